This is an optimization exercise on Yosys and OpenROAD, whose aim is small area and a short achievable clock period, not a production implementation.
At most, simulation tests tie the RTL to the original design; equivalence was not proved.
Order is by start time. A run may have started before the one above it ended, and the first run may already hold edits.
Some runs may be left out. An edit can pass the tests and still lose a function that they never use.
Only the layout flow was run in runs 2 to 5, 9, 10, 15, 17 and 18; the RTL was not checked for function there.
The clock cells of runs 7 and 9 to 19 come from the design's own scripts or RTL, not from TritonCTS.
The flow treats the clock pin as an ideal source. Dropping or thinning the clock tree relies on that and would not hold on a real chip.

==> config.mk <==
export PLATFORM = sky130hd
export DESIGN_NAME = generic_fifo
export DESIGN_NICKNAME = generic_fifo
export VERILOG_FILES = /design/flow/design.v
export SDC_FILE = /design/flow/constraint.sdc
export NUM_CORES = 4
export LEC_CHECK = 0
export CAP_MARGIN = 20
export CORE_MARGIN = 2
export CORE_UTILIZATION = 40
export SLEW_MARGIN = 20
==> constraint.sdc <==
create_clock -name core_clock -period 6.0 [get_ports {aclk}]
set_input_delay 1.2000 -clock core_clock [delete_from_list [all_inputs] [get_ports {aclk}]]
set_output_delay 1.2000 -clock core_clock [all_outputs]
set_load 0.01 [all_outputs]
==> design.v <==
package utils_pkg;
    typedef enum logic [2:0] {
        ST_IDLE = 3'd0,
        ST_HDR  = 3'd1,
        ST_DATA = 3'd2,
        ST_ERR  = 3'd3,
        ST_DONE = 3'd4
    } state_t;
    typedef struct packed {
        logic [7:0]  header;
        logic [3:0]  opcode;
        logic [63:0] data;
        logic [3:0]  error;
        state_t      m_state;
    } packet_t;
endpackage
module fifo_ptr #(
    parameter int DEPTH      = 16,
    parameter int COUNT_SIZE = (DEPTH <= 1) ? 1 : $clog2(DEPTH)
) (
    input  logic                  aclk,
    input  logic                  resetn,
    input  logic                  adv,
    output logic [COUNT_SIZE-1:0] ptr
);
    always_ff @(posedge aclk or negedge resetn) begin
        if (!resetn)
            ptr <= '0;
        else if (adv)
            ptr <= (ptr == COUNT_SIZE'(DEPTH - 1)) ? '0 : ptr + 1'b1;
    end
endmodule
module generic_fifo #(
    parameter int DEPTH      = 16,
    parameter int COUNT_SIZE = (DEPTH <= 1) ? 1 : $clog2(DEPTH)
) (
    input  logic                  aclk,
    input  logic                  resetn,
    input  logic                  push,
    input  logic                  pop,
    output logic [COUNT_SIZE-1:0] wr_ptr,
    output logic [COUNT_SIZE-1:0] rd_ptr,
    output logic                  full,
    output logic                  empty,
    input  utils_pkg::packet_t    data_in,
    output utils_pkg::packet_t    data_out
);
    logic [$bits(data_in)-1:0] mem [DEPTH];
    logic [COUNT_SIZE:0]   count;
    logic                  do_push;
    logic                  do_pop;
    assign empty    = (count == '0);
    assign full     = (count == (COUNT_SIZE + 1)'(DEPTH));
    assign do_push  = push && (!full || pop);
    assign do_pop   = pop && !empty;
    assign data_out = mem[rd_ptr];
    fifo_ptr #(.DEPTH(DEPTH), .COUNT_SIZE(COUNT_SIZE)) u_wr_ptr (
        .aclk   (aclk),
        .resetn (resetn),
        .adv    (do_push),
        .ptr    (wr_ptr)
    );
    fifo_ptr #(.DEPTH(DEPTH), .COUNT_SIZE(COUNT_SIZE)) u_rd_ptr (
        .aclk   (aclk),
        .resetn (resetn),
        .adv    (do_pop),
        .ptr    (rd_ptr)
    );
    always_ff @(posedge aclk or negedge resetn) begin
        if (!resetn)
            count <= '0;
        else if (do_push != do_pop)
            count <= do_push ? count + 1'b1 : count - 1'b1;
    end
    always_ff @(posedge aclk or negedge resetn) begin
        if (!resetn) begin
            for (int i = 0; i < DEPTH; i++)
                mem[i] <= '0;
        end else if (do_push) begin
            mem[wr_ptr] <= data_in;
        end
    end
endmodule
==> run.sh <==
#!/bin/bash
# synth_recipe.tcl (not shown) runs the flow's synth.tcl, then flattens the netlist and writes it again
# the make line also repeats each setting of config.mk as NAME=value (left out here)
make -C /OpenROAD-flow-scripts/flow DESIGN_CONFIG=/design/flow/config.mk WORK_HOME=/design/flow/orfs CLKGATE_MAP_FILE= SYNTH_SCRIPT=/design/flow/synth_recipe.tcl finish
==> results of run 1 <==
[logic make-up (layout without fill, tap and decap cells)]
kind of cell	count (synthesis)	in the layout
AND/OR/NAND/NOR	384	384
flip-flops	1341	1341
buffers and inverters	471	595
other	0	9
AO/OA/AOI/OAI	877	877
XOR/XNOR	6	6
multiplexers	1420	1420
adder cells (fa/ha/maj)	12	12
[final cells by class]
class	instances	area share, %
clock inverter	40	0.633
clock buffer	227	6.47
tap	2016	3.64
sequential	1341	48.5
antenna	9	0.0325
timing repair buffer	315	4.74
inverter	13	0.0777
multi-input combinational	2699	35.9
[metrics by stage]
stage                     util [%]  instances
after global placement        42.8       6384
after detailed placement      42.8       6384
after global routing          46.1       6654
final                         46.1       6660
after floorplan                  -       4511
after CTS                     46.1       6651
[placed cells by master (no fill, tap or decap), types with 10 or more instances in the layout]
cell type        instances
a211oi_1                27
a21oi_1                120
a221o_1                 13
a221oi_1                91
a222oi_1                67
a22o_1                  50
a22oi_1                180
a311oi_1                13
a31oi_1                 65
a32o_1                  22
a32oi_1                 12
and2_1                  12
and3_1                  21
buf_12                  36
buf_4                  100
clkbuf_1                38
clkbuf_16              154
clkbuf_8                35
clkdlybuf4s50_1        178
clkinv_2                18
dfrtp_1               1339
inv_1                   11
mux2_2                1353
mux2i_1                 60
nand2_1                107
nand3_1                 66
nand3b_1                10
nor2_1                 106
nor2_4                  13
o211ai_1                21
o21ai_0                 54
o22ai_1                 36
o2bb2ai_1               20
o32a_1                  14
[layer usage]
metal | share of wire, % | vias to the layer above | wire length [microns]
met2 | 47 | 1385 | 91400
met1 | 43 | 21800 | 83700
met4 | 3.5 | 14 | 6810
met3 | 7.2 | 361 | 14100
met5 | 0.040 | - | 78
li1 | - | 17000 | -
[sequential cells by signal, summed over array words and instances (netlist names)]
signal,cells
count,5
mem,1328
u_rd_ptr.ptr,4
u_wr_ptr.ptr,4
[worst min path at each step]
| stage | endpoint | cells after the start | start | slack, ps |
|---|---|---|---|---|
| after floorplan | mem[1][30]$_DFFE_PN0P_ | 1 | mem[1][30]$_DFFE_PN0P_ | 470 |
| after global placement | mem[6][41]$_DFFE_PN0P_ | 1 | mem[6][41]$_DFFE_PN0P_ | 480 |
| after detailed placement | mem[2][37]$_DFFE_PN0P_ | 1 | mem[2][37]$_DFFE_PN0P_ | 490 |
| after CTS | mem[7][74]$_DFFE_PN0P_ | 1 | resetn | 430 |
| after global routing | mem[11][76]$_DFFE_PN0P_ | 1 | resetn | 440 |
| final | mem[11][76]$_DFFE_PN0P_ | 1 | resetn | 410 |
[cells in the mapped netlist (all sizes together) (22+ instances only)]
library cell,count
mux2,1353
dfrtp,1341
clkbuf,242
buf,216
a22oi,180
a21oi,121
nor2,120
nand2,108
a221oi,91
nand3,70
a222oi,67
a31oi,65
mux2i,60
o21ai,58
a22o,50
o22ai,36
a211oi,27
a32o,22
o211ai,22
==> qor.yml, run 1 <==
run_status: "finished clean"
fin_hold_ws_ps: 406
fill_cells: 13500
synth-compound-area-share_pct: 10.9
post_synth_main_area_contributors: "dfrtp_1, mux2_2, a22oi_1, clkbuf_1, a221oi_1"
multi_input_comb_area_sq_mm: 0.0248
yosysUniqueCellTypes: 70
worst_clock_skew_ps: 21.9
gr-usage-met2_pct: 39.8
final.period_utilization_pct: 96.4
synth.cell_area_sq_mm: 0.0606
design_area_sq_mm: 0.0692
r2r_setup_slack_ps: 2570
clock_tree.root_cell: "clkbuf_16"
grt_first_pass_wirelength_microns: 289000
design.die.area_sq_mm: 0.155
chipWidth_microns: 393
ys_warn_count: 3
synth.yosys.seq_area_share_pct: 55.4
number_of_synthesized_flops_with_an_enable_pin: 0
worstSetupStartpointType: "flip-flop"
seqCellArea_sq_mm: 0.0336
critical_path.n_buffers_inverters: 4
synth_area_per_cell_sq_um: 13.4
via_per_inst: 6.09
critical_path_class: "flip-flop to output pin"
maximum_number_of_pins_on_one_net_before_global_route_repair: 173
max_slew_violation_total_from_the_final_report: 0
post-synth-top-area-fraction_pct: 55.4
drc: 0
synth_simple_gate_area_share_pct: 2.91
dpl_worst_slack_ps: 1050
max_slew_margin_pct: 23.6
crit_end: "data_out[0]"
worst_r2r_startpoint: "count[0]$_DFFE_PN0P_"
vias: 40600
detail_route.wirelength_microns: 196000
post_dp_cell_area_sq_mm: 0.0643
clock.fmax_ghz: 0.173
hp-class: "input port to asynchronous set/reset pin"
synth_comb_area_leader: "multiplexers"
ctsHtreeMaxLevel: 4
rr_worst_depth: 7
maxCapViolCount: 0
critPathSlowestCell: "ha_4"
setup.worst_path.end_class: "output pin"
firstDrtPassIters: 6
critPathTopFamily: "buffers and inverters"
cts_setup_buffers: 0
critical_path.cell_chain: "inv_1, ha_4, buf_4, buf_4, a221oi_1, a211oi_1, a31oi_1, a41oi_1, clkdlybuf4s50_1"
timing.final.crit_period_ps: 5780
grt_antenna_before_repair: 19
global_routing_met1_resource_utilization_pct: 34.3
cp-startpoint: "u_rd_ptr.ptr[0]$_DFFE_PN0P_"
cts-buffers-inserted: 148
cts_resized: 0
critical_path.max_stage_delay_ps: 740
yosys.area_share.xor_xnor_pct: 0.0868
clock_insertion_delay_at_the_later_pin_of_the_skew_report_ps: 800
timing.critical_path.fanout_max: 52
synthAdderAreaFrac_pct: 0.260
first_iter_violations: 4133
grt.met3_usage_pct: 5.74
clockBufferDepth: 3
floorplan.die.height_microns: 393
clkSinkCount: 1341
port-buffer-count: 179
final_layout_size_suffix_gt1_share_pct: 38.1
grt.busiest_layer: "met2"
cp.depth: 9
wl_per_cell_microns: 29.4
setup-tns-final_ps: 0
globalplace.congestion: 0.768
cts_clock_pin_slew_for_the_worst_setup_and_hold_paths_ps: 60
initial_core_utilization_pct: 40.3
worstMarginPinSlew_ps: 1150
synth_seq_cells: 1341
leading_area_contributor_after_synthesis: "dfrtp_1"
place_hpwl_microns: 111000
report.final.setup_viol: 0
gr_util_all_layers_pct: 25.4
dominant_synthesized_flop_cell: "dfrtp_1"
synth.area.mux_share_pct: 26.4
arrival_ps: 4580
tritoncts: "built"
floorplan.core_area_sq_mm: 0.150
grt_setup_unrepaired: "no"
synthArstFlopShare_pct: 100
holdBufCountCts: 0
regToRegEndpoint: "count[4]$_DFFE_PN0P_"
synthToLayoutAreaGrowth_pct: 14.2
crit_top_cell: "buf_4"
total_nets_final: 4617
worstPathRequired_ps: 4800
pin_count: 180
number_of_global_route_vias_before_repair: 41200
drt.antenna.violating_nets: 0
fin_ws_ps: 217
grt_overflow: 0
rows: 142
syn_inst: 4511
finalHoldViolations: 0
Power of run 1 is not shown: the default activity estimate is doubtful for this run.
==> inputs of run 2 (changes only) <==
--- a/design.v
+++ b/design.v
@@ -47,11 +47,14 @@
 );
-    logic [$bits(data_in)-1:0] mem [DEPTH];
-    logic [COUNT_SIZE:0]   count;
-    logic                  do_push;
-    logic                  do_pop;
-    assign empty    = (count == '0);
-    assign full     = (count == (COUNT_SIZE + 1)'(DEPTH));
-    assign do_push  = push && (!full || pop);
-    assign do_pop   = pop && !empty;
-    assign data_out = mem[rd_ptr];
+    localparam int W = $bits(data_in);
+    logic [W-1:0]   mem [DEPTH];
+    logic [DEPTH:0] vld;             
+    logic           empty_q;
+    logic           do_push;
+    logic           do_pop;
+    assign vld[DEPTH] = 1'b0;
+    assign full       = vld[DEPTH-1];
+    assign empty      = empty_q;
+    assign do_push    = push && (!vld[DEPTH-1] || pop);
+    assign do_pop     = pop && vld[0];
+    assign data_out   = mem[0];
     fifo_ptr #(.DEPTH(DEPTH), .COUNT_SIZE(COUNT_SIZE)) u_wr_ptr (
@@ -69,13 +72,19 @@
     always_ff @(posedge aclk or negedge resetn) begin
-        if (!resetn)
-            count <= '0;
-        else if (do_push != do_pop)
-            count <= do_push ? count + 1'b1 : count - 1'b1;
+        if (!resetn) begin
+            vld[DEPTH-1:0] <= '0;
+            empty_q        <= 1'b1;
+        end else if (do_push && !do_pop) begin
+            vld[DEPTH-1:0] <= {vld[DEPTH-2:0], 1'b1};
+            empty_q        <= 1'b0;
+        end else if (do_pop && !do_push) begin
+            vld[DEPTH-1:0] <= {1'b0, vld[DEPTH-1:1]};
+            empty_q        <= !vld[1];
+        end
     end
-    always_ff @(posedge aclk or negedge resetn) begin
-        if (!resetn) begin
-            for (int i = 0; i < DEPTH; i++)
-                mem[i] <= '0;
-        end else if (do_push) begin
-            mem[wr_ptr] <= data_in;
+    always_ff @(posedge aclk) begin
+        for (int i = 0; i < DEPTH; i++) begin
+            if (pop)
+                mem[i] <= vld[i+1] ? mem[(i+1) % DEPTH] : data_in;
+            else
+                mem[i] <= vld[i] ? mem[i] : data_in;
         end
==> run 2 against run 1 <==
  * Register-to-register slack better by 540 ps
  * Wire length is 37% lower
  * Maximum frequency grew 68%
  * Critical path type unchanged
  * Highest routed layer unchanged
==> qor.yml, run 2 <==
dpl_worst_slack_ps: 2230
post_synth_main_area_contributors: "dfxtp_1, mux2i_1, mux2_2, edfxtp_1, buf_4"
leading_area_contributor_after_synthesis: "dfxtp_1"
clock_tree.root_cell: "clkbuf_16"
layout.cells.most_common: "mux2i_1"
worstSetupStartpointType: "flip-flop"
port-buffer-count: 179
wl_per_cell_microns: 18.8
design_area_sq_mm: 0.0640
synthArstFlopShare_pct: 1.85
drc: 0
worst_clock_skew_ps: 28.4
critPathTopFamily: "flip-flops"
number_of_global_route_vias_before_repair: 33500
clock.fmax_ghz: 0.291
floorplan.die.height_microns: 381
syn_inst: 4657
arrival_ps: 2240
cts_setup_buffers: 0
setup-tns-final_ps: 0
synth_area_per_cell_sq_um: 12.2
synth.top_cells.by_count: "mux2i_1, dfxtp_1, mux2_2, buf_2, clkbuf_1"
post-synth-top-area-fraction_pct: 43.7
clockBufferDepth: 3
clock_insertion_delay_at_the_later_pin_of_the_skew_report_ps: 760
r2r_setup_slack_ps: 3110
worst_r2r_startpoint: "vld[15]$_DFFE_PN0P_"
cts-buffers-inserted: 149
ys_warn_count: 3
layout.cells.most_common_list: "mux2i_1, dfxtp_1, mux2_2"
critical_path.max_stage_delay_ps: 790
clkSinkCount: 1353
rows: 138
tritoncts: "built"
critical_path.cell_chain: "clkdlybuf4s50_1"
count_of_non_filler_cells_in_the_finished_layout: 6562
grt_overflow: 0
finalHoldViolations: 0
place_hpwl_microns: 69700
globalplace.congestion: 0.698
fin_ws_ps: 2560
regToRegEndpoint: "mem[14][71]$_DFF_P_"
largest_register_ff_count: 1328
cp-startpoint: "vld[15]$_DFFE_PN0P_"
synth.yosys.seq_area_share_pct: 49.2
detail_route.wirelength_microns: 124000
critPathSlowestCell: "dfrtp_4"
max_slew_margin_pct: 23.4
number_of_synthesized_flops_with_an_enable_pin: 83
firstDrtPassIters: 5
design.die.area_sq_mm: 0.145
synthToLayoutAreaGrowth_pct: 12.3
post-synth-top-count-cell: "mux2i_1"
ctsHtreeMaxLevel: 4
placed_cells: 6284
largestRegisters: "mem: 1328 flops, vld: 16 flops"
timing.final.crit_period_ps: 3440
grt_antenna_before_repair: 12
crit_end: "full"
holdBufCountCts: 0
cp.depth: 1
report.final.setup_viol: 0
pin_count: 180
first_iter_violations: 1495
timing.critical_path.fanout_max: 22
initial_core_utilization_pct: 40.3
hp-class: "flip-flop to flip-flop"
max_slew_violation_total_from_the_final_report: 0
critical_path.n_buffers_inverters: 1
setup.worst_path.end_class: "output pin"
gr_util_all_layers_pct: 16.8
cts_clock_pin_slew_for_the_worst_setup_and_hold_paths_ps: 60
grt_first_pass_wirelength_microns: 195000
total_nets_final: 4635
maximum_number_of_pins_on_one_net_before_global_route_repair: 154
grt_setup_unrepaired: "no"
yosysUniqueCellTypes: 30
final.period_utilization_pct: 57.3
via_per_inst: 5.08
final_layout_size_suffix_gt1_share_pct: 11.7
post_dp_cell_area_sq_mm: 0.0592
worstPathRequired_ps: 4800
critical_path_class: "flip-flop to output pin"
floorplan.core_area_sq_mm: 0.141
synth_seq_cells: 1353
chipWidth_microns: 381
drt.antenna.violating_nets: 0
maxCapViolCount: 0
dominant_synthesized_flop_cell: "dfxtp_1"
worstMarginPinSlew_ps: 1150
synth.cell_area_sq_mm: 0.0570
rr_worst_depth: 4
cts_resized: 0
run_status: "finished clean"
vias: 33300
regMostFlops: "mem"
run 2: cell families after synthesis:
logic type / after synthesis / synth area share [%]
buf+inv: 489 / 4.49
fa+ha+maj: 3 / 0.0659
simple gates: 194 / 1.30
xor+xnor: 2 / 0.0307
compound gates: 192 / 1.76
mux: 2424 / 43.1
flops: 1353 / 49.2
run 2: cell type report:
class | instances | area, sq um
Antenna cell | 4 | 10.0
Clock buffer | 218 | 4390
Clock inverter | 56 | 424
Fill cell | 13000 | 77400
Inverter | 1 | 3.75
Multi-Input combinational cell | 2815 | 26400
Sequential cell | 1353 | 28100
Tap cell | 1890 | 2360
Timing Repair Buffer | 225 | 2290
run 2: worst min path at each step:
stage | startpoint | end | cells after the start
floorplan | mem[15][74]$_DFF_P_ | mem[15][74]$_DFF_P_ | 1
global placement | mem[15][37]$_DFF_P_ | mem[15][37]$_DFF_P_ | 1
detailed placement | mem[15][66]$_DFF_P_ | mem[15][66]$_DFF_P_ | 1
CTS | mem[15][26]$_DFF_P_ | mem[15][26]$_DFF_P_ | 1
global route | mem[15][1]$_DFF_P_ | mem[15][1]$_DFF_P_ | 1
finish | mem[15][55]$_DFF_P_ | mem[15][55]$_DFF_P_ | 1
run 2: routing by layer:
| layer | wire length, microns | track usage (%) | vias to the layer above |
|---|---|---|---|
| met2 | 56800 | 27.3 | 352 |
| met3 | 4510 | 3.32 | 169 |
| met5 | 57 | 0 | - |
| met4 | 2000 | 4.30 | 8 |
| li1 | - | - | 16400 |
| met1 | 60300 | 22.7 | 16400 |
run 2: stage by stage:
step / util, % / hold WS, ps
3_5_place_dp: 41.8 / 469
4_1_cts: 45.2 / 482
2_1_floorplan: - / 456
3_3_place_gp: 41.8 / 461
5_1_grt: 45.2 / 489
6_report: 45.2 / 479
Power of run 2 is not shown: the default activity estimate is doubtful for this run.
==> inputs of run 3 (changes only) <==
--- a/design.v
+++ b/design.v
@@ -83,10 +83,16 @@
     end
-    always_ff @(posedge aclk) begin
+    logic [DEPTH-1:0] sel_hold, sel_shift, sel_load;
+    always_comb begin
         for (int i = 0; i < DEPTH; i++) begin
-            if (pop)
-                mem[i] <= vld[i+1] ? mem[(i+1) % DEPTH] : data_in;
-            else
-                mem[i] <= vld[i] ? mem[i] : data_in;
+            sel_hold[i]  = !pop && vld[i];
+            sel_shift[i] = pop && vld[i+1];
+            sel_load[i]  = pop ? !vld[i+1] : !vld[i];
         end
     end
+    always_ff @(posedge aclk) begin
+        for (int i = 0; i < DEPTH; i++)
+            mem[i] <= ({W{sel_hold[i]}} & mem[i])
+                    | ({W{sel_shift[i]}} & mem[(i+1) % DEPTH])
+                    | ({W{sel_load[i]}} & data_in);
+    end
 endmodule
--- a/config.mk
+++ b/config.mk
@@ -10,2 +10,3 @@
 export CORE_UTILIZATION = 40
+export SETUP_SLACK_MARGIN = 3.5
 export SLEW_MARGIN = 20
==> run 3 against run 2 <==
  * Core utilization up 0.053 points
  * Still clean on timing, DRC and antenna
  * Register-to-register slack better by 410 ps
  * Critical path type is now input port to flip-flop
  * Via count up 19%
  * Non-clock buffer count up 52
  * Die area down 8.9%
  * Clock-buffer cell count down 1
  * First-iteration DRC count rose to 2.8 times the previous value
==> qor.yml, run 3 <==
run_status: "finished clean"
timing.final.crit_period_ps: 2610
pin_count: 180
maximum_number_of_pins_on_one_net_before_global_route_repair: 247
setup-tns-final_ps: 0
post-synth-top-area-fraction_pct: 48.0
final.period_utilization_pct: 43.5
regMostFlops: "mem"
grt_antenna_before_repair: 3
number_of_synthesized_flops_with_an_enable_pin: 83
post_synth_main_area_contributors: "dfxtp_1, a221o_1, and3_1, edfxtp_1, clkbuf_1"
wl_per_cell_microns: 25.1
max_slew_violation_total_from_the_final_report: 0
grt_first_pass_wirelength_microns: 244000
synthArstFlopShare_pct: 1.85
synth_area_per_cell_sq_um: 11.3
total_nets_final: 4463
vias: 39800
via_per_inst: 6.39
dominant_synthesized_flop_cell: "dfxtp_1"
grt_overflow: 0
worst_clock_skew_ps: 29.4
critical_path_class: "input port to flip-flop"
synthToLayoutAreaGrowth_pct: 12.8
finalHoldViolations: 0
report.final.setup_viol: 0
yosysUniqueCellTypes: 31
clock.fmax_ghz: 0.383
setup.worst_path.end_class: "flip-flop"
gr_util_all_layers_pct: 23.0
worstMarginPinSlew_ps: 1100
rows: 132
ys_warn_count: 3
leading_area_contributor_after_synthesis: "dfxtp_1"
number_of_global_route_vias_before_repair: 39700
globalplace.congestion: 0.752
max_slew_margin_pct: 26.1
floorplan.core_area_sq_mm: 0.129
arrival_ps: 3300
synth.yosys.seq_area_share_pct: 54.1
place_hpwl_microns: 80000
synth_seq_cells: 1353
clock_tree.root_cell: "clkbuf_16"
clockBufferDepth: 3
drt.antenna.violating_nets: 0
clkSinkCount: 1353
largest_register_ff_count: 1245
clock_insertion_delay_at_the_later_pin_of_the_skew_report_ps: 760
design.die.area_sq_mm: 0.133
final_layout_size_suffix_gt1_share_pct: 10.7
tritoncts: "built"
insertedDiodeCount: 0
hp-class: "input port to asynchronous set/reset pin"
holdBufCountCts: 0
worstSetupStartpointType: "input port"
synth.cell_area_sq_mm: 0.0519
fill_cells: 12000
syn_inst: 4584
layout.cells.most_common_list: "and3_1, a221o_1, dfxtp_1"
first_iter_violations: 4188
cts-buffers-inserted: 142
floorplan.die.height_microns: 364
synth.top_cells.by_count: "a221o_1, and3_1, dfxtp_1, clkbuf_1, buf_2"
grt_setup_unrepaired: "yes"
ctsHtreeMaxLevel: 4
timing.critical_path.fanout_max: 232
drc: 0
maxCapViolCount: 0
firstDrtPassIters: 5
largestRegisters: "mem: 1245 flops, vld: 16 flops"
initial_core_utilization_pct: 40.2
cts_clock_pin_slew_for_the_worst_setup_and_hold_paths_ps: 60
worstPathRequired_ps: 6680
detail_route.wirelength_microns: 156000
chipWidth_microns: 364
port-buffer-count: 179
count_of_non_filler_cells_in_the_finished_layout: 6225
placed_cells: 5951
run 3: changes by cell type in the layout (fill, tap and decap cells not counted), sizes merged, moves of 83 or more:
cell / delta
a221o: +1245
and3: +1245
buf: +144
clkdlybuf4s50: -94
mux2: -250
mux2i: -2157
nand2: -86
nor2: -83
o21ai: -83
run 3: cells by family after synthesis:
family | count (synthesis) | share of synthesized area, %
buffers and inverters | 636 | 5.60
AOI/OAI and AO/OA | 1284 | 24.4
xor gates and xnor gates | 2 | 0.0338
DFF | 1353 | 54.1
adders and majority gates | 3 | 0.0724
and+or+nand+nor | 1289 | 15.5
muxes | 17 | 0.333
run 3: critical path: stages:
cell,delay [ps]
buf_12,400
buf_4,420
buf_16,470
and3_1,290
a221o_1,110
run 3: timing repair:
item                                     CTS  global route
gates cloned                               3             0
setup buffers                             13             4
resized for setup                        457            16
pin swaps                                  0             0
endpoints found under the setup margin  1224           822
run 3: final timing paths:
kind                               startpoint                           to  slack, ps  depth (start not counted)
max in group asynchronous              resetn           vld[3]$_DFFE_PN0P_       5100                          1
min in group core_clock    mem[0][13]$_DFF_P_           mem[0][13]$_DFF_P_        470                          1
hold / removal                         resetn  u_wr_ptr.ptr[3]$_DFFE_PN0P_        450                          1
setup / recovery                          pop           mem[7][42]$_DFF_P_       3390                          5
hold reg to reg            mem[0][13]$_DFF_P_           mem[0][13]$_DFF_P_        470                          1
setup reg to reg           vld[9]$_DFFE_PN0P_           mem[9][19]$_DFF_P_       3520                          3
run 3: per-stage QoR:
step           util, %  hold WS [ps]  setup WS (ps)  instance area [sq um]
2_1_floorplan        -           448           2680                  51900
3_3_place_gp      41.8           459           2280                  54000
3_5_place_dp      41.8           463           2240                  54000
4_1_cts           45.2           437           3350                  58400
5_1_grt           45.3           476           3370                  58500
6_report          45.3           450           3390                  58500
run 3: layout make-up:
class / count / area [sq um] / area share, %
inverters: 1 / 3.75 / 0.00642
clock inverters: 37 / 370 / 0.633
multi-input cells: 2598 / 21200 / 36.3
well taps: 1742 / 2180 / 3.73
flip-flops and latches: 1353 / 28100 / 48.1
clock buffers: 217 / 4170 / 7.13
repair buffers: 277 / 2410 / 4.13
run 3: layer usage:
layer	track usage [%]	share of wire, %
met1	32.0	45
met4	5.98	2.1
met5	0	0
met3	3.67	7.2
met2	37.2	46
Power of run 3 is not shown: the default activity estimate is doubtful for this run.
==> inputs of run 4 (changes only) <==
--- a/design.v
+++ b/design.v
@@ -48,13 +48,21 @@
     localparam int W = $bits(data_in);
-    logic [W-1:0]   mem [DEPTH];
-    logic [DEPTH:0] vld;             
-    logic           empty_q;
-    logic           do_push;
-    logic           do_pop;
-    assign vld[DEPTH] = 1'b0;
-    assign full       = vld[DEPTH-1];
-    assign empty      = empty_q;
-    assign do_push    = push && (!vld[DEPTH-1] || pop);
-    assign do_pop     = pop && vld[0];
-    assign data_out   = mem[0];
+    logic [W-1:0]        head_q;
+    logic [W-1:0]        body [DEPTH];
+    logic [DEPTH-1:0]    body_wsel;      
+    logic [DEPTH-1:0]    body_rsel;      
+    logic [COUNT_SIZE:0] count;
+    logic                empty_q;
+    logic                one_q;          
+    logic                full_q;
+    logic                do_push;
+    logic                do_pop;
+    logic                to_head;        
+    logic [COUNT_SIZE:0] count_nxt;
+    logic [W-1:0]        body_rd;
+    assign full     = full_q;
+    assign empty    = empty_q;
+    assign do_push  = push && (!full_q || pop);
+    assign do_pop   = pop && !empty_q;
+    assign to_head  = empty_q || (one_q && pop);
+    assign data_out = head_q;
     fifo_ptr #(.DEPTH(DEPTH), .COUNT_SIZE(COUNT_SIZE)) u_wr_ptr (
@@ -71,21 +79,32 @@
     );
+    always_comb begin
+        count_nxt = count;
+        if (do_push && !do_pop)
+            count_nxt = count + 1'b1;
+        else if (do_pop && !do_push)
+            count_nxt = count - 1'b1;
+    end
     always_ff @(posedge aclk or negedge resetn) begin
         if (!resetn) begin
-            vld[DEPTH-1:0] <= '0;
-            empty_q        <= 1'b1;
-        end else if (do_push && !do_pop) begin
-            vld[DEPTH-1:0] <= {vld[DEPTH-2:0], 1'b1};
-            empty_q        <= 1'b0;
-        end else if (do_pop && !do_push) begin
-            vld[DEPTH-1:0] <= {1'b0, vld[DEPTH-1:1]};
-            empty_q        <= !vld[1];
+            count     <= '0;
+            empty_q   <= 1'b1;
+            one_q     <= 1'b0;
+            full_q    <= 1'b0;
+            body_wsel <= DEPTH'(1);
+            body_rsel <= DEPTH'(1);
+        end else begin
+            count   <= count_nxt;
+            empty_q <= (count_nxt == '0);
+            one_q   <= (count_nxt == (COUNT_SIZE + 1)'(1));
+            full_q  <= (count_nxt == (COUNT_SIZE + 1)'(DEPTH));
+            if (do_push && !to_head)
+                body_wsel <= {body_wsel[DEPTH-2:0], body_wsel[DEPTH-1]};
+            if (do_pop && !one_q)
+                body_rsel <= {body_rsel[DEPTH-2:0], body_rsel[DEPTH-1]};
         end
     end
-    logic [DEPTH-1:0] sel_hold, sel_shift, sel_load;
     always_comb begin
-        for (int i = 0; i < DEPTH; i++) begin
-            sel_hold[i]  = !pop && vld[i];
-            sel_shift[i] = pop && vld[i+1];
-            sel_load[i]  = pop ? !vld[i+1] : !vld[i];
-        end
+        body_rd = '0;
+        for (int i = 0; i < DEPTH; i++)
+            body_rd = body_rd | ({W{body_rsel[i]}} & body[i]);
     end
@@ -93,5 +112,8 @@
         for (int i = 0; i < DEPTH; i++)
-            mem[i] <= ({W{sel_hold[i]}} & mem[i])
-                    | ({W{sel_shift[i]}} & mem[(i+1) % DEPTH])
-                    | ({W{sel_load[i]}} & data_in);
+            if (body_wsel[i])
+                body[i] <= data_in;
+    end
+    always_ff @(posedge aclk) begin
+        if (empty_q || pop)
+            head_q <= (empty_q || one_q) ? data_in : body_rd;
     end
==> run 4 against run 3 <==
  * Core utilization up 1.7 points
  * Synthesized area up 0.96%
  * Clock skew down 3.4 ps
  * Still clean on timing, DRC and antenna
  * Synthesized cell count down 39%
  * Sequential share of layout area up 24 points
  * Setup slack worse by 93 ps
  * Via count down 26%
  * Hold slack better by 56 ps
  * Largest cell class unchanged
  * Global-route usage down 0.45 points
  * Cell area up 4.2%
  * Non-clock buffer count down 21
  * Maximum frequency down 3.5%
==> qor.yml, run 4 <==
r2r_setup_slack_ps: 3560
tritoncts: "built"
arrival_ps: 1500
chipWidth_microns: 366
hp-class: "flip-flop to flip-flop"
clock_tree.root_cell: "clkbuf_16"
design.die.area_sq_mm: 0.134
place_hpwl_microns: 69500
final_layout_size_suffix_gt1_share_pct: 13.9
clock.fmax_ghz: 0.370
detail_route.wirelength_microns: 156000
setup.worst_path.end_class: "output pin"
floorplan.die.height_microns: 366
finalHoldViolations: 0
clock_insertion_delay_at_the_later_pin_of_the_skew_report_ps: 790
setup-tns-final_ps: 0
post-synth-top-count-cell: "edfxtp_1"
vias: 29400
synthToLayoutAreaGrowth_pct: 16.4
number_of_synthesized_flops_with_an_enable_pin: 1411
ys_warn_count: 3
largest_register_ff_count: 1328
ctsHtreeMaxLevel: 4
critPathSlowestCell: "edfxtp_1"
largestRegisters: "body: 1328 flops, head_q: 83 flops"
worstPathRequired_ps: 4800
max_slew_margin_pct: 22.7
pin_count: 180
critical_path_class: "flip-flop to output pin"
critical_path.n_buffers_inverters: 1
via_per_inst: 5.99
regMostFlops: "body"
initial_core_utilization_pct: 40.4
max_slew_violation_total_from_the_final_report: 0
layout.cells.most_common_list: "edfxtp_1, a22oi_1, nand3_1, a221oi_1, a22o_1"
floorplan.core_area_sq_mm: 0.130
post-synth-top-area-fraction_pct: 80.9
clockBufferDepth: 3
globalplace.congestion: 0.712
gr_util_all_layers_pct: 22.6
drt.antenna.violating_nets: 0
rows: 132
grt_overflow: 0
grt_setup_unrepaired: "yes"
timing.critical_path.fanout_max: 1
maximum_number_of_pins_on_one_net_before_global_route_repair: 55
grt_antenna_before_repair: 16
maxCapViolCount: 0
synth_seq_cells: 1459
critical_path.max_stage_delay_ps: 530
synth_area_per_cell_sq_um: 18.6
synth.yosys.seq_area_share_pct: 83.2
worstMarginPinSlew_ps: 1160
syn_inst: 2814
first_iter_violations: 3642
worstSetupStartpointType: "flip-flop"
wl_per_cell_microns: 31.8
synth.top_cells.by_count: "edfxtp_1, a22oi_1, a221oi_1, nand3_1, a22o_1"
fin_hold_ws_ps: 506
yosysUniqueCellTypes: 42
final.period_utilization_pct: 45.1
leading_area_contributor_after_synthesis: "edfxtp_1"
clkSinkCount: 1459
synth.cell_area_sq_mm: 0.0524
report.final.setup_viol: 0
run_status: "finished clean"
port-buffer-count: 179
worst_clock_skew_ps: 26.0
synthArstFlopShare_pct: 3.29
number_of_global_route_vias_before_repair: 28800
timing.final.crit_period_ps: 2700
total_nets_final: 3146
firstDrtPassIters: 6
drc: 0
grt_first_pass_wirelength_microns: 215000
dominant_synthesized_flop_cell: "edfxtp_1"
post_synth_main_area_contributors: "edfxtp_1, a22oi_1, a221oi_1, a22o_1, dfrtp_1"
critical_path.cell_chain: "buf_2"
critPathTopFamily: "flip-flops"
layout.cells.most_common: "edfxtp_1"
cts_clock_pin_slew_for_the_worst_setup_and_hold_paths_ps: 60
holdBufCountCts: 0
cts-buffers-inserted: 150
==> run 4: cell types whose count changed after synthesis, moves of 78 or more <==
cell | previous run | this run
a22oi_1 | 0 | 332
nand3_1 | 6 | 167
nor2_1 | 0 | 85
dfxtp_1 | 1245 | 0
buf_2 | 147 | 4
a221o_1 | 1245 | 0
nand2_1 | 18 | 96
a221oi_1 | 0 | 167
clkbuf_1 | 411 | 115
and3_1 | 1245 | 0
edfxtp_1 | 83 | 1411
a22o_1 | 0 | 166
==> run 4: cells by family (layout without fill, tap and decap cells) <==
kind of cell             after synthesis  after routing  share of synthesized area, %
other                                  0              2                             0
flip-flops                          1459           1459                          83.2
buffers and inverters                174            532                          1.27
XOR/XNOR                               4              4                        0.0669
AO/OA/AOI/OAI                        765            765                          11.4
adder cells (fa/ha/maj)                4              4                        0.0956
AND/OR/NAND/NOR                      373            375                          3.25
multiplexers                          35             35                         0.753
==> run 4: final timing paths <==
check,from,depth (start not counted),endpoint
worst max-delay path,head_q[30]$_DFFE_PP_,1,data_out[30]
max in group asynchronous,resetn,2,body_rsel[7]$_DFFE_PN0P_
worst max register to register,body_rsel[8]$_DFFE_PN0P_,5,head_q[52]$_DFFE_PP_
worst min-delay path,count[4]$_DFF_PN0_,1,count[4]$_DFF_PN0_
min in group asynchronous,resetn,2,u_rd_ptr.ptr[2]$_DFFE_PN0P_
worst min register to register,count[4]$_DFF_PN0_,1,count[4]$_DFF_PN0_
==> run 4: metal layers <==
layer	wire length (microns)	vias to the layer above	part of all wire, %	GRT usage, %
met5	119	-	0.076	0
met4	4270	18	2.7	7.06
met3	13000	244	8.3	4.19
met2	75700	1416	48	37.0
met1	63200	15600	40	30.6
li1	-	12200	-	-
==> run 4: what timing repair did <==
item,CTS,global route
gates cloned,2,0
gates resized for setup,420,8
setup endpoints to repair,235,97
setup buffers,18,11
hold endpoints to repair,0,0
pin swaps,1,0
==> run 4: final cells by class <==
class / count / area [sq um]
Inverter: 5 / 18.8
Multi-Input combinational cell: 1183 / 8160
Antenna cell: 2 / 5.00
Clock inverter: 72 / 559
Tap cell: 1742 / 2180
Clock buffer: 199 / 4020
Timing Repair Buffer: 256 / 2310
Fill cell: 10800 / 68700
Sequential cell: 1459 / 43700
==> run 4: metrics by stage <==
stage | instances | util, % | instance area, sq um | setup WS, ps
2_1_floorplan | 2814 | - | 52400 | 3170
3_3_place_gp | 4613 | 43.3 | 56200 | 2500
3_5_place_dp | 4614 | 43.4 | 56200 | 2470
4_1_cts | 4905 | 46.9 | 60800 | 3220
5_1_grt | 4918 | 47.0 | 61000 | 3270
6_report | 4918 | 47.0 | 61000 | 3300
Power of run 4 is not shown: the default activity estimate is doubtful for this run.
==> inputs of run 5 (changes only) <==
==> design.v (replaced) <==
package utils_pkg;
    typedef enum logic [2:0] {
        ST_IDLE = 3'd0,
        ST_HDR  = 3'd1,
        ST_DATA = 3'd2,
        ST_ERR  = 3'd3,
        ST_DONE = 3'd4
    } state_t;
    typedef struct packed {
        logic [7:0]  header;
        logic [3:0]  opcode;
        logic [63:0] data;
        logic [3:0]  error;
        state_t      m_state;
    } packet_t;
endpackage
module fifo_ptr #(
    parameter int DEPTH      = 16,
    parameter int COUNT_SIZE = (DEPTH <= 1) ? 1 : $clog2(DEPTH)
) (
    input  logic                  aclk,
    input  logic                  resetn,
    input  logic                  adv,
    output logic [COUNT_SIZE-1:0] ptr
);
    always_ff @(posedge aclk or negedge resetn) begin
        if (!resetn)
            ptr <= '0;
        else if (adv)
            ptr <= (ptr == COUNT_SIZE'(DEPTH - 1)) ? '0 : ptr + 1'b1;
    end
endmodule
module fifo_sel3n (
    input  logic a_n,
    input  logic a_sel,
    input  logic b_n,
    input  logic b_sel,
    input  logic c_n,
    input  logic c_sel,
    output logic y
);
    assign y = !((a_sel && a_n) || (b_sel && b_n) || (c_sel && c_n));
endmodule
module generic_fifo #(
    parameter int DEPTH      = 16,
    parameter int COUNT_SIZE = (DEPTH <= 1) ? 1 : $clog2(DEPTH)
) (
    input  logic                  aclk,
    input  logic                  resetn,
    input  logic                  push,
    input  logic                  pop,
    output logic [COUNT_SIZE-1:0] wr_ptr,
    output logic [COUNT_SIZE-1:0] rd_ptr,
    output logic                  full,
    output logic                  empty,
    input  utils_pkg::packet_t    data_in,
    output utils_pkg::packet_t    data_out
);
    localparam int W = $bits(data_in);
    logic [W-1:0]     mem     [DEPTH];
    logic [W-1:0]     mem_n   [DEPTH+1];   
    logic [W-1:0]     mem_nxt [DEPTH];
    logic [W-1:0]     din_n;
    logic [DEPTH:0]   vld;                 
    logic [DEPTH-1:0] sel_hold;
    logic [DEPTH-1:0] sel_shift;
    logic [DEPTH-1:0] sel_load;
    logic             empty_q;
    logic             do_push;
    logic             do_pop;
    assign vld[DEPTH] = 1'b0;
    assign full       = vld[DEPTH-1];
    assign empty      = empty_q;
    assign do_push    = push && (!vld[DEPTH-1] || pop);
    assign do_pop     = pop && vld[0];
    assign data_out   = mem[0];
    fifo_ptr #(.DEPTH(DEPTH), .COUNT_SIZE(COUNT_SIZE)) u_wr_ptr (
        .aclk   (aclk),
        .resetn (resetn),
        .adv    (do_push),
        .ptr    (wr_ptr)
    );
    fifo_ptr #(.DEPTH(DEPTH), .COUNT_SIZE(COUNT_SIZE)) u_rd_ptr (
        .aclk   (aclk),
        .resetn (resetn),
        .adv    (do_pop),
        .ptr    (rd_ptr)
    );
    always_ff @(posedge aclk or negedge resetn) begin
        if (!resetn) begin
            vld[DEPTH-1:0] <= '0;
            empty_q        <= 1'b1;
        end else if (do_push && !do_pop) begin
            vld[DEPTH-1:0] <= {vld[DEPTH-2:0], 1'b1};
            empty_q        <= 1'b0;
        end else if (do_pop && !do_push) begin
            vld[DEPTH-1:0] <= {1'b0, vld[DEPTH-1:1]};
            empty_q        <= !vld[1];
        end
    end
    always_comb begin
        for (int i = 0; i < DEPTH; i++) begin
            sel_hold[i]  = !pop && vld[i];
            sel_shift[i] = pop && vld[i+1];
            sel_load[i]  = pop ? !vld[i+1] : !vld[i];
        end
    end
    assign din_n = ~data_in;
    assign mem_n[DEPTH] = '0;
    for (genvar i = 0; i < DEPTH; i++) begin : g_row
        assign mem_n[i] = ~mem[i];
        for (genvar b = 0; b < W; b++) begin : g_bit
            fifo_sel3n u_sel (
                .a_n   (mem_n[i][b]),
                .a_sel (sel_hold[i]),
                .b_n   (mem_n[i+1][b]),
                .b_sel (sel_shift[i]),
                .c_n   (din_n[b]),
                .c_sel (sel_load[i]),
                .y     (mem_nxt[i][b])
            );
        end
    end
    always_ff @(posedge aclk) begin
        for (int i = 0; i < DEPTH; i++)
            mem[i] <= mem_nxt[i];
    end
endmodule
--- a/config.mk
+++ b/config.mk
@@ -10,3 +10,4 @@
 export CORE_UTILIZATION = 40
-export SETUP_SLACK_MARGIN = 3.5
 export SLEW_MARGIN = 20
+export SYNTH_HIERARCHICAL = 1
+export SYNTH_MINIMUM_KEEP_SIZE = 0
==> run 5 against run 4 <==
  * Register-to-register slack worse by 360 ps
  * Cell area is 7.1% lower
  * Global-route usage decreased by 0.48 points
  * Clock-buffer cell count grew 3
  * Largest cell class unchanged
==> qor.yml, run 5 <==
run_status: "finished clean"
cts_setup_buffers: 0
timing.critical_path.fanout_max: 34
port-buffer-count: 179
maxCapViolCount: 0
drt.antenna.violating_nets: 0
critical_path.max_stage_delay_ps: 780
arrival_ps: 4120
syn_inst: 4227
post_synth_main_area_contributors: "dfxtp_1, a222oi_1, inv_1, dfrtp_1, mux2i_1"
clock_tree.root_cell: "clkbuf_16"
leading_area_contributor_after_synthesis: "dfxtp_1"
synth.top_cells.by_count: "inv_1, a222oi_1, dfxtp_1, dfrtp_1, nand2_1"
first_iter_violations: 8192
chipWidth_microns: 345
critical_path.cell_chain: "buf_2, nand2b_4, and2_1, ha_1, mux2i_1, o21ai_0"
floorplan.core_area_sq_mm: 0.116
floorplan.die.height_microns: 345
clock_insertion_delay_at_the_later_pin_of_the_skew_report_ps: 770
worstPathRequired_ps: 6570
globalplace.congestion: 0.753
worstSetupStartpointType: "input port"
synthToLayoutAreaGrowth_pct: 21.5
finalHoldViolations: 0
clkSinkCount: 1353
synth.cell_area_sq_mm: 0.0466
yosysUniqueCellTypes: 28
final_layout_size_suffix_gt1_share_pct: 7.22
via_per_inst: 5.92
number_of_global_route_vias_before_repair: 36300
critPathTopFamily: "simple AND/OR/NAND/NOR gates"
critical_path.n_buffers_inverters: 1
ys_warn_count: 13
fill_cells: 10500
synth_area_per_cell_sq_um: 11.0
largestRegisters: "mem: 1328 flops, vld: 16 flops"
drc: 0
number_of_synthesized_flops_with_an_enable_pin: 0
dominant_synthesized_flop_cell: "dfxtp_1"
cts_clock_pin_slew_for_the_worst_setup_and_hold_paths_ps: 60
clock.fmax_ghz: 0.282
grt_setup_unrepaired: "no"
layout.cells.most_common_list: "inv_1, a222oi_1, dfxtp_1"
holdBufCountCts: 0
multi_input_comb_area_sq_mm: 0.0149
detail_route.wirelength_microns: 137000
rows: 125
pin_count: 180
timing.final.crit_period_ps: 3540
place_hpwl_microns: 74600
max_slew_violation_total_from_the_final_report: 0
critical_path_class: "input port to flip-flop"
cts-buffers-inserted: 142
grt_first_pass_wirelength_microns: 213000
design.die.area_sq_mm: 0.119
setup.worst_path.end_class: "flip-flop"
gr_util_all_layers_pct: 22.1
post-synth-top-count-cell: "inv_1"
wl_per_cell_microns: 21.3
regMostFlops: "mem"
synth.yosys.seq_area_share_pct: 58.4
synthArstFlopShare_pct: 1.85
clockBufferDepth: 3
initial_core_utilization_pct: 40.2
ctsHtreeMaxLevel: 4
worst_clock_skew_ps: 37.6
post-synth-top-area-fraction_pct: 57.0
hp-class: "flip-flop to flip-flop"
final.period_utilization_pct: 59.1
total_nets_final: 4866
grt_antenna_before_repair: 4
largest_register_ff_count: 1328
synth_seq_cells: 1353
grt_overflow: 0
tritoncts: "built"
vias: 38000
fin_util_pct: 48.9
seqCellArea_sq_mm: 0.0272
worstMarginPinSlew_ps: 1070
max_slew_margin_pct: 28.8
critPathSlowestCell: "ha_1"
firstDrtPassIters: 17
cts_resized: 0
layout.cells.most_common: "inv_1"
maximum_number_of_pins_on_one_net_before_global_route_repair: 84
report.final.setup_viol: 0
-- run 5: per-module statistics from Yosys, one instance, submodules excluded, excerpt --
module	flip-flops and latches	cell area (sq um)	cells
generic_fifo	1345	33000	2865
fifo_sel3n	0	10.0	1
-- run 5: worst min-delay path, delay by kind of cell (launching register included) --
kind,cells,cell delay [ps]
buf+inv,1,60
compound gates,1,60
flops,1,300
-- run 5: logic make-up (layout without fill, tap and decap cells) --
group | after synthesis | in the layout | synth area share (%)
AO/OA/AOI/OAI | 1353 | 1353 | 28.8
XOR/XNOR | 2 | 2 | 0.0376
adder cells (fa/ha/maj) | 3 | 3 | 0.0805
buffers and inverters | 1424 | 1919 | 11.6
flip-flops | 1353 | 1353 | 58.4
multiplexers | 16 | 16 | 0.349
other | 1 | 167 | 0.00804
AND/OR/NAND/NOR | 75 | 75 | 0.800
-- run 5: per-layer routing --
metal / part of all wire [%] / global-route usage [%]
met4: 2.0 / 5.94
met5: 0.018 / 0
met2: 46 / 36.6
met1: 42 / 29.5
met3: 9.4 / 4.11
-- run 5: path summary, 6_finish.rpt --
| kind | slack (ps) | startpoint | to | cells after the start |
|---|---|---|---|---|
| hold reg to reg | 430 | mem[5][15]$_DFF_P_ | mem[4][15]$_DFF_P_ | 2 |
| min in group asynchronous | 450 | resetn | u_rd_ptr.ptr[3]$_DFFE_PN0P_ | 1 |
| max in group asynchronous | 5150 | resetn | vld[15]$_DFFE_PN0P_ | 1 |
| setup / recovery | 2460 | pop | vld[5]$_DFFE_PN0P_ | 6 |
| hold / removal | 430 | mem[5][15]$_DFF_P_ | mem[4][15]$_DFF_P_ | 2 |
| setup reg to reg | 3200 | vld[4]$_DFFE_PN0P_ | mem[3][34]$_DFF_P_ | 4 |
-- run 5: metrics by stage --
stage          setup TNS, ps  std cells  instance area (sq um)  hold slack, ps  setup slack (ps)
2_1_floorplan       -1481690       4392                  47200             439             -1200
6_report                   0       6412                  56600             435              2460
3_3_place_gp               0       6153                  51700             442              1730
3_5_place_dp               0       6154                  51700             450              1660
5_1_grt                    0       6411                  56600             460              2210
4_1_cts                    0       6409                  56600             426              2460
-- run 5: final cells by class --
class | count | share of cell area, %
Sequential cell | 1353 | 48.0
Antenna cell | 1 | 0.00442
Clock inverter | 53 | 1.31
Inverter | 1416 | 9.38
Tap cell | 1524 | 3.37
Timing Repair Buffer | 248 | 4.23
Multi-Input combinational cell | 1615 | 26.3
Clock buffer | 202 | 7.35
Power of run 5 is not shown: the default activity estimate is doubtful for this run.
==> inputs of run 6 (changes only) <==
--- a/design.v
+++ b/design.v
@@ -43,2 +43,10 @@
 endmodule
+module fifo_sel2n (
+    input  logic a_n,
+    input  logic c_n,
+    input  logic a_sel,
+    output logic y
+);
+    assign y = !(a_sel ? a_n : c_n);
+endmodule
 module generic_fifo #(
@@ -60,3 +68,3 @@
     logic [W-1:0]     mem     [DEPTH];
-    logic [W-1:0]     mem_n   [DEPTH+1];   
+    logic [W-1:0]     mem_n   [DEPTH];     
     logic [W-1:0]     mem_nxt [DEPTH];
@@ -67,3 +75,2 @@
     logic [DEPTH-1:0] sel_load;
-    logic             empty_q;
     logic             do_push;
@@ -72,3 +79,3 @@
     assign full       = vld[DEPTH-1];
-    assign empty      = empty_q;
+    assign empty      = !vld[0];
     assign do_push    = push && (!vld[DEPTH-1] || pop);
@@ -91,9 +98,6 @@
             vld[DEPTH-1:0] <= '0;
-            empty_q        <= 1'b1;
         end else if (do_push && !do_pop) begin
             vld[DEPTH-1:0] <= {vld[DEPTH-2:0], 1'b1};
-            empty_q        <= 1'b0;
         end else if (do_pop && !do_push) begin
             vld[DEPTH-1:0] <= {1'b0, vld[DEPTH-1:1]};
-            empty_q        <= !vld[1];
         end
@@ -108,3 +112,2 @@
     assign din_n = ~data_in;
-    assign mem_n[DEPTH] = '0;
     for (genvar i = 0; i < DEPTH; i++) begin : g_row
@@ -112,11 +115,20 @@
         for (genvar b = 0; b < W; b++) begin : g_bit
-            fifo_sel3n u_sel (
-                .a_n   (mem_n[i][b]),
-                .a_sel (sel_hold[i]),
-                .b_n   (mem_n[i+1][b]),
-                .b_sel (sel_shift[i]),
-                .c_n   (din_n[b]),
-                .c_sel (sel_load[i]),
-                .y     (mem_nxt[i][b])
-            );
+            if (i < DEPTH - 1) begin : g_mid
+                fifo_sel3n u_sel (
+                    .a_n   (mem_n[i][b]),
+                    .a_sel (sel_hold[i]),
+                    .b_n   (mem_n[i+1][b]),
+                    .b_sel (sel_shift[i]),
+                    .c_n   (din_n[b]),
+                    .c_sel (sel_load[i]),
+                    .y     (mem_nxt[i][b])
+                );
+            end else begin : g_top
+                fifo_sel2n u_sel (
+                    .a_n   (mem_n[i][b]),
+                    .a_sel (sel_hold[i]),
+                    .c_n   (din_n[b]),
+                    .y     (mem_nxt[i][b])
+                );
+            end
         end
--- a/config.mk
+++ b/config.mk
@@ -10,2 +10,5 @@
 export CORE_UTILIZATION = 40
+export CTS_CLUSTER_DIAMETER = 100
+export CTS_CLUSTER_SIZE = 30
+export SETUP_SLACK_MARGIN = 3.7
 export SLEW_MARGIN = 20
==> run 6 against run 5 <==
  * Hold slack lost 12 ps
  * Flip-flop and latch count shrank 1
  * Die area is essentially flat
  * Sequential share of layout area grew 2.6 points
  * Core utilization shrank 2.3 points
  * Maximum frequency grew 43%
  * Still clean
==> qor.yml, run 6 <==
drc: 0
grt_antenna_before_repair: 7
leading_area_contributor_after_synthesis: "dfxtp_1"
maxCapViolCount: 0
detail_route.wirelength_microns: 153000
worst_clock_skew_ps: 30.3
grt_first_pass_wirelength_microns: 225000
post-synth-top-area-fraction_pct: 57.1
clockBufferDepth: 3
syn_inst: 4223
gr_util_all_layers_pct: 24.0
initial_core_utilization_pct: 40.2
holdBufCountCts: 0
wl_per_cell_microns: 24.9
number_of_synthesized_flops_with_an_enable_pin: 0
report.final.setup_viol: 0
ctsHtreeMaxLevel: 2
finalHoldViolations: 0
worstMarginPinSlew_ps: 908
total_nets_final: 4700
grt_setup_unrepaired: "yes"
fin_ws_ps: 3520
gr-usage-met2_pct: 39.2
layout.cells.most_common: "inv_1"
tritoncts: "built"
grt_overflow: 0
timing.final.crit_period_ps: 2480
final.period_utilization_pct: 41.4
worstHoldEndpoint: "mem[0][5]$_DFF_P_"
dominant_synthesized_flop_cell: "dfxtp_1"
synth.yosys.seq_area_share_pct: 58.4
worst_r2r_startpoint: "vld[13]$_DFFE_PN0P_"
synth.top_cells.by_count: "inv_1, dfxtp_1, a222oi_1, mux2i_1, dfrtp_1"
synthArstFlopShare_pct: 1.78
setup-tns-final_ps: 0
floorplan.die.height_microns: 345
hold_depth: 2
largestRegisters: "mem: 1328 flops, vld: 16 flops"
worstPathRequired_ps: 4800
clock.fmax_ghz: 0.403
holdCritStartpoint: "mem[1][5]$_DFF_P_"
fill_cells: 10900
final_layout_size_suffix_gt1_share_pct: 9.89
maximum_number_of_pins_on_one_net_before_global_route_repair: 84
grt.met3_usage_pct: 3.87
global_routing_met1_resource_utilization_pct: 32.4
globalplace.congestion: 0.782
seqCellArea_sq_mm: 0.0273
regToRegEndpoint: "mem[13][72]$_DFF_P_"
ys_warn_count: 13
synth.cell_area_sq_mm: 0.0466
via_per_inst: 6.15
worstSetupStartpointType: "flip-flop"
critical_path_class: "flip-flop to output pin"
rows: 125
layout.cells.most_common_list: "inv_1, a222oi_1, dfxtp_1"
grt.busiest_layer: "met2"
hp-class: "flip-flop to flip-flop"
cts_clock_pin_slew_for_the_worst_setup_and_hold_paths_ps: 110
yosysUniqueCellTypes: 23
rr_worst_depth: 4
vias: 37800
largest_register_ff_count: 1328
clock_tree.root_cell: "clkbuf_16"
setup.worst_path.end_class: "output pin"
chipWidth_microns: 345
first_iter_violations: 8849
post-synth-top-count-cell: "inv_1"
timing.critical_path.fanout_max: 2
post_synth_main_area_contributors: "dfxtp_1, a222oi_1, inv_1, mux2i_1, dfrtp_1"
clkSinkCount: 1352
number_of_global_route_vias_before_repair: 35000
regMostFlops: "mem"
place_hpwl_microns: 76000
synth_seq_cells: 1352
design.die.area_sq_mm: 0.119
multi_input_comb_area_sq_mm: 0.0146
max_slew_violation_total_from_the_final_report: 0
synth_area_per_cell_sq_um: 11.0
firstDrtPassIters: 15
run_status: "finished clean"
drt.antenna.violating_nets: 0
pin_count: 180
dpl_worst_slack_ps: 1880
port-buffer-count: 179
synthToLayoutAreaGrowth_pct: 15.9
floorplan.core_area_sq_mm: 0.116
clock_insertion_delay_at_the_later_pin_of_the_skew_report_ps: 720
r2r_setup_slack_ps: 3750
arrival_ps: 1280
cts-buffers-inserted: 53
max_slew_margin_pct: 39.5
-- run 6: layout make-up --
| cell class | instances | area share (%) |
|---|---|---|
| Antenna cell | 2 | 0.00927 |
| Clock buffer | 56 | 2.52 |
| Clock inverter | 8 | 0.262 |
| Inverter | 1415 | 9.84 |
| Multi-Input combinational cell | 1480 | 27.0 |
| Sequential cell | 1352 | 50.6 |
| Tap cell | 1524 | 3.53 |
| Timing Repair Buffer | 308 | 6.23 |
-- run 6: Yosys stat by module (local to each module, per instance), a selection --
module | cells inside | flops+latches | cell area [sq um]
fifo_sel2n | 1 | 0 | 10.0
fifo_sel3n | 1 | 0 | 10.0
generic_fifo | 2861 | 1344 | 32900
-- run 6: repair_timing --
action,4_1_cts,5_1_grt
resized for setup,616,33
gates cloned,26,8
endpoints found under the setup margin,1354,763
setup buffers,40,23
pin swaps,19,6
-- run 6: logic make-up (layout without fill, tap and decap cells) --
logic type	count (synthesis)	in the layout	share of synthesized area, %
XOR/XNOR	2	2	0.0376
multiplexers	99	99	2.13
buffers and inverters	1423	1787	11.6
AO/OA/AOI/OAI	1269	1269	27.0
flip-flops	1352	1352	58.4
other	0	2	0
adder cells (fa/ha/maj)	3	3	0.0806
AND/OR/NAND/NOR	75	107	0.801
-- run 6: through the flow --
stage | instance area (sq um) | util, % | std cells | hold slack (ps)
6_report | 54000 | 46.6 | 6145 | 423
5_1_grt | 54000 | 46.6 | 6143 | 458
4_1_cts | 53600 | 46.2 | 6112 | 429
3_5_place_dp | 51100 | 44.1 | 5982 | 449
3_3_place_gp | 51100 | 44.1 | 5980 | 442
2_1_floorplan | 46800 | - | 4223 | 439
-- run 6: worst max-delay path by stage --
stage / endpoint / from / depth (start not counted)
after floorplan: vld[11]$_DFFE_PN0P_ / pop / 7
after global placement: mem[8][23]$_DFF_P_ / pop / 8
after detailed placement: mem[8][67]$_DFF_P_ / pop / 8
after CTS: empty / vld[0]$_DFFE_PN0P_ / 2
after global routing: empty / vld[0]$_DFFE_PN0P_ / 2
final: empty / vld[0]$_DFFE_PN0P_ / 2
-- run 6: per-layer routing --
layer	vias to the layer above	wire, microns	part of all wire, %
li1	17300	-	-
met1	18400	63200	41
met2	1811	69200	45
met3	243	15300	10
met4	4	5130	3.4
met5	-	28	0.018
-- run 6: worst max-delay path: stages, from the launching register on --
cell and delay (ps):
dfrtp_1 400, inv_2 90, buf_6 100
Power of run 6 is not shown: the default activity estimate is doubtful for this run.
==> inputs of run 7 (changes only) <==
==> flow/run.sh (new file) <==
#!/bin/bash
# Own flow: the standard layout, except that the clock tree is built by flow/mycts.tcl
# (two buffer levels, four roots on aclk) in place of TritonCTS. Each step's output goes to a
# log file of its own in this folder; ORFS's per-stage logs stay under orfs/logs/.
set -euo pipefail
here=$(pwd)
export PRE_CTS_TCL="$here/flow/mycts.tcl"
bash standard.sh synth > "$here/flow_synth.log" 2>&1
bash standard.sh floorplan > "$here/flow_floorplan.log" 2>&1
bash standard.sh place > "$here/flow_place.log" 2>&1
bash standard.sh cts > "$here/flow_cts.log" 2>&1
bash standard.sh finish > "$here/flow_finish.log" 2>&1
test -f out/final.def
==> flow/mycts.tcl (new file) <==
proc cts_env {name default} {
  if {[info exists ::env($name)] && $::env($name) ne ""} { return $::env($name) }
  return $default
}
set NLEAF [cts_env MYCTS_NLEAF 56]
set NMID [cts_env MYCTS_NMID 4]
set LEAF_CELL [cts_env MYCTS_LEAF_CELL sky130_fd_sc_hd__clkbuf_16]
set MID_CELL [cts_env MYCTS_MID_CELL sky130_fd_sc_hd__clkinv_16]
set ROOT_CELL [cts_env MYCTS_ROOT_CELL sky130_fd_sc_hd__clkbuf_16]

set db [ord::get_db]
set block [ord::get_db_block]
set clk_port [lindex [get_ports aclk] 0]
set clknet [$block findNet aclk]

# sinks: every flip-flop clock pin on aclk
set sinks {}
set pts {}
foreach it [$clknet getITerms] {
  set inst [$it getInst]
  set bb [$inst getBBox]
  lappend sinks $it
  lappend pts [list [expr {([$bb xMin] + [$bb xMax]) / 2}] [expr {([$bb yMin] + [$bb yMax]) / 2}]]
}
puts "mycts: [llength $sinks] sinks, $NLEAF leaves, $NMID mids"

# recursive bisection: split the index list idx into k parts of nearly equal size, each cut at
# the matching quantile along the wider side of its bounding box
proc bisect {pts idx k} {
  if {$k <= 1} { return [list $idx] }
  set xs [lmap i $idx {lindex $pts $i 0}]
  set ys [lmap i $idx {lindex $pts $i 1}]
  set w [expr {[tcl::mathfunc::max {*}$xs] - [tcl::mathfunc::min {*}$xs]}]
  set h [expr {[tcl::mathfunc::max {*}$ys] - [tcl::mathfunc::min {*}$ys]}]
  set ax [expr {$w >= $h ? 0 : 1}]
  set sorted [lsort -real -command [list apply {{pts ax a b} {
    set d [expr {[lindex $pts $a $ax] - [lindex $pts $b $ax]}]
    expr {$d < 0 ? -1 : ($d > 0 ? 1 : 0)}
  }} $pts $ax] $idx]
  set k1 [expr {$k / 2}]
  set n1 [expr {int(round([llength $idx] * double($k1) / $k))}]
  return [concat [bisect $pts [lrange $sorted 0 [expr {$n1 - 1}]] $k1] \
                 [bisect $pts [lrange $sorted $n1 end] [expr {$k - $k1}]]]
}
proc centroid {pts idx} {
  set sx 0.0; set sy 0.0
  foreach i $idx { set sx [expr {$sx + [lindex $pts $i 0]}]; set sy [expr {$sy + [lindex $pts $i 1]}] }
  set n [llength $idx]
  return [list [expr {$sx / $n}] [expr {$sy / $n}]]
}
set all {}
for {set i 0} {$i < [llength $pts]} {incr i} { lappend all $i }
set groups [bisect $pts $all $NMID]
set lasg [lrepeat [llength $pts] 0]
set lcents {}
set masg {}
set mcents {}
set per [expr {$NLEAF / $NMID}]
set g 0
foreach grp $groups {
  lappend mcents [centroid $pts $grp]
  foreach leaf [bisect $pts $grp $per] {
    set l [llength $lcents]
    lappend lcents [centroid $pts $leaf]
    lappend masg $g
    foreach i $leaf { lset lasg $i $l }
  }
  incr g
}
set NLEAF [llength $lcents]

proc mk_inst {block db cell name x y} {
  set m [$db findMaster $cell]
  set inst [odb::dbInst_create $block $m $name]
  set w [$m getWidth]; set h [$m getHeight]
  $inst setLocation [expr {int($x - $w / 2.0)}] [expr {int($y - $h / 2.0)}]
  $inst setPlacementStatus PLACED
  return $inst
}
proc mk_net {block name} {
  set net [odb::dbNet_create $block $name]
  $net setSigType CLOCK
  return $net
}

set MODE [cts_env MYCTS_MODE 2]
set leafdrv {}
if {$MODE == 2} {
  for {set j 0} {$j < $NMID} {incr j} {
    lassign [lindex $mcents $j] x y
    set ri [mk_inst $block $db $ROOT_CELL clkroot_${j}_aclk $x $y]
    [$ri findITerm A] connect $clknet
    set rn [mk_net $block clknet_root_${j}_aclk]
    [$ri findITerm X] connect $rn
    lappend leafdrv $rn
  }
} else {
  set rx 0.0; set ry 0.0
  foreach c $mcents { set rx [expr {$rx + [lindex $c 0]}]; set ry [expr {$ry + [lindex $c 1]}] }
  set rx [expr {$rx / $NMID}]; set ry [expr {$ry / $NMID}]
  set root [mk_inst $block $db $ROOT_CELL clkroot_aclk $rx $ry]
  [$root findITerm A] connect $clknet
  set rootnet [mk_net $block clknet_root_aclk]
  [$root findITerm X] connect $rootnet
  for {set j 0} {$j < $NMID} {incr j} {
    lassign [lindex $mcents $j] x y
    set mi [mk_inst $block $db $MID_CELL clkmid_${j}_aclk $x $y]
    [$mi findITerm A] connect $rootnet
    set mn [mk_net $block clknet_mid_${j}_aclk]
        foreach it [$mi getITerms] { if {[$it isOutputSignal]} { $it connect $mn } }
    lappend leafdrv $mn
  }
}
set leafnets {}
for {set j 0} {$j < $NLEAF} {incr j} {
  lassign [lindex $lcents $j] x y
  set li [mk_inst $block $db $LEAF_CELL clkleaf_${j}_aclk $x $y]
  [$li findITerm A] connect [lindex $leafdrv [lindex $masg $j]]
  set ln [mk_net $block clknet_leaf_${j}_aclk]
  foreach it [$li getITerms] { if {[$it isOutputSignal]} { $it connect $ln } }
  lappend leafnets $ln
}
foreach it $sinks a $lasg {
  $it disconnect
  $it connect [lindex $leafnets $a]
}
set_propagated_clock [all_clocks]
puts "mycts: done"

# the cts step's own clock_tree_synthesis call is now a no-op
rename clock_tree_synthesis {}
proc clock_tree_synthesis {args} { puts "clock_tree_synthesis skipped: tree built by PRE_CTS_TCL" }
==> standard.sh (new file) <==
#!/bin/bash
# synth_recipe.tcl (not shown) runs the flow's synth.tcl, then flattens the netlist and writes it again
# the make line also repeats each setting of config.mk as NAME=value (left out here)
make -C /OpenROAD-flow-scripts/flow DESIGN_CONFIG=/design/flow/config.mk WORK_HOME=/design/flow/orfs CLKGATE_MAP_FILE= SYNTH_SCRIPT=/design/flow/synth_recipe.tcl "${@:-finish}"
removed: run.sh
==> run 7 against run 6 <==
  * Via count increased by 0.41%
  * Critical path depth increased by 3
  * Global-route usage increased by 0.12 points
  * Hold slack improved by 22 ps
  * Core utilization about the same
  * Final cell count increased by 0.13%
  * Synthesized cell count unchanged
  * Wire length increased by 0.97%
  * First-iteration DRC count increased by 1.0%
  * Synthesized area unchanged
  * Largest cell class unchanged
  * Maximum frequency increased by 6.5%
  * Register-to-register slack improved by 50 ps
==> qor.yml, run 7 <==
run_status: "finished clean"
initial_core_utilization_pct: 40.2
timing.critical_path.fanout_max: 45
leading_area_contributor_after_synthesis: "dfxtp_1"
rr_worst_depth: 4
drc: 0
seqCellArea_sq_mm: 0.0273
clock_insertion_delay_at_the_later_pin_of_the_skew_report_ps: 490
report.final.setup_viol: 0
critical_path.n_buffers_inverters: 3
fin_util_pct: 46.6
floorplan.die.height_microns: 345
grt_antenna_before_repair: 9
post-synth-top-count-cell: "inv_1"
yosys.area_share.xor_xnor_pct: 0.0376
synth.cell_area_sq_mm: 0.0466
multi_input_comb_area_sq_mm: 0.0146
synth_seq_cells: 1352
worstMarginPinSlew_ps: 908
post_synth_main_area_contributors: "dfxtp_1, a222oi_1, inv_1, mux2i_1, dfrtp_1"
firstDrtPassIters: 14
synthAdderAreaFrac_pct: 0.0806
holdBufCountCts: 0
largest_register_ff_count: 1328
setup.worst_path.end_class: "flip-flop"
synth.yosys.seq_area_share_pct: 58.4
via_per_inst: 6.16
largestRegisters: "mem: 1328 flops, vld: 16 flops"
synth_area_per_cell_sq_um: 11.0
yosysUniqueCellTypes: 23
r2r_setup_slack_ps: 3800
rows: 125
maximum_number_of_pins_on_one_net_before_global_route_repair: 84
worstPathRequired_ps: 6340
worst_clock_skew_ps: 25.8
number_of_synthesized_flops_with_an_enable_pin: 0
pin_count: 180
fin_hold_ws_ps: 445
max_slew_margin_pct: 39.2
arrival_ps: 2670
fill_cells: 10800
detail_route.wirelength_microns: 154000
worstSetupStartpointType: "input port"
grt_overflow: 0
timing.final.crit_period_ps: 2330
port-buffer-count: 179
dominant_synthesized_flop_cell: "dfxtp_1"
max_slew_violation_total_from_the_final_report: 0
critPathSlowestCell: "buf_6"
layout.cells.most_common_list: "inv_1, dfxtp_1, a222oi_1"
hp-class: "flip-flop to flip-flop"
globalplace.congestion: 0.782
synth_comb_area_leader: "compound AO/OA/AOI/OAI gates"
floorplan.core_area_sq_mm: 0.116
place_hpwl_microns: 76000
regMostFlops: "mem"
syn_inst: 4223
worst_r2r_startpoint: "vld[11]$_DFFE_PN0P_"
setup-tns-final_ps: 0
grt_setup_unrepaired: "yes"
synth.top_cells.by_count: "inv_1, dfxtp_1, a222oi_1, mux2i_1, dfrtp_1"
grt_first_pass_wirelength_microns: 227000
number_of_global_route_vias_before_repair: 35100
finalHoldViolations: 0
synth_simple_gate_area_share_pct: 0.801
dpl_worst_slack_ps: 1880
post-synth-top-area-fraction_pct: 57.1
hold_depth: 2
chipWidth_microns: 345
regToRegEndpoint: "mem[11][2]$_DFF_P_"
synthToLayoutAreaGrowth_pct: 15.9
maxCapViolCount: 0
fin_ws_ps: 3670
first_iter_violations: 8938
layout.cells.most_common: "inv_1"
cts_clock_pin_slew_for_the_worst_setup_and_hold_paths_ps: 100
critical_path_class: "input port to flip-flop"
total_nets_final: 4719
vias: 37900
final_layout_size_suffix_gt1_share_pct: 8.34
synthArstFlopShare_pct: 1.78
critical_path.max_stage_delay_ps: 380
gr_util_all_layers_pct: 24.1
synth-compound-area-share_pct: 27.0
synth.area.mux_share_pct: 2.13
wl_per_cell_microns: 25.1
holdCritStartpoint: "mem[14][68]$_DFF_P_"
critical_path.cell_chain: "clkbuf_16, nor2b_4, buf_6, buf_12, a222oi_1"
final.period_utilization_pct: 38.8
ys_warn_count: 13
design.die.area_sq_mm: 0.119
drt.antenna.violating_nets: 0
critPathTopFamily: "buffers and inverters"
worstHoldEndpoint: "mem[13][68]$_DFF_P_"
clock.fmax_ghz: 0.429
[run 7: how the worst max path moves through the flow]
stage	slack (ps)	start	to	cells after the start
3_5_place_dp	1880	pop	mem[8][67]$_DFF_P_	8
4_1_cts	3420	pop	mem[8][1]$_DFF_P_	7
6_report	3670	pop	mem[11][2]$_DFF_P_	5
2_1_floorplan	1780	pop	vld[11]$_DFFE_PN0P_	7
5_1_grt	3670	vld[0]$_DFFE_PN0P_	empty	2
3_3_place_gp	1910	pop	mem[8][23]$_DFF_P_	8
[run 7: cell families (layout without fill, tap and decap cells)]
group,Yosys count,count (layout)
other,0,2
AO/OA/AOI/OAI,1269,1269
AND/OR/NAND/NOR,75,109
buffers and inverters,1423,1793
XOR/XNOR,2,2
flip-flops,1352,1352
multiplexers,99,99
adder cells (fa/ha/maj),3,3
[run 7: final cells by class]
class,instances,share of cell area (%)
sequential,1352,50.5
inverter,1415,9.85
antenna,2,0.00927
buffer,60,2.78
tap,1524,3.53
timing repair buffer,318,6.30
multi-input combinational,1482,27.0
[run 7: through the flow]
stage | std cells | instance area, sq um
floorplan | 4223 | 46800
detailed placement | 5982 | 51100
CTS | 6131 | 53800
global placement | 5980 | 51100
global route | 6152 | 54000
finish | 6153 | 54000
[run 7: worst min-delay path: stages (launching register included)]
cell,delay (ps)
dfxtp_1,310
inv_1,60
a222oi_1,50
[run 7: Yosys stat by module (local to each module, per instance), a selection]
module	area (sq um)	cells	flops+latches
fifo_sel2n	10.0	1	0
fifo_sel3n	10.0	1	0
generic_fifo	32900	2861	1344
[run 7: metal layers]
metal / track usage (%) / wire, microns / vias up
met2: 39.7 / 69800 / 1892
li1: - / - / 17300
met1: 33.2 / 63500 / 18500
met5: 0 / 44 / -
met4: 6.58 / 4700 / 6
met3: 3.06 / 16400 / 217
[run 7: what timing repair did]
action	in CTS	in global routing
pin swaps	25	9
gates resized for setup	363	71
cloned	34	9
setup buffers	55	11
endpoints found under the setup margin	1354	1115
Power of run 7 is not shown: the default activity estimate is doubtful for this run.
==> inputs of run 8 (changes only) <==
==> run.sh (new file) <==
#!/bin/bash
# synth_recipe.tcl (not shown) runs the flow's synth.tcl, then flattens the netlist and writes it again
# the make line also repeats each setting of config.mk as NAME=value (left out here)
make -C /OpenROAD-flow-scripts/flow DESIGN_CONFIG=/design/flow/config.mk WORK_HOME=/design/flow/orfs CLKGATE_MAP_FILE= SYNTH_SCRIPT=/design/flow/synth_recipe.tcl finish
--- a/config.mk
+++ b/config.mk
@@ -8,2 +8,4 @@
 export CAP_MARGIN = 20
+export CELL_PAD_IN_SITES_DETAIL_PLACEMENT = 1
+export CELL_PAD_IN_SITES_GLOBAL_PLACEMENT = 1
 export CORE_MARGIN = 2
removed: flow/run.sh
removed: flow/mycts.tcl
removed: standard.sh
==> run 8 against run 7 <==
  * Sequential share of layout area increased by 0.17 points
  * Global-route usage increased by 3.0 points
  * Still clean
  * Hold slack about the same
  * Critical path type is now flip-flop to output pin
  * Critical path depth decreased by 3
  * Highest routed layer is now met4
  * Core utilization about the same
  * Maximum frequency decreased by 6.5%
  * Flip-flop and latch count unchanged
==> qor.yml, run 8 <==
worstSetupStartpointType: "flip-flop"
maxCapViolCount: 0
initial_core_utilization_pct: 40.2
maximum_number_of_pins_on_one_net_before_global_route_repair: 84
drc: 0
layout.cells.most_common_list: "inv_1, a222oi_1, dfxtp_1"
arrival_ps: 1290
tritoncts: "built"
synth_seq_cells: 1352
synthToLayoutAreaGrowth_pct: 15.8
worstMarginPinSlew_ps: 1180
vias: 38700
globalplace.congestion: 0.743
syn_inst: 4223
chipWidth_microns: 345
number_of_synthesized_flops_with_an_enable_pin: 0
clockBufferDepth: 3
firstDrtPassIters: 14
run_status: "finished clean"
cts_clock_pin_slew_for_the_worst_setup_and_hold_paths_ps: 110
clock.fmax_ghz: 0.401
synthArstFlopShare_pct: 1.78
floorplan.die.height_microns: 345
synth.cell_area_sq_mm: 0.0466
dpl_worst_slack_ps: 2160
regToRegEndpoint: "mem[9][23]$_DFF_P_"
final.period_utilization_pct: 41.5
pin_count: 180
timing.final.crit_period_ps: 2490
insertedDiodeCount: 0
regMostFlops: "mem"
report.final.setup_viol: 0
hp-class: "flip-flop to flip-flop"
layout.cells.most_common: "inv_1"
final_layout_size_suffix_gt1_share_pct: 9.93
largestRegisters: "mem: 1328 flops, vld: 16 flops"
clock_tree.root_cell: "clkbuf_16"
synth_area_per_cell_sq_um: 11.0
grt_antenna_before_repair: 2
dominant_synthesized_flop_cell: "dfxtp_1"
largest_register_ff_count: 1328
worst_clock_skew_ps: 32.0
drt.antenna.violating_nets: 0
worst_r2r_startpoint: "vld[9]$_DFFE_PN0P_"
leading_area_contributor_after_synthesis: "dfxtp_1"
synth.yosys.seq_area_share_pct: 58.4
place_hpwl_microns: 89600
setup-tns-final_ps: 0
post-synth-top-count-cell: "inv_1"
max_slew_margin_pct: 21.5
timing.critical_path.fanout_max: 2
ys_warn_count: 13
first_iter_violations: 7536
cp-startpoint: "vld[0]$_DFFE_PN0P_"
ctsHtreeMaxLevel: 2
holdBufCountCts: 0
rr_worst_depth: 4
total_nets_final: 4700
post-synth-top-area-fraction_pct: 57.1
grt_overflow: 0
design.die.area_sq_mm: 0.119
grt_setup_unrepaired: "yes"
number_of_global_route_vias_before_repair: 38200
detail_route.wirelength_microns: 169000
yosysUniqueCellTypes: 23
grt_first_pass_wirelength_microns: 250000
setup.worst_path.end_class: "output pin"
clkSinkCount: 1352
critical_path_class: "flip-flop to output pin"
finalHoldViolations: 0
synth.top_cells.by_count: "inv_1, dfxtp_1, a222oi_1, mux2i_1, dfrtp_1"
crit_end: "empty"
worstPathRequired_ps: 4800
port-buffer-count: 179
floorplan.core_area_sq_mm: 0.116
clock_insertion_delay_at_the_later_pin_of_the_skew_report_ps: 720
r2r_setup_slack_ps: 3790
via_per_inst: 6.30
wl_per_cell_microns: 27.5
post_synth_main_area_contributors: "dfxtp_1, a222oi_1, inv_1, mux2i_1, dfrtp_1"
gr_util_all_layers_pct: 27.1
fin_ws_ps: 3510
max_slew_violation_total_from_the_final_report: 0
hold_depth: 2
fill_cells: 12500
rows: 125
cts-buffers-inserted: 53
-- run 8: worst max-delay path, stage by stage (launching register included) --
cell     delay, ps
dfrtp_1        410
inv_2           80
buf_6          100
-- run 8: area by class of cell --
type / instances / area, sq um / area share (%)
tap: 1524 / 1910 / 3.53
inverter: 1415 / 5310 / 9.85
clock inverter: 10 / 151 / 0.281
clock buffer: 56 / 1370 / 2.54
timing repair buffer: 317 / 3390 / 6.29
multi-input combinational: 1471 / 14500 / 26.8
sequential: 1352 / 27300 / 50.7
-- run 8: worst min-delay path by stage --
| stage | start | endpoint |
|---|---|---|
| floorplan | mem[1][0]$_DFF_P_ | mem[0][0]$_DFF_P_ |
| global placement | mem[7][17]$_DFF_P_ | mem[6][17]$_DFF_P_ |
| detailed placement | mem[6][15]$_DFF_P_ | mem[5][15]$_DFF_P_ |
| CTS | mem[13][15]$_DFF_P_ | mem[12][15]$_DFF_P_ |
| global route | mem[13][15]$_DFF_P_ | mem[12][15]$_DFF_P_ |
| finish | mem[13][15]$_DFF_P_ | mem[12][15]$_DFF_P_ |
-- run 8: metal layers --
| layer | vias up | global-route usage [%] | wire, microns | share of wire (%) |
|---|---|---|---|---|
| met5 | - | 0 | 0 | 0 |
| met4 | 0 | 5.58 | 3290 | 2.0 |
| met3 | 152 | 3.55 | 12500 | 7.4 |
| met2 | 1337 | 46.8 | 81000 | 48 |
| met1 | 20000 | 36.3 | 72000 | 43 |
| li1 | 17300 | - | - | - |
-- run 8: modules after synthesis, one instance, submodules excluded, excerpt --
module | times used | flip-flops and latches | cells inside
generic_fifo | 1 | 1344 | 2861
fifo_sel3n | 1245 | 0 | 1
fifo_sel2n | 83 | 0 | 1
-- run 8: cells by family after synthesis --
kind of cell | synth area share, %
AND/OR/NAND/NOR | 0.801
adder cells (fa/ha/maj) | 0.0806
flip-flops | 58.4
XOR/XNOR | 0.0376
AO/OA/AOI/OAI | 27.0
multiplexers | 2.13
buffers and inverters | 11.6
-- run 8: repair_timing --
action,in CTS,in global routing
pin swaps,20,1
setup endpoints to repair,1272,876
resized for setup,619,16
endpoints found under the hold margin,0,0
cloned,24,0
setup buffers,41,18
-- run 8: per-stage QoR --
step	cell area (sq um)	util, %	instances	hold slack, ps
2_1_floorplan	46800	-	4223	439
5_1_grt	53900	46.5	6145	455
3_5_place_dp	51300	44.2	5996	451
6_report	53900	46.5	6145	445
4_1_cts	53800	46.4	6127	445
3_3_place_gp	51200	44.2	5993	443
Power of run 8 is not shown: the default activity estimate is doubtful for this run.
==> inputs of run 9 (changes only) <==
--- a/design.v
+++ b/design.v
@@ -51,2 +51,22 @@
 endmodule
+module fifo_rowctl (
+    input  logic pop,
+    input  logic vld_here,
+    input  logic vld_above,
+    input  logic vld_above_n,      
+    output logic hold,
+    output logic shift,
+    output logic load
+);
+    assign hold  = !pop && vld_here;
+    assign shift = pop && vld_above;
+    assign load  = !vld_here || (pop && vld_above_n);
+endmodule
+module fifo_rowctl_top (
+    input  logic pop,
+    input  logic vld_here,
+    output logic hold
+);
+    assign hold = !pop && vld_here;
+endmodule
 module generic_fifo #(
@@ -72,5 +92,2 @@
     logic [DEPTH:0]   vld;                 
-    logic [DEPTH-1:0] sel_hold;
-    logic [DEPTH-1:0] sel_shift;
-    logic [DEPTH-1:0] sel_load;
     logic             do_push;
@@ -104,7 +121,28 @@
     end
-    always_comb begin
-        for (int i = 0; i < DEPTH; i++) begin
-            sel_hold[i]  = !pop && vld[i];
-            sel_shift[i] = pop && vld[i+1];
-            sel_load[i]  = pop ? !vld[i+1] : !vld[i];
+    localparam int NSPLIT = 4;
+    localparam int SLICE  = (W + NSPLIT - 1) / NSPLIT;
+    logic [NSPLIT-1:0] sel_hold  [DEPTH];
+    logic [NSPLIT-1:0] sel_shift [DEPTH];
+    logic [NSPLIT-1:0] sel_load  [DEPTH];
+    for (genvar i = 0; i < DEPTH; i++) begin : g_ctl
+        for (genvar k = 0; k < NSPLIT; k++) begin : g_copy
+            if (i < DEPTH - 1) begin : g_mid
+                fifo_rowctl u_ctl (
+                    .pop       (pop),
+                    .vld_here  (vld[i]),
+                    .vld_above (vld[i+1]),
+                    .vld_above_n (!vld[i+1]),
+                    .hold      (sel_hold[i][k]),
+                    .shift     (sel_shift[i][k]),
+                    .load      (sel_load[i][k])
+                );
+            end else begin : g_top
+                fifo_rowctl_top u_ctl (
+                    .pop      (pop),
+                    .vld_here (vld[i]),
+                    .hold     (sel_hold[i][k])
+                );
+                assign sel_shift[i][k] = 1'b0;
+                assign sel_load[i][k]  = !sel_hold[i][k];
+            end
         end
@@ -118,7 +156,7 @@
                     .a_n   (mem_n[i][b]),
-                    .a_sel (sel_hold[i]),
+                    .a_sel (sel_hold[i][b / SLICE]),
                     .b_n   (mem_n[i+1][b]),
-                    .b_sel (sel_shift[i]),
+                    .b_sel (sel_shift[i][b / SLICE]),
                     .c_n   (din_n[b]),
-                    .c_sel (sel_load[i]),
+                    .c_sel (sel_load[i][b / SLICE]),
                     .y     (mem_nxt[i][b])
@@ -128,3 +166,3 @@
                     .a_n   (mem_n[i][b]),
-                    .a_sel (sel_hold[i]),
+                    .a_sel (sel_hold[i][b / SLICE]),
                     .c_n   (din_n[b]),
==> flow/run.sh (new file) <==
#!/bin/bash
# Own flow: the standard layout, except that the clock tree is built by flow/mycts.tcl
# (two buffer levels, four roots on aclk) in place of TritonCTS. Each step's output goes to a
# log file of its own in this folder; ORFS's per-stage logs stay under orfs/logs/.
set -euo pipefail
here=$(pwd)
export PRE_CTS_TCL="$here/flow/mycts.tcl"
bash standard.sh synth > "$here/flow_synth.log" 2>&1
bash standard.sh floorplan > "$here/flow_floorplan.log" 2>&1
bash standard.sh place > "$here/flow_place.log" 2>&1
bash standard.sh cts > "$here/flow_cts.log" 2>&1
bash standard.sh finish > "$here/flow_finish.log" 2>&1
test -f out/final.def
==> flow/mycts.tcl: back to that of run 7 <==
==> standard.sh (new file) <==
#!/bin/bash
# synth_recipe.tcl (not shown) runs the flow's synth.tcl, then flattens the netlist and writes it again
# the make line also repeats each setting of config.mk as NAME=value (left out here)
make -C /OpenROAD-flow-scripts/flow DESIGN_CONFIG=/design/flow/config.mk WORK_HOME=/design/flow/orfs CLKGATE_MAP_FILE= SYNTH_SCRIPT=/design/flow/synth_recipe.tcl "${@:-finish}"
--- a/config.mk
+++ b/config.mk
@@ -8,4 +8,2 @@
 export CAP_MARGIN = 20
-export CELL_PAD_IN_SITES_DETAIL_PLACEMENT = 1
-export CELL_PAD_IN_SITES_GLOBAL_PLACEMENT = 1
 export CORE_MARGIN = 2
removed: run.sh
==> run 9 against run 8 <==
  * Global-route usage fell by 11 points
  * Flip-flop and latch count unchanged
  * Setup slack better by 120 ps
  * Critical endpoint is now full
  * Highest routed layer unchanged
==> qor.yml, run 9 <==
rr_worst_depth: 5
regToRegEndpoint: "vld[3]$_DFFE_PN0P_"
setup.worst_path.end_class: "output pin"
holdBufCountCts: 0
detail_route.wirelength_microns: 103000
synth-compound-area-share_pct: 27.6
yosys.area_share.xor_xnor_pct: 0.0367
leading_area_contributor_after_synthesis: "dfxtp_1"
grt_first_pass_wirelength_microns: 171000
critical_path.cell_chain: "clkbuf_2"
hp-class: "flip-flop to flip-flop"
synth_comb_area_leader: "compound AO/OA/AOI/OAI gates"
regMostFlops: "mem"
setup-tns-final_ps: 0
largestRegisters: "mem: 1328 flops, vld: 16 flops"
holdCritStartpoint: "mem[1][59]$_DFF_P_"
critical_path.max_stage_delay_ps: 550
grt.busiest_layer: "met2"
critPathTopFamily: "flip-flops"
post_synth_main_area_contributors: "dfxtp_1, a222oi_1, inv_1, mux2i_1, a21bo_1"
wl_per_cell_microns: 16.6
worst_clock_skew_ps: 15.7
worst_r2r_startpoint: "vld[15]$_DFFE_PN0P_"
chipWidth_microns: 350
max_slew_violation_total_from_the_final_report: 0
grt.met3_usage_pct: 1.53
final_layout_size_suffix_gt1_share_pct: 6.96
critPathSlowestCell: "dfrtp_4"
port-buffer-count: 179
final.period_utilization_pct: 39.5
first_iter_violations: 6358
worstHoldEndpoint: "mem[0][59]$_DFF_P_"
yosysUniqueCellTypes: 24
clock_insertion_delay_at_the_later_pin_of_the_skew_report_ps: 460
synth.area.mux_share_pct: 2.08
synth.yosys.seq_area_share_pct: 56.9
synth.cell_area_sq_mm: 0.0478
synthToLayoutAreaGrowth_pct: 12.1
pin_count: 180
clock.fmax_ghz: 0.422
synth_simple_gate_area_share_pct: 1.93
post-synth-top-area-fraction_pct: 55.7
synthAdderAreaFrac_pct: 0.0786
vias: 33400
hold_depth: 2
drc: 0
r2r_setup_slack_ps: 3770
synthArstFlopShare_pct: 1.78
firstDrtPassIters: 14
gr_util_all_layers_pct: 16.1
syn_inst: 4373
grt_antenna_before_repair: 5
floorplan.die.height_microns: 350
drt.antenna.violating_nets: 0
synth.top_cells.by_count: "inv_1, dfxtp_1, a222oi_1, mux2i_1"
post-synth-top-count-cell: "inv_1"
largest_register_ff_count: 1328
critical_path.n_buffers_inverters: 1
grt_setup_unrepaired: "yes"
initial_core_utilization_pct: 40.4
maximum_number_of_pins_on_one_net_before_global_route_repair: 96
cp-startpoint: "vld[15]$_DFFE_PN0P_"
synth_area_per_cell_sq_um: 10.9
timing.critical_path.fanout_max: 2
run_status: "finished clean"
place_hpwl_microns: 75700
finalHoldViolations: 0
timing.final.crit_period_ps: 2370
arrival_ps: 1170
rows: 126
worstMarginPinSlew_ps: 942
number_of_global_route_vias_before_repair: 33300
maxCapViolCount: 0
grt_overflow: 0
global_routing_met1_resource_utilization_pct: 21.5
worstPathRequired_ps: 4800
layout.cells.most_common: "inv_1"
design.die.area_sq_mm: 0.122
cts_clock_pin_slew_for_the_worst_setup_and_hold_paths_ps: 100
max_slew_margin_pct: 37.2
floorplan.core_area_sq_mm: 0.118
gr-usage-met2_pct: 28.6
critical_path_class: "flip-flop to output pin"
layout.cells.most_common_list: "inv_1, dfxtp_1, a222oi_1"
number_of_synthesized_flops_with_an_enable_pin: 0
report.final.setup_viol: 0
synth_seq_cells: 1352
globalplace.congestion: 0.736
total_nets_final: 4778
via_per_inst: 5.37
ys_warn_count: 18
dominant_synthesized_flop_cell: "dfxtp_1"
worstSetupStartpointType: "flip-flop"
[run 9: changes by cell type in the layout (fill, tap and decap cells not counted), sizes merged, moves of 5 or more]
cell | previous run | this run
buf | 230 | 118
diode | 0 | 5
inv | 1418 | 1429
nor2 | 21 | 0
clkinv | 5 | 0
a21bo | 0 | 60
clkbuf | 58 | 79
nor2b | 20 | 66
clkdlybuf4s15 | 0 | 32
and2 | 29 | 60
[run 9: cell type report]
cell class	count	area, sq um
multi-input cells	1588	15300
inverters	1430	5370
repair buffers	256	2150
well taps	1536	1920
fillers	11700	64700
diodes	5	12.5
plain buffers	60	1500
flip-flops and latches	1352	27300
[run 9: timing repair]
item / 4_1_cts / 5_1_grt
setup endpoints to repair: 950 / 586
setup buffers: 10 / 1
gates resized for setup: 375 / 74
cloned: 1 / 3
[run 9: through the flow]
stage / utilization [%] / instances / setup slack (ps) / hold WS (ps) / area, sq um
2_1_floorplan: - / 4373 / 3710 / 438 / 47800
3_3_place_gp: 43.9 / 6147 / 2410 / 442 / 51900
3_5_place_dp: 43.9 / 6147 / 2380 / 449 / 51900
4_1_cts: 45.3 / 6218 / 3450 / 457 / 53500
5_1_grt: 45.3 / 6222 / 3600 / 476 / 53500
6_report: 45.3 / 6227 / 3630 / 452 / 53500
[run 9: worst max path at each step]
stage,slack (ps),end,cells past startpoint
3_5_place_dp,2380,mem[14][35]$_DFF_P_,4
6_report,3630,full,1
5_1_grt,3600,full,1
2_1_floorplan,3710,mem[0][0]$_DFF_P_,2
3_3_place_gp,2410,mem[14][23]$_DFF_P_,4
4_1_cts,3450,full,1
[run 9: kinds of logic after synthesis]
group | after synthesis
AO/OA/AOI/OAI | 1330
XOR/XNOR | 2
adder cells (fa/ha/maj) | 3
buffers and inverters | 1435
flip-flops | 1352
multiplexers | 99
AND/OR/NAND/NOR | 152
[run 9: routing by layer]
| layer | wire length (microns) | share of wire (%) | vias up |
|---|---|---|---|
| met5 | 0 | 0 | - |
| met2 | 47500 | 46 | 518 |
| li1 | - | - | 17600 |
| met4 | 1830 | 1.8 | 0 |
| met1 | 50000 | 48 | 15200 |
| met3 | 4160 | 4.0 | 93 |
[run 9: Yosys stat by module (local to each module, per instance), excerpt]
module	copies in the design	cells inside	flip-flops and latches
generic_fifo	1	2827	1344
fifo_rowctl	60	3	0
fifo_rowctl_top	4	1	0
fifo_sel2n	83	1	0
fifo_sel3n	1245	1	0
Power of run 9 is not shown: the default activity estimate is doubtful for this run.
==> inputs of run 10 (changes only) <==
--- a/flow/run.sh
+++ b/flow/run.sh
@@ -2,3 +2,4 @@
 # Own flow: the standard layout, except that the clock tree is built by flow/mycts.tcl
-# (two buffer levels, four roots on aclk) in place of TritonCTS. Each step's output goes to a
+# (two buffer levels, four roots on aclk) in place of TritonCTS, and the port buffers start as
+# buf_1. Each step's output goes to a
 # log file of its own in this folder; ORFS's per-stage logs stay under orfs/logs/.
@@ -7,2 +8,4 @@
 export PRE_CTS_TCL="$here/flow/mycts.tcl"
+# port buffers start at the smallest buffer; timing repair upsizes the ones on critical paths
+export BUFFER_PORTS_ARGS="-inputs -outputs -buffer_cell sky130_fd_sc_hd__buf_1"
 bash standard.sh synth > "$here/flow_synth.log" 2>&1
==> run 10 against run 9 <==
  * Still clean
  * Core utilization down 0.74 points
  * Die area unchanged
  * Clock skew down 5.1 ps
  * Via count down 0.65%
  * Wire length down 0.67%
  * Final cell count unchanged
  * Critical path type unchanged
==> qor.yml, run 10 <==
placed_cells: 6151
finalHoldViolations: 0
post-synth-top-area-fraction_pct: 55.7
chipWidth_microns: 350
max_slew_margin_pct: 42.8
maximum_number_of_pins_on_one_net_before_global_route_repair: 94
place_hpwl_microns: 76100
worstMarginPinSlew_ps: 858
via_per_inst: 5.34
post_dp_cell_area_sq_mm: 0.0508
largestRegisters: "mem: 1328 flops, vld: 16 flops"
seqCellArea_sq_mm: 0.0272
rows: 126
floorplan.die.height_microns: 350
count_of_non_filler_cells_in_the_finished_layout: 6227
port-buffer-count: 179
holdBufCountCts: 0
syn_inst: 4373
floorplan.core_area_sq_mm: 0.118
final_layout_size_suffix_gt1_share_pct: 6.50
leading_area_contributor_after_synthesis: "dfxtp_1"
wl_met1_microns: 48900
pin_count: 180
largest_register_ff_count: 1328
globalplace.congestion: 0.752
run_status: "finished clean"
max_slew_violation_total_from_the_final_report: 0
initial_core_utilization_pct: 40.4
synthArstFlopShare_pct: 1.78
worst_clock_skew_ps: 10.6
yosysUniqueCellTypes: 24
multi_input_comb_area_sq_mm: 0.0153
met3_wl_post_dr_microns: 4970
grt_first_pass_wirelength_microns: 167000
design_area_sq_mm: 0.0527
number_of_global_route_vias_before_repair: 32200
grt_antenna_before_repair: 2
fin_hold_ws_ps: 456
synth_seq_cells: 1352
gr_util_all_layers_pct: 15.8
drc: 0
dominant_synthesized_flop_cell: "dfxtp_1"
hp-class: "flip-flop to flip-flop"
grt_overflow: 0
worstSetupStartpointType: "flip-flop"
synth.top_cells.by_count: "inv_1, dfxtp_1, a222oi_1, mux2i_1"
timing.final.crit_period_ps: 2370
report.final.setup_viol: 0
r2r_setup_slack_ps: 3790
setup-tns-final_ps: 0
synth_area_per_cell_sq_um: 10.9
fill_cells: 11900
final.period_utilization_pct: 39.5
post-synth-top-count-cell: "inv_1"
ys_warn_count: 18
drt.antenna.violating_nets: 0
first_iter_violations: 6364
synth.yosys.seq_area_share_pct: 56.9
grt_setup_unrepaired: "yes"
cts_clock_pin_slew_for_the_worst_setup_and_hold_paths_ps: 90
detailroute.wirelength.met2_microns: 46900
regMostFlops: "mem"
clock_insertion_delay_at_the_later_pin_of_the_skew_report_ps: 460
design.die.area_sq_mm: 0.122
detail_route.wirelength_microns: 103000
layout.cells.most_common_list: "inv_1, dfxtp_1, a222oi_1"
post_synth_main_area_contributors: "dfxtp_1, a222oi_1, inv_1, mux2i_1, a21bo_1"
arrival_ps: 1170
timing.critical_path.fanout_max: 2
vias: 33200
critical_path_class: "flip-flop to output pin"
layout.cells.most_common: "inv_1"
setup.worst_path.end_class: "output pin"
firstDrtPassIters: 13
clock.fmax_ghz: 0.422
top_layer: "met5"
synthToLayoutAreaGrowth_pct: 10.3
wl_per_cell_microns: 16.5
worstPathRequired_ps: 4800
maxCapViolCount: 0
total_nets_final: 4782
synth.cell_area_sq_mm: 0.0478
number_of_synthesized_flops_with_an_enable_pin: 0
## run 10: stage by stage
| step | util (%) | setup slack [ps] |
|---|---|---|
| 2_1_floorplan | - | 3710 |
| 3_3_place_gp | 43.0 | 2770 |
| 3_5_place_dp | 43.0 | 2740 |
| 4_1_cts | 44.4 | 3570 |
| 5_1_grt | 44.5 | 3590 |
| 6_report | 44.5 | 3630 |
## run 10: worst max-delay path, cell delays in order (launching register included)
cell	delay [ps]
dfrtp_4	510
inv_4	60
buf_6	130
## run 10: routing by layer
layer / up-vias / track usage [%]
li1: 17600 / -
met4: 2 / 2.73
met1: 15000 / 21.3
met3: 91 / 2.39
met5: - / 0
met2: 493 / 27.2
## run 10: cells by family after synthesis
| kind of cell | share of synthesized area, % |
|---|---|
| AOI/OAI and AO/OA | 27.6 |
| adders and majority gates | 0.0786 |
| xor gates and xnor gates | 0.0367 |
| buffers and inverters | 11.3 |
| and+or+nand+nor | 1.93 |
| DFF | 56.9 |
| muxes | 2.08 |
## run 10: repair_timing
item	CTS	global route
gates resized for setup	155	24
setup buffers	6	7
endpoints found under the setup margin	1354	1108
gates cloned	0	2
## run 10: per-module statistics from Yosys, one instance, submodules excluded, a selection
| module | area, sq um | times used | flip-flops and latches | cells |
|---|---|---|---|---|
| fifo_rowctl_top | 13.8 | 4 | 0 | 1 |
| generic_fifo | 32700 | 1 | 1344 | 2827 |
| fifo_rowctl | 22.5 | 60 | 0 | 3 |
| fifo_sel2n | 10.0 | 83 | 0 | 1 |
| fifo_sel3n | 10.0 | 1245 | 0 | 1 |
## run 10: area by class of cell
| type | instances | area share [%] |
|---|---|---|
| antenna | 1 | 0.00475 |
| buffer | 60 | 2.85 |
| inverter | 1430 | 10.2 |
| multi-input combinational | 1588 | 29.0 |
| sequential | 1352 | 51.7 |
| tap | 1536 | 3.65 |
| timing repair buffer | 260 | 2.60 |
## run 10: path summary, 6_finish.rpt
kind,from,cells past startpoint,to
setup / recovery,vld[0]$_DFFE_PN0P_,2,empty
hold / removal,mem[5][74]$_DFF_P_,2,mem[4][74]$_DFF_P_
setup reg to reg,vld[14]$_DFFE_PN0P_,3,mem[13][47]$_DFF_P_
hold reg to reg,mem[5][74]$_DFF_P_,2,mem[4][74]$_DFF_P_
max in group asynchronous,resetn,2,vld[0]$_DFFE_PN0P_
min in group asynchronous,resetn,2,u_rd_ptr.ptr[1]$_DFFE_PN0P_
Power of run 10 is not shown: the default activity estimate is doubtful for this run.
==> inputs of run 11 (changes only) <==
--- a/design.v
+++ b/design.v
@@ -71,2 +71,15 @@
 endmodule
+module fifo_flag (
+    input  logic aclk,
+    input  logic resetn,
+    input  logic d,
+    output logic q
+);
+    always_ff @(posedge aclk or negedge resetn) begin
+        if (!resetn)
+            q <= 1'b0;
+        else
+            q <= d;
+    end
+endmodule
 module generic_fifo #(
@@ -92,2 +105,4 @@
     logic [DEPTH:0]   vld;                 
+    logic [DEPTH-1:0] vld_nxt;
+    logic             nonempty;
     logic             do_push;
@@ -95,4 +110,3 @@
     assign vld[DEPTH] = 1'b0;
-    assign full       = vld[DEPTH-1];
-    assign empty      = !vld[0];
+    assign empty      = !nonempty;
     assign do_push    = push && (!vld[DEPTH-1] || pop);
@@ -112,11 +126,27 @@
     );
+    always_comb begin
+        vld_nxt = vld[DEPTH-1:0];
+        if (do_push && !do_pop)
+            vld_nxt = {vld[DEPTH-2:0], 1'b1};
+        else if (do_pop && !do_push)
+            vld_nxt = {1'b0, vld[DEPTH-1:1]};
+    end
     always_ff @(posedge aclk or negedge resetn) begin
-        if (!resetn) begin
+        if (!resetn)
             vld[DEPTH-1:0] <= '0;
-        end else if (do_push && !do_pop) begin
-            vld[DEPTH-1:0] <= {vld[DEPTH-2:0], 1'b1};
-        end else if (do_pop && !do_push) begin
-            vld[DEPTH-1:0] <= {1'b0, vld[DEPTH-1:1]};
-        end
-    end
+        else
+            vld[DEPTH-1:0] <= vld_nxt;
+    end
+    fifo_flag u_full (
+        .aclk   (aclk),
+        .resetn (resetn),
+        .d      (vld_nxt[DEPTH-1]),
+        .q      (full)
+    );
+    fifo_flag u_nonempty (
+        .aclk   (aclk),
+        .resetn (resetn),
+        .d      (vld_nxt[0]),
+        .q      (nonempty)
+    );
     localparam int NSPLIT = 4;
--- a/config.mk
+++ b/config.mk
@@ -12,3 +12,3 @@
 export CTS_CLUSTER_SIZE = 30
-export SETUP_SLACK_MARGIN = 3.7
+export SETUP_SLACK_MARGIN = 3.85
 export SLEW_MARGIN = 20
==> run 11 against run 10 <==
  * Still clean on timing, DRC and antenna
  * Maximum frequency grew 3.0%
  * Flip-flop and latch count grew 2
  * Clock skew grew 13 ps
  * Final cell count grew 0.74%
  * Setup slack gained 68 ps
  * Sequential share of layout area shrank 1.1 points
  * Wire length grew 6.9%
  * Register-to-register slack gained 140 ps
  * Hold slack lost 2.2 ps
  * Synthesized area grew 0.52%
  * Global-route usage grew 0.52 points
  * Largest cell class unchanged
  * Highest routed layer is now met4
==> qor.yml, run 11 <==
hp-class: "flip-flop to flip-flop"
pin_count: 180
synth.yosys.seq_area_share_pct: 56.7
regMostFlops: "mem"
holdCritStartpoint: "mem[15][45]$_DFF_P_"
place_hpwl_microns: 75500
design.die.area_sq_mm: 0.123
post_synth_main_area_contributors: "dfxtp_1, a222oi_1, inv_1, mux2i_1, dfrtp_1"
cts_clock_pin_slew_for_the_worst_setup_and_hold_paths_ps: 100
grt_antenna_before_repair: 0
regToRegEndpoint: "mem[6][56]$_DFF_P_"
seqCellArea_sq_mm: 0.0274
rr_worst_depth: 3
total_nets_final: 4753
yosysUniqueCellTypes: 26
worstMarginPinSlew_ps: 751
timing.final.crit_period_ps: 2300
critical_path_class: "flip-flop to output pin"
report.final.setup_viol: 0
floorplan.core_area_sq_mm: 0.119
synthToLayoutAreaGrowth_pct: 12.9
synth.top_cells.by_count: "inv_1, dfxtp_1, a222oi_1, mux2i_1, nor2b_1"
setup-tns-final_ps: 0
via_per_inst: 5.42
floorplan.die.height_microns: 350
detail_route.wirelength_microns: 110000
maximum_number_of_pins_on_one_net_before_global_route_repair: 57
worstPathRequired_ps: 4800
critPathSlowestCell: "dfrtp_1"
drc: 0
grt_overflow: 0
fill_cells: 11900
arrival_ps: 1100
synthArstFlopShare_pct: 1.92
number_of_global_route_vias_before_repair: 33000
layout.cells.most_common_list: "inv_1, dfxtp_1, a222oi_1"
leading_area_contributor_after_synthesis: "dfxtp_1"
first_iter_violations: 6790
dominant_synthesized_flop_cell: "dfxtp_1"
worst_r2r_startpoint: "vld[7]$_DFFE_PN0P_"
post-synth-top-area-fraction_pct: 55.4
ys_warn_count: 19
final_layout_size_suffix_gt1_share_pct: 10.5
grt_setup_unrepaired: "yes"
maxCapViolCount: 0
chipWidth_microns: 350
number_of_synthesized_flops_with_an_enable_pin: 0
port-buffer-count: 179
rows: 127
fin_ws_ps: 3700
critical_path.n_buffers_inverters: 2
grt_first_pass_wirelength_microns: 174000
drt.antenna.violating_nets: 0
initial_core_utilization_pct: 40.2
layout.cells.most_common: "inv_1"
largestRegisters: "mem: 1328 flops, vld: 16 flops"
finalHoldViolations: 0
dpl_worst_slack_ps: 2670
worstHoldEndpoint: "mem[14][45]$_DFF_P_"
run_status: "finished clean"
timing.critical_path.fanout_max: 1
max_slew_violation_total_from_the_final_report: 0
final.period_utilization_pct: 38.4
largest_register_ff_count: 1328
max_slew_margin_pct: 49.7
globalplace.congestion: 0.778
multi_input_comb_area_sq_mm: 0.0163
firstDrtPassIters: 14
hold_depth: 2
critical_path.cell_chain: "inv_4, buf_6"
worstSetupStartpointType: "flip-flop"
clock.fmax_ghz: 0.434
vias: 34000
critPathTopFamily: "flip-flops"
setup.worst_path.end_class: "output pin"
post-synth-top-count-cell: "inv_1"
clock_insertion_delay_at_the_later_pin_of_the_skew_report_ps: 470
synth.cell_area_sq_mm: 0.0480
r2r_setup_slack_ps: 3930
critical_path.max_stage_delay_ps: 400
synth_area_per_cell_sq_um: 11.0
worst_clock_skew_ps: 23.4
syn_inst: 4379
gr_util_all_layers_pct: 16.4
synth_seq_cells: 1354
wl_per_cell_microns: 17.5
[run 11: cell types whose count changed after synthesis, sizes merged]
cell    delta
dfrtp      +2
nand3b    +14
a22oi     +14
a211o      +1
nand2     -15
mux2i     -14
a21oi     +13
clkbuf     -1
nor2b      +1
nor3       -1
o21ai     -14
buf        +4
ha         +1
o31ai      +1
[run 11: worst reg2reg max path, stage by stage, from the launching register on]
cell	delay, ps
dfrtp_2	670
inv_1	390
a21bo_1	510
a222oi_1	400
[run 11: kinds of logic (layout without fill, tap and decap cells)]
kind of cell / Yosys count / after routing / synth area share [%]
compound gates: 1345 / 1345 / 27.9
xor+xnor: 2 / 2 / 0.0365
fa+ha+maj: 4 / 4 / 0.104
buf+inv: 1438 / 1700 / 11.4
flops: 1354 / 1354 / 56.7
mux: 85 / 85 / 1.78
other cells: 0 / 1 / 0
simple gates: 151 / 170 / 2.03
[run 11: what timing repair did]
action | CTS | global route
setup endpoints to repair | 1434 | 1204
cloned | 9 | 17
hold buffers | 0 | 0
setup buffers | 14 | 7
gates resized for setup | 410 | 108
pin swaps | 1 | 1
[run 11: cell type report]
type                            instances  area share, %
Antenna cell                            1        0.00462
Tap cell                             1612           3.72
Sequential cell                      1354           50.6
Inverter                             1430           9.91
Timing Repair Buffer                  210           3.01
Buffer                                 60           2.77
Multi-Input combinational cell       1606           30.0
[run 11: worst max-delay path by stage]
stage | from | endpoint | slack (ps) | depth (start not counted)
floorplan | pop | u_nonempty.q$_DFF_PN0_ | 3850 | 4
global placement | pop | vld[3]$_DFFE_PN0P_ | 2730 | 7
detailed placement | pop | vld[3]$_DFFE_PN0P_ | 2670 | 7
CTS | u_nonempty.q$_DFF_PN0_ | empty | 3650 | 2
global route | u_full.q$_DFF_PN0_ | full | 3640 | 1
finish | u_nonempty.q$_DFF_PN0_ | empty | 3700 | 2
[run 11: per-stage QoR]
| step | hold slack (ps) | cell area, sq um | util [%] | cells |
|---|---|---|---|---|
| after CTS | 440 | 53600 | 44.8 | 6248 |
| final | 454 | 54200 | 45.4 | 6273 |
| after global routing | 474 | 54200 | 45.3 | 6272 |
| after global placement | 442 | 50800 | 42.5 | 6165 |
| after floorplan | 438 | 48200 | - | 4379 |
| after detailed placement | 450 | 50800 | 42.5 | 6165 |
[run 11: per-layer routing]
metal | routed length (microns) | vias up | GRT usage [%] | part of all wire, %
li1 | - | 17600 | - | -
met1 | 51100 | 15600 | 22.0 | 46
met2 | 51300 | 642 | 28.4 | 47
met3 | 5700 | 101 | 2.04 | 5.2
met4 | 1830 | 0 | 2.81 | 1.7
met5 | 0 | - | 0 | 0
[run 11: modules after synthesis (local to each module, per instance), excerpt]
| module | flops+latches | cells inside |
|---|---|---|
| fifo_flag | 1 | 1 |
| fifo_sel2n | 0 | 1 |
| fifo_sel3n | 0 | 1 |
| fifo_rowctl_top | 0 | 1 |
| generic_fifo | 1344 | 2831 |
| fifo_rowctl | 0 | 3 |
Power of run 11 is not shown: the default activity estimate is doubtful for this run.
==> inputs of run 12 (changes only) <==
--- a/config.mk
+++ b/config.mk
@@ -12,3 +12,3 @@
 export CTS_CLUSTER_SIZE = 30
-export SETUP_SLACK_MARGIN = 3.85
+export SETUP_SLACK_MARGIN = 3.7
 export SLEW_MARGIN = 20
==> run 12 against run 11 <==
  * Register-to-register slack got worse by 70 ps
  * Still clean
  * Maximum frequency decreased by 0.10%
  * Critical path depth decreased by 1
==> qor.yml, run 12 <==
finalHoldViolations: 0
fin_ws_ps: 3700
dpl_worst_slack_ps: 2590
max_slew_margin_pct: 39.7
number_of_synthesized_flops_with_an_enable_pin: 0
post-synth-top-count-cell: "inv_1"
critPathTopFamily: "flip-flops"
design.die.area_sq_mm: 0.123
synth.top_cells.by_count: "inv_1, dfxtp_1, a222oi_1, mux2i_1, nor2b_1"
grt_overflow: 0
vias: 35300
initial_core_utilization_pct: 40.2
floorplan.core_area_sq_mm: 0.119
via_per_inst: 5.60
synth_seq_cells: 1354
post_dp_cell_area_sq_mm: 0.0511
synth.yosys.seq_area_share_pct: 56.7
max_slew_violation_total_from_the_final_report: 0
critical_path_class: "flip-flop to output pin"
grt_antenna_before_repair: 1
timing.critical_path.fanout_max: 1
wl_per_cell_microns: 18.7
number_of_global_route_vias_before_repair: 34000
floorplan.die.height_microns: 350
count_of_non_filler_cells_in_the_finished_layout: 6302
worst_clock_skew_ps: 20.5
setup-tns-final_ps: 0
leading_area_contributor_after_synthesis: "dfxtp_1"
pin_count: 180
detail_route.wirelength_microns: 118000
grt_first_pass_wirelength_microns: 187000
regMostFlops: "mem"
worstPathRequired_ps: 4800
layout.cells.most_common: "inv_1"
final.period_utilization_pct: 38.4
design_area_sq_mm: 0.0529
critical_path.max_stage_delay_ps: 490
post-synth-top-area-fraction_pct: 55.4
ys_warn_count: 19
synth_area_per_cell_sq_um: 11.0
timing.final.crit_period_ps: 2300
run_status: "finished clean"
maximum_number_of_pins_on_one_net_before_global_route_repair: 76
firstDrtPassIters: 17
rr_worst_depth: 3
clock.fmax_ghz: 0.434
globalplace.congestion: 0.783
synthArstFlopShare_pct: 1.92
syn_inst: 4379
place_hpwl_microns: 79800
setup.worst_path.end_class: "output pin"
worstSetupStartpointType: "flip-flop"
arrival_ps: 1100
critical_path.cell_chain: "buf_6"
cts_clock_pin_slew_for_the_worst_setup_and_hold_paths_ps: 90
dominant_synthesized_flop_cell: "dfxtp_1"
hold_depth: 2
port-buffer-count: 179
cp.depth: 1
post_synth_main_area_contributors: "dfxtp_1, a222oi_1, inv_1, mux2i_1, dfrtp_1"
rows: 127
largest_register_ff_count: 1328
maxCapViolCount: 0
final_layout_size_suffix_gt1_share_pct: 6.14
critical_path.n_buffers_inverters: 1
total_nets_final: 4782
worstMarginPinSlew_ps: 903
holdBufCountCts: 0
hp-class: "flip-flop to flip-flop"
drt.antenna.violating_nets: 0
report.final.setup_viol: 0
placed_cells: 6229
synthToLayoutAreaGrowth_pct: 10.3
chipWidth_microns: 350
first_iter_violations: 7004
critPathSlowestCell: "dfrtp_2"
gr_util_all_layers_pct: 18.2
grt_setup_unrepaired: "yes"
layout.cells.most_common_list: "inv_1, dfxtp_1, a222oi_1"
largestRegisters: "mem: 1328 flops, vld: 16 flops"
clock_insertion_delay_at_the_later_pin_of_the_skew_report_ps: 470
synth.cell_area_sq_mm: 0.0480
drc: 0
yosysUniqueCellTypes: 26
-- run 12: cell counts after synthesis --
Identical to the previous run, type by type.
-- run 12: kinds of logic (layout without fill, tap and decap cells) --
| group | Yosys count | in the layout | synth area share [%] |
|---|---|---|---|
| DFF | 1354 | 1354 | 56.7 |
| buffers and inverters | 1438 | 1744 | 11.4 |
| xor gates and xnor gates | 2 | 2 | 0.0365 |
| other | 0 | 1 | 0 |
| and+or+nand+nor | 151 | 155 | 2.03 |
| muxes | 85 | 85 | 1.78 |
| adders and majority gates | 4 | 4 | 0.104 |
| AOI/OAI and AO/OA | 1345 | 1345 | 27.9 |
-- run 12: area by class of cell --
cell class	count	area (sq um)
fillers	11900	66600
flip-flops and latches	1354	27200
multi-input cells	1591	15500
inverters	1430	5370
well taps	1612	2020
plain buffers	60	1500
repair buffers	254	1330
diodes	1	2.50
-- run 12: Yosys stat by module (local to each module, per instance), excerpt --
module | copies in the design | flops+latches
generic_fifo | 1 | 1344
fifo_rowctl_top | 4 | 0
fifo_flag | 2 | 1
fifo_rowctl | 60 | 0
fifo_sel2n | 83 | 0
fifo_sel3n | 1245 | 0
-- run 12: path summary, 6_finish.rpt --
path	startpoint	end	slack, ps
min reg2reg	mem[15][28]$_DFF_P_	mem[14][28]$_DFF_P_	460
max	u_full.q$_DFF_PN0_	full	3700
max reg2reg	vld[11]$_DFFE_PN0P_	mem[10][18]$_DFF_P_	3860
max in group asynchronous	resetn	vld[15]$_DFF_PN0_	4700
min	mem[15][28]$_DFF_P_	mem[14][28]$_DFF_P_	460
min in group asynchronous	resetn	u_wr_ptr.ptr[2]$_DFFE_PN0P_	770
-- run 12: through the flow --
| step | hold WS (ps) | utilization [%] |
|---|---|---|
| 6_report | 458 | 44.3 |
| 2_1_floorplan | 438 | - |
| 3_5_place_dp | 449 | 42.8 |
| 3_3_place_gp | 442 | 42.8 |
| 5_1_grt | 469 | 44.3 |
| 4_1_cts | 444 | 44.2 |
-- run 12: timing repair --
action | 4_1_cts | 5_1_grt
gates cloned | 5 | 0
setup buffers | 2 | 5
setup endpoints to repair | 1090 | 267
gates resized for setup | 99 | 34
-- run 12: metal layers --
metal / wire length [microns] / vias up / GRT usage, %
met2: 54700 / 938 / 31.1
met3: 7400 / 118 / 2.13
li1: - / 17700 / -
met5: 0 / - / 0
met1: 53700 / 16600 / 24.8
met4: 2130 / 0 / 3.14
Power of run 12 is not shown: the default activity estimate is doubtful for this run.
==> inputs of run 13 (changes only) <==
--- a/config.mk
+++ b/config.mk
@@ -9,3 +9,3 @@
 export CORE_MARGIN = 2
-export CORE_UTILIZATION = 40
+export CORE_UTILIZATION = 55
 export CTS_CLUSTER_DIAMETER = 100
==> run 13 against run 12 <==
  * Critical path type is now input port to flip-flop
  * First-iteration DRC count decreased by 6.7%
  * Hold slack got worse by 2.6 ps
  * Still clean
  * Via count decreased by 4.3%
  * Synthesized area unchanged
  * Critical path depth increased by 3
  * Synthesized cell count unchanged
  * Clock skew decreased by 5.1 ps
==> qor.yml, run 13 <==
run_status: "finished clean"
largest_register_ff_count: 1328
vias: 33800
fin_util_pct: 60.3
post-synth-top-area-fraction_pct: 55.4
report.final.setup_viol: 0
holdBufCountCts: 0
grt_antenna_before_repair: 0
post_synth_main_area_contributors: "dfxtp_1, a222oi_1, inv_1, mux2i_1, dfrtp_1"
synth_seq_cells: 1354
first_iter_violations: 6535
fill_cells: 8064
synth.yosys.seq_area_share_pct: 56.7
layout.cells.most_common: "inv_1"
wl_per_cell_microns: 17.2
timing.final.crit_period_ps: 2320
leading_area_contributor_after_synthesis: "dfxtp_1"
total_nets_final: 4770
timing.critical_path.fanout_max: 67
synth.cell_area_sq_mm: 0.0480
yosysUniqueCellTypes: 26
drc: 0
worst_r2r_startpoint: "vld[7]$_DFFE_PN0P_"
detail_route.wirelength_microns: 100000
design.die.area_sq_mm: 0.0897
finalHoldViolations: 0
multi_input_comb_area_sq_mm: 0.0154
floorplan.die.height_microns: 299
synthArstFlopShare_pct: 1.92
synth_area_per_cell_sq_um: 11.0
worst_clock_skew_ps: 15.5
clock_insertion_delay_at_the_later_pin_of_the_skew_report_ps: 460
drt.antenna.violating_nets: 0
gr_util_all_layers_pct: 21.1
synth.top_cells.by_count: "inv_1, dfxtp_1, a222oi_1, mux2i_1, nor2b_1"
pin_count: 180
clock.fmax_ghz: 0.431
largestRegisters: "mem: 1328 flops, vld: 16 flops"
ys_warn_count: 19
floorplan.core_area_sq_mm: 0.0866
worstPathRequired_ps: 6380
number_of_synthesized_flops_with_an_enable_pin: 0
worstSetupStartpointType: "input port"
insertedDiodeCount: 0
syn_inst: 4379
chipWidth_microns: 299
cp-startpoint: "pop"
cts_clock_pin_slew_for_the_worst_setup_and_hold_paths_ps: 100
count_of_non_filler_cells_in_the_finished_layout: 5832
max_slew_violation_total_from_the_final_report: 0
regToRegEndpoint: "mem[6][74]$_DFF_P_"
post-synth-top-count-cell: "inv_1"
grt_setup_unrepaired: "yes"
max_slew_margin_pct: 40.6
r2r_setup_slack_ps: 3800
layout.cells.most_common_list: "inv_1, dfxtp_1, a222oi_1"
critical_path_class: "input port to flip-flop"
worstMarginPinSlew_ps: 892
dominant_synthesized_flop_cell: "dfxtp_1"
maximum_number_of_pins_on_one_net_before_global_route_repair: 133
synthToLayoutAreaGrowth_pct: 8.80
hp-class: "flip-flop to flip-flop"
seqCellArea_sq_mm: 0.0273
grt_first_pass_wirelength_microns: 166000
final.period_utilization_pct: 38.7
fin_hold_ws_ps: 455
crit_end: "mem[15][2]$_DFF_P_"
final_layout_size_suffix_gt1_share_pct: 6.09
port-buffer-count: 179
rows: 108
firstDrtPassIters: 15
initial_core_utilization_pct: 55.4
rr_worst_depth: 3
setup-tns-final_ps: 0
place_hpwl_microns: 72500
arrival_ps: 2700
via_per_inst: 5.79
regMostFlops: "mem"
globalplace.congestion: 0.789
number_of_global_route_vias_before_repair: 32500
placed_cells: 5764
setup.worst_path.end_class: "flip-flop"
grt_overflow: 0
maxCapViolCount: 0
## run 13: cell counts after synthesis
Identical to the previous run, type by type.
## run 13: worst min-delay path by stage
stage	start	end	cells past startpoint
finish	mem[8][8]$_DFF_P_	mem[7][8]$_DFF_P_	2
CTS	mem[1][61]$_DFF_P_	mem[0][61]$_DFF_P_	2
floorplan	mem[15][63]$_DFF_P_	mem[15][63]$_DFF_P_	2
global placement	mem[15][5]$_DFF_P_	mem[14][5]$_DFF_P_	2
global route	mem[15][71]$_DFF_P_	mem[14][71]$_DFF_P_	2
detailed placement	mem[8][61]$_DFF_P_	mem[7][61]$_DFF_P_	2
## run 13: cell families (layout without fill, tap and decap cells)
family	Yosys count	after routing	share of synthesized area, %
buf+inv	1438	1735	11.4
flops	1354	1354	56.7
compound gates	1345	1345	27.9
simple gates	151	152	2.03
mux	85	85	1.78
fa+ha+maj	4	4	0.104
xor+xnor	2	2	0.0365
## run 13: what timing repair did
action | in CTS | in global routing
cloned | 0 | 2
setup buffers | 2 | 4
resized for setup | 112 | 19
setup endpoints to repair | 1180 | 886
pin swaps | 0 | 1
## run 13: metrics by stage
stage / area (sq um) / setup WS, ps
final: 52200 / 3680
after CTS: 52100 / 3670
after global routing: 52200 / 3630
after floorplan: 48000 / 3710
after detailed placement: 50500 / 2470
after global placement: 50500 / 2540
## run 13: per-layer routing
metal  vias to the layer above  routed length, microns  GRT usage (%)
met2                       578                   47200           37.1
met1                     15500                   47400           28.6
met5                         -                       0              0
li1                      17600                       -              -
met3                        79                    4110           2.01
met4                         0                    1810           3.65
## run 13: cell type report
cell class,count,area share (%)
Multi-Input combinational cell,1588,29.5
Timing Repair Buffer,245,2.40
Sequential cell,1354,52.2
Tap cell,1155,2.77
Buffer,60,2.87
Inverter,1430,10.3
## run 13: modules after synthesis (local to each module, per instance), excerpt
module | cells inside | area [sq um] | flip-flops and latches
fifo_rowctl_top | 1 | 13.8 | 0
fifo_sel3n | 1 | 10.0 | 0
generic_fifo | 2831 | 32900 | 1344
fifo_sel2n | 1 | 10.0 | 0
fifo_rowctl | 3 | 22.5 | 0
fifo_flag | 1 | 25.0 | 1
## run 13: critical path, cell delays in order
cell and delay (ps):
clkbuf_16 190, clkbuf_16 290, nor2b_2 680, mux2i_1 270
Power of run 13 is not shown: the default activity estimate is doubtful for this run.
==> inputs of run 14 (changes only) <==
--- a/flow/mycts.tcl
+++ b/flow/mycts.tcl
@@ -4,3 +4,3 @@
 }
-set NLEAF [cts_env MYCTS_NLEAF 56]
+set NLEAF [cts_env MYCTS_NLEAF 48]
 set NMID [cts_env MYCTS_NMID 4]
--- a/config.mk
+++ b/config.mk
@@ -9,5 +9,3 @@
 export CORE_MARGIN = 2
-export CORE_UTILIZATION = 55
-export CTS_CLUSTER_DIAMETER = 100
-export CTS_CLUSTER_SIZE = 30
+export CORE_UTILIZATION = 40
 export SETUP_SLACK_MARGIN = 3.7
==> run 14 against run 13 <==
  * Still clean
  * Wire length rose by 17%
  * Via count rose by 4.5%
  * Clock skew rose by 6.1 ps
  * Register-to-register slack improved by 30 ps
  * Maximum frequency rose by 1.3%
  * Flip-flop and latch count did not move
  * Final cell count rose by 7.9%
  * Synthesized area did not move
  * Cell area rose by 0.94%
  * Setup slack improved by 29 ps
  * Die area rose by 37%
  * First-iteration DRC count rose by 13%
==> qor.yml, run 14 <==
critical_path.n_buffers_inverters: 1
synth_seq_cells: 1354
regToRegEndpoint: "mem[13][45]$_DFF_P_"
design_area_sq_mm: 0.0527
grt_setup_unrepaired: "yes"
synth_area_per_cell_sq_um: 11.0
ys_warn_count: 19
gr_util_all_layers_pct: 18.1
worst_r2r_startpoint: "vld[14]$_DFFE_PN0P_"
layout.cells.most_common: "inv_1"
run_status: "finished clean"
max_slew_margin_pct: 43.7
timing.critical_path.fanout_max: 1
worstPathRequired_ps: 4800
detail_route.wirelength_microns: 118000
finalHoldViolations: 0
post-synth-top-area-fraction_pct: 55.4
post_synth_main_area_contributors: "dfxtp_1, a222oi_1, inv_1, mux2i_1, dfrtp_1"
critical_path_class: "flip-flop to output pin"
synthArstFlopShare_pct: 1.92
hp-class: "flip-flop to flip-flop"
cts_clock_pin_slew_for_the_worst_setup_and_hold_paths_ps: 110
first_iter_violations: 7405
placed_cells: 6229
rows: 127
drt.antenna.violating_nets: 0
initial_core_utilization_pct: 40.2
worstMarginPinSlew_ps: 845
yosysUniqueCellTypes: 26
synth-compound-area-share_pct: 27.9
number_of_synthesized_flops_with_an_enable_pin: 0
largestRegisters: "mem: 1328 flops, vld: 16 flops"
pin_count: 180
place_hpwl_microns: 79800
critical_path.max_stage_delay_ps: 490
globalplace.congestion: 0.783
clock_insertion_delay_at_the_later_pin_of_the_skew_report_ps: 460
worstSetupStartpointType: "flip-flop"
critical_path.cell_chain: "buf_6"
critPathTopFamily: "flip-flops"
grt_antenna_before_repair: 1
clock.fmax_ghz: 0.436
vias: 35300
report.final.setup_viol: 0
yosys.area_share.xor_xnor_pct: 0.0365
rr_worst_depth: 3
regMostFlops: "mem"
synth_simple_gate_area_share_pct: 2.03
synth.yosys.seq_area_share_pct: 56.7
final.period_utilization_pct: 38.2
holdBufCountCts: 0
worst_clock_skew_ps: 21.5
synth.area.mux_share_pct: 1.78
fill_cells: 11900
port-buffer-count: 179
grt_overflow: 0
crit_end: "full"
dominant_synthesized_flop_cell: "dfxtp_1"
r2r_setup_slack_ps: 3830
synth.cell_area_sq_mm: 0.0480
chipWidth_microns: 350
number_of_global_route_vias_before_repair: 33900
cp-startpoint: "u_full.q$_DFF_PN0_"
floorplan.core_area_sq_mm: 0.119
design.die.area_sq_mm: 0.123
total_nets_final: 4772
arrival_ps: 1090
drc: 0
firstDrtPassIters: 12
wl_per_cell_microns: 18.7
timing.final.crit_period_ps: 2290
critPathSlowestCell: "dfrtp_2"
fin_hold_ws_ps: 459
synth.top_cells.by_count: "inv_1, dfxtp_1, a222oi_1, mux2i_1, nor2b_1"
via_per_inst: 5.60
maxCapViolCount: 0
synth_comb_area_leader: "compound AO/OA/AOI/OAI gates"
maximum_number_of_pins_on_one_net_before_global_route_repair: 76
setup-tns-final_ps: 0
grt_first_pass_wirelength_microns: 187000
synthAdderAreaFrac_pct: 0.104
leading_area_contributor_after_synthesis: "dfxtp_1"
final_layout_size_suffix_gt1_share_pct: 5.92
max_slew_violation_total_from_the_final_report: 0
synthToLayoutAreaGrowth_pct: 9.83
count_of_non_filler_cells_in_the_finished_layout: 6292
cp.depth: 1
syn_inst: 4379
layout.cells.most_common_list: "inv_1, dfxtp_1, a222oi_1"
setup.worst_path.end_class: "output pin"
largest_register_ff_count: 1328
floorplan.die.height_microns: 350
post_dp_cell_area_sq_mm: 0.0511
post-synth-top-count-cell: "inv_1"
## run 14: cell types whose count changed in the layout (fill, tap and decap cells not counted), sizes merged
cell | before | now
clkbuf | 64 | 57
buf | 241 | 247
nor2b | 66 | 69
clkinvlp | 0 | 1
diode | 0 | 1
inv | 1430 | 1429
## run 14: Yosys stat by module, one instance, submodules excluded, excerpt
module	cells inside	area, sq um
fifo_sel3n	1	10.0
fifo_flag	1	25.0
fifo_rowctl	3	22.5
fifo_rowctl_top	1	13.8
fifo_sel2n	1	10.0
generic_fifo	2831	32900
## run 14: what timing repair did
| action | CTS | global route |
|---|---|---|
| cloned | 5 | 0 |
| gates resized for setup | 101 | 32 |
| setup buffers | 1 | 4 |
| setup endpoints to repair | 1087 | 241 |
## run 14: how the worst min path moves through the flow
stage,start,cells after the start,endpoint
after floorplan,mem[15][63]$_DFF_P_,2,mem[15][63]$_DFF_P_
after global placement,mem[15][19]$_DFF_P_,2,mem[14][19]$_DFF_P_
after CTS,mem[8][60]$_DFF_P_,2,mem[7][60]$_DFF_P_
after detailed placement,mem[8][60]$_DFF_P_,2,mem[7][60]$_DFF_P_
after global routing,mem[3][4]$_DFF_P_,2,mem[2][4]$_DFF_P_
final,mem[13][72]$_DFF_P_,2,mem[12][72]$_DFF_P_
## run 14: stage by stage
| stage | util (%) | worst slack [ps] |
|---|---|---|
| after global routing | 44.1 | 3650 |
| after detailed placement | 42.8 | 2590 |
| after CTS | 44.1 | 3680 |
| final | 44.1 | 3710 |
| after global placement | 42.8 | 2570 |
| after floorplan | - | 3710 |
## run 14: area by class of cell
cell class / count / area [sq um] / share of cell area, %
inverters: 1430 / 5370 / 10.2
multi-input cells: 1591 / 15500 / 29.3
well taps: 1612 / 2020 / 3.83
diodes: 1 / 2.50 / 0.00475
repair buffers: 252 / 1320 / 2.51
flip-flops and latches: 1354 / 27200 / 51.7
plain buffers: 52 / 1300 / 2.47
## run 14: logic make-up (layout without fill, tap and decap cells)
logic type,count (synthesis),count (layout)
AO/OA/AOI/OAI,1345,1345
XOR/XNOR,2,2
adder cells (fa/ha/maj),4,4
buffers and inverters,1438,1734
flip-flops,1354,1354
multiplexers,85,85
other,0,1
AND/OR/NAND/NOR,151,155
## run 14: routing by layer
metal	GRT usage, %	vias to the layer above	part of all wire (%)
li1	-	17600	-
met2	31.1	924	46
met4	2.93	0	1.7
met3	1.81	108	6.2
met1	25.0	16600	46
met5	0	-	0
Power of run 14 is not shown: the default activity estimate is doubtful for this run.
==> inputs of run 15 (changes only) <==
--- a/design.v
+++ b/design.v
@@ -151,3 +151,3 @@
     );
-    localparam int NSPLIT = 4;
+    localparam int NSPLIT = 3;
     localparam int SLICE  = (W + NSPLIT - 1) / NSPLIT;
==> run 15 against run 14 <==
  * Core utilization rose by 0.44 points
  * Die area fell by 0.72%
  * Final cell count fell by 2.3%
  * Global-route usage fell by 0.66 points
  * Synthesized area fell by 0.73%
==> qor.yml, run 15 <==
timing.critical_path.fanout_max: 1
firstDrtPassIters: 14
first_iter_violations: 7867
arrival_ps: 1090
layout.cells.most_common_list: "inv_1, dfxtp_1, a222oi_1"
via_per_inst: 5.70
grt_antenna_before_repair: 1
setup-tns-final_ps: 0
syn_inst: 4333
report.final.setup_viol: 0
fin_ws_ps: 3710
layout.cells.most_common: "inv_1"
post-synth-top-count-cell: "inv_1"
max_slew_margin_pct: 34.2
drt.antenna.violating_nets: 0
post-synth-top-area-fraction_pct: 55.8
gr_util_all_layers_pct: 17.5
globalplace.congestion: 0.794
floorplan.die.height_microns: 349
hp-class: "flip-flop to flip-flop"
grt_first_pass_wirelength_microns: 183000
max_slew_violation_total_from_the_final_report: 0
total_nets_final: 4702
synthToLayoutAreaGrowth_pct: 10.4
number_of_synthesized_flops_with_an_enable_pin: 0
rows: 126
synth_area_per_cell_sq_um: 11.0
critical_path.max_stage_delay_ps: 480
critPathSlowestCell: "dfrtp_2"
maxCapViolCount: 0
dpl_worst_slack_ps: 1750
synth_seq_cells: 1354
worstMarginPinSlew_ps: 987
critical_path_class: "flip-flop to output pin"
drc: 0
setup.worst_path.end_class: "output pin"
dominant_synthesized_flop_cell: "dfxtp_1"
yosysUniqueCellTypes: 26
count_of_non_filler_cells_in_the_finished_layout: 6147
cts_clock_pin_slew_for_the_worst_setup_and_hold_paths_ps: 110
number_of_global_route_vias_before_repair: 33300
critPathTopFamily: "flip-flops"
initial_core_utilization_pct: 40.4
wl_per_cell_microns: 19.0
clock_insertion_delay_at_the_later_pin_of_the_skew_report_ps: 470
synth.yosys.seq_area_share_pct: 57.2
detail_route.wirelength_microns: 117000
clock.fmax_ghz: 0.437
synth.cell_area_sq_mm: 0.0477
grt_setup_unrepaired: "yes"
worst_r2r_startpoint: "vld[2]$_DFFE_PN0P_"
r2r_setup_slack_ps: 3790
floorplan.core_area_sq_mm: 0.118
vias: 35000
final.period_utilization_pct: 38.1
cp-startpoint: "u_full.q$_DFF_PN0_"
synthArstFlopShare_pct: 1.92
maximum_number_of_pins_on_one_net_before_global_route_repair: 76
synth.top_cells.by_count: "inv_1, dfxtp_1, a222oi_1, mux2i_1, nor2b_1"
leading_area_contributor_after_synthesis: "dfxtp_1"
timing.final.crit_period_ps: 2290
critical_path.n_buffers_inverters: 1
holdCritStartpoint: "mem[3][78]$_DFF_P_"
design.die.area_sq_mm: 0.122
regMostFlops: "mem"
run_status: "finished clean"
largestRegisters: "mem: 1328 flops, vld: 16 flops"
final_layout_size_suffix_gt1_share_pct: 6.36
fin_util_pct: 44.6
fill_cells: 11400
finalHoldViolations: 0
critical_path.cell_chain: "buf_6"
pin_count: 180
worstSetupStartpointType: "flip-flop"
ys_warn_count: 19
grt_overflow: 0
worstPathRequired_ps: 4800
placed_cells: 6061
port-buffer-count: 179
largest_register_ff_count: 1328
worst_clock_skew_ps: 28.9
post_synth_main_area_contributors: "dfxtp_1, a222oi_1, inv_1, mux2i_1, dfrtp_1"
chipWidth_microns: 349
place_hpwl_microns: 77300
[run 15: final cells by class]
class	count	area (sq um)	area share (%)
antenna	2	5.00	0.00951
buffer	52	1300	2.47
inverter	1430	5380	10.2
multi-input combinational	1555	15600	29.7
sequential	1354	27300	51.8
tap	1536	1920	3.65
timing repair buffer	218	1130	2.15
[run 15: cells by family after synthesis]
kind of cell / share of synthesized area, %
AO/OA/AOI/OAI: 27.8
XOR/XNOR: 0.0368
adder cells (fa/ha/maj): 0.105
buffers and inverters: 11.5
flip-flops: 57.2
multiplexers: 1.79
AND/OR/NAND/NOR: 1.62
[run 15: worst paths after layout]
check / to / cells past startpoint
max reg2reg: mem[1][54]$_DFF_P_ / 3
max: full / 1
min reg2reg: mem[2][78]$_DFF_P_ / 2
max in group asynchronous: vld[9]$_DFFE_PN0P_ / 1
min: mem[2][78]$_DFF_P_ / 2
min in group asynchronous: u_rd_ptr.ptr[1]$_DFFE_PN0P_ / 1
[run 15: worst register-to-register path, stage by stage (launching register included)]
cell	delay (ps)
dfrtp_1	800
inv_1	380
a21bo_2	520
a222oi_1	410
[run 15: what timing repair did]
item | 4_1_cts | 5_1_grt
pin swaps | 1 | 0
hold buffers | 0 | 0
endpoints found under the setup margin | 1382 | 1046
setup buffers | 10 | 3
cloned | 3 | 16
resized for setup | 141 | 42
[run 15: through the flow]
stage	area [sq um]	hold WS, ps
after floorplan	47800	438
after global placement	50400	443
after detailed placement	50500	450
after CTS	52300	451
after global routing	52600	472
final	52600	446
[run 15: routing by layer]
metal | global-route usage, % | wire [microns] | vias up
met1 | 24.9 | 55800 | 16600
met2 | 29.1 | 53200 | 858
met5 | 0 | 0 | -
met3 | 1.50 | 5770 | 94
met4 | 2.92 | 2110 | 0
li1 | - | - | 17500
[run 15: modules after synthesis, one instance, submodules excluded, a selection]
module	times used	flops+latches	cells inside	area [sq um]
fifo_rowctl	45	0	3	22.5
fifo_sel3n	1245	0	1	10.0
generic_fifo	1	1344	2831	32900
fifo_rowctl_top	3	0	1	13.8
fifo_flag	2	1	1	25.0
fifo_sel2n	83	0	1	10.0
Power of run 15 is not shown: the default activity estimate is doubtful for this run.
==> inputs of run 16 (changes only) <==
--- a/design.v
+++ b/design.v
@@ -151,3 +151,3 @@
     );
-    localparam int NSPLIT = 3;
+    localparam int NSPLIT = 4;
     localparam int SLICE  = (W + NSPLIT - 1) / NSPLIT;
--- a/config.mk
+++ b/config.mk
@@ -10,3 +10,3 @@
 export CORE_UTILIZATION = 40
-export SETUP_SLACK_MARGIN = 3.7
+export SETUP_SLACK_MARGIN = 3.6
 export SLEW_MARGIN = 20
==> run 16 against run 15 <==
  * Global-route usage up 0.42 points
  * Via count about the same
  * Flip-flop and latch count unchanged
  * Critical endpoint is now mem[15][49]$_DFF_P_
  * Cell area about the same
==> qor.yml, run 16 <==
worstMarginPinSlew_ps: 870
hp-class: "flip-flop to flip-flop"
synth_area_per_cell_sq_um: 11.0
setup-tns-final_ps: 0
worstSetupStartpointType: "input port"
synth_seq_cells: 1354
post_dp_cell_area_sq_mm: 0.0511
critical_path.cell_chain: "clkbuf_8, clkbuf_16, nor2b_4, mux2i_1"
post-synth-top-area-fraction_pct: 55.4
fin_util_pct: 44.0
finalHoldViolations: 0
maxCapViolCount: 0
grt_first_pass_wirelength_microns: 185000
first_iter_violations: 7242
critical_path.n_buffers_inverters: 2
grt_setup_unrepaired: "yes"
yosysUniqueCellTypes: 26
grt_overflow: 0
synthArstFlopShare_pct: 1.92
design.die.area_sq_mm: 0.123
number_of_global_route_vias_before_repair: 33700
design_area_sq_mm: 0.0526
timing.critical_path.fanout_max: 71
holdBufCountCts: 0
critical_path_class: "input port to flip-flop"
floorplan.die.height_microns: 350
synth.cell_area_sq_mm: 0.0480
drt.antenna.violating_nets: 0
post-synth-top-count-cell: "inv_1"
globalplace.congestion: 0.783
total_nets_final: 4766
arrival_ps: 2840
critical_path.max_stage_delay_ps: 740
synthToLayoutAreaGrowth_pct: 9.57
largestRegisters: "mem: 1328 flops, vld: 16 flops"
max_slew_margin_pct: 41.9
place_hpwl_microns: 79800
chipWidth_microns: 350
layout.cells.most_common_list: "inv_1, dfxtp_1, a222oi_1"
final_layout_size_suffix_gt1_share_pct: 5.46
floorplan.core_area_sq_mm: 0.119
via_per_inst: 5.57
initial_core_utilization_pct: 40.2
number_of_synthesized_flops_with_an_enable_pin: 0
synth.top_cells.by_count: "inv_1, dfxtp_1, a222oi_1, mux2i_1, nor2b_1"
syn_inst: 4379
critPathSlowestCell: "nor2b_4"
wl_per_cell_microns: 18.6
dominant_synthesized_flop_cell: "dfxtp_1"
worst_clock_skew_ps: 24.6
holdCritStartpoint: "mem[9][19]$_DFF_P_"
regToRegEndpoint: "vld[6]$_DFFE_PN0P_"
post_synth_main_area_contributors: "dfxtp_1, a222oi_1, inv_1, mux2i_1, dfrtp_1"
firstDrtPassIters: 12
largest_register_ff_count: 1328
worst_r2r_startpoint: "vld[15]$_DFF_PN0_"
worstHoldEndpoint: "mem[8][19]$_DFF_P_"
layout.cells.most_common: "inv_1"
rows: 127
clock_insertion_delay_at_the_later_pin_of_the_skew_report_ps: 460
leading_area_contributor_after_synthesis: "dfxtp_1"
worstPathRequired_ps: 6380
synth.yosys.seq_area_share_pct: 56.7
regMostFlops: "mem"
vias: 35000
final.period_utilization_pct: 41.1
critPathTopFamily: "simple AND/OR/NAND/NOR gates"
detail_route.wirelength_microns: 117000
cts_clock_pin_slew_for_the_worst_setup_and_hold_paths_ps: 100
drc: 0
port-buffer-count: 179
hold_depth: 2
pin_count: 180
report.final.setup_viol: 0
maximum_number_of_pins_on_one_net_before_global_route_repair: 144
r2r_setup_slack_ps: 3670
clock.fmax_ghz: 0.406
run_status: "finished clean"
ys_warn_count: 19
timing.final.crit_period_ps: 2470
gr_util_all_layers_pct: 17.9
rr_worst_depth: 7
max_slew_violation_total_from_the_final_report: 0
grt_antenna_before_repair: 0
setup.worst_path.end_class: "flip-flop"
[run 16: cell families after synthesis]
kind of cell / Yosys count / synth area share (%)
buffers and inverters: 1438 / 11.4
XOR/XNOR: 2 / 0.0365
AO/OA/AOI/OAI: 1345 / 27.9
flip-flops: 1354 / 56.7
AND/OR/NAND/NOR: 151 / 2.03
multiplexers: 85 / 1.78
adder cells (fa/ha/maj): 4 / 0.104
[run 16: how the worst max path moves through the flow]
stage / startpoint / slack (ps) / endpoint / depth (start not counted)
2_1_floorplan: pop / 3710 / mem[0][0]$_DFF_P_ / 2
3_3_place_gp: pop / 2570 / mem[9][66]$_DFF_P_ / 4
3_5_place_dp: pop / 2590 / vld[5]$_DFFE_PN0P_ / 5
4_1_cts: pop / 3520 / mem[14][73]$_DFF_P_ / 5
5_1_grt: pop / 3460 / mem[15][50]$_DFF_P_ / 4
6_report: pop / 3530 / mem[15][49]$_DFF_P_ / 4
[run 16: cell type report]
| cell class | count | area [sq um] |
|---|---|---|
| sequential | 1354 | 27200 |
| multi-input combinational | 1587 | 15400 |
| tap | 1612 | 2020 |
| timing repair buffer | 250 | 1250 |
| buffer | 52 | 1300 |
| antenna | 1 | 2.50 |
| fill | 11900 | 66900 |
| inverter | 1430 | 5370 |
[run 16: repair_timing]
item / in CTS / in global routing
setup buffers: 0 / 3
setup endpoints to repair: 1074 / 1020
gates resized for setup: 96 / 9
gates cloned: 0 / 1
[run 16: per-layer routing]
metal,wire length (microns),vias to the layer above,global-route usage [%]
met3,6810,92,1.80
met5,0,-,0
met4,1770,0,2.72
met1,54200,16500,24.7
met2,54200,855,30.7
li1,-,17600,-
[run 16: Yosys stat by module (local to each module, per instance), a selection]
| module | area, sq um | cells | times used |
|---|---|---|---|
| generic_fifo | 32900 | 2831 | 1 |
| fifo_sel3n | 10.0 | 1 | 1245 |
| fifo_rowctl_top | 13.8 | 1 | 4 |
| fifo_flag | 25.0 | 1 | 2 |
| fifo_sel2n | 10.0 | 1 | 83 |
| fifo_rowctl | 22.5 | 3 | 60 |
[run 16: tightest hold or removal path, cell delays in order, from the launching register on]
cell and delay (ps):
dfxtp_1 310, inv_1 60, a222oi_1 50
[run 16: per-stage QoR]
step	setup WS (ps)	cells	hold slack, ps
2_1_floorplan	3710	4379	438
3_3_place_gp	2570	6229	442
3_5_place_dp	2590	6229	449
4_1_cts	3520	6281	457
5_1_grt	3460	6285	475
6_report	3530	6286	459
Power of run 16 is not shown: the default activity estimate is doubtful for this run.
==> inputs of run 17 (changes only) <==
--- a/design.v
+++ b/design.v
@@ -53,5 +53,7 @@
     input  logic pop,
+    input  logic pop_n,
     input  logic vld_here,
+    input  logic vld_here_n,
     input  logic vld_above,
-    input  logic vld_above_n,      
+    input  logic vld_above_n,
     output logic hold,
@@ -60,5 +62,5 @@
 );
-    assign hold  = !pop && vld_here;
-    assign shift = pop && vld_above;
-    assign load  = !vld_here || (pop && vld_above_n);
+    assign hold  = !(pop || vld_here_n);
+    assign shift = !(pop_n || vld_above_n);
+    assign load  = !(vld_here && (pop_n || vld_above));
 endmodule
@@ -106,2 +108,3 @@
     logic [DEPTH-1:0] vld_nxt;
+    logic             pop_n;
     logic             nonempty;
@@ -110,2 +113,3 @@
     assign vld[DEPTH] = 1'b0;
+    assign pop_n      = !pop;
     assign empty      = !nonempty;
@@ -160,5 +164,7 @@
                 fifo_rowctl u_ctl (
-                    .pop       (pop),
-                    .vld_here  (vld[i]),
-                    .vld_above (vld[i+1]),
+                    .pop         (pop),
+                    .pop_n       (pop_n),
+                    .vld_here    (vld[i]),
+                    .vld_here_n  (!vld[i]),
+                    .vld_above   (vld[i+1]),
                     .vld_above_n (!vld[i+1]),
--- a/config.mk
+++ b/config.mk
@@ -10,3 +10,3 @@
 export CORE_UTILIZATION = 40
-export SETUP_SLACK_MARGIN = 3.6
+export SETUP_SLACK_MARGIN = 3.7
 export SLEW_MARGIN = 20
==> run 17 against run 16 <==
  * Critical path type unchanged
  * Via count up 0.83%
  * Setup slack gained 94 ps
  * Largest cell class unchanged
  * Sequential share of layout area fell by 1.8 points
  * Clock skew down 4.8 ps
  * Core utilization rose by 2.3 points
  * Cell area is 3.9% higher
==> qor.yml, run 17 <==
ys_warn_count: 19
wl_per_cell_microns: 19.1
syn_inst: 4382
max_slew_violation_total_from_the_final_report: 0
first_iter_violations: 7317
gr-usage-met2_pct: 31.5
via_per_inst: 5.56
grt_antenna_before_repair: 1
r2r_setup_slack_ps: 3750
detail_route.wirelength_microns: 122000
report.final.setup_viol: 0
maxCapViolCount: 0
total_nets_final: 4914
vias: 35300
timing.final.crit_period_ps: 2370
floorplan.die.height_microns: 349
yosysUniqueCellTypes: 25
layout.cells.most_common_list: "inv_1, dfxtp_1, a222oi_1"
drt.antenna.violating_nets: 0
layout.cells.most_common: "inv_1"
synth_seq_cells: 1354
worst_clock_skew_ps: 19.9
worstPathRequired_ps: 6280
worstMarginPinSlew_ps: 869
design.die.area_sq_mm: 0.122
hp-class: "flip-flop to flip-flop"
fin_ws_ps: 3630
synth.top_cells.by_count: "inv_1, dfxtp_1, a222oi_1, nor2_1, mux2i_1"
fin_util_pct: 46.3
number_of_synthesized_flops_with_an_enable_pin: 0
initial_core_utilization_pct: 40.3
crit_top_cell: "nand2_1"
timing.critical_path.fanout_max: 28
pin_count: 180
leading_area_contributor_after_synthesis: "dfxtp_1"
firstDrtPassIters: 14
grt_setup_unrepaired: "yes"
globalplace.congestion: 0.795
dpl_worst_slack_ps: 2000
regMostFlops: "mem"
arrival_ps: 2650
port-buffer-count: 179
max_slew_margin_pct: 41.9
grt_first_pass_wirelength_microns: 183000
post-synth-top-count-cell: "inv_1"
synth_area_per_cell_sq_um: 10.9
cts_clock_pin_slew_for_the_worst_setup_and_hold_paths_ps: 110
synth.cell_area_sq_mm: 0.0476
clock_insertion_delay_at_the_later_pin_of_the_skew_report_ps: 460
critical_path.max_stage_delay_ps: 360
largest_register_ff_count: 1328
global_routing_met1_resource_utilization_pct: 23.3
chipWidth_microns: 349
maximum_number_of_pins_on_one_net_before_global_route_repair: 47
synthArstFlopShare_pct: 1.92
run_status: "finished clean"
post-synth-top-area-fraction_pct: 55.8
rows: 126
post_synth_main_area_contributors: "dfxtp_1, a222oi_1, inv_1, mux2i_1, dfrtp_1"
setup.worst_path.end_class: "flip-flop"
finalHoldViolations: 0
largestRegisters: "mem: 1328 flops, vld: 16 flops"
drc: 0
insertedDiodeCount: 0
grt_overflow: 0
critical_path_class: "input port to flip-flop"
grt.met3_usage_pct: 2.12
worstSetupStartpointType: "input port"
synthToLayoutAreaGrowth_pct: 14.8
grt.busiest_layer: "met2"
gr_util_all_layers_pct: 17.7
critical_path.cell_chain: "buf_12, nand2_1, inv_1, ha_4, nand2_1, o211ai_1"
floorplan.core_area_sq_mm: 0.118
final_layout_size_suffix_gt1_share_pct: 9.00
number_of_global_route_vias_before_repair: 33800
place_hpwl_microns: 75900
dominant_synthesized_flop_cell: "dfxtp_1"
setup-tns-final_ps: 0
clock.fmax_ghz: 0.422
synth.yosys.seq_area_share_pct: 57.2
critPathSlowestCell: "inv_1"
final.period_utilization_pct: 39.5
fin_hold_ws_ps: 456
holdBufCountCts: 0
run 17: cell types whose count changed after synthesis, sizes merged, moves of 3 or more:
| cell | before | now |
|---|---|---|
| and2 | 60 | 0 |
| a21bo | 60 | 0 |
| nor2b | 65 | 4 |
| nor2 | 0 | 120 |
| o21ai | 7 | 67 |
| inv | 1430 | 1433 |
run 17: per-layer routing:
metal | vias up | routed length [microns] | share of wire (%)
met1 | 16300 | 54700 | 45
met3 | 111 | 6750 | 5.6
met5 | - | 13 | 0.011
li1 | 18100 | - | -
met2 | 848 | 58100 | 48
met4 | 2 | 1900 | 1.6
run 17: critical path, delay by kind of cell:
kind                       cells  cell delay (ps)
adders and majority gates      1              340
and+or+nand+nor                2              230
buffers and inverters          2              540
AOI/OAI and AO/OA              1              320
run 17: modules after synthesis (local to each module, per instance), excerpt:
module           flip-flops and latches  copies in the design
generic_fifo                       1344                     1
fifo_flag                             1                     2
fifo_rowctl                           0                    60
fifo_rowctl_top                       0                     4
fifo_sel2n                            0                    83
fifo_sel3n                            0                  1245
run 17: logic make-up (layout without fill, tap and decap cells):
kind of cell / count (synthesis) / in the layout / synth area share [%]
DFF: 1354 / 1354 / 57.2
xor gates and xnor gates: 2 / 2 / 0.0368
buffers and inverters: 1441 / 1816 / 11.5
and+or+nand+nor: 151 / 156 / 1.41
adders and majority gates: 4 / 4 / 0.105
AOI/OAI and AO/OA: 1345 / 1404 / 28.0
muxes: 85 / 85 / 1.79
run 17: layout make-up:
cell class	count	area, sq um
timing repair buffer	331	2230
buffer	52	1300
fill	11600	63400
inverter	1433	5400
tap	1536	1920
multi-input combinational	1651	16500
sequential	1354	27300
run 17: path summary, 6_finish.rpt:
check                               startpoint  depth (start not counted)                           to
max                                        pop                          6             vld[0]$_DFF_PN0_
min                        mem[14][15]$_DFF_P_                          2          mem[13][15]$_DFF_P_
max reg2reg                   vld[0]$_DFF_PN0_                          5             vld[0]$_DFF_PN0_
min reg2reg                mem[14][15]$_DFF_P_                          2          mem[13][15]$_DFF_P_
max in group asynchronous               resetn                          1             vld[0]$_DFF_PN0_
min in group asynchronous               resetn                          1  u_rd_ptr.ptr[3]$_DFFE_PN0P_
run 17: repair_timing:
action                                   CTS  global route
cloned                                    47            31
endpoints found under the hold margin      0             0
pin swaps                                 34            22
endpoints found under the setup margin  1306          1231
setup buffers                             27             9
gates resized for setup                  175            66
run 17: per-stage QoR:
step | instances | area [sq um]
2_1_floorplan | 4382 | 47600
3_3_place_gp | 6191 | 50900
3_5_place_dp | 6191 | 50900
4_1_cts | 6317 | 53900
5_1_grt | 6357 | 54700
6_report | 6357 | 54700
Power of run 17 is not shown: the default activity estimate is doubtful for this run.
==> inputs of run 18 (changes only) <==
--- a/design.v
+++ b/design.v
@@ -53,7 +53,5 @@
     input  logic pop,
-    input  logic pop_n,
     input  logic vld_here,
-    input  logic vld_here_n,
     input  logic vld_above,
-    input  logic vld_above_n,
+    input  logic vld_above_n,      
     output logic hold,
@@ -62,5 +60,14 @@
 );
-    assign hold  = !(pop || vld_here_n);
-    assign shift = !(pop_n || vld_above_n);
-    assign load  = !(vld_here && (pop_n || vld_above));
+    logic pop_to_free;             
+    assign hold  = !pop && vld_here;
+    assign shift = pop && vld_above;
+    fifo_nand2 u_free (.a(pop), .b(vld_above_n), .y(pop_to_free));
+    fifo_nand2 u_load (.a(vld_here), .b(pop_to_free), .y(load));
+endmodule
+module fifo_nand2 (
+    input  logic a,
+    input  logic b,
+    output logic y
+);
+    assign y = !(a && b);
 endmodule
@@ -108,3 +115,2 @@
     logic [DEPTH-1:0] vld_nxt;
-    logic             pop_n;
     logic             nonempty;
@@ -113,3 +119,2 @@
     assign vld[DEPTH] = 1'b0;
-    assign pop_n      = !pop;
     assign empty      = !nonempty;
@@ -164,7 +169,5 @@
                 fifo_rowctl u_ctl (
-                    .pop         (pop),
-                    .pop_n       (pop_n),
-                    .vld_here    (vld[i]),
-                    .vld_here_n  (!vld[i]),
-                    .vld_above   (vld[i+1]),
+                    .pop       (pop),
+                    .vld_here  (vld[i]),
+                    .vld_above (vld[i+1]),
                     .vld_above_n (!vld[i+1]),
==> run 18 against run 17 <==
  * Still clean on timing, DRC and antenna
  * Setup slack better by 66 ps
  * Register-to-register slack worse by 20 ps
  * Critical path depth is 2 lower
  * Global-route usage is 1.5 points lower
  * Clock skew is 1.1 ps lower
  * Core utilization is 2.4 points lower
  * Cell area is 4.0% lower
  * Synthesized area is 0.92% higher
  * Synthesized cell count is 1.3% higher
  * Maximum frequency is 2.8% higher
  * First-iteration DRC count is 5.4% lower
  * Via count is 4.4% lower
  * Critical endpoint is now mem[15][20]$_DFF_P_
  * Largest cell class unchanged
==> qor.yml, run 18 <==
run_status: "finished clean"
via_per_inst: 5.37
clock.fmax_ghz: 0.434
number_of_global_route_vias_before_repair: 32600
arrival_ps: 2670
layout.cells.most_common: "inv_1"
firstDrtPassIters: 14
final.period_utilization_pct: 38.4
fill_cells: 12100
worst_r2r_startpoint: "vld[15]$_DFF_PN0_"
dominant_synthesized_flop_cell: "dfxtp_1"
total_nets_final: 4772
maximum_number_of_pins_on_one_net_before_global_route_repair: 71
grt_first_pass_wirelength_microns: 171000
gr-usage-met2_pct: 27.9
critical_path_class: "input port to flip-flop"
largestRegisters: "mem: 1328 flops, vld: 16 flops"
synth.cell_area_sq_mm: 0.0481
regMostFlops: "mem"
chipWidth_microns: 351
clock_insertion_delay_at_the_later_pin_of_the_skew_report_ps: 450
synth.top_cells.by_count: "inv_1, dfxtp_1, a222oi_1, nand2_1, mux2i_1"
syn_inst: 4439
number_of_synthesized_flops_with_an_enable_pin: 0
timing.final.crit_period_ps: 2310
synth_seq_cells: 1354
worstSetupStartpointType: "input port"
holdCritStartpoint: "mem[5][44]$_DFF_P_"
worstHoldEndpoint: "mem[4][44]$_DFF_P_"
design.die.area_sq_mm: 0.123
max_slew_violation_total_from_the_final_report: 0
maxCapViolCount: 0
grt_overflow: 0
hold_depth: 2
setup-tns-final_ps: 0
critical_path.max_stage_delay_ps: 690
post-synth-top-count-cell: "inv_1"
critPathSlowestCell: "nor2b_4"
pin_count: 180
floorplan.die.height_microns: 351
post-synth-top-area-fraction_pct: 55.3
layout.cells.most_common_list: "inv_1, dfxtp_1, a222oi_1"
rows: 127
cp.depth: 4
worst_clock_skew_ps: 18.7
report.final.setup_viol: 0
max_slew_margin_pct: 43.5
grt.busiest_layer: "met2"
globalplace.congestion: 0.806
place_hpwl_microns: 76100
synth_area_per_cell_sq_um: 10.8
synthArstFlopShare_pct: 1.92
floorplan.core_area_sq_mm: 0.120
critical_path.n_buffers_inverters: 2
yosysUniqueCellTypes: 26
initial_core_utilization_pct: 40.2
insertedDiodeCount: 0
critical_path.cell_chain: "clkbuf_16, buf_16, nor2b_4, mux2i_1"
synth.yosys.seq_area_share_pct: 56.6
post_synth_main_area_contributors: "dfxtp_1, a222oi_1, inv_1, mux2i_1, dfrtp_1"
grt_antenna_before_repair: 3
grt_setup_unrepaired: "yes"
global_routing_met1_resource_utilization_pct: 22.1
gr_util_all_layers_pct: 16.2
synthToLayoutAreaGrowth_pct: 9.19
worstMarginPinSlew_ps: 845
setup.worst_path.end_class: "flip-flop"
r2r_setup_slack_ps: 3730
drt.antenna.violating_nets: 0
detail_route.wirelength_microns: 105000
rr_worst_depth: 6
grt.met3_usage_pct: 2.51
cts_clock_pin_slew_for_the_worst_setup_and_hold_paths_ps: 100
timing.critical_path.fanout_max: 70
drc: 0
largest_register_ff_count: 1328
vias: 33800
first_iter_violations: 6924
final_layout_size_suffix_gt1_share_pct: 6.65
critPathTopFamily: "simple AND/OR/NAND/NOR gates"
wl_per_cell_microns: 16.7
hp-class: "flip-flop to flip-flop"
regToRegEndpoint: "vld[3]$_DFFE_PN0P_"
finalHoldViolations: 0
ys_warn_count: 19
leading_area_contributor_after_synthesis: "dfxtp_1"
worstPathRequired_ps: 6370
holdBufCountCts: 0
port-buffer-count: 179
-- run 18: cell count changes in the layout (fill, tap and decap cells not counted), sizes merged, moves of 3 or more --
cell | previous run | this run
and2 | 0 | 60
clkbuf | 62 | 54
nand2 | 7 | 126
nor2 | 125 | 0
buf | 321 | 193
and2b | 0 | 60
clkinvlp | 5 | 2
o21ai | 126 | 7
-- run 18: per-module statistics from Yosys, one instance, submodules excluded, a selection --
module           cell area [sq um]  copies in the design
generic_fifo                 32900                     1
fifo_flag                     25.0                     2
fifo_rowctl                   16.3                    60
fifo_rowctl_top               13.8                     4
fifo_sel2n                    10.0                    83
fifo_sel3n                    10.0                  1245
fifo_nand2                    3.75                   120
-- run 18: cell type report --
type	count	area [sq um]	share of cell area, %
flip-flops and latches	1354	27300	51.9
multi-input cells	1647	15600	29.8
inverters	1430	5380	10.2
well taps	1612	2020	3.84
plain buffers	52	1300	2.48
repair buffers	196	930	1.77
-- run 18: per-layer routing --
layer  share of wire [%]  up-vias
li1                    -    17700
met1                  47    15400
met2                  46      647
met3                 5.6       84
met4                 1.3        6
met5               0.041        -
-- run 18: kinds of logic after synthesis --
group / Yosys count / synth area share, %
buffers and inverters: 1438 / 11.4
DFF: 1354 / 56.6
AOI/OAI and AO/OA: 1285 / 26.7
and+or+nand+nor: 271 / 3.43
muxes: 85 / 1.77
adders and majority gates: 4 / 0.104
xor gates and xnor gates: 2 / 0.0364
-- run 18: per-stage QoR --
step / setup WS, ps / instances / cell area, sq um / hold slack, ps / utilization (%)
2_1_floorplan: 3780 / 4439 / 48100 / 438 / -
3_3_place_gp: 2410 / 6230 / 50800 / 442 / 42.4
3_5_place_dp: 2400 / 6230 / 50800 / 449 / 42.4
4_1_cts: 3650 / 6290 / 52400 / 454 / 43.8
5_1_grt: 3660 / 6291 / 52500 / 472 / 43.9
6_report: 3690 / 6291 / 52500 / 455 / 43.9
-- run 18: what timing repair did --
action | in CTS | in global routing
setup buffers | 6 | 1
resized for setup | 92 | 33
pin swaps | 1 | 4
cloned | 2 | 0
setup endpoints to repair | 1142 | 337
-- run 18: worst max path at each step --
stage / end / start
after floorplan: vld[10]$_DFFE_PN0P_ / pop
after global placement: vld[5]$_DFFE_PN0P_ / pop
after detailed placement: vld[5]$_DFFE_PN0P_ / pop
after CTS: vld[5]$_DFFE_PN0P_ / vld[15]$_DFF_PN0_
after global routing: mem[15][10]$_DFF_P_ / pop
final: mem[15][20]$_DFF_P_ / pop
-- run 18: worst reg2reg max path: cells and delay by family, from the launching register on --
kind	cells	cell delay (ps)
AOI/OAI and AO/OA	3	620
buffers and inverters	2	600
adders and majority gates	1	320
DFF	1	600
Power of run 18 is not shown: the default activity estimate is doubtful for this run.
==> inputs of run 19 (changes only) <==
--- a/design.v
+++ b/design.v
@@ -60,14 +60,5 @@
 );
-    logic pop_to_free;             
     assign hold  = !pop && vld_here;
     assign shift = pop && vld_above;
-    fifo_nand2 u_free (.a(pop), .b(vld_above_n), .y(pop_to_free));
-    fifo_nand2 u_load (.a(vld_here), .b(pop_to_free), .y(load));
-endmodule
-module fifo_nand2 (
-    input  logic a,
-    input  logic b,
-    output logic y
-);
-    assign y = !(a && b);
+    assign load  = !vld_here || (pop && vld_above_n);
 endmodule
--- a/config.mk
+++ b/config.mk
@@ -14 +14,2 @@
 export SYNTH_MINIMUM_KEEP_SIZE = 0
+export TNS_END_PERCENT = 10
==> run 19 against run 18 <==
  * Hold slack gained 3.6 ps
  * Flip-flop and latch count unchanged
  * Synthesized area decreased by 0.16%
  * Core utilization increased by 0.18 points
  * Sequential share of layout area down 0.16 points
  * Critical path type is now flip-flop to output pin
  * Critical endpoint is now data_out[60]
  * Largest cell class unchanged
==> qor.yml, run 19 <==
worstPathRequired_ps: 4800
synthToLayoutAreaGrowth_pct: 9.65
setup.worst_path.end_class: "output pin"
critical_path.max_stage_delay_ps: 420
layout.cells.most_common: "inv_1"
max_slew_violation_total_from_the_final_report: 0
firstDrtPassIters: 14
port-buffer-count: 179
layout.cells.most_common_list: "inv_1, dfxtp_1, a222oi_1"
hp-class: "flip-flop to flip-flop"
clock_insertion_delay_at_the_later_pin_of_the_skew_report_ps: 460
timing.final.crit_period_ps: 2310
final.period_utilization_pct: 38.4
chipWidth_microns: 350
grt_first_pass_wirelength_microns: 187000
final_layout_size_suffix_gt1_share_pct: 5.16
holdBufCountCts: 0
gr_util_all_layers_pct: 18.1
critical_path.n_buffers_inverters: 1
critical_path.cell_chain: "buf_1"
initial_core_utilization_pct: 40.2
via_per_inst: 5.62
maximum_number_of_pins_on_one_net_before_global_route_repair: 76
run_status: "finished clean"
synthArstFlopShare_pct: 1.92
globalplace.congestion: 0.783
dominant_synthesized_flop_cell: "dfxtp_1"
timing.critical_path.fanout_max: 2
total_nets_final: 4768
grt_overflow: 0
floorplan.die.height_microns: 350
synth_seq_cells: 1354
leading_area_contributor_after_synthesis: "dfxtp_1"
number_of_synthesized_flops_with_an_enable_pin: 0
vias: 35300
clock.fmax_ghz: 0.434
worst_clock_skew_ps: 21.2
drt.antenna.violating_nets: 0
critPathSlowestCell: "dfxtp_1"
synth.top_cells.by_count: "inv_1, dfxtp_1, a222oi_1, mux2i_1, nor2b_1"
worstMarginPinSlew_ps: 849
synth.cell_area_sq_mm: 0.0480
max_slew_margin_pct: 43.3
first_iter_violations: 7278
yosysUniqueCellTypes: 26
report.final.setup_viol: 0
setup-tns-final_ps: 0
rows: 127
design.die.area_sq_mm: 0.123
post-synth-top-count-cell: "inv_1"
grt_setup_unrepaired: "yes"
maxCapViolCount: 0
critPathTopFamily: "flip-flops"
worstSetupStartpointType: "flip-flop"
finalHoldViolations: 0
floorplan.core_area_sq_mm: 0.119
ys_warn_count: 19
synth.yosys.seq_area_share_pct: 56.7
regMostFlops: "mem"
post-synth-top-area-fraction_pct: 55.4
grt_antenna_before_repair: 1
largest_register_ff_count: 1328
cts_clock_pin_slew_for_the_worst_setup_and_hold_paths_ps: 110
place_hpwl_microns: 79800
arrival_ps: 1110
drc: 0
largestRegisters: "mem: 1328 flops, vld: 16 flops"
wl_per_cell_microns: 18.7
number_of_global_route_vias_before_repair: 33900
syn_inst: 4379
post_synth_main_area_contributors: "dfxtp_1, a222oi_1, inv_1, mux2i_1, dfrtp_1"
detail_route.wirelength_microns: 118000
synth_area_per_cell_sq_um: 11.0
insertedDiodeCount: 0
pin_count: 180
critical_path_class: "flip-flop to output pin"
## run 19: per-module statistics from Yosys (local to each module, per instance), a selection
module,flops+latches,cells inside,copies in the design
fifo_rowctl_top,0,1,4
generic_fifo,1344,2831,1
fifo_flag,1,1,2
fifo_rowctl,0,3,60
fifo_sel2n,0,1,83
fifo_sel3n,0,1,1245
## run 19: cell families (layout without fill, tap and decap cells)
| logic type | after synthesis | after routing | synth area share, % |
|---|---|---|---|
| flip-flops | 1354 | 1354 | 56.7 |
| XOR/XNOR | 2 | 2 | 0.0365 |
| buffers and inverters | 1438 | 1730 | 11.4 |
| multiplexers | 85 | 85 | 1.78 |
| AO/OA/AOI/OAI | 1345 | 1345 | 27.9 |
| AND/OR/NAND/NOR | 151 | 155 | 2.03 |
| adder cells (fa/ha/maj) | 4 | 4 | 0.104 |
## run 19: per-layer routing
| metal | GRT usage (%) | wire (microns) | up-vias |
|---|---|---|---|
| met4 | 2.90 | 2000 | 0 |
| met5 | 0 | 0 | - |
| met3 | 1.81 | 7140 | 112 |
| met2 | 31.1 | 54800 | 945 |
| met1 | 25.0 | 53800 | 16600 |
| li1 | - | - | 17600 |
## run 19: final cells by class
| cell class | instances | area, sq um |
|---|---|---|
| fill | 11900 | 66900 |
| sequential | 1354 | 27200 |
| multi-input combinational | 1591 | 15500 |
| inverter | 1430 | 5370 |
| tap | 1612 | 2020 |
| buffer | 52 | 1300 |
| timing repair buffer | 248 | 1250 |
## run 19: stage by stage
stage          util, %  hold slack [ps]  std cells  setup WS (ps)  area [sq um]
2_1_floorplan        -              438       4379           3710         48000
3_5_place_dp      42.8              449       6229           2590         51100
4_1_cts           44.0              457       6287           3610         52600
6_report          44.1              459       6287           3690         52600
3_3_place_gp      42.8              442       6229           2570         51100
5_1_grt           44.1              475       6287           3600         52600
## run 19: final timing paths
check	startpoint	to	slack, ps	cells past startpoint
setup reg to reg	vld[12]$_DFFE_PN0P_	mem[11][7]$_DFF_P_	3790	3
hold reg to reg	mem[13][73]$_DFF_P_	mem[12][73]$_DFF_P_	460	2
max in group asynchronous	resetn	vld[15]$_DFF_PN0_	4680	1
min in group asynchronous	resetn	u_wr_ptr.ptr[2]$_DFFE_PN0P_	780	1
hold / removal	mem[13][73]$_DFF_P_	mem[12][73]$_DFF_P_	460	2
setup / recovery	mem[0][60]$_DFF_P_	data_out[60]	3690	1
## run 19: timing repair
item / CTS / global route
resized for setup: 87 / 7
cloned: 5 / 0
endpoints found under the setup margin: 1087 / 263
setup buffers: 1 / 0
Power of run 19 is not shown: the default activity estimate is doubtful for this run.

[afterwards: timing with drivers on the ports]
No port has a modelled driver above. Below, the same layouts with a new extraction and two added sets of constraints. Step 1 assumes that a clkbuf_16 drives the clock port and a buf_2 every other input. Step 2 also shifts input and output timing later by t, the mid clock arrival at the registers, as if the neighbouring blocks saw the same clock. Slacks: ideal ports / drivers / drivers and shift; pairs: ideal ports / drivers.
run | shift t [ns] | setup slack, ns | hold slack, ns | worst slew at a driven data input, ns
run 1 | 0.855 | 0.217 / 0.143 / 0.998 | 0.406 / 0.417 / 0.497 | 0.17
run 2 | 0.821 | 2.560 / 2.490 / 2.162 | 0.479 / 0.479 / 0.479 | 0.18
run 3 | 0.824 | 3.388 / 3.340 / 2.572 | 0.450 / 0.395 / 0.472 | 0.07
run 4 | 0.847 | 3.295 / 3.222 / 2.832 | 0.506 / 0.480 / 0.506 | 0.18
run 5 | 0.815 | 2.456 / 2.488 / 1.673 | 0.435 / 0.409 / 0.435 | 0.07
run 6 | 0.768 | 3.518 / 3.450 / 2.881 | 0.423 / 0.423 / 0.423 | 0.09
run 7 | 0.625 | 3.670 / 3.562 / 3.033 | 0.445 / 0.445 / 0.445 | 0.27
run 8 | 0.768 | 3.509 / 3.440 / 2.957 | 0.445 / 0.445 / 0.445 | 0.06
run 9 | 0.599 | 3.631 / 3.487 / 3.182 | 0.452 / 0.452 / 0.452 | 0.09
run 10 | 0.605 | 3.629 / 3.483 / 3.289 | 0.456 / 0.456 / 0.456 | 0.05
run 11 | 0.607 | 3.698 / 3.553 / 3.228 | 0.454 / 0.454 / 0.454 | 0.19
run 12 | 0.607 | 3.695 / 3.548 / 3.238 | 0.458 / 0.458 / 0.458 | 0.06
run 13 | 0.600 | 3.678 / 3.588 / 3.166 | 0.455 / 0.455 / 0.455 | 0.08
run 14 | 0.594 | 3.708 / 3.560 / 3.239 | 0.459 / 0.459 / 0.459 | 0.07
run 15 | 0.603 | 3.711 / 3.562 / 3.088 | 0.446 / 0.446 / 0.446 | 0.22
run 16 | 0.595 | 3.535 / 3.539 / 3.050 | 0.459 / 0.459 / 0.459 | 0.08
run 17 | 0.592 | 3.629 / 3.582 / 3.100 | 0.456 / 0.456 / 0.456 | 0.09
run 18 | 0.595 | 3.695 / 3.558 / 3.210 | 0.455 / 0.455 / 0.455 | 0.21
run 19 | 0.596 | 3.694 / 3.547 / 3.200 | 0.459 / 0.459 / 0.459 | 0.07
After both steps every run listed still meets setup and hold. The setup slack of run 3, which loses most, moves by -0.048 ns with the drivers and by -0.816 ns with both steps.
